Source: an optimization exercise on an open RTL-to-GDS flow (aim: small area). Production flows keep margins and buffers that such runs may drop.
RTL that was checked went through simulation tests only; none was proved equivalent to the original.
Order is by start time. A run may have started before the one above it ended, and the first run may already hold edits.
Some runs may be left out. An edit can pass the tests and still lose a function that they never use.
No functional check of the RTL was part of runs 5 to 8 and 10.
No driver is modelled on the clock port, so clocking that relies on it looks cheaper here than on a real chip.
Power and IR drop assume default switching activity.

===== flow/run.sh =====
#!/bin/bash
# synth_recipe.tcl (not shown) runs the flow's synth.tcl, then flattens the netlist and writes it again
# the make line also repeats each setting of config.mk as NAME=value (left out here)
make -C /OpenROAD-flow-scripts/flow DESIGN_CONFIG=/design/flow/config.mk WORK_HOME=/design/flow/orfs CLKGATE_MAP_FILE= SYNTH_SCRIPT=/design/flow/synth_recipe.tcl finish

===== flow/design.v =====
`timescale 1ns/10ps
module frame_dec_top #(
    parameter logic [31:0] SYNC_WORD = 32'h1234_807F,
    parameter int          K_HASHES  = 5
) (
    input  logic        USER_CLK,
    input  logic        SYSTEM_RESET,
    input  logic        cs_i,
    input  logic [31:0] rx_data_i,
    output logic        synched_o,
    output logic        busy_o,
    output logic [7:0]  byte_o,
    output logic        byte_valid_o,
    output logic [31:0] frame_count_o
);
    logic [23:0] prev_q;
    logic        prev_ok_q;   
    logic        hit_q;
    logic [1:0]  off_q;       
    logic        syn_q;
    logic        rdy_q;
    logic [4:0]  cnt_q;
    logic        shift;
    logic [3:0]  m;
    logic [1:0]  m_off;
    logic        release_w;
    assign shift = cs_i & ~rdy_q;
    assign m[0] = prev_ok_q && prev_q[23:0]  == SYNC_WORD[23:0] && rx_data_i[7:0]  == SYNC_WORD[31:24];
    assign m[1] = prev_ok_q && prev_q[23:8]  == SYNC_WORD[15:0] && rx_data_i[15:0] == SYNC_WORD[31:16];
    assign m[2] = prev_ok_q && prev_q[23:16] == SYNC_WORD[7:0]  && rx_data_i[23:0] == SYNC_WORD[31:8];
    assign m[3] = rx_data_i == SYNC_WORD;
    assign m_off = m[0] ? 2'd0 : m[1] ? 2'd1 : m[2] ? 2'd2 : 2'd3;
    always_ff @(posedge USER_CLK)
    begin
        if (cs_i)
            prev_q <= rx_data_i[31:8];
    end
    always_ff @(posedge USER_CLK)
    begin
        if (SYSTEM_RESET)
        begin
            prev_ok_q <= 1'b0;
            hit_q     <= 1'b0;
            syn_q     <= 1'b0;
            rdy_q     <= 1'b0;
            cnt_q     <= '0;
        end
        else if (cs_i)
        begin
            if (rdy_q)
            begin
                if (release_w)
                    rdy_q <= 1'b0;
            end
            else
            begin
                prev_ok_q <= ~syn_q;   
                hit_q     <= ~syn_q & (|m);
                if (syn_q)
                begin
                    cnt_q <= cnt_q + 1'b1;   
                    if (cnt_q == 5'd31)
                    begin
                        syn_q <= 1'b0;
                        rdy_q <= 1'b1;
                    end
                end
                else if (hit_q)
                    syn_q <= 1'b1;
            end
        end
    end
    always_ff @(posedge USER_CLK)
    begin
        if (shift && !syn_q && !hit_q)
            off_q <= m_off;
    end
    logic [31:0] al;      
    logic [30:0] wsel;    
    logic [23:0] kill;    
    logic [23:0] acc_q;
    assign al = {rx_data_i, prev_q} >> {off_q, 3'b000};
    always_comb
    begin
        wsel[0] = ~syn_q;
        for (int n = 1; n < 31; n++)
            wsel[n] = syn_q && (cnt_q == 5'(n - 1));
    end
    assign kill[0] = (wsel[0] & ~al[1]) | (wsel[0] & ~al[2]) | (wsel[0] & ~al[4]) | (wsel[0] & ~al[8]) | (wsel[0] & ~al[16]);
    assign kill[1] = (wsel[1] & ~al[0]) | (wsel[2] & ~al[0]) | (wsel[4] & ~al[1]) | (wsel[8] & ~al[2]) | (wsel[16] & ~al[4]);
    assign kill[2] = (wsel[0] & ~al[9]) | (wsel[0] & ~al[18]) | (wsel[1] & ~al[4]) | (wsel[2] & ~al[8]) | (wsel[4] & ~al[17]);
    assign kill[3] = (wsel[9] & ~al[2]) | (wsel[18] & ~al[4]) | (wsel[4] & ~al[8]) | (wsel[8] & ~al[16]) | (wsel[17] & ~al[0]);
    assign kill[4] = (wsel[2] & ~al[1]) | (wsel[4] & ~al[3]) | (wsel[8] & ~al[6]) | (wsel[16] & ~al[12]) | (wsel[0] & ~al[25]);
    assign kill[5] = (wsel[1] & ~al[18]) | (wsel[3] & ~al[4]) | (wsel[6] & ~al[9]) | (wsel[12] & ~al[19]) | (wsel[25] & ~al[6]);
    assign kill[6] = (wsel[18] & ~al[13]) | (wsel[4] & ~al[26]) | (wsel[9] & ~al[20]) | (wsel[19] & ~al[8]) | (wsel[6] & ~al[16]);
    assign kill[7] = (wsel[13] & ~al[1]) | (wsel[26] & ~al[2]) | (wsel[20] & ~al[4]) | (wsel[8] & ~al[9]) | (wsel[16] & ~al[18]);
    assign kill[8] = (wsel[1] & ~al[5]) | (wsel[2] & ~al[10]) | (wsel[4] & ~al[21]) | (wsel[9] & ~al[10]) | (wsel[18] & ~al[20]);
    assign kill[9] = (wsel[5] & ~al[8]) | (wsel[10] & ~al[16]) | (wsel[21] & ~al[1]) | (wsel[10] & ~al[3]) | (wsel[20] & ~al[7]);
    assign kill[10] = (wsel[8] & ~al[15]) | (wsel[16] & ~al[30]) | (wsel[1] & ~al[29]) | (wsel[3] & ~al[26]) | (wsel[7] & ~al[21]);
    assign kill[11] = (wsel[15] & ~al[11]) | (wsel[30] & ~al[23]) | (wsel[29] & ~al[14]) | (wsel[26] & ~al[29]) | (wsel[21] & ~al[26]);
    assign kill[12] = (wsel[11] & ~al[21]) | (wsel[23] & ~al[11]) | (wsel[14] & ~al[22]) | (wsel[29] & ~al[13]) | (wsel[26] & ~al[27]);
    assign kill[13] = (wsel[21] & ~al[22]) | (wsel[11] & ~al[13]) | (wsel[22] & ~al[27]) | (wsel[13] & ~al[22]) | (wsel[27] & ~al[12]);
    assign kill[14] = (wsel[22] & ~al[24]) | (wsel[13] & ~al[16]) | (wsel[27] & ~al[0]) | (wsel[22] & ~al[0]) | (wsel[12] & ~al[0]);
    assign kill[15] = (wsel[24] & ~al[0]) | (wsel[16] & ~al[1]) | (wsel[0] & ~al[3]) | (wsel[0] & ~al[6]) | (wsel[0] & ~al[12]);
    assign kill[16] = (wsel[0] & ~al[24]) | (wsel[1] & ~al[16]) | (wsel[3] & ~al[0]) | (wsel[6] & ~al[1]) | (wsel[12] & ~al[3]);
    assign kill[17] = (wsel[24] & ~al[6]) | (wsel[16] & ~al[13]) | (wsel[0] & ~al[27]) | (wsel[1] & ~al[22]) | (wsel[3] & ~al[12]);
    assign kill[18] = (wsel[6] & ~al[25]) | (wsel[13] & ~al[19]) | (wsel[27] & ~al[6]) | (wsel[22] & ~al[12]) | (wsel[12] & ~al[24]);
    assign kill[19] = (wsel[25] & ~al[16]) | (wsel[19] & ~al[1]) | (wsel[6] & ~al[2]) | (wsel[12] & ~al[5]) | (wsel[24] & ~al[10]);
    assign kill[20] = (wsel[16] & ~al[21]) | (wsel[1] & ~al[11]) | (wsel[2] & ~al[22]) | (wsel[5] & ~al[13]) | (wsel[10] & ~al[26]);
    assign kill[21] = (wsel[21] & ~al[21]) | (wsel[11] & ~al[11]) | (wsel[22] & ~al[23]) | (wsel[13] & ~al[14]) | (wsel[26] & ~al[28]);
    assign kill[22] = (wsel[21] & ~al[24]) | (wsel[11] & ~al[17]) | (wsel[23] & ~al[3]) | (wsel[14] & ~al[6]) | (wsel[28] & ~al[13]);
    assign kill[23] = (wsel[24] & ~al[27]) | (wsel[17] & ~al[23]) | (wsel[3] & ~al[15]) | (wsel[6] & ~al[31]) | (wsel[13] & ~al[31]);
    always_ff @(posedge USER_CLK)
    begin
        if (shift)
            acc_q <= (syn_q ? acc_q : 24'hFF_FFFF) & ~kill;
    end
    localparam logic [1:0] S_IDLE = 2'd0, S_HASH = 2'd1, S_SRCH = 2'd3, S_DONE = 2'd2;
    logic [1:0]  st_q;
    logic [7:0]  c_q;
    logic [7:0]  tgt_q;
    logic [31:0] count_q;
    logic        code_ok;
    logic        found;
    assign code_ok = acc_q[15:8] == ~acc_q[23:16] &&
                     acc_q[7:0] == {acc_q[16], acc_q[17], acc_q[18], acc_q[19],
                                    acc_q[20], acc_q[21], acc_q[22], acc_q[23]};
    assign found     = (c_q == tgt_q);
    assign release_w = (st_q == S_HASH) && (c_q == 8'hFF);
    always_ff @(posedge USER_CLK)
    begin
        if (SYSTEM_RESET)
        begin
            st_q    <= S_IDLE;
            count_q <= '0;
        end
        else if (cs_i)
        begin
            case (st_q)
                S_IDLE:
                begin
                    if (rdy_q)
                        st_q <= S_HASH;
                end
                S_HASH:
                begin
                    if (c_q == 8'hFF)
                        st_q <= S_SRCH;
                end
                S_SRCH:
                begin
                    if (found)
                    begin
                        st_q    <= S_DONE;
                        count_q <= count_q + 1'b1;
                    end
                end
                default:
                    st_q <= S_IDLE;
            endcase
        end
    end
    always_ff @(posedge USER_CLK)
    begin
        if (cs_i)
        begin
            if (st_q == S_IDLE)
                c_q <= 8'd135;
            else
                c_q <= c_q + 1'b1;
        end
    end
    always_ff @(posedge USER_CLK)
    begin
        if (cs_i && st_q == S_IDLE && rdy_q)
            tgt_q <= code_ok ? acc_q[23:16] : 8'hFF;
    end
    assign synched_o     = syn_q;
    assign busy_o        = (st_q != S_IDLE);
    assign byte_o        = tgt_q;
    assign byte_valid_o  = (st_q == S_DONE);
    assign frame_count_o = count_q;
endmodule

===== flow/constraint.sdc =====
create_clock -name core_clock -period 8.0 [get_ports {USER_CLK}]
set_input_delay 1.6000 -clock core_clock [delete_from_list [all_inputs] [get_ports {USER_CLK}]]
set_output_delay 1.6000 -clock core_clock [all_outputs]
set_load 0.01 [all_outputs]

===== flow/config.mk =====
export PLATFORM = sky130hd
export DESIGN_NAME = frame_dec_top
export DESIGN_NICKNAME = frame_dec_top
export VERILOG_FILES = /design/flow/design.v
export SDC_FILE = /design/flow/constraint.sdc
export NUM_CORES = 4
export LEC_CHECK = 0
export CAP_MARGIN = 20
export CORE_MARGIN = 2
export CORE_UTILIZATION = 40
export SLEW_MARGIN = 20

==> flow_summary.json, run 1 <==
{
  "synth_area_um2": 6708,
  "p_leak_nw": 2.555,
  "grt_start_max_net_pins": 47,
  "vdd_drop_max_uv": 98.56,
  "synth_warnings": 1,
  "numPortBuffers": 77,
  "start_util": 0.4074,
  "cts.sinks": 109,
  "dpl.hpwl_um": 16000,
  "finalMaxSlewViolations": 0,
  "min_path_type": "reg -> reg",
  "synth_top_cell_by_area": "edfxtp_1",
  "path_class": "in -> reg",
  "cts_buffers": 9,
  "grt_setup_unrepaired": "false",
  "ant_nets": 0,
  "min_period_ns": 4.009,
  "vias": 5985,
  "cap_violations": 0,
  "fin_nets": 768,
  "power_density_nw_per_um2": 146.4,
  "clockBufferDepth": 2,
  "dp.cells": 933,
  "maxSlewHeadroom": 0.3213,
  "area_growth_pct": 18.50,
  "place_congestion": 0.9941,
  "gr-usage-all-layers": 0.2491,
  "n_antenna_cell": 0,
  "yosysMostFrequentCell": "edfxtp_1",
  "first_pass_iters": 5,
  "dieWidth_um": 133.5,
  "antenna_found_initial": 0,
  "drt-initial-drc-count": 537,
  "hold_violations": 0,
  "setup_viol": 0,
  "end_kind": "flop",
  "clk_latency_ns": 0.36,
  "die_h_um": 133.5,
  "synth.top_cells.by_count": "edfxtp_1, a21oi_1, nand2_1, nor2_1, dfxtp_1",
  "cts-hold-fix-buffers": 0,
  "p_total_w": 0.001164,
  "wl_um": 21680,
  "syn_nets": 709,
  "cts_tree": "done",
  "yosysUniqueCellTypes": 60,
  "ys_seq_area_frac": 0.4238,
  "status": "finished clean",
  "syn_avg_cell_area_um2": 10.07,
  "clock.fmax_mhz": 249.4,
  "cts-htree-levels": 3,
  "grt_pass1_wl_um": 34230,
  "gr-total-overflow": 0,
  "post_cts_buffers": 0,
  "synth_top_flop_cell": "edfxtp_1",
  "cts.clk_slew.worst_paths_ns": 0.08,
  "final_cells": 950,
  "grt_pass1_vias": 5748,
  "yosysTopAreaCellShare": 0.2955,
  "die_area_um2": 17820,
  "finalCritPeriodShare": 0.5012,
  "async_flop_share": 0,
  "critical_path_required_ns": 8.28,
  "root_buffer": "clkbuf_16",
  "worstPathArrival_ns": 4.29,
  "crit_fanout": 38,
  "ios": 78,
  "syn_inst": 666,
  "vias_per_cell": 6.300,
  "ys_ff_latch": 109,
  "fin_skew_ns": 0.007504,
  "nFillCells": 1570,
  "core_area_um2": 16470,
  "rows": 47,
  "synthTopCellsByArea": "edfxtp_1, dfxtp_1, mux4_2",
  "cts_resized": 0,
  "critPathLaunchType": "primary input",
  "timing.setup.tns_ns": 0,
  "tightest_slew_ns": 1.012,
  "final_layout_size_suffix_gt1_frac": 0.08767,
  "drc": 0,
  "wl_per_cell_um": 22.82,
  "synth_edf_count": 66
}
critical path, cell delays in order:
cell,delay [ns]
clkdlybuf4s50_1,0.45
buf_4,0.43
and3_1,0.25
and3_1,0.21
nand4_1,0.36
buf_6,0.30
or4_1,0.50
a21oi_1,0.16
metrics by stage:
step / worst slack, ns / hold WS (ns) / area (um2) / util
6_report: 3.991 / 0.4750 / 7949 / 0.4828
5_1_grt: 3.819 / 0.4854 / 7949 / 0.4828
4_1_cts: 3.533 / 0.4789 / 7938 / 0.4821
3_5_place_dp: 3.159 / 0.4682 / 7650 / 0.4646
3_3_place_gp: 3.310 / 0.4624 / 7650 / 0.4646
2_1_floorplan: 5.095 / 0.4457 / 6708 / -
logic make-up after synthesis:
group	count (synthesis)	share of synthesized area
mux	57	0.1302
fa+ha+maj	8	0.01492
buf+inv	61	0.03675
simple gates	263	0.2251
compound gates	148	0.1431
xor+xnor	20	0.02611
flops	109	0.4238
registers in the layout, summed over array words and instances (netlist names):
register	count
cnt_q	5
rdy_q	1
syn_q	1
prev_q	24
count_q	32
tgt_q	8
st_q	2
prev_ok_q	1
hit_q	1
off_q	2
c_q	8
acc_q	24
final timing paths:
kind | startpoint | slack (ns) | to | cells after the start
worst min-delay path | hit_q$_SDFFE_PP0P_ | 0.48 | hit_q$_SDFFE_PP0P_ | 2
worst max register to register | count_q[12]$_SDFFE_PP0P_ | 5.29 | count_q[31]$_SDFFE_PP0P_ | 5
worst max-delay path | cs_i | 3.99 | count_q[18]$_SDFFE_PP0P_ | 8
worst min register to register | hit_q$_SDFFE_PP0P_ | 0.48 | hit_q$_SDFFE_PP0P_ | 2
report_power, final:
| group | switching (W) | total (W) | internal (W) |
|---|---|---|---|
| Sequential | 0.0000141 | 0.000622 | 0.000608 |
| Combinational | 0.0000495 | 0.0000892 | 0.0000397 |
| Clock | 0.000218 | 0.000453 | 0.000234 |
| Total | 0.000282 | 0.00116 | 0.000882 |
area by class of cell:
| class | instances | area [um2] | share of cell area |
|---|---|---|---|
| clock buffer | 11 | 257.7 | 0.03243 |
| clock inverter | 5 | 30.03 | 0.003778 |
| inverter | 24 | 90.09 | 0.01133 |
| multi-input combinational | 496 | 3618 | 0.4552 |
| sequential | 109 | 2843 | 0.3576 |
| tap | 220 | 275.3 | 0.03463 |
| timing repair buffer | 85 | 834.6 | 0.1050 |
layer usage:
| layer | up-vias | part of all wire | track usage |
|---|---|---|---|
| li1 | 2729 | - | - |
| met1 | 2911 | 0.42 | 0.3376 |
| met2 | 300 | 0.46 | 0.3909 |
| met3 | 45 | 0.080 | 0.05632 |
| met4 | 0 | 0.031 | 0.09456 |
| met5 | - | 0 | 0 |
cells in the final DEF, fill, tap and decap left out, drive strengths merged, types with 4 or more instances in the layout:
cell	n
a211oi	6
a21oi	48
and3	7
and3b	6
buf	8
clkbuf	11
clkdlybuf4s50	77
dfxtp	43
edfxtp	66
ha	8
inv	26
mux2	12
mux2i	22
mux4	23
nand2	47
nand2b	11
nand3	25
nand3b	4
nand4	17
nor2	44
nor2b	10
nor3	16
nor3b	11
nor4	11
nor4b	6
nor4bb	7
o21ai	16
o221ai	5
o22ai	23
o31ai	21
o32ai	6
o41ai	4
or2	5
or3	8
or4	19
xnor2	7
xor2	13
==> run 2: changes to the inputs <==
--- a/flow/design.v
+++ b/flow/design.v
@@ -45,3 +45,2 @@
             rdy_q     <= 1'b0;
-            cnt_q     <= '0;
         end
@@ -60,3 +59,2 @@
                 begin
-                    cnt_q <= cnt_q + 1'b1;   
                     if (cnt_q == 5'd31)
@@ -72,2 +70,16 @@
     end
+    logic [5:0] ntog;
+    always_comb
+    begin
+        ntog[0] = shift & syn_q;
+        for (int i = 0; i < 5; i++)
+            ntog[i+1] = ntog[i] & cnt_q[i];
+    end
+    always_ff @(posedge USER_CLK)
+    begin
+        if (SYSTEM_RESET)
+            cnt_q <= '0;
+        else
+            cnt_q <= cnt_q ^ ntog[4:0];
+    end
     always_ff @(posedge USER_CLK)
@@ -84,5 +96,5 @@
     begin
-        wsel[0] = ~syn_q;
+        wsel[0] = shift & ~syn_q;
         for (int n = 1; n < 31; n++)
-            wsel[n] = syn_q && (cnt_q == 5'(n - 1));
+            wsel[n] = shift && syn_q && (cnt_q == 5'(n - 1));
     end
@@ -114,4 +126,3 @@
     begin
-        if (shift)
-            acc_q <= (syn_q ? acc_q : 24'hFF_FFFF) & ~kill;
+        acc_q <= (acc_q | {24{shift & ~syn_q}}) & ~kill;
     end
@@ -134,3 +145,2 @@
             st_q    <= S_IDLE;
-            count_q <= '0;
         end
@@ -152,6 +162,3 @@
                     if (found)
-                    begin
-                        st_q    <= S_DONE;
-                        count_q <= count_q + 1'b1;
-                    end
+                        st_q <= S_DONE;
                 end
@@ -162,11 +169,28 @@
     end
-    always_ff @(posedge USER_CLK)
-    begin
-        if (cs_i)
-        begin
-            if (st_q == S_IDLE)
-                c_q <= 8'd135;
-            else
-                c_q <= c_q + 1'b1;
-        end
+    logic [32:0] tog;
+    always_comb
+    begin
+        tog[0] = cs_i && st_q == S_SRCH && found;
+        for (int i = 0; i < 32; i++)
+            tog[i+1] = tog[i] & count_q[i];
+    end
+    always_ff @(posedge USER_CLK)
+    begin
+        if (SYSTEM_RESET)
+            count_q <= '0;
+        else
+            count_q <= count_q ^ tog[31:0];
+    end
+    logic [8:0] ctog;
+    logic       c_ld;
+    assign c_ld = cs_i && st_q == S_IDLE;
+    always_comb
+    begin
+        ctog[0] = cs_i && st_q != S_IDLE;
+        for (int i = 0; i < 8; i++)
+            ctog[i+1] = ctog[i] & c_q[i];
+    end
+    always_ff @(posedge USER_CLK)
+    begin
+        c_q <= ((c_q ^ ctog[7:0]) & ~{8{c_ld}}) | ({8{c_ld}} & 8'd135);
     end
--- a/flow/config.mk
+++ b/flow/config.mk
@@ -9,3 +9,7 @@
 export CORE_MARGIN = 2
-export CORE_UTILIZATION = 40
+export CORE_UTILIZATION = 55
+export CTS_BUF_LIST = sky130_fd_sc_hd__clkbuf_8
+export CTS_CLUSTER_DIAMETER = 100
+export CTS_CLUSTER_SIZE = 30
+export PLACE_DENSITY = 0.75
 export SLEW_MARGIN = 20
==> flow_summary.json, run 2 <==
{
  "end_kind": "flop",
  "gr-usage-all-layers": 0.2803,
  "path_class": "in -> reg",
  "ys_ff_latch": 109,
  "dp_slack_ns": -0.3524,
  "tightest_slew_ns": 0.7857,
  "rows": 38,
  "hold_violations": 0,
  "drc": 0,
  "fin_nets": 716,
  "synth_area_um2": 6043,
  "setup_ws_ns": 0.4516,
  "min_period_ns": 7.548,
  "antenna_found_initial": 0,
  "synth_edf_count": 34,
  "regMostFlops": "count_q",
  "cts.clk_slew.worst_paths_ns": 0.10,
  "crit_fanout": 2,
  "async_flop_share": 0,
  "clock.fmax_mhz": 132.5,
  "cp_common_cell": "ha_1",
  "worstPathArrival_ns": 7.83,
  "final_cell_mix": "clkdlybuf4s50_1, dfxtp_1, nor2b_1",
  "area_growth_pct": 17.66,
  "layout_commonest_cell": "clkdlybuf4s50_1",
  "maxSlewHeadroom": 0.4751,
  "dp.cells": 768,
  "die_area_um2": 11840,
  "grt_pass1_vias": 4676,
  "cts-htree-levels": 3,
  "final_cells": 784,
  "critical_path_required_ns": 8.28,
  "worstHoldStart": "prev_ok_q$_SDFFE_PP0P_",
  "status": "finished clean",
  "vias": 5010,
  "yosysUniqueCellTypes": 65,
  "syn_avg_cell_area_um2": 10.64,
  "cp_slowest_cell": "dlymetal6s2s_1",
  "vias_per_cell": 6.390,
  "final_layout_size_suffix_gt1_frac": 0.09006,
  "core_area_um2": 10790,
  "finalCritPeriodShare": 0.9436,
  "cts_buffers": 9,
  "ios": 78,
  "n_antenna_cell": 0,
  "syn_nets": 645,
  "crit-reg2reg-launch": "tgt_q[0]$_SDFFCE_PN1P_",
  "top_regs": "count_q: 32 flops, acc_q: 24 flops, prev_q: 24 flops",
  "wl_per_cell_um": 20.38,
  "root_buffer": "clkbuf_8",
  "first_pass_iters": 5,
  "cap_violations": 0,
  "power_density_nw_per_um2": 142.7,
  "postLayoutCellArea_um2": 7111,
  "place_area_um2": 6918,
  "finalMaxSlewViolations": 0,
  "ant_nets": 0,
  "grt_pass1_wl_um": 24990,
  "start_util": 0.5599,
  "cts-hold-fix-buffers": 0,
  "ys_seq_area_frac": 0.4174,
  "cts.sinks": 109,
  "fin_skew_ns": 0.01052,
  "syn_inst": 568,
  "numPortBuffers": 77,
  "critPathLaunchType": "primary input",
  "dieWidth_um": 108.8,
  "yosysMostFrequentCell": "dfxtp_1",
  "place_congestion": 0.9951,
  "p_leak_nw": 2.725,
  "synth.top_cells.by_count": "dfxtp_1, nor2b_1, nor2_1, ha_1, edfxtp_1",
  "gr-total-overflow": 0,
  "dpl.hpwl_um": 12080,
  "synth_top_flop_cell": "dfxtp_1",
  "grt_setup_unrepaired": "false",
  "cts_tree": "done",
  "synthTopCellsByArea": "dfxtp_1, edfxtp_1, ha_1",
  "largest_reg_flops": 32,
  "yosysTopAreaCellShare": 0.2484,
  "vdd_drop_max_uv": 130.0,
  "wl_um": 15970,
  "synth_top_cell_by_area": "dfxtp_1",
  "clockBufferDepth": 2,
  "grt_start_max_net_pins": 45,
  "synth_warnings": 1,
  "die_h_um": 108.8,
  "cp-startpoint": "cs_i",
  "drt-initial-drc-count": 433,
  "clk_latency_ns": 0.40,
  "setup_viol": 0,
  "min_path_type": "reg -> reg",
  "slowest_delay_ns": 0.19
}
## run 2: final cells by class
class,instances,area (um2)
Fill cell,851,3682
Multi-Input combinational cell,428,3377
Sequential cell,109,2522
Timing Repair Buffer,84,825.8
Tap cell,140,175.2
Clock buffer,10,137.6
Clock inverter,6,46.29
Inverter,7,26.28
## run 2: path summary, 6_finish.rpt
kind	to	depth (start not counted)	slack, ns
hold reg to reg	prev_ok_q$_SDFFE_PP0P_	2	0.48
setup reg to reg	count_q[31]$_SDFF_PP0_	37	1.13
setup / recovery	count_q[31]$_SDFF_PP0_	36	0.45
hold / removal	prev_ok_q$_SDFFE_PP0P_	2	0.48
## run 2: critical path, delay by kind of cell
family	cells	cell delay, ns
xor gates and xnor gates	1	0.15
and+or+nand+nor	3	0.20
adders and majority gates	31	5.63
buffers and inverters	1	0.19
## run 2: logic make-up (layout without fill, tap and decap cells)
group                      Yosys count  in the layout  synth area share
muxes                               42             42            0.1186
buffers and inverters               31            107           0.02484
DFF                                109            109            0.4174
xor gates and xnor gates            11             11           0.01594
adders and majority gates           42             42           0.08696
and+or+nand+nor                    247            247            0.2395
AOI/OAI and AO/OA                   86             86           0.09669
## run 2: what timing repair did
item,CTS,global route
gates resized for setup,0,1
setup buffers,0,0
endpoints found under the hold margin,0,0
setup endpoints to repair,0,3
## run 2: metrics by stage
step | util | hold WS [ns] | total power, W | setup TNS [ns]
detailed placement | 0.6410 | 0.4660 | 0.0006954 | -0.8631
CTS | 0.6580 | 0.4791 | 0.001013 | 0
finish | 0.6588 | 0.4805 | 0.001014 | 0
floorplan | - | 0.4290 | 0.0006472 | 0
global placement | 0.6410 | 0.4522 | 0.0006948 | -0.4579
global route | 0.6588 | 0.5030 | 0.001043 | 0
## run 2: power by group
group | switching (W) | internal [W]
Sequential | 0.0000123 | 0.000583
Clock | 0.000203 | 0.000125
Combinational | 0.0000488 | 0.0000414
Total | 0.000265 | 0.000750
## run 2: metal layers
layer  global-route usage  vias up  part of all wire
met2               0.4393      280              0.46
met3              0.06754       50             0.099
met4               0.1346        0             0.036
met5                    0        -                 0
met1               0.3657     2353              0.40
li1                     -     2327                 -
==> run 3: changes to the inputs <==
==> flow/flow/run.sh (new file) <==
#!/bin/bash
# Standard layout with two changes: the smallest buffer cell on the port
# buffers, and a clock tree of a few clkbuf_8 cells without dummy loads
set -euo pipefail
export BUFFER_PORTS_ARGS="-buffer_cell sky130_fd_sc_hd__buf_1"
export CTS_ARGS="-sink_clustering_enable -repair_clock_nets -dont_use_dummy_load -buf_list sky130_fd_sc_hd__clkbuf_8 -sink_clustering_size 30 -sink_clustering_max_diameter 100"
bash standard.sh > flow_standard.log 2>&1
==> flow/standard.sh (new file) <==
#!/bin/bash
# synth_recipe.tcl (not shown) runs the flow's synth.tcl, then flattens the netlist and writes it again
# the make line also repeats each setting of config.mk as NAME=value (left out here)
make -C /OpenROAD-flow-scripts/flow DESIGN_CONFIG=/design/flow/config.mk WORK_HOME=/design/flow/orfs CLKGATE_MAP_FILE= SYNTH_SCRIPT=/design/flow/synth_recipe.tcl "${@:-finish}"
--- a/flow/config.mk
+++ b/flow/config.mk
@@ -10,5 +10,2 @@
 export CORE_UTILIZATION = 55
-export CTS_BUF_LIST = sky130_fd_sc_hd__clkbuf_8
-export CTS_CLUSTER_DIAMETER = 100
-export CTS_CLUSTER_SIZE = 30
 export PLACE_DENSITY = 0.75
removed: flow/run.sh
==> flow_summary.json, run 3 <==
{
  "status": "finished clean",
  "n_antenna_cell": 0,
  "die_area_um2": 11840,
  "synth_top_flop_cell": "dfxtp_1",
  "final_cell_mix": "dfxtp_1, buf_1, nor2b_1",
  "wl_um": 16470,
  "cts_resized": 0,
  "vdd_drop_max_uv": 155.1,
  "synth_top_cell_by_area": "dfxtp_1",
  "first_pass_iters": 5,
  "clk_latency_ns": 0.38,
  "cap_violations": 0,
  "clockBufferDepth": 2,
  "worst-path-buf-inv": 1,
  "vias_per_cell": 6.297,
  "die_h_um": 108.8,
  "yosysUniqueCellTypes": 65,
  "cp_common_cell": "ha_1",
  "ant_nets": 0,
  "multi_input_area_um2": 3383,
  "postLayoutCellArea_um2": 6575,
  "power_density_nw_per_um2": 144.1,
  "finalCritPeriodShare": 0.9444,
  "synth.top_cells.by_count": "dfxtp_1, nor2b_1, nor2_1, ha_1, edfxtp_1",
  "final_layout_size_suffix_gt1_frac": 0.08634,
  "end_kind": "flop",
  "min_path_type": "reg -> reg",
  "cts_tree": "done",
  "dieWidth_um": 108.8,
  "synth_area_um2": 6043,
  "core_area_um2": 10790,
  "grt_pass1_wl_um": 25860,
  "path_class": "in -> reg",
  "hold_end": "acc_q[15]$_DFF_P_",
  "use_met1": 0.4012,
  "area_growth_pct": 8.799,
  "vias": 4893,
  "largest_reg_flops": 32,
  "antenna_found_initial": 0,
  "top_regs": "count_q: 32 flops, acc_q: 24 flops, prev_q: 24 flops",
  "rr_endpoint": "count_q[30]$_SDFF_PP0_",
  "cts.clk_slew.worst_paths_ns": 0.10,
  "p_leak_nw": 2.492,
  "regMostFlops": "count_q",
  "drc": 0,
  "cts-htree-levels": 3,
  "async_flop_share": 0,
  "crit-reg2reg-launch": "tgt_q[5]$_SDFFCE_PN1P_",
  "wl_per_cell_um": 21.19,
  "grt_setup_unrepaired": "false",
  "syn_inst": 568,
  "crit_fanout": 2,
  "crit_family": "adder cells",
  "ys_seq_area_frac": 0.4174,
  "ios": 78,
  "met2_usage": 0.4670,
  "min_period_ns": 7.555,
  "grt_start_max_net_pins": 45,
  "syn_avg_cell_area_um2": 10.64,
  "critical_path_required_ns": 8.25,
  "worstPathArrival_ns": 7.80,
  "syn_nets": 645,
  "slowest_delay_ns": 0.26,
  "gr-usage-all-layers": 0.2932,
  "seq_area_um2": 2522,
  "cts_buffers": 9,
  "yosysTopAreaCellShare": 0.2484,
  "post_cts_buffers": 0,
  "critPathLaunchType": "primary input",
  "fin_skew_ns": 0.02090,
  "cts.sinks": 109,
  "setup_viol": 0,
  "dpl.hpwl_um": 12580,
  "fin_nets": 716,
  "start_util": 0.5599,
  "worstHoldStart": "acc_q[15]$_DFF_P_",
  "gr-total-overflow": 0,
  "use_met3": 0.04603,
  "min_path_cells": 2,
  "finalMaxSlewViolations": 0,
  "root_buffer": "clkbuf_8",
  "rows": 38,
  "maxSlewHeadroom": 0.3878,
  "tightest_slew_ns": 0.9053,
  "cts-hold-fix-buffers": 0,
  "clock.fmax_mhz": 132.4,
  "numPortBuffers": 77,
  "yosysMostFrequentCell": "dfxtp_1",
  "hold_violations": 0,
  "synth_edf_count": 34,
  "grt_pass1_vias": 4744,
  "synthTopCellsByArea": "dfxtp_1, edfxtp_1, ha_1",
  "ys_ff_latch": 109,
  "drt-initial-drc-count": 328,
  "synth_warnings": 1,
  "top_usage_layer": "met2",
  "place_area_um2": 6445,
  "cp_slowest_cell": "ha_1",
  "ff2ff_setup_slack_ns": 1.10,
  "nFillCells": 941,
  "r2r_cells": 36,
  "timing.setup.tns_ns": 0,
  "place_congestion": 0.9596
}
==> run 3: worst min-delay path: cells and delay by family (launching register included) <==
family             cells  cell delay [ns]
AOI/OAI and AO/OA      1             0.05
DFF                    1             0.33
and+or+nand+nor        1             0.06
==> run 3: area by class of cell <==
type,count,area share
clock buffers,9,0.01884
well taps,140,0.02664
repair buffers,84,0.05233
multi-input cells,428,0.5146
inverters,7,0.003996
flip-flops and latches,109,0.3836
==> run 3: cell families after synthesis <==
family	synth area share
AND/OR/NAND/NOR	0.2395
flip-flops	0.4174
adder cells (fa/ha/maj)	0.08696
AO/OA/AOI/OAI	0.09669
multiplexers	0.1186
buffers and inverters	0.02484
XOR/XNOR	0.01594
==> run 3: how the worst max path moves through the flow <==
stage               slack [ns]                     end  cells past startpoint  from
floorplan                 0.49  count_q[30]$_SDFF_PP0_                     35  cs_i
global placement          0.20  count_q[31]$_SDFF_PP0_                     36  cs_i
detailed placement        0.08  count_q[30]$_SDFF_PP0_                     35  cs_i
CTS                       0.41  count_q[30]$_SDFF_PP0_                     35  cs_i
global route              0.13  count_q[31]$_SDFF_PP0_                     36  cs_i
finish                    0.45  count_q[30]$_SDFF_PP0_                     35  cs_i
==> run 3: layer usage <==
metal	vias to the layer above	wire length [um]
li1	2328	-
met1	2314	7112
met2	217	7792
met3	34	1083
met4	0	476
met5	-	0
==> run 3: report_power, final <==
group          leakage [nW]   total, W  internal, W  switching (W)
clock network        0.0647   0.000273     0.000102       0.000171
logic                  1.53  0.0000791    0.0000302      0.0000489
registers             0.901   0.000596     0.000583      0.0000127
==> run 3: through the flow <==
stage | utilization | instances | power, W | worst slack, ns | hold slack [ns]
2_1_floorplan | - | 568 | 0.0006472 | 0.4907 | 0.4290
3_3_place_gp | 0.5971 | 768 | 0.0006837 | 0.2048 | 0.4586
3_5_place_dp | 0.5971 | 768 | 0.0006847 | 0.07819 | 0.4647
4_1_cts | 0.6086 | 777 | 0.0009497 | 0.4090 | 0.4782
5_1_grt | 0.6092 | 777 | 0.0009773 | 0.1316 | 0.5106
6_report | 0.6092 | 777 | 0.0009476 | 0.4452 | 0.4784
==> run 4: changes to the inputs <==
==> flow/flow/run.sh (replaced) <==
#!/bin/bash
# Standard layout with two changes: the smallest buffer cell on the port
# buffers, and a clock tree of clkbuf_16 leaves without dummy loads
set -euo pipefail
export BUFFER_PORTS_ARGS="-buffer_cell sky130_fd_sc_hd__buf_1"
export CTS_ARGS="-sink_clustering_enable -repair_clock_nets -dont_use_dummy_load -buf_list sky130_fd_sc_hd__clkbuf_16 -sink_clustering_size 40 -sink_clustering_max_diameter 300"
bash standard.sh > flow_standard.log 2>&1
--- a/flow/config.mk
+++ b/flow/config.mk
@@ -7,6 +7,6 @@
 export LEC_CHECK = 0
-export CAP_MARGIN = 20
+export CAP_MARGIN = 0
 export CORE_MARGIN = 2
-export CORE_UTILIZATION = 55
-export PLACE_DENSITY = 0.75
-export SLEW_MARGIN = 20
+export CORE_UTILIZATION = 45
+export PLACE_DENSITY = 0.65
+export SLEW_MARGIN = 0
==> flow_summary.json, run 4 <==
{
  "ant_nets": 0,
  "rr_endpoint": "count_q[30]$_SDFF_PP0_",
  "crit_cells": 35,
  "dieWidth_um": 119.9,
  "yosysTopAreaCellShare": 0.2484,
  "wl_um": 16470,
  "post_cts_buffers": 0,
  "worst-path-buf-inv": 1,
  "tightest_slew_ns": 1.150,
  "synth_top_flop_cell": "dfxtp_1",
  "worstHoldStart": "acc_q[15]$_DFF_P_",
  "finalCritPeriodShare": 0.9409,
  "synth_top_cell_by_area": "dfxtp_1",
  "maxSlewHeadroom": 0.2259,
  "synth_area_um2": 6043,
  "cts.clk_slew.worst_paths_ns": 0.06,
  "regMostFlops": "count_q",
  "wl_met2_um": 7620,
  "place_congestion": 0.9601,
  "min_path_cells": 2,
  "root_buffer": "clkbuf_16",
  "path_class": "in -> reg",
  "final_cell_mix": "dfxtp_1, buf_1, nor2b_1",
  "grt_setup_unrepaired": "false",
  "slowest_delay_ns": 0.26,
  "dpl.hpwl_um": 12590,
  "crit_fanout": 2,
  "worstPathArrival_ns": 7.74,
  "ys_seq_area_frac": 0.4174,
  "power.switching_w": 0.0002434,
  "clk_latency_ns": 0.36,
  "setup_viol": 0,
  "syn_inst": 568,
  "critPathLaunchType": "primary input",
  "vias_per_cell": 6.206,
  "syn_avg_cell_area_um2": 10.64,
  "ios": 78,
  "ff2ff_setup_slack_ns": 1.15,
  "first_pass_iters": 5,
  "cts-htree-levels": 3,
  "cts-hold-fix-buffers": 0,
  "core_area_um2": 13190,
  "synthTopCellsByArea": "dfxtp_1, edfxtp_1, ha_1",
  "grt_start_max_net_pins": 45,
  "crit_family": "adder cells",
  "min_path_type": "reg -> reg",
  "p_int_w": 0.0008124,
  "grt_pass1_wl_um": 26050,
  "hold_violations": 0,
  "grt_pass1_vias": 4715,
  "yosysUniqueCellTypes": 65,
  "final_layout_size_suffix_gt1_frac": 0.08044,
  "clockPowerShare": 0.360,
  "cts.sinks": 109,
  "highest_layer": "met4",
  "r2r_cells": 36,
  "seq_power_share": 0.564,
  "synth_warnings": 1,
  "timing.setup.tns_ns": 0,
  "async_flop_share": 0,
  "end_kind": "flop",
  "fin_skew_ns": 0.01580,
  "cp_common_cell": "ha_1",
  "power_density_nw_per_um2": 157.8,
  "cap_violations": 0,
  "start_util": 0.4582,
  "wl_per_cell_um": 20.33,
  "min_period_ns": 7.527,
  "cp_slowest_cell": "ha_1",
  "met3_length_um": 1136,
  "vias": 5027,
  "top_regs": "count_q: 32 flops, acc_q: 24 flops, prev_q: 24 flops",
  "numPortBuffers": 77,
  "p_leak_nw": 2.521,
  "drc": 0,
  "fin_nets": 713,
  "synth_edf_count": 34,
  "p_total_w": 0.001056,
  "rows": 42,
  "clockBufferDepth": 2,
  "die_area_um2": 14370,
  "synth.top_cells.by_count": "dfxtp_1, nor2b_1, nor2_1, ha_1, edfxtp_1",
  "cts_resized": 0,
  "syn_nets": 645,
  "clock.fmax_mhz": 132.9,
  "area_growth_pct": 10.75,
  "die_h_um": 119.9,
  "largest_reg_flops": 32,
  "cts_buffers": 9,
  "comb_power_share": 0.075,
  "hold_end": "acc_q[15]$_DFF_P_",
  "vdd_drop_max_uv": 92.65,
  "met1_length_um": 7134,
  "crit-reg2reg-launch": "tgt_q[5]$_SDFFCE_PN1P_",
  "yosysMostFrequentCell": "dfxtp_1",
  "cts_tree": "done",
  "critical_path_required_ns": 8.21,
  "gr-total-overflow": 0,
  "status": "finished clean",
  "n_antenna_cell": 0,
  "drt-initial-drc-count": 351,
  "finalMaxSlewViolations": 0,
  "swShare": 0.2306,
  "ys_ff_latch": 109,
  "antenna_found_initial": 0,
  "gr-usage-all-layers": 0.2364
}
-- run 4: cell types whose count changed in the layout (fill, tap and decap cells not counted) --
| cell | delta |
|---|---|
| nor4_2 | -1 |
| clkbuf_8 | -9 |
| clkbuf_16 | +9 |
| buf_4 | -3 |
| nor4_1 | +1 |
-- run 4: how the worst max path moves through the flow --
stage / from / endpoint / slack (ns)
after floorplan: cs_i / count_q[30]$_SDFF_PP0_ / 0.49
after global placement: cs_i / count_q[31]$_SDFF_PP0_ / 0.18
after detailed placement: cs_i / count_q[31]$_SDFF_PP0_ / 0.09
after CTS: cs_i / count_q[30]$_SDFF_PP0_ / 0.41
after global routing: cs_i / count_q[31]$_SDFF_PP0_ / 0.08
final: cs_i / count_q[30]$_SDFF_PP0_ / 0.47
-- run 4: cells by family (layout without fill, tap and decap cells) --
group | after synthesis | count (layout) | synth area share
simple gates | 247 | 247 | 0.2395
flops | 109 | 109 | 0.4174
compound gates | 86 | 86 | 0.09669
fa+ha+maj | 42 | 42 | 0.08696
mux | 42 | 42 | 0.1186
buf+inv | 31 | 97 | 0.02484
xor+xnor | 11 | 11 | 0.01594
-- run 4: final cells by class --
cell class                 instances  area (um2)
fill                            1204        6497
multi-input combinational        428        3377
sequential                       109        2522
timing repair buffer              81       321.6
clock buffer                       9       225.2
tap                              176       220.2
inverter                           7       26.28
-- run 4: worst register-to-register path: cells and delay by family, from the launching register on --
family | cells | cell delay (ns)
fa+ha+maj | 31 | 5.73
flops | 1 | 0.40
xor+xnor | 1 | 0.21
simple gates | 4 | 0.40
-- run 4: layer usage --
| layer | global-route usage | vias to the layer above |
|---|---|---|
| li1 | - | 2315 |
| met1 | 0.3167 | 2418 |
| met2 | 0.3696 | 251 |
| met3 | 0.04515 | 43 |
| met4 | 0.1125 | 0 |
| met5 | 0 | - |
-- run 4: per-stage QoR --
stage	hold slack [ns]	cell area, um2	setup slack [ns]	instances	util
after floorplan	0.4290	6043	0.4907	568	-
after global placement	0.4542	6467	0.1761	801	0.4903
after detailed placement	0.4571	6467	0.09203	801	0.4903
after CTS	0.4667	6693	0.4132	810	0.5074
after global routing	0.4908	6693	0.08464	810	0.5074
final	0.4706	6693	0.4728	810	0.5074
-- run 4: power by group through the flow --
stage / Clock [W] / Sequential [W] / Combinational, W
final: 0.000380 / 0.000596 / 0.0000795
after global routing: 0.000411 / 0.000597 / 0.0000839
after CTS: 0.000390 / 0.000595 / 0.0000780
after detailed placement: 0 / 0.000607 / 0.0000778
after global placement: 0 / 0.000607 / 0.0000772
after floorplan: 0 / 0.000603 / 0.0000446
==> run 5: changes to the inputs <==
--- a/flow/design.v
+++ b/flow/design.v
@@ -138,4 +138,4 @@
                                     acc_q[20], acc_q[21], acc_q[22], acc_q[23]};
-    assign found     = (c_q == tgt_q);
-    assign release_w = (st_q == S_HASH) && (c_q == 8'hFF);
+    assign found     = (c_q == 8'd0);
+    assign release_w = (st_q == S_HASH) && found;
     always_ff @(posedge USER_CLK)
@@ -156,3 +156,3 @@
                 begin
-                    if (c_q == 8'hFF)
+                    if (found)
                         st_q <= S_SRCH;
@@ -185,3 +185,5 @@
     logic       c_ld;
-    assign c_ld = cs_i && st_q == S_IDLE;
+    logic       c_ldt;
+    assign c_ld  = cs_i && st_q == S_IDLE;
+    assign c_ldt = cs_i && st_q == S_HASH && found;
     always_comb
@@ -190,7 +192,12 @@
         for (int i = 0; i < 8; i++)
-            ctog[i+1] = ctog[i] & c_q[i];
-    end
-    always_ff @(posedge USER_CLK)
-    begin
-        c_q <= ((c_q ^ ctog[7:0]) & ~{8{c_ld}}) | ({8{c_ld}} & 8'd135);
+            ctog[i+1] = ctog[i] & ~c_q[i];
+    end
+    always_ff @(posedge USER_CLK)
+    begin
+        if (c_ld)
+            c_q <= 8'd120;
+        else if (c_ldt)
+            c_q <= tgt_q;
+        else
+            c_q <= c_q ^ ctog[7:0];
     end
==> flow/flow/run.sh (replaced) <==
#!/bin/bash
# Standard layout with two changes: the smallest buffer cell on the port
# buffers, and a clock tree of a few clkbuf_8 cells without dummy loads
set -euo pipefail
export BUFFER_PORTS_ARGS="-buffer_cell sky130_fd_sc_hd__buf_1"
export CTS_ARGS="-sink_clustering_enable -repair_clock_nets -dont_use_dummy_load -buf_list sky130_fd_sc_hd__clkbuf_8 -sink_clustering_size 30 -sink_clustering_max_diameter 100"
bash standard.sh > flow_standard.log 2>&1
--- a/flow/config.mk
+++ b/flow/config.mk
@@ -7,6 +7,6 @@
 export LEC_CHECK = 0
-export CAP_MARGIN = 0
+export CAP_MARGIN = 20
 export CORE_MARGIN = 2
-export CORE_UTILIZATION = 45
-export PLACE_DENSITY = 0.65
-export SLEW_MARGIN = 0
+export CORE_UTILIZATION = 55
+export PLACE_DENSITY = 0.75
+export SLEW_MARGIN = 20
==> flow_summary.json, run 5 <==
{
  "setup_ws_ns": 0.4088,
  "syn_avg_cell_area_um2": 10.61,
  "yosysUniqueCellTypes": 53,
  "cts.sinks": 109,
  "antenna_found_initial": 0,
  "swShare": 0.2435,
  "cp_slowest_cell": "ha_1",
  "fin_skew_ns": 0.04155,
  "synth.top_cells.by_count": "dfxtp_1, nor2_1, nor2b_1, ha_1, o22ai_1",
  "hold_violations": 0,
  "final_layout_size_suffix_gt1_frac": 0.08000,
  "nFillCells": 915,
  "fin_nets": 704,
  "end_kind": "flop",
  "clockBufferDepth": 2,
  "min_period_ns": 7.591,
  "drt-initial-drc-count": 504,
  "clockPowerShare": 0.289,
  "final_cell_mix": "buf_1, dfxtp_1, nor2_1",
  "grt_setup_unrepaired": "false",
  "cts-htree-levels": 3,
  "crit_fanout": 2,
  "final_cells": 765,
  "ff2ff_setup_slack_ns": 1.41,
  "start_util": 0.5569,
  "syn_inst": 564,
  "synthTopCellsByArea": "dfxtp_1, edfxtp_1, mux4_2",
  "gr-usage-all-layers": 0.2955,
  "die_area_um2": 11730,
  "wl_um": 16650,
  "regMostFlops": "count_q",
  "worstHoldStart": "acc_q[0]$_DFF_P_",
  "synth_area_um2": 5984,
  "grt_pass1_vias": 4712,
  "tightest_slew_ns": 0.8649,
  "status": "finished clean",
  "cts-hold-fix-buffers": 0,
  "postLayoutCellArea_um2": 6476,
  "drc": 0,
  "dp_slack_ns": -0.02401,
  "worstPathArrival_ns": 7.85,
  "ys_ff_latch": 109,
  "critPathLaunchType": "primary input",
  "cts_resized": 0,
  "gr-total-overflow": 0,
  "syn_nets": 641,
  "die_h_um": 108.3,
  "dieWidth_um": 108.3,
  "finalMaxSlewViolations": 0,
  "cts.clk_slew.worst_paths_ns": 0.10,
  "wl_per_cell_um": 21.76,
  "cp_common_cell": "ha_1",
  "cp-startpoint": "cs_i",
  "post_cts_buffers": 0,
  "core_area_um2": 10750,
  "root_buffer": "clkbuf_8",
  "synth_warnings": 1,
  "vdd_drop_max_uv": 97.12,
  "finalCritPeriodShare": 0.9489,
  "clk_latency_ns": 0.40,
  "setup_viol": 0,
  "comb_power_share": 0.079,
  "synth_edf_count": 34,
  "yosysMostFrequentCell": "dfxtp_1",
  "top_regs": "count_q: 32 flops, acc_q: 24 flops, prev_q: 24 flops",
  "critical_path_required_ns": 8.25,
  "grt_pass1_wl_um": 25780,
  "vias_per_cell": 6.603,
  "dpl.hpwl_um": 12530,
  "power_density_nw_per_um2": 145.5,
  "slowest_delay_ns": 0.26,
  "p_int_w": 0.0007129,
  "seq_power_share": 0.632,
  "place_congestion": 1.015,
  "maxSlewHeadroom": 0.4234,
  "area_growth_pct": 8.217,
  "async_flop_share": 0,
  "dp.cells": 756,
  "n_antenna_cell": 0,
  "clock.fmax_mhz": 131.7,
  "p_leak_nw": 2.461,
  "grt_start_max_net_pins": 45,
  "power.switching_w": 0.0002295,
  "place_area_um2": 6346,
  "timing.setup.tns_ns": 0,
  "layout_commonest_cell": "buf_1",
  "cap_violations": 0,
  "cts_buffers": 9,
  "largest_reg_flops": 32,
  "crit-reg2reg-launch": "c_q[2]$_SDFF_PP0_",
  "ios": 78,
  "ant_nets": 0,
  "rows": 38,
  "numPortBuffers": 77,
  "synth_top_flop_cell": "dfxtp_1",
  "path_class": "in -> reg",
  "min_path_type": "reg -> reg",
  "synth_top_cell_by_area": "dfxtp_1",
  "yosysTopAreaCellShare": 0.2509,
  "vias": 5051,
  "cts_tree": "done",
  "ys_seq_area_frac": 0.4215,
  "first_pass_iters": 5
}
-- run 5: power by group through the flow --
stage	combinational (W)	clock, W	sequential [W]
6_report	0.0000746	0.000272	0.000596
5_1_grt	0.0000783	0.000299	0.000597
4_1_cts	0.0000723	0.000276	0.000596
3_5_place_dp	0.0000721	0	0.000608
3_3_place_gp	0.0000718	0	0.000608
2_1_floorplan	0.0000416	0	0.000602
-- run 5: final timing paths --
check / end / depth (start not counted)
setup / recovery: count_q[30]$_SDFF_PP0_ / 35
hold / removal: acc_q[0]$_DFF_P_ / 2
hold reg to reg: acc_q[0]$_DFF_P_ / 2
setup reg to reg: count_q[30]$_SDFF_PP0_ / 35
-- run 5: stage by stage --
stage                     total power, W  utilization  hold WS (ns)
after detailed placement       0.0006803       0.5906        0.4708
after CTS                      0.0009442       0.6021        0.4808
after global placement         0.0006799       0.5906        0.4642
final                          0.0009425       0.6027        0.4823
after global routing           0.0009747       0.6027        0.5050
after floorplan                0.0006438            -        0.4405
-- run 5: metal layers --
layer / GRT usage / part of all wire
met1: 0.3821 / 0.40
met4: 0.1255 / 0.029
met5: 0 / 0
met3: 0.05184 / 0.081
met2: 0.4906 / 0.49
-- run 5: logic make-up (layout without fill, tap and decap cells) --
kind of cell    count (synthesis)  count (layout)  synth area share
compound gates                 91              91           0.09868
mux                            40              40            0.1238
flops                         109             109            0.4215
simple gates                  238             238            0.2333
fa+ha+maj                      42              42           0.08781
xor+xnor                        3               3          0.004391
buf+inv                        41             102           0.03052
-- run 5: worst max-delay path: cells and delay by family --
family	cells	cell delay, ns
adder cells (fa/ha/maj)	31	5.76
AND/OR/NAND/NOR	3	0.34
buffers and inverters	1	0.17
-- run 5: cell type report --
type                    count  area (um2)  share of cell area
inverters                  11       41.29            0.006376
clock buffers               9       123.9             0.01913
repair buffers             82       327.8             0.05062
flip-flops and latches    109        2522              0.3895
multi-input cells         414        3286              0.5073
well taps                 140       175.2             0.02705
==> run 6: changes to the inputs <==
==> flow/flow/run.sh (replaced) <==
#!/bin/bash
# Standard layout with two changes: the smallest buffer cell on the port
# buffers, and a clock tree of small buffers without dummy loads
set -euo pipefail
export BUFFER_PORTS_ARGS="-buffer_cell sky130_fd_sc_hd__buf_1"
export CTS_ARGS="-sink_clustering_enable -repair_clock_nets -dont_use_dummy_load -root_buf sky130_fd_sc_hd__clkbuf_8 -buf_list sky130_fd_sc_hd__clkbuf_4"
bash standard.sh > flow_standard.log 2>&1
--- a/flow/config.mk
+++ b/flow/config.mk
@@ -7,6 +7,6 @@
 export LEC_CHECK = 0
-export CAP_MARGIN = 20
+export CAP_MARGIN = 0
 export CORE_MARGIN = 2
-export CORE_UTILIZATION = 55
-export PLACE_DENSITY = 0.75
-export SLEW_MARGIN = 20
+export CORE_UTILIZATION = 50
+export PLACE_DENSITY = 0.7
+export SLEW_MARGIN = 0
==> flow_summary.json, run 6 <==
{
  "status": "finished clean",
  "place_area_um2": 6344,
  "power_density_nw_per_um2": 146.7,
  "place_congestion": 0.9661,
  "start_util": 0.5175,
  "numPortBuffers": 77,
  "root_buffer": "clkbuf_8",
  "grt_pass1_vias": 4791,
  "wl_um": 16880,
  "vias": 4968,
  "cp_common_cell": "ha_1",
  "die_area_um2": 12860,
  "cts.clk_slew.worst_paths_ns": 0.10,
  "clockBufferDepth": 2,
  "syn_inst": 564,
  "gr-usage-all-layers": 0.2692,
  "antenna_found_initial": 0,
  "cts-htree-levels": 3,
  "ys_seq_area_frac": 0.4215,
  "cp_slowest_cell": "ha_1",
  "postLayoutCellArea_um2": 6467,
  "yosysTopAreaCellShare": 0.2509,
  "setup_viol": 0,
  "cts_tree": "done",
  "cts_resized": 0,
  "dpl.hpwl_um": 12800,
  "clock.fmax_mhz": 132.5,
  "p_leak_nw": 2.459,
  "critical_path_required_ns": 8.26,
  "critPathLaunchType": "primary input",
  "synth.top_cells.by_count": "dfxtp_1, nor2_1, nor2b_1, ha_1, o22ai_1",
  "slowest_delay_ns": 0.19,
  "die_h_um": 113.4,
  "first_pass_iters": 5,
  "fin_skew_ns": 0.02784,
  "vias_per_cell": 6.477,
  "whs_ns": 0.4866,
  "final_layout_size_suffix_gt1_frac": 0.07853,
  "syn_nets": 641,
  "ys_ff_latch": 109,
  "min_period_ns": 7.549,
  "post_cts_buffers": 0,
  "synth_warnings": 1,
  "cts.sinks": 109,
  "n_antenna_cell": 0,
  "drt-initial-drc-count": 422,
  "rows": 39,
  "final_cell_mix": "dfxtp_1, buf_1, nor2_1",
  "regMostFlops": "count_q",
  "grt_start_max_net_pins": 45,
  "synthTopCellsByArea": "dfxtp_1, edfxtp_1, mux4_2",
  "maxSlewHeadroom": 0.2069,
  "tightest_slew_ns": 1.179,
  "dieWidth_um": 113.4,
  "hold_violations": 0,
  "yosysUniqueCellTypes": 53,
  "nFillCells": 996,
  "fin_nets": 703,
  "core_area_um2": 11560,
  "cts-hold-fix-buffers": 0,
  "ios": 78,
  "p_total_w": 0.0009491,
  "async_flop_share": 0,
  "clk_latency_ns": 0.39,
  "ant_nets": 0,
  "setup_ws_ns": 0.4512,
  "cts_buffers": 9,
  "synth_top_flop_cell": "dfxtp_1",
  "vdd_drop_max_uv": 114.5,
  "grt_setup_unrepaired": "false",
  "finalMaxSlewViolations": 0,
  "path_class": "in -> reg",
  "yosysMostFrequentCell": "dfxtp_1",
  "area_growth_pct": 8.070,
  "worstPathArrival_ns": 7.81,
  "wl_per_cell_um": 22.00,
  "min_path_type": "reg -> reg",
  "crit_fanout": 4,
  "grt_pass1_wl_um": 26380,
  "synth_area_um2": 5984,
  "drc": 0,
  "finalCritPeriodShare": 0.9436,
  "dp_slack_ns": 0.007343,
  "syn_avg_cell_area_um2": 10.61,
  "largest_reg_flops": 32,
  "synth_top_cell_by_area": "dfxtp_1",
  "gr-total-overflow": 0,
  "end_kind": "flop",
  "timing.setup.tns_ns": 0,
  "cap_violations": 0,
  "top_regs": "count_q: 32 flops, acc_q: 24 flops, prev_q: 24 flops",
  "synth_edf_count": 34
}
## run 6: cell counts after synthesis
No cell type changed its count.
## run 6: metrics by stage
stage,std cells,util
2_1_floorplan,564,-
3_3_place_gp,758,0.5485
3_5_place_dp,758,0.5485
4_1_cts,767,0.5592
5_1_grt,767,0.5592
6_report,767,0.5592
## run 6: critical path, delay by kind of cell
kind / cells / cell delay [ns]
XOR/XNOR: 1 / 0.16
buffers and inverters: 1 / 0.15
AND/OR/NAND/NOR: 3 / 0.29
adder cells (fa/ha/maj): 31 / 5.65
## run 6: cell type report
cell class | count | area (um2) | share of cell area
Multi-Input combinational cell | 414 | 3279 | 0.5071
Sequential cell | 109 | 2522 | 0.3900
Timing Repair Buffer | 81 | 321.6 | 0.04972
Tap cell | 143 | 178.9 | 0.02766
Clock buffer | 9 | 123.9 | 0.01915
Inverter | 11 | 41.29 | 0.006384
## run 6: cells by family (layout without fill, tap and decap cells)
family | Yosys count | in the layout | share of synthesized area
and+or+nand+nor | 238 | 238 | 0.2333
DFF | 109 | 109 | 0.4215
AOI/OAI and AO/OA | 91 | 91 | 0.09868
adders and majority gates | 42 | 42 | 0.08781
buffers and inverters | 41 | 101 | 0.03052
muxes | 40 | 40 | 0.1238
xor gates and xnor gates | 3 | 3 | 0.004391
## run 6: path summary, 6_finish.rpt
| kind | startpoint | to | slack (ns) | depth (start not counted) |
|---|---|---|---|---|
| hold / removal | acc_q[15]$_DFF_P_ | acc_q[15]$_DFF_P_ | 0.49 | 2 |
| setup reg to reg | c_q[4]$_SDFF_PP1_ | count_q[31]$_SDFF_PP0_ | 1.38 | 36 |
| hold reg to reg | acc_q[15]$_DFF_P_ | acc_q[15]$_DFF_P_ | 0.49 | 2 |
| setup / recovery | cs_i | count_q[31]$_SDFF_PP0_ | 0.45 | 36 |
## run 6: power breakdown
group	total, W	switching, W	internal [W]	leakage [nW]
logic	0.0000753	0.0000466	0.0000286	1.49
registers	0.000596	0.0000135	0.000583	0.900
clock network	0.000277	0.000176	0.000102	0.0647
## run 6: routing by layer
layer	global-route usage	up-vias	routed length [um]
li1	-	2286	-
met1	0.3700	2422	7265
met2	0.4307	229	7851
met3	0.05207	31	1346
met4	0.09106	0	412
met5	0	-	0
==> run 7: changes to the inputs <==
==> flow/flow/run.sh (replaced) <==
#!/bin/bash
# The standard layout with three changes:
#  - synthesis is the standard flow's own script, except that ABC maps the logic with
#    flow/abc_map.script, an area-oriented script (the registers come from
#    dfflibmap before ABC runs, so they are the standard synthesis's)
#  - the port buffers use the smallest buffer cell
#  - the clock tree uses small buffers and no dummy loads
set -euo pipefail
W=$PWD
{
    echo 'proc synth {args} { yosys synth -nofsm -noshare {*}$args }'
    echo "proc abc {args} { set i [lsearch -exact \$args -script]; if {\$i >= 0} { lset args [expr {\$i + 1}] $W/flow/abc_map.script }; yosys abc {*}\$args }"
    tail -n +2 "$W/synth_recipe.tcl"
} > "$W/own_synth.tcl"
sed "s#SYNTH_SCRIPT=[^ ]*#SYNTH_SCRIPT=$W/own_synth.tcl#" "$W/standard.sh" > "$W/own_standard.sh"
grep -q "SYNTH_SCRIPT=$W/own_synth.tcl" "$W/own_standard.sh"
export BUFFER_PORTS_ARGS="-buffer_cell sky130_fd_sc_hd__buf_1"
export CTS_ARGS="-sink_clustering_enable -repair_clock_nets -dont_use_dummy_load -root_buf sky130_fd_sc_hd__clkbuf_8 -buf_list sky130_fd_sc_hd__clkbuf_4"
bash "$W/own_standard.sh" > "$W/flow_standard.log" 2>&1
==> flow/flow/abc_map.script (new file) <==
strash
&get -n
&st
&syn3
&dch -f
&put
amap -F 2 -A 8 -m
topo
dnsize -c
==> flow_summary.json, run 7 <==
{
  "status": "finished clean",
  "fin_nets": 731,
  "first_pass_iters": 5,
  "gr-usage-all-layers": 0.2803,
  "comb_power_share": 0.072,
  "ios": 78,
  "clk_latency_ns": 0.39,
  "yosysTopAreaCellShare": 0.2764,
  "dieWidth_um": 108.2,
  "multi_input_area_um2": 2751,
  "die_area_um2": 11710,
  "cts-hold-fix-buffers": 0,
  "final_cell_mix": "o22ai_1, dfxtp_1, buf_1",
  "setup_ws_ns": 0.4348,
  "power.switching_w": 0.0002267,
  "slowest_delay_ns": 0.26,
  "root_buffer": "clkbuf_8",
  "ant_nets": 0,
  "wl_per_cell_um": 20.27,
  "power_density_nw_per_um2": 153.5,
  "use_met3": 0.05304,
  "end_kind": "flop",
  "synth_warnings": 1,
  "area_growth_pct": 11.61,
  "numPortBuffers": 77,
  "dp.cells": 783,
  "path_class": "in -> reg",
  "grt_pass1_wl_um": 25090,
  "synth_area_um2": 5433,
  "critPathLaunchType": "primary input",
  "vias": 5124,
  "cp_common_cell": "ha_1",
  "min_path_type": "reg -> reg",
  "clock.fmax_mhz": 132.2,
  "grt_setup_unrepaired": "false",
  "critical_path_required_ns": 8.25,
  "place_congestion": 1.001,
  "dpl.hpwl_um": 12120,
  "clockPowerShare": 0.288,
  "worstPathArrival_ns": 7.81,
  "top_regs": "count_q: 32 flops, acc_q: 24 flops, prev_q: 24 flops",
  "p_leak_nw": 2.187,
  "whs_ns": 0.4720,
  "rows": 38,
  "gr-total-overflow": 0,
  "async_flop_share": 0,
  "yosysUniqueCellTypes": 39,
  "core_area_um2": 10700,
  "antenna_found_initial": 0,
  "n_antenna_cell": 0,
  "seq_power_share": 0.640,
  "synth_edf_count": 34,
  "dp_slack_ns": -0.04504,
  "cp_slowest_cell": "ha_1",
  "syn_nets": 638,
  "top_usage_layer": "met2",
  "die_h_um": 108.2,
  "post_cts_buffers": 0,
  "cts_buffers": 9,
  "layout_commonest_cell": "o22ai_1",
  "syn_avg_cell_area_um2": 9.684,
  "seq_area_um2": 2522,
  "crit_fanout": 2,
  "ys_ff_latch": 109,
  "grt_start_max_net_pins": 44,
  "cts-htree-levels": 3,
  "drc": 0,
  "regMostFlops": "count_q",
  "swShare": 0.2436,
  "final_layout_size_suffix_gt1_frac": 0.02761,
  "cts.sinks": 109,
  "cap_violations": 0,
  "synthTopCellsByArea": "dfxtp_1, edfxtp_1, o22ai_1",
  "yosysMostFrequentCell": "o22ai_1",
  "maxSlewHeadroom": 0.3497,
  "largest_reg_flops": 32,
  "nFillCells": 995,
  "hold_violations": 0,
  "finalMaxSlewViolations": 0,
  "tightest_slew_ns": 0.9754,
  "wl_um": 16060,
  "finalCritPeriodShare": 0.9456,
  "setup_viol": 0,
  "vias_per_cell": 6.470,
  "start_util": 0.5078,
  "grt_pass1_vias": 4841,
  "cts_tree": "done",
  "synth.top_cells.by_count": "o22ai_1, dfxtp_1, clkinv_1, ha_1, nor2_1",
  "fin_skew_ns": 0.02930,
  "ys_seq_area_frac": 0.4643,
  "syn_inst": 561,
  "final_cells": 792,
  "cts.clk_slew.worst_paths_ns": 0.10,
  "synth_top_flop_cell": "dfxtp_1",
  "met2_usage": 0.4367,
  "clockBufferDepth": 2,
  "p_int_w": 0.0007039,
  "vdd_drop_max_uv": 89.89,
  "min_period_ns": 7.565,
  "use_met1": 0.3688,
  "synth_top_cell_by_area": "dfxtp_1",
  "drt-initial-drc-count": 549,
  "ff2ff_setup_slack_ns": 1.30
}
[run 7: metal layers]
layer,vias to the layer above,routed length (um),share of wire
met5,-,0,0
met4,0,737,0.046
met3,61,1354,0.084
met2,283,7236,0.45
met1,2381,6726,0.42
li1,2399,-,-
[run 7: power by group through the flow]
stage | registers [W] | logic (W) | clock network, W
global placement | 0.000607 | 0.0000647 | 0
finish | 0.000595 | 0.0000669 | 0.000268
floorplan | 0.000602 | 0.0000306 | 0
detailed placement | 0.000607 | 0.0000647 | 0
global route | 0.000597 | 0.0000705 | 0.000295
CTS | 0.000595 | 0.0000650 | 0.000274
[run 7: final timing paths]
kind | from | end | cells after the start
min reg2reg | acc_q[14]$_DFF_P_ | acc_q[14]$_DFF_P_ | 2
max | cs_i | count_q[30]$_SDFF_PP0_ | 37
min | acc_q[14]$_DFF_P_ | acc_q[14]$_DFF_P_ | 2
max reg2reg | c_q[2]$_SDFF_PP0_ | count_q[30]$_SDFF_PP0_ | 37
[run 7: cell families after synthesis]
kind of cell	count (synthesis)	share of synthesized area
AOI/OAI and AO/OA	166	0.2052
adders and majority gates	42	0.09673
buffers and inverters	43	0.02971
DFF	109	0.4643
and+or+nand+nor	201	0.2041
[run 7: layout make-up]
cell class | instances | area share
clock buffers | 9 | 0.02043
inverters | 43 | 0.02662
multi-input cells | 409 | 0.4538
flip-flops and latches | 109 | 0.4160
well taps | 140 | 0.02889
repair buffers | 82 | 0.05427
[run 7: critical path, delay by kind of cell]
family,cells,cell delay (ns)
simple gates,3,0.23
buf+inv,3,0.26
fa+ha+maj,31,5.71
[run 7: metrics by stage]
step           cell area (um2)  total power [W]   TNS, ns  utilization
3_3_place_gp              5938        0.0006719         0       0.5551
4_1_cts                   6062        0.0009333         0       0.5667
5_1_grt                   6063        0.0009617         0       0.5668
6_report                  6063        0.0009306         0       0.5668
3_5_place_dp              5938        0.0006720  -0.08749       0.5551
2_1_floorplan             5433        0.0006328         0            -
[run 7: timing repair]
| item | in CTS | in global routing |
|---|---|---|
| hold endpoints to repair | 0 | 0 |
| setup endpoints to repair | 0 | 2 |
| resized for setup | 0 | 2 |
==> run 8: changes to the inputs <==
==> flow/flow/abc_map.script (replaced) <==
strash
&get -n
&st
&syn3
&syn3
&dch -f
&put
amap -F 2 -A 8 -m
topo
dnsize -c
==> flow_summary.json, run 8 <==
{
  "status": "finished clean",
  "grt_start_max_net_pins": 44,
  "synth_edf_count": 34,
  "final_cell_mix": "o22ai_1, buf_1, dfxtp_1",
  "clk_latency_ns": 0.38,
  "largest_reg_flops": 32,
  "wl_um": 15740,
  "end_kind": "flop",
  "p_total_w": 0.0009321,
  "final_util": 0.5655,
  "synth_comb_area_leader": "compound AO/OA/AOI/OAI gates",
  "cts_tree": "done",
  "cts.sinks": 109,
  "regMostFlops": "count_q",
  "dp.cells": 779,
  "yosysUniqueCellTypes": 37,
  "rr_endpoint": "count_q[31]$_SDFF_PP0_",
  "ys_seq_area_frac": 0.4652,
  "yosysMostFrequentCell": "o22ai_1",
  "finalCritPeriodShare": 0.9493,
  "grt_pass1_wl_um": 24330,
  "n_antenna_cell": 0,
  "drc": 0,
  "maxSlewHeadroom": 0.3942,
  "rows": 38,
  "synth_top_flop_cell": "dfxtp_1",
  "ios": 78,
  "layout_commonest_cell": "o22ai_1",
  "crit_fanout": 2,
  "cts-hold-fix-buffers": 0,
  "cp_slowest_cell": "a211oi_1",
  "final_layout_size_suffix_gt1_frac": 0.02315,
  "core_area_um2": 10700,
  "synth_warnings": 1,
  "grt_setup_unrepaired": "false",
  "clockBufferDepth": 2,
  "syn_nets": 634,
  "crit-reg2reg-launch": "c_q[2]$_SDFF_PP0_",
  "gr-usage-all-layers": 0.2732,
  "worstPathArrival_ns": 7.87,
  "start_util": 0.5069,
  "cap_violations": 0,
  "synthTopCellsByArea": "dfxtp_1, edfxtp_1, o22ai_1",
  "synth_top_cell_by_area": "dfxtp_1",
  "r2r_cells": 37,
  "synth_fa_ha_area_frac": 0.09691,
  "ff2ff_setup_slack_ns": 1.30,
  "cts_resized": 0,
  "ys_ff_latch": 109,
  "antenna_found_initial": 0,
  "worst-path-buf-inv": 3,
  "multi_input_area_um2": 2720,
  "min_path_cells": 2,
  "fin_skew_ns": 0.02547,
  "area_growth_pct": 11.56,
  "p_leak_nw": 2.155,
  "async_flop_share": 0,
  "post_cts_buffers": 0,
  "gr-total-overflow": 0,
  "synth_area_um2": 5423,
  "critPathLaunchType": "primary input",
  "first_pass_iters": 7,
  "path_class": "in -> reg",
  "synthSimpleGateAreaFrac": 0.1991,
  "top_regs": "count_q: 32 flops, acc_q: 24 flops, prev_q: 24 flops",
  "synth-compound-area-share": 0.2056,
  "tightest_slew_ns": 0.9087,
  "crit_family": "adder cells",
  "timing.setup.tns_ns": 0,
  "worstHoldStart": "acc_q[0]$_DFF_P_",
  "numPortBuffers": 77,
  "vias_per_cell": 6.491,
  "power_density_nw_per_um2": 154.1,
  "cp_common_cell": "ha_1",
  "slowest_delay_ns": 0.24,
  "cts.clk_slew.worst_paths_ns": 0.10,
  "finalMaxSlewViolations": 0,
  "synth.top_cells.by_count": "o22ai_1, dfxtp_1, clkinv_1, ha_1, nor2b_1",
  "fin_nets": 727,
  "nFillCells": 1000,
  "min_path_type": "reg -> reg",
  "critical_path_required_ns": 8.28,
  "root_buffer": "clkbuf_8",
  "place_congestion": 1.028,
  "drt-initial-drc-count": 588,
  "synthXorXnorAreaFrac": 0,
  "muxShareOfSynthArea": 0,
  "setup_viol": 0,
  "dp_slack_ns": -0.02765,
  "final_cells": 788,
  "grt_pass1_vias": 4742,
  "seq_area_um2": 2522,
  "wl_per_cell_um": 19.98,
  "ant_nets": 0,
  "min_period_ns": 7.594,
  "cts_buffers": 9,
  "clock.fmax_mhz": 131.7,
  "syn_avg_cell_area_um2": 9.736,
  "hold_violations": 0,
  "dieWidth_um": 108.1,
  "hold_end": "acc_q[0]$_DFF_P_",
  "die_h_um": 108.1,
  "vdd_drop_max_uv": 97.63,
  "yosysTopAreaCellShare": 0.2769,
  "setup_ws_ns": 0.4058,
  "die_area_um2": 11690,
  "cts-htree-levels": 3,
  "dpl.hpwl_um": 12010,
  "syn_inst": 557,
  "vias": 5115
}
-- run 8: cells by family (layout without fill, tap and decap cells) --
kind of cell | count (synthesis) | in the layout
and+or+nand+nor | 194 | 194
AOI/OAI and AO/OA | 164 | 164
buffers and inverters | 48 | 139
adders and majority gates | 42 | 42
DFF | 109 | 109
-- run 8: metal layers --
metal	GRT usage	vias to the layer above	part of all wire
met5	0	-	0
met4	0.1392	0	0.045
met3	0.06148	62	0.097
met2	0.4281	343	0.45
met1	0.3548	2326	0.41
li1	-	2384	-
-- run 8: worst max path at each step --
stage / from / to / slack [ns] / cells past startpoint
global route: cs_i / count_q[31]$_SDFF_PP0_ / 0.07 / 37
global placement: cs_i / count_q[30]$_SDFF_PP0_ / 0.17 / 37
detailed placement: cs_i / count_q[31]$_SDFF_PP0_ / -0.03 / 37
CTS: cs_i / count_q[31]$_SDFF_PP0_ / 0.35 / 37
floorplan: cs_i / count_q[30]$_SDFF_PP0_ / 0.57 / 36
finish: cs_i / count_q[31]$_SDFF_PP0_ / 0.41 / 37
-- run 8: worst min-delay path, cell delays in order (launching register included) --
cell	delay (ns)
dfxtp_1	0.33
clkinv_1	0.05
o32ai_1	0.06
-- run 8: report_power, final --
part / switching (W) / internal [W]
sequential: 0.0000125 / 0.000583
combinational: 0.0000472 / 0.0000198
clock: 0.000168 / 0.000102
-- run 8: cell type report --
cell class	instances	area share
multi-input combinational	400	0.4496
sequential	109	0.4170
tap	140	0.02896
inverter	48	0.02978
clock buffer	9	0.02048
timing repair buffer	82	0.05419
-- run 8: through the flow --
stage	area, um2	hold WS, ns
after floorplan	5423	0.4452
after global routing	6050	0.5269
after global placement	5926	0.4561
after CTS	6050	0.4887
final	6050	0.4863
after detailed placement	5926	0.4742
==> run 9: changes to the inputs <==
--- a/flow/design.v
+++ b/flow/design.v
@@ -15,3 +15,3 @@
 );
-    logic [23:0] prev_q;
+    logic [2:0]  pm_q;
     logic        prev_ok_q;   
@@ -27,5 +27,5 @@
     assign shift = cs_i & ~rdy_q;
-    assign m[0] = prev_ok_q && prev_q[23:0]  == SYNC_WORD[23:0] && rx_data_i[7:0]  == SYNC_WORD[31:24];
-    assign m[1] = prev_ok_q && prev_q[23:8]  == SYNC_WORD[15:0] && rx_data_i[15:0] == SYNC_WORD[31:16];
-    assign m[2] = prev_ok_q && prev_q[23:16] == SYNC_WORD[7:0]  && rx_data_i[23:0] == SYNC_WORD[31:8];
+    assign m[0] = prev_ok_q && pm_q[0] && rx_data_i[7:0]  == SYNC_WORD[31:24];
+    assign m[1] = prev_ok_q && pm_q[1] && rx_data_i[15:0] == SYNC_WORD[31:16];
+    assign m[2] = prev_ok_q && pm_q[2] && rx_data_i[23:0] == SYNC_WORD[31:8];
     assign m[3] = rx_data_i == SYNC_WORD;
@@ -35,3 +35,7 @@
         if (cs_i)
-            prev_q <= rx_data_i[31:8];
+        begin
+            pm_q[0] <= rx_data_i[31:8]  == SYNC_WORD[23:0];
+            pm_q[1] <= rx_data_i[31:16] == SYNC_WORD[15:0];
+            pm_q[2] <= rx_data_i[31:24] == SYNC_WORD[7:0];
+        end
     end
@@ -89,40 +93,47 @@
     end
-    logic [31:0] al;      
-    logic [30:0] wsel;    
+    logic [1:0]  a;
+    logic [1:0]  a1;
+    logic [31:0] rr;      
+    logic [3:0]  g;
+    logic [31:0] ws;      
     logic [23:0] kill;    
     logic [23:0] acc_q;
-    assign al = {rx_data_i, prev_q} >> {off_q, 3'b000};
-    always_comb
-    begin
-        wsel[0] = shift & ~syn_q;
-        for (int n = 1; n < 31; n++)
-            wsel[n] = shift && syn_q && (cnt_q == 5'(n - 1));
-    end
-    assign kill[0] = (wsel[0] & ~al[1]) | (wsel[0] & ~al[2]) | (wsel[0] & ~al[4]) | (wsel[0] & ~al[8]) | (wsel[0] & ~al[16]);
-    assign kill[1] = (wsel[1] & ~al[0]) | (wsel[2] & ~al[0]) | (wsel[4] & ~al[1]) | (wsel[8] & ~al[2]) | (wsel[16] & ~al[4]);
-    assign kill[2] = (wsel[0] & ~al[9]) | (wsel[0] & ~al[18]) | (wsel[1] & ~al[4]) | (wsel[2] & ~al[8]) | (wsel[4] & ~al[17]);
-    assign kill[3] = (wsel[9] & ~al[2]) | (wsel[18] & ~al[4]) | (wsel[4] & ~al[8]) | (wsel[8] & ~al[16]) | (wsel[17] & ~al[0]);
-    assign kill[4] = (wsel[2] & ~al[1]) | (wsel[4] & ~al[3]) | (wsel[8] & ~al[6]) | (wsel[16] & ~al[12]) | (wsel[0] & ~al[25]);
-    assign kill[5] = (wsel[1] & ~al[18]) | (wsel[3] & ~al[4]) | (wsel[6] & ~al[9]) | (wsel[12] & ~al[19]) | (wsel[25] & ~al[6]);
-    assign kill[6] = (wsel[18] & ~al[13]) | (wsel[4] & ~al[26]) | (wsel[9] & ~al[20]) | (wsel[19] & ~al[8]) | (wsel[6] & ~al[16]);
-    assign kill[7] = (wsel[13] & ~al[1]) | (wsel[26] & ~al[2]) | (wsel[20] & ~al[4]) | (wsel[8] & ~al[9]) | (wsel[16] & ~al[18]);
-    assign kill[8] = (wsel[1] & ~al[5]) | (wsel[2] & ~al[10]) | (wsel[4] & ~al[21]) | (wsel[9] & ~al[10]) | (wsel[18] & ~al[20]);
-    assign kill[9] = (wsel[5] & ~al[8]) | (wsel[10] & ~al[16]) | (wsel[21] & ~al[1]) | (wsel[10] & ~al[3]) | (wsel[20] & ~al[7]);
-    assign kill[10] = (wsel[8] & ~al[15]) | (wsel[16] & ~al[30]) | (wsel[1] & ~al[29]) | (wsel[3] & ~al[26]) | (wsel[7] & ~al[21]);
-    assign kill[11] = (wsel[15] & ~al[11]) | (wsel[30] & ~al[23]) | (wsel[29] & ~al[14]) | (wsel[26] & ~al[29]) | (wsel[21] & ~al[26]);
-    assign kill[12] = (wsel[11] & ~al[21]) | (wsel[23] & ~al[11]) | (wsel[14] & ~al[22]) | (wsel[29] & ~al[13]) | (wsel[26] & ~al[27]);
-    assign kill[13] = (wsel[21] & ~al[22]) | (wsel[11] & ~al[13]) | (wsel[22] & ~al[27]) | (wsel[13] & ~al[22]) | (wsel[27] & ~al[12]);
-    assign kill[14] = (wsel[22] & ~al[24]) | (wsel[13] & ~al[16]) | (wsel[27] & ~al[0]) | (wsel[22] & ~al[0]) | (wsel[12] & ~al[0]);
-    assign kill[15] = (wsel[24] & ~al[0]) | (wsel[16] & ~al[1]) | (wsel[0] & ~al[3]) | (wsel[0] & ~al[6]) | (wsel[0] & ~al[12]);
-    assign kill[16] = (wsel[0] & ~al[24]) | (wsel[1] & ~al[16]) | (wsel[3] & ~al[0]) | (wsel[6] & ~al[1]) | (wsel[12] & ~al[3]);
-    assign kill[17] = (wsel[24] & ~al[6]) | (wsel[16] & ~al[13]) | (wsel[0] & ~al[27]) | (wsel[1] & ~al[22]) | (wsel[3] & ~al[12]);
-    assign kill[18] = (wsel[6] & ~al[25]) | (wsel[13] & ~al[19]) | (wsel[27] & ~al[6]) | (wsel[22] & ~al[12]) | (wsel[12] & ~al[24]);
-    assign kill[19] = (wsel[25] & ~al[16]) | (wsel[19] & ~al[1]) | (wsel[6] & ~al[2]) | (wsel[12] & ~al[5]) | (wsel[24] & ~al[10]);
-    assign kill[20] = (wsel[16] & ~al[21]) | (wsel[1] & ~al[11]) | (wsel[2] & ~al[22]) | (wsel[5] & ~al[13]) | (wsel[10] & ~al[26]);
-    assign kill[21] = (wsel[21] & ~al[21]) | (wsel[11] & ~al[11]) | (wsel[22] & ~al[23]) | (wsel[13] & ~al[14]) | (wsel[26] & ~al[28]);
-    assign kill[22] = (wsel[21] & ~al[24]) | (wsel[11] & ~al[17]) | (wsel[23] & ~al[3]) | (wsel[14] & ~al[6]) | (wsel[28] & ~al[13]);
-    assign kill[23] = (wsel[24] & ~al[27]) | (wsel[17] & ~al[23]) | (wsel[3] & ~al[15]) | (wsel[6] & ~al[31]) | (wsel[13] & ~al[31]);
-    always_ff @(posedge USER_CLK)
-    begin
-        acc_q <= (acc_q | {24{shift & ~syn_q}}) & ~kill;
+    assign a  = (syn_q | hit_q) ? off_q : m_off;
+    assign a1 = a + 2'd1;
+    assign rr = 32'({rx_data_i, rx_data_i} >> {a1, 3'b000});
+    assign g  = {1'b1, a != 2'd0, a[1], a == 2'd3};
+    always_comb
+    begin
+        ws[0] = shift & ~syn_q & ~hit_q;
+        ws[1] = shift & ~syn_q & hit_q;
+        for (int n = 2; n < 32; n++)
+            ws[n] = shift && syn_q && (cnt_q == 5'(n - 2));
+    end
+    assign kill[0] = ((g[0] ? ws[1] : ws[0]) & ~rr[1]) | ((g[0] ? ws[1] : ws[0]) & ~rr[2]) | ((g[0] ? ws[1] : ws[0]) & ~rr[4]) | ((g[1] ? ws[1] : ws[0]) & ~rr[8]) | ((g[2] ? ws[1] : ws[0]) & ~rr[16]);
+    assign kill[1] = ((g[0] ? ws[2] : ws[1]) & ~rr[0]) | ((g[0] ? ws[3] : ws[2]) & ~rr[0]) | ((g[0] ? ws[5] : ws[4]) & ~rr[1]) | ((g[0] ? ws[9] : ws[8]) & ~rr[2]) | ((g[0] ? ws[17] : ws[16]) & ~rr[4]);
+    assign kill[2] = ((g[1] ? ws[1] : ws[0]) & ~rr[9]) | ((g[2] ? ws[1] : ws[0]) & ~rr[18]) | ((g[0] ? ws[2] : ws[1]) & ~rr[4]) | ((g[1] ? ws[3] : ws[2]) & ~rr[8]) | ((g[2] ? ws[5] : ws[4]) & ~rr[17]);
+    assign kill[3] = ((g[0] ? ws[10] : ws[9]) & ~rr[2]) | ((g[0] ? ws[19] : ws[18]) & ~rr[4]) | ((g[1] ? ws[5] : ws[4]) & ~rr[8]) | ((g[2] ? ws[9] : ws[8]) & ~rr[16]) | ((g[0] ? ws[18] : ws[17]) & ~rr[0]);
+    assign kill[4] = ((g[0] ? ws[3] : ws[2]) & ~rr[1]) | ((g[0] ? ws[5] : ws[4]) & ~rr[3]) | ((g[0] ? ws[9] : ws[8]) & ~rr[6]) | ((g[1] ? ws[17] : ws[16]) & ~rr[12]) | (ws[1] & ~rr[25]);
+    assign kill[5] = ((g[2] ? ws[2] : ws[1]) & ~rr[18]) | ((g[0] ? ws[4] : ws[3]) & ~rr[4]) | ((g[1] ? ws[7] : ws[6]) & ~rr[9]) | ((g[2] ? ws[13] : ws[12]) & ~rr[19]) | ((g[0] ? ws[26] : ws[25]) & ~rr[6]);
+    assign kill[6] = ((g[1] ? ws[19] : ws[18]) & ~rr[13]) | (ws[5] & ~rr[26]) | ((g[2] ? ws[10] : ws[9]) & ~rr[20]) | ((g[1] ? ws[20] : ws[19]) & ~rr[8]) | ((g[2] ? ws[7] : ws[6]) & ~rr[16]);
+    assign kill[7] = ((g[0] ? ws[14] : ws[13]) & ~rr[1]) | ((g[0] ? ws[27] : ws[26]) & ~rr[2]) | ((g[0] ? ws[21] : ws[20]) & ~rr[4]) | ((g[1] ? ws[9] : ws[8]) & ~rr[9]) | ((g[2] ? ws[17] : ws[16]) & ~rr[18]);
+    assign kill[8] = ((g[0] ? ws[2] : ws[1]) & ~rr[5]) | ((g[1] ? ws[3] : ws[2]) & ~rr[10]) | ((g[2] ? ws[5] : ws[4]) & ~rr[21]) | ((g[1] ? ws[10] : ws[9]) & ~rr[10]) | ((g[2] ? ws[19] : ws[18]) & ~rr[20]);
+    assign kill[9] = ((g[1] ? ws[6] : ws[5]) & ~rr[8]) | ((g[2] ? ws[11] : ws[10]) & ~rr[16]) | ((g[0] ? ws[22] : ws[21]) & ~rr[1]) | ((g[0] ? ws[11] : ws[10]) & ~rr[3]) | ((g[0] ? ws[21] : ws[20]) & ~rr[7]);
+    assign kill[10] = ((g[1] ? ws[9] : ws[8]) & ~rr[15]) | (ws[17] & ~rr[30]) | (ws[2] & ~rr[29]) | (ws[4] & ~rr[26]) | ((g[2] ? ws[8] : ws[7]) & ~rr[21]);
+    assign kill[11] = ((g[1] ? ws[16] : ws[15]) & ~rr[11]) | ((g[2] ? ws[31] : ws[30]) & ~rr[23]) | ((g[1] ? ws[30] : ws[29]) & ~rr[14]) | (ws[27] & ~rr[29]) | (ws[22] & ~rr[26]);
+    assign kill[12] = ((g[2] ? ws[12] : ws[11]) & ~rr[21]) | ((g[1] ? ws[24] : ws[23]) & ~rr[11]) | ((g[2] ? ws[15] : ws[14]) & ~rr[22]) | ((g[1] ? ws[30] : ws[29]) & ~rr[13]) | (ws[27] & ~rr[27]);
+    assign kill[13] = ((g[2] ? ws[22] : ws[21]) & ~rr[22]) | ((g[1] ? ws[12] : ws[11]) & ~rr[13]) | (ws[23] & ~rr[27]) | ((g[2] ? ws[14] : ws[13]) & ~rr[22]) | ((g[1] ? ws[28] : ws[27]) & ~rr[12]);
+    assign kill[14] = (ws[23] & ~rr[24]) | ((g[2] ? ws[14] : ws[13]) & ~rr[16]) | ((g[0] ? ws[28] : ws[27]) & ~rr[0]) | ((g[0] ? ws[23] : ws[22]) & ~rr[0]) | ((g[0] ? ws[13] : ws[12]) & ~rr[0]);
+    assign kill[15] = ((g[0] ? ws[25] : ws[24]) & ~rr[0]) | ((g[0] ? ws[17] : ws[16]) & ~rr[1]) | ((g[0] ? ws[1] : ws[0]) & ~rr[3]) | ((g[0] ? ws[1] : ws[0]) & ~rr[6]) | ((g[1] ? ws[1] : ws[0]) & ~rr[12]);
+    assign kill[16] = (ws[1] & ~rr[24]) | ((g[2] ? ws[2] : ws[1]) & ~rr[16]) | ((g[0] ? ws[4] : ws[3]) & ~rr[0]) | ((g[0] ? ws[7] : ws[6]) & ~rr[1]) | ((g[0] ? ws[13] : ws[12]) & ~rr[3]);
+    assign kill[17] = ((g[0] ? ws[25] : ws[24]) & ~rr[6]) | ((g[1] ? ws[17] : ws[16]) & ~rr[13]) | (ws[1] & ~rr[27]) | ((g[2] ? ws[2] : ws[1]) & ~rr[22]) | ((g[1] ? ws[4] : ws[3]) & ~rr[12]);
+    assign kill[18] = (ws[7] & ~rr[25]) | ((g[2] ? ws[14] : ws[13]) & ~rr[19]) | ((g[0] ? ws[28] : ws[27]) & ~rr[6]) | ((g[1] ? ws[23] : ws[22]) & ~rr[12]) | (ws[13] & ~rr[24]);
+    assign kill[19] = ((g[2] ? ws[26] : ws[25]) & ~rr[16]) | ((g[0] ? ws[20] : ws[19]) & ~rr[1]) | ((g[0] ? ws[7] : ws[6]) & ~rr[2]) | ((g[0] ? ws[13] : ws[12]) & ~rr[5]) | ((g[1] ? ws[25] : ws[24]) & ~rr[10]);
+    assign kill[20] = ((g[2] ? ws[17] : ws[16]) & ~rr[21]) | ((g[1] ? ws[2] : ws[1]) & ~rr[11]) | ((g[2] ? ws[3] : ws[2]) & ~rr[22]) | ((g[1] ? ws[6] : ws[5]) & ~rr[13]) | (ws[11] & ~rr[26]);
+    assign kill[21] = ((g[2] ? ws[22] : ws[21]) & ~rr[21]) | ((g[1] ? ws[12] : ws[11]) & ~rr[11]) | ((g[2] ? ws[23] : ws[22]) & ~rr[23]) | ((g[1] ? ws[14] : ws[13]) & ~rr[14]) | (ws[27] & ~rr[28]);
+    assign kill[22] = (ws[22] & ~rr[24]) | ((g[2] ? ws[12] : ws[11]) & ~rr[17]) | ((g[0] ? ws[24] : ws[23]) & ~rr[3]) | ((g[0] ? ws[15] : ws[14]) & ~rr[6]) | ((g[1] ? ws[29] : ws[28]) & ~rr[13]);
+    assign kill[23] = (ws[25] & ~rr[27]) | ((g[2] ? ws[18] : ws[17]) & ~rr[23]) | ((g[1] ? ws[4] : ws[3]) & ~rr[15]) | (ws[7] & ~rr[31]) | (ws[14] & ~rr[31]);
+    always_ff @(posedge USER_CLK)
+    begin
+        acc_q <= (acc_q | {24{ws[0]}}) & ~kill;
     end
==> flow/flow/abc_map.script (replaced) <==
strash
&get -n
&st
&syn3
&dch -f
&put
amap -F 2 -A 8 -m
topo
dnsize -c
--- a/flow/config.mk
+++ b/flow/config.mk
@@ -9,4 +9,3 @@
 export CORE_MARGIN = 2
-export CORE_UTILIZATION = 50
-export PLACE_DENSITY = 0.7
+export CORE_UTILIZATION = 40
 export SLEW_MARGIN = 0
==> flow_summary.json, run 9 <==
{
  "status": "finished clean",
  "area_growth_pct": 14.41,
  "maxSlewHeadroom": 0.3929,
  "grt_pass1_wl_um": 28300,
  "path_class": "in -> reg",
  "layout_commonest_cell": "o22ai_1",
  "synth_top_cell_by_area": "dfxtp_1",
  "fin_skew_ns": 0.02482,
  "grt_pass1_vias": 5231,
  "yosysTopAreaCellShare": 0.2892,
  "clockPowerShare": 0.326,
  "vias_per_cell": 6.215,
  "critical_path_required_ns": 8.24,
  "ys_seq_area_frac": 0.3644,
  "cap_violations": 0,
  "drc": 0,
  "power.switching_w": 0.0001926,
  "cp_slowest_cell": "ha_1",
  "ios": 78,
  "p_int_w": 0.0005676,
  "antenna_found_initial": 1,
  "seq_power_share": 0.591,
  "syn_avg_cell_area_um2": 8.319,
  "cts_buffers": 9,
  "dp.cells": 888,
  "crit_fanout": 2,
  "final_layout_size_suffix_gt1_frac": 0.03586,
  "core_area_um2": 12670,
  "min_path_type": "reg -> reg",
  "worstPathArrival_ns": 7.75,
  "final_cell_mix": "o22ai_1, buf_1, dfxtp_1",
  "dieWidth_um": 117.9,
  "crit-reg2reg-launch": "c_q[0]$_SDFF_PP0_",
  "grt_start_max_net_pins": 44,
  "syn_nets": 703,
  "synth_area_um2": 5191,
  "grt_setup_unrepaired": "false",
  "ff2ff_setup_slack_ns": 1.28,
  "synth_warnings": 1,
  "postLayoutCellArea_um2": 5939,
  "clock.fmax_mhz": 133.1,
  "largest_reg_flops": 32,
  "rows": 41,
  "root_buffer": "clkbuf_8",
  "min_period_ns": 7.513,
  "synth_edf_count": 13,
  "start_util": 0.4097,
  "vias": 5575,
  "gr-usage-all-layers": 0.2613,
  "tightest_slew_ns": 0.9107,
  "slowest_delay_ns": 0.26,
  "finalMaxSlewViolations": 0,
  "fin_nets": 806,
  "yosysMostFrequentCell": "o22ai_1",
  "place_area_um2": 5816,
  "finalCritPeriodShare": 0.9391,
  "clockBufferDepth": 2,
  "clk_latency_ns": 0.38,
  "first_pass_iters": 9,
  "min_path_cells": 1,
  "post_cts_buffers": 0,
  "power_density_nw_per_um2": 128.0,
  "die_area_um2": 13910,
  "cts_tree": "done",
  "dpl.hpwl_um": 14120,
  "cp-startpoint": "cs_i",
  "async_flop_share": 0,
  "synthTopCellsByArea": "dfxtp_1, o22ai_1, ha_1",
  "timing.setup.tns_ns": 0,
  "gr-total-overflow": 0,
  "swShare": 0.2534,
  "cts-htree-levels": 3,
  "rr_endpoint": "count_q[30]$_SDFF_PP0_",
  "syn_inst": 624,
  "setup_viol": 0,
  "n_antenna_cell": 0,
  "vdd_drop_max_uv": 59.49,
  "r2r_cells": 37,
  "cts.clk_slew.worst_paths_ns": 0.09,
  "wl_um": 18290,
  "end_kind": "flop",
  "yosysUniqueCellTypes": 35,
  "drt-initial-drc-count": 711,
  "final_cells": 897,
  "cts-hold-fix-buffers": 0,
  "numPortBuffers": 77,
  "p_leak_nw": 2.074,
  "synth.top_cells.by_count": "o22ai_1, dfxtp_1, clkinv_1, nor2_1, ha_1",
  "die_h_um": 117.9,
  "hold_violations": 0,
  "ant_nets": 0,
  "ys_ff_latch": 88,
  "regMostFlops": "count_q",
  "wl_per_cell_um": 20.39,
  "setup.worst_path.end": "count_q[30]$_SDFF_PP0_",
  "comb_power_share": 0.084,
  "cts.sinks": 88,
  "cp_common_cell": "ha_1",
  "critPathLaunchType": "primary input",
  "top_regs": "count_q: 32 flops, acc_q: 24 flops",
  "cts_resized": 0,
  "place_congestion": 1.006,
  "synth_top_flop_cell": "dfxtp_1"
}
## run 9: final cells by class
class	count	area (um2)
clock buffer	9	123.9
timing repair buffer	92	402.9
multi-input combinational	463	3032
inverter	73	274.0
sequential	88	1892
fill	1312	6731
tap	172	215.2
## run 9: power by group through the flow
stage / registers (W) / clock network, W / logic [W]
after floorplan: 0.000459 / 0 / 0.0000282
after global placement: 0.000459 / 0 / 0.0000608
after detailed placement: 0.000459 / 0 / 0.0000609
after CTS: 0.000449 / 0.000257 / 0.0000612
after global routing: 0.000449 / 0.000271 / 0.0000674
final: 0.000449 / 0.000248 / 0.0000636
## run 9: cell families (layout without fill, tap and decap cells)
group                    count (synthesis)  after routing  share of synthesized area
AND/OR/NAND/NOR                        237            237                     0.2401
AO/OA/AOI/OAI                          182            182                     0.2367
flip-flops                              88             88                     0.3644
buffers and inverters                   73            174                    0.05278
adder cells (fa/ha/maj)                 44             44                     0.1061
## run 9: worst min path at each step
stage / slack (ns) / start / end
after floorplan: 0.47 / st_q[1]$_SDFFE_PP0P_ / st_q[0]$_SDFFE_PP0P_
after global placement: 0.46 / count_q[31]$_SDFF_PP0_ / count_q[31]$_SDFF_PP0_
after CTS: 0.51 / count_q[31]$_SDFF_PP0_ / count_q[31]$_SDFF_PP0_
after detailed placement: 0.49 / count_q[31]$_SDFF_PP0_ / count_q[31]$_SDFF_PP0_
final: 0.50 / count_q[31]$_SDFF_PP0_ / count_q[31]$_SDFF_PP0_
after global routing: 0.52 / count_q[31]$_SDFF_PP0_ / count_q[31]$_SDFF_PP0_
## run 9: worst max-delay path: cells and delay by family
| family | cells | cell delay [ns] |
|---|---|---|
| AND/OR/NAND/NOR | 3 | 0.23 |
| buffers and inverters | 3 | 0.21 |
| adder cells (fa/ha/maj) | 31 | 5.69 |
## run 9: stage by stage
step | utilization | worst slack [ns] | total power (W) | hold WS [ns]
3_5_place_dp | 0.4590 | 0.08097 | 0.0005200 | 0.4941
2_1_floorplan | - | 0.5746 | 0.0004871 | 0.4658
4_1_cts | 0.4687 | 0.4640 | 0.0007676 | 0.5124
5_1_grt | 0.4687 | 0.09391 | 0.0007879 | 0.5151
3_3_place_gp | 0.4590 | 0.1490 | 0.0005199 | 0.4591
6_report | 0.4687 | 0.4868 | 0.0007603 | 0.4966
## run 9: routing by layer
metal | GRT usage | vias to the layer above | part of all wire
met5 | 0 | - | 0.00060
met4 | 0.1401 | 2 | 0.040
met3 | 0.07897 | 66 | 0.10
met2 | 0.3975 | 299 | 0.45
met1 | 0.3311 | 2585 | 0.41
li1 | - | 2623 | -
==> run 10: changes to the inputs <==
--- a/flow/design.v
+++ b/flow/design.v
@@ -104,4 +104,14 @@
     assign g  = {1'b1, a != 2'd0, a[1], a == 2'd3};
-    always_comb
-    begin
+    logic [3:0]    hi;
+    logic [7:0]    lo;
+    logic [2:0][6:0] lg;
+    always_comb
+    begin
+        for (int h = 0; h < 4; h++)
+            hi[h] = shift && syn_q && cnt_q[4:3] == 2'(h);
+        for (int l = 0; l < 8; l++)
+            lo[l] = cnt_q[2:0] == 3'(l);
+        for (int j = 0; j < 3; j++)
+            for (int y = 0; y < 7; y++)
+                lg[j][y] = g[j] ? lo[y+1] : lo[y];
         ws[0] = shift & ~syn_q & ~hit_q;
@@ -109,28 +119,28 @@
         for (int n = 2; n < 32; n++)
-            ws[n] = shift && syn_q && (cnt_q == 5'(n - 2));
+            ws[n] = hi[(n - 2) >> 3] & lo[(n - 2) & 7];
     end
     assign kill[0] = ((g[0] ? ws[1] : ws[0]) & ~rr[1]) | ((g[0] ? ws[1] : ws[0]) & ~rr[2]) | ((g[0] ? ws[1] : ws[0]) & ~rr[4]) | ((g[1] ? ws[1] : ws[0]) & ~rr[8]) | ((g[2] ? ws[1] : ws[0]) & ~rr[16]);
-    assign kill[1] = ((g[0] ? ws[2] : ws[1]) & ~rr[0]) | ((g[0] ? ws[3] : ws[2]) & ~rr[0]) | ((g[0] ? ws[5] : ws[4]) & ~rr[1]) | ((g[0] ? ws[9] : ws[8]) & ~rr[2]) | ((g[0] ? ws[17] : ws[16]) & ~rr[4]);
-    assign kill[2] = ((g[1] ? ws[1] : ws[0]) & ~rr[9]) | ((g[2] ? ws[1] : ws[0]) & ~rr[18]) | ((g[0] ? ws[2] : ws[1]) & ~rr[4]) | ((g[1] ? ws[3] : ws[2]) & ~rr[8]) | ((g[2] ? ws[5] : ws[4]) & ~rr[17]);
-    assign kill[3] = ((g[0] ? ws[10] : ws[9]) & ~rr[2]) | ((g[0] ? ws[19] : ws[18]) & ~rr[4]) | ((g[1] ? ws[5] : ws[4]) & ~rr[8]) | ((g[2] ? ws[9] : ws[8]) & ~rr[16]) | ((g[0] ? ws[18] : ws[17]) & ~rr[0]);
-    assign kill[4] = ((g[0] ? ws[3] : ws[2]) & ~rr[1]) | ((g[0] ? ws[5] : ws[4]) & ~rr[3]) | ((g[0] ? ws[9] : ws[8]) & ~rr[6]) | ((g[1] ? ws[17] : ws[16]) & ~rr[12]) | (ws[1] & ~rr[25]);
-    assign kill[5] = ((g[2] ? ws[2] : ws[1]) & ~rr[18]) | ((g[0] ? ws[4] : ws[3]) & ~rr[4]) | ((g[1] ? ws[7] : ws[6]) & ~rr[9]) | ((g[2] ? ws[13] : ws[12]) & ~rr[19]) | ((g[0] ? ws[26] : ws[25]) & ~rr[6]);
-    assign kill[6] = ((g[1] ? ws[19] : ws[18]) & ~rr[13]) | (ws[5] & ~rr[26]) | ((g[2] ? ws[10] : ws[9]) & ~rr[20]) | ((g[1] ? ws[20] : ws[19]) & ~rr[8]) | ((g[2] ? ws[7] : ws[6]) & ~rr[16]);
-    assign kill[7] = ((g[0] ? ws[14] : ws[13]) & ~rr[1]) | ((g[0] ? ws[27] : ws[26]) & ~rr[2]) | ((g[0] ? ws[21] : ws[20]) & ~rr[4]) | ((g[1] ? ws[9] : ws[8]) & ~rr[9]) | ((g[2] ? ws[17] : ws[16]) & ~rr[18]);
-    assign kill[8] = ((g[0] ? ws[2] : ws[1]) & ~rr[5]) | ((g[1] ? ws[3] : ws[2]) & ~rr[10]) | ((g[2] ? ws[5] : ws[4]) & ~rr[21]) | ((g[1] ? ws[10] : ws[9]) & ~rr[10]) | ((g[2] ? ws[19] : ws[18]) & ~rr[20]);
-    assign kill[9] = ((g[1] ? ws[6] : ws[5]) & ~rr[8]) | ((g[2] ? ws[11] : ws[10]) & ~rr[16]) | ((g[0] ? ws[22] : ws[21]) & ~rr[1]) | ((g[0] ? ws[11] : ws[10]) & ~rr[3]) | ((g[0] ? ws[21] : ws[20]) & ~rr[7]);
-    assign kill[10] = ((g[1] ? ws[9] : ws[8]) & ~rr[15]) | (ws[17] & ~rr[30]) | (ws[2] & ~rr[29]) | (ws[4] & ~rr[26]) | ((g[2] ? ws[8] : ws[7]) & ~rr[21]);
-    assign kill[11] = ((g[1] ? ws[16] : ws[15]) & ~rr[11]) | ((g[2] ? ws[31] : ws[30]) & ~rr[23]) | ((g[1] ? ws[30] : ws[29]) & ~rr[14]) | (ws[27] & ~rr[29]) | (ws[22] & ~rr[26]);
-    assign kill[12] = ((g[2] ? ws[12] : ws[11]) & ~rr[21]) | ((g[1] ? ws[24] : ws[23]) & ~rr[11]) | ((g[2] ? ws[15] : ws[14]) & ~rr[22]) | ((g[1] ? ws[30] : ws[29]) & ~rr[13]) | (ws[27] & ~rr[27]);
-    assign kill[13] = ((g[2] ? ws[22] : ws[21]) & ~rr[22]) | ((g[1] ? ws[12] : ws[11]) & ~rr[13]) | (ws[23] & ~rr[27]) | ((g[2] ? ws[14] : ws[13]) & ~rr[22]) | ((g[1] ? ws[28] : ws[27]) & ~rr[12]);
-    assign kill[14] = (ws[23] & ~rr[24]) | ((g[2] ? ws[14] : ws[13]) & ~rr[16]) | ((g[0] ? ws[28] : ws[27]) & ~rr[0]) | ((g[0] ? ws[23] : ws[22]) & ~rr[0]) | ((g[0] ? ws[13] : ws[12]) & ~rr[0]);
-    assign kill[15] = ((g[0] ? ws[25] : ws[24]) & ~rr[0]) | ((g[0] ? ws[17] : ws[16]) & ~rr[1]) | ((g[0] ? ws[1] : ws[0]) & ~rr[3]) | ((g[0] ? ws[1] : ws[0]) & ~rr[6]) | ((g[1] ? ws[1] : ws[0]) & ~rr[12]);
-    assign kill[16] = (ws[1] & ~rr[24]) | ((g[2] ? ws[2] : ws[1]) & ~rr[16]) | ((g[0] ? ws[4] : ws[3]) & ~rr[0]) | ((g[0] ? ws[7] : ws[6]) & ~rr[1]) | ((g[0] ? ws[13] : ws[12]) & ~rr[3]);
-    assign kill[17] = ((g[0] ? ws[25] : ws[24]) & ~rr[6]) | ((g[1] ? ws[17] : ws[16]) & ~rr[13]) | (ws[1] & ~rr[27]) | ((g[2] ? ws[2] : ws[1]) & ~rr[22]) | ((g[1] ? ws[4] : ws[3]) & ~rr[12]);
-    assign kill[18] = (ws[7] & ~rr[25]) | ((g[2] ? ws[14] : ws[13]) & ~rr[19]) | ((g[0] ? ws[28] : ws[27]) & ~rr[6]) | ((g[1] ? ws[23] : ws[22]) & ~rr[12]) | (ws[13] & ~rr[24]);
-    assign kill[19] = ((g[2] ? ws[26] : ws[25]) & ~rr[16]) | ((g[0] ? ws[20] : ws[19]) & ~rr[1]) | ((g[0] ? ws[7] : ws[6]) & ~rr[2]) | ((g[0] ? ws[13] : ws[12]) & ~rr[5]) | ((g[1] ? ws[25] : ws[24]) & ~rr[10]);
-    assign kill[20] = ((g[2] ? ws[17] : ws[16]) & ~rr[21]) | ((g[1] ? ws[2] : ws[1]) & ~rr[11]) | ((g[2] ? ws[3] : ws[2]) & ~rr[22]) | ((g[1] ? ws[6] : ws[5]) & ~rr[13]) | (ws[11] & ~rr[26]);
-    assign kill[21] = ((g[2] ? ws[22] : ws[21]) & ~rr[21]) | ((g[1] ? ws[12] : ws[11]) & ~rr[11]) | ((g[2] ? ws[23] : ws[22]) & ~rr[23]) | ((g[1] ? ws[14] : ws[13]) & ~rr[14]) | (ws[27] & ~rr[28]);
-    assign kill[22] = (ws[22] & ~rr[24]) | ((g[2] ? ws[12] : ws[11]) & ~rr[17]) | ((g[0] ? ws[24] : ws[23]) & ~rr[3]) | ((g[0] ? ws[15] : ws[14]) & ~rr[6]) | ((g[1] ? ws[29] : ws[28]) & ~rr[13]);
-    assign kill[23] = (ws[25] & ~rr[27]) | ((g[2] ? ws[18] : ws[17]) & ~rr[23]) | ((g[1] ? ws[4] : ws[3]) & ~rr[15]) | (ws[7] & ~rr[31]) | (ws[14] & ~rr[31]);
+    assign kill[1] = ((g[0] ? ws[2] : ws[1]) & ~rr[0]) | ((hi[0] & lg[0][0]) & ~rr[0]) | ((hi[0] & lg[0][2]) & ~rr[1]) | ((hi[0] & lg[0][6]) & ~rr[2]) | ((hi[1] & lg[0][6]) & ~rr[4]);
+    assign kill[2] = ((g[1] ? ws[1] : ws[0]) & ~rr[9]) | ((g[2] ? ws[1] : ws[0]) & ~rr[18]) | ((g[0] ? ws[2] : ws[1]) & ~rr[4]) | ((hi[0] & lg[1][0]) & ~rr[8]) | ((hi[0] & lg[2][2]) & ~rr[17]);
+    assign kill[3] = ((g[0] ? ws[10] : ws[9]) & ~rr[2]) | ((hi[2] & lg[0][0]) & ~rr[4]) | ((hi[0] & lg[1][2]) & ~rr[8]) | ((hi[0] & lg[2][6]) & ~rr[16]) | ((g[0] ? ws[18] : ws[17]) & ~rr[0]);
+    assign kill[4] = ((hi[0] & lg[0][0]) & ~rr[1]) | ((hi[0] & lg[0][2]) & ~rr[3]) | ((hi[0] & lg[0][6]) & ~rr[6]) | ((hi[1] & lg[1][6]) & ~rr[12]) | (ws[1] & ~rr[25]);
+    assign kill[5] = ((g[2] ? ws[2] : ws[1]) & ~rr[18]) | ((hi[0] & lg[0][1]) & ~rr[4]) | ((hi[0] & lg[1][4]) & ~rr[9]) | ((hi[1] & lg[2][2]) & ~rr[19]) | ((g[0] ? ws[26] : ws[25]) & ~rr[6]);
+    assign kill[6] = ((hi[2] & lg[1][0]) & ~rr[13]) | (ws[5] & ~rr[26]) | ((g[2] ? ws[10] : ws[9]) & ~rr[20]) | ((hi[2] & lg[1][1]) & ~rr[8]) | ((hi[0] & lg[2][4]) & ~rr[16]);
+    assign kill[7] = ((hi[1] & lg[0][3]) & ~rr[1]) | ((hi[3] & lg[0][0]) & ~rr[2]) | ((hi[2] & lg[0][2]) & ~rr[4]) | ((hi[0] & lg[1][6]) & ~rr[9]) | ((hi[1] & lg[2][6]) & ~rr[18]);
+    assign kill[8] = ((g[0] ? ws[2] : ws[1]) & ~rr[5]) | ((hi[0] & lg[1][0]) & ~rr[10]) | ((hi[0] & lg[2][2]) & ~rr[21]) | ((g[1] ? ws[10] : ws[9]) & ~rr[10]) | ((hi[2] & lg[2][0]) & ~rr[20]);
+    assign kill[9] = ((hi[0] & lg[1][3]) & ~rr[8]) | ((hi[1] & lg[2][0]) & ~rr[16]) | ((hi[2] & lg[0][3]) & ~rr[1]) | ((hi[1] & lg[0][0]) & ~rr[3]) | ((hi[2] & lg[0][2]) & ~rr[7]);
+    assign kill[10] = ((hi[0] & lg[1][6]) & ~rr[15]) | (ws[17] & ~rr[30]) | (ws[2] & ~rr[29]) | (ws[4] & ~rr[26]) | ((hi[0] & lg[2][5]) & ~rr[21]);
+    assign kill[11] = ((hi[1] & lg[1][5]) & ~rr[11]) | ((hi[3] & lg[2][4]) & ~rr[23]) | ((hi[3] & lg[1][3]) & ~rr[14]) | (ws[27] & ~rr[29]) | (ws[22] & ~rr[26]);
+    assign kill[12] = ((hi[1] & lg[2][1]) & ~rr[21]) | ((hi[2] & lg[1][5]) & ~rr[11]) | ((hi[1] & lg[2][4]) & ~rr[22]) | ((hi[3] & lg[1][3]) & ~rr[13]) | (ws[27] & ~rr[27]);
+    assign kill[13] = ((hi[2] & lg[2][3]) & ~rr[22]) | ((hi[1] & lg[1][1]) & ~rr[13]) | (ws[23] & ~rr[27]) | ((hi[1] & lg[2][3]) & ~rr[22]) | ((hi[3] & lg[1][1]) & ~rr[12]);
+    assign kill[14] = (ws[23] & ~rr[24]) | ((hi[1] & lg[2][3]) & ~rr[16]) | ((hi[3] & lg[0][1]) & ~rr[0]) | ((hi[2] & lg[0][4]) & ~rr[0]) | ((hi[1] & lg[0][2]) & ~rr[0]);
+    assign kill[15] = ((hi[2] & lg[0][6]) & ~rr[0]) | ((hi[1] & lg[0][6]) & ~rr[1]) | ((g[0] ? ws[1] : ws[0]) & ~rr[3]) | ((g[0] ? ws[1] : ws[0]) & ~rr[6]) | ((g[1] ? ws[1] : ws[0]) & ~rr[12]);
+    assign kill[16] = (ws[1] & ~rr[24]) | ((g[2] ? ws[2] : ws[1]) & ~rr[16]) | ((hi[0] & lg[0][1]) & ~rr[0]) | ((hi[0] & lg[0][4]) & ~rr[1]) | ((hi[1] & lg[0][2]) & ~rr[3]);
+    assign kill[17] = ((hi[2] & lg[0][6]) & ~rr[6]) | ((hi[1] & lg[1][6]) & ~rr[13]) | (ws[1] & ~rr[27]) | ((g[2] ? ws[2] : ws[1]) & ~rr[22]) | ((hi[0] & lg[1][1]) & ~rr[12]);
+    assign kill[18] = (ws[7] & ~rr[25]) | ((hi[1] & lg[2][3]) & ~rr[19]) | ((hi[3] & lg[0][1]) & ~rr[6]) | ((hi[2] & lg[1][4]) & ~rr[12]) | (ws[13] & ~rr[24]);
+    assign kill[19] = ((g[2] ? ws[26] : ws[25]) & ~rr[16]) | ((hi[2] & lg[0][1]) & ~rr[1]) | ((hi[0] & lg[0][4]) & ~rr[2]) | ((hi[1] & lg[0][2]) & ~rr[5]) | ((hi[2] & lg[1][6]) & ~rr[10]);
+    assign kill[20] = ((hi[1] & lg[2][6]) & ~rr[21]) | ((g[1] ? ws[2] : ws[1]) & ~rr[11]) | ((hi[0] & lg[2][0]) & ~rr[22]) | ((hi[0] & lg[1][3]) & ~rr[13]) | (ws[11] & ~rr[26]);
+    assign kill[21] = ((hi[2] & lg[2][3]) & ~rr[21]) | ((hi[1] & lg[1][1]) & ~rr[11]) | ((hi[2] & lg[2][4]) & ~rr[23]) | ((hi[1] & lg[1][3]) & ~rr[14]) | (ws[27] & ~rr[28]);
+    assign kill[22] = (ws[22] & ~rr[24]) | ((hi[1] & lg[2][1]) & ~rr[17]) | ((hi[2] & lg[0][5]) & ~rr[3]) | ((hi[1] & lg[0][4]) & ~rr[6]) | ((hi[3] & lg[1][2]) & ~rr[13]);
+    assign kill[23] = (ws[25] & ~rr[27]) | ((g[2] ? ws[18] : ws[17]) & ~rr[23]) | ((hi[0] & lg[1][1]) & ~rr[15]) | (ws[7] & ~rr[31]) | (ws[14] & ~rr[31]);
     always_ff @(posedge USER_CLK)
==> flow_summary.json, run 10 <==
{
  "final_cell_mix": "o22ai_1, buf_1, dfxtp_1",
  "yosysMostFrequentCell": "o22ai_1",
  "r2r_cells": 37,
  "syn_inst": 607,
  "crit-reg2reg-launch": "c_q[1]$_SDFF_PP0_",
  "drt-initial-drc-count": 716,
  "drc": 0,
  "fin_skew_ns": 0.02396,
  "grt_setup_unrepaired": "false",
  "worstPathArrival_ns": 7.77,
  "numPortBuffers": 77,
  "timing.setup.tns_ns": 0,
  "layout_commonest_cell": "o22ai_1",
  "cts-htree-levels": 3,
  "grt_pass1_wl_um": 27410,
  "worstHoldStart": "count_q[31]$_SDFF_PP0_",
  "cts.sinks": 88,
  "gr-usage-all-layers": 0.2641,
  "ys_ff_latch": 88,
  "status": "finished clean",
  "ys_seq_area_frac": 0.3691,
  "first_pass_iters": 5,
  "synth_edf_count": 13,
  "cts.clk_slew.worst_paths_ns": 0.08,
  "critPathLaunchType": "primary input",
  "final_layout_size_suffix_gt1_frac": 0.02849,
  "yosysUniqueCellTypes": 32,
  "ant_nets": 0,
  "wl_per_cell_um": 20.57,
  "place_congestion": 1.037,
  "core_area_um2": 12570,
  "tightest_slew_ns": 0.9662,
  "synth_warnings": 1,
  "ff2ff_setup_slack_ns": 1.26,
  "hold_end": "count_q[31]$_SDFF_PP0_",
  "top_regs": "count_q: 32 flops, acc_q: 24 flops",
  "grt_pass1_vias": 5063,
  "p_total_w": 0.0007540,
  "synthTopCellsByArea": "dfxtp_1, o22ai_1, ha_1",
  "gr-total-overflow": 0,
  "min_path_type": "reg -> reg",
  "die_h_um": 117.2,
  "syn_avg_cell_area_um2": 8.445,
  "syn_nets": 686,
  "ios": 78,
  "vias_per_cell": 6.324,
  "yosysTopAreaCellShare": 0.2929,
  "clockBufferDepth": 2,
  "n_antenna_cell": 0,
  "clk_latency_ns": 0.37,
  "dpl.hpwl_um": 13840,
  "cp_slowest_cell": "ha_1",
  "slowest_delay_ns": 0.26,
  "hold_violations": 0,
  "rr_endpoint": "count_q[30]$_SDFF_PP0_",
  "synth_area_um2": 5126,
  "vdd_drop_max_uv": 66.65,
  "antenna_found_initial": 0,
  "clock.fmax_mhz": 132.5,
  "cts-hold-fix-buffers": 0,
  "end_kind": "flop",
  "grt_start_max_net_pins": 44,
  "maxSlewHeadroom": 0.3559,
  "cts_buffers": 9,
  "fin_nets": 783,
  "root_buffer": "clkbuf_8",
  "post_cts_buffers": 0,
  "crit_fanout": 2,
  "area_growth_pct": 13.72,
  "min_path_cells": 1,
  "rows": 41,
  "cap_violations": 0,
  "cp_common_cell": "ha_1",
  "path_class": "in -> reg",
  "synth.top_cells.by_count": "o22ai_1, dfxtp_1, nor2_1, clkinv_1, ha_1",
  "synth_top_flop_cell": "dfxtp_1",
  "vias": 5527,
  "critical_path_required_ns": 8.23,
  "largest_reg_flops": 32,
  "finalCritPeriodShare": 0.9431,
  "wl_um": 17980,
  "cts_resized": 0,
  "start_util": 0.4079,
  "setup_viol": 0,
  "synth_top_cell_by_area": "dfxtp_1",
  "die_area_um2": 13740,
  "async_flop_share": 0,
  "nFillCells": 1260,
  "power_density_nw_per_um2": 129.3,
  "finalMaxSlewViolations": 0,
  "min_period_ns": 7.545,
  "dieWidth_um": 117.2,
  "cts_tree": "done",
  "p_leak_nw": 2.000,
  "regMostFlops": "count_q"
}
run 10: worst max-delay path by stage:
stage / from / endpoint / depth (start not counted) / slack (ns)
floorplan: cs_i / count_q[30]$_SDFF_PP0_ / 36 / 0.57
global placement: cs_i / count_q[30]$_SDFF_PP0_ / 37 / 0.15
detailed placement: cs_i / count_q[30]$_SDFF_PP0_ / 37 / 0.05
CTS: cs_i / count_q[30]$_SDFF_PP0_ / 37 / 0.42
global route: cs_i / count_q[31]$_SDFF_PP0_ / 38 / 0.08
finish: cs_i / count_q[30]$_SDFF_PP0_ / 37 / 0.45
run 10: cells by family (layout without fill, tap and decap cells):
| logic type | count (synthesis) | in the layout | share of synthesized area |
|---|---|---|---|
| and+or+nand+nor | 237 | 237 | 0.2409 |
| AOI/OAI and AO/OA | 183 | 183 | 0.2424 |
| DFF | 88 | 88 | 0.3690 |
| buffers and inverters | 55 | 150 | 0.04027 |
| adders and majority gates | 44 | 44 | 0.1074 |
run 10: final cells by class:
type                            count  area, um2  area share
Clock buffer                        9      123.9     0.02125
Inverter                           55      206.4     0.03542
Multi-Input combinational cell    464       3034      0.5205
Sequential cell                    88       1892      0.3245
Tap cell                          172      215.2     0.03692
Timing Repair Buffer               86      357.8     0.06139
run 10: through the flow:
step | hold slack [ns] | setup WS, ns | instances | utilization | cell area [um2]
floorplan | 0.4658 | 0.5746 | 607 | - | 5126
global placement | 0.4704 | 0.1548 | 865 | 0.4540 | 5705
detailed placement | 0.4744 | 0.05006 | 865 | 0.4540 | 5705
CTS | 0.4872 | 0.4151 | 874 | 0.4638 | 5829
global route | 0.5310 | 0.07743 | 874 | 0.4638 | 5829
finish | 0.4940 | 0.4549 | 874 | 0.4638 | 5829
run 10: power breakdown:
group	total, W	switching (W)	internal (W)	leakage [nW]
Combinational	0.0000606	0.0000434	0.0000171	1.23
Clock	0.000244	0.000144	0.000101	0.0647
Sequential	0.000449	0.000000701	0.000448	0.709
Total	0.000754	0.000188	0.000566	2.00
run 10: layer usage:
layer | GRT usage | vias up | wire length [um]
met3 | 0.05767 | 59 | 1635
met2 | 0.4207 | 332 | 8014
met5 | 0 | - | 0
met4 | 0.1247 | 0 | 703
li1 | - | 2553 | -
met1 | 0.3407 | 2583 | 7621
run 10: critical path: cells and delay by family:
family                     cells  cell delay (ns)
and+or+nand+nor                3             0.22
adders and majority gates     31             5.75
buffers and inverters          3             0.21
==> run 11: changes to the inputs <==
--- a/flow/design.v
+++ b/flow/design.v
@@ -15,4 +15,3 @@
 );
-    logic [2:0]  pm_q;
-    logic        prev_ok_q;   
+    logic [1:0]  pm_q;
     logic        hit_q;
@@ -27,21 +26,16 @@
     assign shift = cs_i & ~rdy_q;
-    assign m[0] = prev_ok_q && pm_q[0] && rx_data_i[7:0]  == SYNC_WORD[31:24];
-    assign m[1] = prev_ok_q && pm_q[1] && rx_data_i[15:0] == SYNC_WORD[31:16];
-    assign m[2] = prev_ok_q && pm_q[2] && rx_data_i[23:0] == SYNC_WORD[31:8];
+    assign m[0] = pm_q == 2'd1 && rx_data_i[7:0]  == SYNC_WORD[31:24];
+    assign m[1] = pm_q == 2'd2 && rx_data_i[15:0] == SYNC_WORD[31:16];
+    assign m[2] = pm_q == 2'd3 && rx_data_i[23:0] == SYNC_WORD[31:8];
     assign m[3] = rx_data_i == SYNC_WORD;
     assign m_off = m[0] ? 2'd0 : m[1] ? 2'd1 : m[2] ? 2'd2 : 2'd3;
-    always_ff @(posedge USER_CLK)
-    begin
-        if (cs_i)
-        begin
-            pm_q[0] <= rx_data_i[31:8]  == SYNC_WORD[23:0];
-            pm_q[1] <= rx_data_i[31:16] == SYNC_WORD[15:0];
-            pm_q[2] <= rx_data_i[31:24] == SYNC_WORD[7:0];
-        end
-    end
-    always_ff @(posedge USER_CLK)
-    begin
-        if (SYSTEM_RESET)
-        begin
-            prev_ok_q <= 1'b0;
+    logic [1:0] pm_next;
+    assign pm_next = rx_data_i[31:8]  == SYNC_WORD[23:0] ? 2'd1 :
+                     rx_data_i[31:16] == SYNC_WORD[15:0] ? 2'd2 :
+                     rx_data_i[31:24] == SYNC_WORD[7:0]  ? 2'd3 : 2'd0;
+    always_ff @(posedge USER_CLK)
+    begin
+        if (SYSTEM_RESET)
+        begin
+            pm_q      <= 2'd0;
             hit_q     <= 1'b0;
@@ -59,3 +53,3 @@
             begin
-                prev_ok_q <= ~syn_q;   
+                pm_q      <= syn_q ? 2'd0 : pm_next;   
                 hit_q     <= ~syn_q & (|m);
==> flow_summary.json, run 11 <==
{
  "slowest_delay_ns": 0.26,
  "p_leak_nw": 1.937,
  "die_h_um": 116.7,
  "critPathLaunchType": "primary input",
  "seq_area_um2": 1822,
  "timing.setup.tns_ns": 0,
  "vdd_drop_max_uv": 55.85,
  "die_area_um2": 13620,
  "area_growth_pct": 13.69,
  "gr-usage-all-layers": 0.2619,
  "dieWidth_um": 116.7,
  "wl_met2_um": 8026,
  "met1_length_um": 7514,
  "finalMaxSlewViolations": 0,
  "min_period_ns": 7.576,
  "tightest_slew_ns": 0.9471,
  "drc": 0,
  "ys_ff_latch": 86,
  "end_kind": "flop",
  "highest_layer": "met4",
  "ios": 78,
  "hold_violations": 0,
  "yosysMostFrequentCell": "o22ai_1",
  "synth_warnings": 1,
  "cp_common_cell": "ha_1",
  "async_flop_share": 0,
  "nFillCells": 1313,
  "top_regs": "count_q: 32 flops, acc_q: 24 flops",
  "rows": 41,
  "fin_nets": 781,
  "final_cells": 872,
  "min_path_type": "reg -> reg",
  "synth_edf_count": 10,
  "dpl.hpwl_um": 13430,
  "drt-initial-drc-count": 744,
  "multi_input_area_um2": 3078,
  "maxSlewHeadroom": 0.3686,
  "ant_nets": 0,
  "place_congestion": 0.9865,
  "synthTopCellsByArea": "dfxtp_1, o22ai_1, ha_1",
  "met3_length_um": 1254,
  "synth_top_flop_cell": "dfxtp_1",
  "finalCritPeriodShare": 0.9470,
  "root_buffer": "clkbuf_8",
  "setup_viol": 0,
  "regMostFlops": "count_q",
  "syn_inst": 606,
  "clockBufferDepth": 2,
  "antenna_found_initial": 0,
  "vias_per_cell": 6.257,
  "numPortBuffers": 77,
  "cap_violations": 0,
  "grt_start_max_net_pins": 45,
  "cp_slowest_cell": "ha_1",
  "power_density_nw_per_um2": 127.5,
  "yosysUniqueCellTypes": 36,
  "cts_tree": "done",
  "synth_area_um2": 5081,
  "n_antenna_cell": 0,
  "cts-hold-fix-buffers": 0,
  "wl_um": 17440,
  "syn_nets": 685,
  "grt_pass1_wl_um": 27310,
  "cts_resized": 0,
  "status": "finished clean",
  "wl_per_cell_um": 20.00,
  "clk_latency_ns": 0.37,
  "cts-htree-levels": 3,
  "post_cts_buffers": 0,
  "cts.clk_slew.worst_paths_ns": 0.09,
  "yosysTopAreaCellShare": 0.2994,
  "crit_fanout": 4,
  "vias": 5456,
  "critical_path_required_ns": 8.24,
  "syn_avg_cell_area_um2": 8.385,
  "grt_pass1_vias": 5007,
  "final_layout_size_suffix_gt1_frac": 0.02714,
  "clock.fmax_mhz": 132.0,
  "core_area_um2": 12520,
  "layout_commonest_cell": "o22ai_1",
  "path_class": "in -> reg",
  "cts.sinks": 86,
  "gr-total-overflow": 0,
  "ys_seq_area_frac": 0.3585,
  "worstPathArrival_ns": 7.82,
  "fin_skew_ns": 0.01732,
  "synth.top_cells.by_count": "o22ai_1, dfxtp_1, nor2_1, clkinv_1, ha_1",
  "start_util": 0.4059,
  "first_pass_iters": 8,
  "synth_top_cell_by_area": "dfxtp_1",
  "dp.cells": 863,
  "largest_reg_flops": 32,
  "final_cell_mix": "o22ai_1, dfxtp_1, buf_1",
  "cts_buffers": 9,
  "grt_setup_unrepaired": "false"
}
run 11: final cells by class:
cell class	count	share of cell area
Multi-Input combinational cell	470	0.5328
Sequential cell	86	0.3154
Timing Repair Buffer	85	0.06065
Tap cell	172	0.03725
Inverter	50	0.03249
Clock buffer	9	0.02144
run 11: kinds of logic after synthesis:
| family | synth area share |
|---|---|
| adder cells (fa/ha/maj) | 0.1083 |
| XOR/XNOR | 0.001724 |
| flip-flops | 0.3585 |
| AO/OA/AOI/OAI | 0.2418 |
| AND/OR/NAND/NOR | 0.2527 |
| buffers and inverters | 0.03694 |
run 11: worst max-delay path, delay by kind of cell:
kind          cells  cell delay, ns
simple gates      3            0.23
fa+ha+maj        31            5.74
buf+inv           3            0.27
run 11: path summary, 6_finish.rpt:
path	endpoint	slack, ns	cells after the start	startpoint
hold reg to reg	count_q[31]$_SDFF_PP0_	0.48	1	count_q[31]$_SDFF_PP0_
setup / recovery	count_q[30]$_SDFF_PP0_	0.42	37	cs_i
setup reg to reg	count_q[30]$_SDFF_PP0_	1.32	37	c_q[0]$_SDFF_PP0_
hold / removal	count_q[31]$_SDFF_PP0_	0.48	1	count_q[31]$_SDFF_PP0_
run 11: through the flow:
stage                     hold slack, ns  utilization  worst slack (ns)   power, W  instance area (um2)
after floorplan                   0.4389            -            0.5783  0.0004699                 5081
after global placement            0.4604       0.4516            0.1932  0.0004992                 5653
after detailed placement          0.4670       0.4516          0.003237  0.0004998                 5653
after CTS                         0.4794       0.4615            0.3801  0.0007416                 5777
after global routing              0.5184       0.4615          0.006979  0.0007630                 5777
final                             0.4789       0.4615            0.4237  0.0007367                 5777
run 11: layer usage:
metal,track usage,up-vias
li1,-,2563
met3,0.03944,47
met2,0.4328,299
met5,0,-
met1,0.3384,2547
met4,0.1176,0
run 11: report_power, final:
part	total, W	switching [W]	internal, W
logic	0.0000572	0.0000409	0.0000163
registers	0.000435	0.0000000187	0.000435
clock network	0.000245	0.000144	0.000101
==> run 12: changes to the inputs <==
--- a/flow/config.mk
+++ b/flow/config.mk
@@ -10,2 +10,3 @@
 export CORE_UTILIZATION = 40
+export GPL_TIMING_DRIVEN = 0
 export SLEW_MARGIN = 0
==> flow_summary.json, run 12 <==
{
  "worstPathArrival_ns": 7.84,
  "core_area_um2": 12520,
  "ff2ff_setup_slack_ns": 1.38,
  "ys_seq_area_frac": 0.3585,
  "ys_ff_latch": 86,
  "rows": 41,
  "die_area_um2": 13620,
  "rr_endpoint": "count_q[30]$_SDFF_PP0_",
  "synth_area_um2": 5081,
  "cts-htree-levels": 3,
  "fin_nets": 775,
  "drc": 0,
  "final_cell_mix": "o22ai_1, dfxtp_1, buf_1",
  "clockPowerShare": 0.326,
  "path_class": "in -> reg",
  "cts.clk_slew.worst_paths_ns": 0.08,
  "drt-initial-drc-count": 669,
  "end_kind": "flop",
  "synth_top_cell_by_area": "dfxtp_1",
  "status": "finished clean",
  "grt_pass1_vias": 5022,
  "cts_tree": "done",
  "root_buffer": "clkbuf_8",
  "postLayoutCellArea_um2": 5749,
  "wl_um": 16550,
  "p_int_w": 0.0005518,
  "top_regs": "count_q: 32 flops, acc_q: 24 flops",
  "comb_power_share": 0.077,
  "clk_latency_ns": 0.37,
  "min_period_ns": 7.609,
  "clockBufferDepth": 2,
  "vdd_drop_max_uv": 63.00,
  "finalCritPeriodShare": 0.9512,
  "dp.cells": 857,
  "synth_edf_count": 10,
  "final_layout_size_suffix_gt1_frac": 0.02017,
  "dpl.hpwl_um": 12920,
  "n_antenna_cell": 0,
  "gr-usage-all-layers": 0.2507,
  "synthTopCellsByArea": "dfxtp_1, o22ai_1, ha_1",
  "layout_commonest_cell": "o22ai_1",
  "antenna_found_initial": 0,
  "power.switching_w": 0.0001777,
  "die_h_um": 116.7,
  "area_growth_pct": 13.15,
  "yosysTopAreaCellShare": 0.2994,
  "first_pass_iters": 5,
  "start_util": 0.4059,
  "numPortBuffers": 77,
  "fin_skew_ns": 0.03019,
  "cts.sinks": 86,
  "cts_resized": 0,
  "critPathLaunchType": "primary input",
  "syn_avg_cell_area_um2": 8.385,
  "grt_pass1_wl_um": 26700,
  "post_cts_buffers": 0,
  "min_path_type": "reg -> reg",
  "cp-startpoint": "cs_i",
  "synth.top_cells.by_count": "o22ai_1, dfxtp_1, nor2_1, clkinv_1, ha_1",
  "hold_violations": 0,
  "seq_power_share": 0.596,
  "cp_slowest_cell": "ha_1",
  "r2r_cells": 37,
  "p_leak_nw": 1.912,
  "setup.worst_path.end": "count_q[30]$_SDFF_PP0_",
  "dieWidth_um": 116.7,
  "cts-hold-fix-buffers": 0,
  "critical_path_required_ns": 8.23,
  "crit_fanout": 4,
  "setup_viol": 0,
  "grt_start_max_net_pins": 45,
  "yosysUniqueCellTypes": 36,
  "power_density_nw_per_um2": 126.9,
  "synth_top_flop_cell": "dfxtp_1",
  "crit-reg2reg-launch": "c_q[1]$_SDFF_PP0_",
  "place_congestion": 0.9900,
  "slowest_delay_ns": 0.26,
  "swShare": 0.2436,
  "maxSlewHeadroom": 0.2329,
  "syn_inst": 606,
  "gr-total-overflow": 0,
  "regMostFlops": "count_q",
  "ant_nets": 0,
  "tightest_slew_ns": 1.142,
  "p_total_w": 0.0007296,
  "cap_violations": 0,
  "grt_setup_unrepaired": "false",
  "largest_reg_flops": 32,
  "syn_nets": 685,
  "vias": 5408,
  "final_cells": 866,
  "synth_warnings": 1,
  "clock.fmax_mhz": 131.4,
  "async_flop_share": 0,
  "cp_common_cell": "ha_1",
  "yosysMostFrequentCell": "o22ai_1",
  "finalMaxSlewViolations": 0,
  "vias_per_cell": 6.245,
  "ios": 78,
  "cts_buffers": 9,
  "wl_per_cell_um": 19.11,
  "place_area_um2": 5625
}
## run 12: critical path: cells and delay by family
kind                       cells  cell delay [ns]
and+or+nand+nor                3             0.25
buffers and inverters          3             0.31
adders and majority gates     31             5.70
## run 12: layer usage
layer,track usage,vias up,part of all wire
met5,0,-,0
met4,0.1004,0,0.040
met3,0.04515,47,0.084
met2,0.4046,293,0.45
met1,0.3323,2510,0.43
li1,-,2558,-
## run 12: worst min-delay path by stage
stage                            from                endpoint  cells after the start
2_1_floorplan    pm_q[0]$_SDFFE_PP0P_    pm_q[0]$_SDFFE_PP0P_                      2
6_report       count_q[31]$_SDFF_PP0_  count_q[31]$_SDFF_PP0_                      1
3_5_place_dp   count_q[31]$_SDFF_PP0_  count_q[31]$_SDFF_PP0_                      1
4_1_cts        count_q[31]$_SDFF_PP0_  count_q[31]$_SDFF_PP0_                      1
3_3_place_gp   count_q[31]$_SDFF_PP0_  count_q[31]$_SDFF_PP0_                      1
5_1_grt        count_q[31]$_SDFF_PP0_  count_q[31]$_SDFF_PP0_                      1
## run 12: cell families (layout without fill, tap and decap cells)
group	after synthesis	in the layout	share of synthesized area
AND/OR/NAND/NOR	243	243	0.2527
adder cells (fa/ha/maj)	44	44	0.1083
flip-flops	86	86	0.3585
AO/OA/AOI/OAI	182	182	0.2418
buffers and inverters	50	138	0.03694
XOR/XNOR	1	1	0.001724
## run 12: layout make-up
class / instances / area [um2]
Fill cell: 1329 / 6768
Multi-Input combinational cell: 470 / 3080
Sequential cell: 86 / 1822
Timing Repair Buffer: 79 / 320.3
Tap cell: 172 / 215.2
Inverter: 50 / 187.7
Clock buffer: 9 / 123.9
## run 12: metrics by stage
| step | setup TNS, ns | utilization | hold WS (ns) | worst slack [ns] |
|---|---|---|---|---|
| 6_report | 0 | 0.4593 | 0.4726 | 0.3908 |
| 5_1_grt | 0 | 0.4593 | 0.5159 | 0.02614 |
| 4_1_cts | 0 | 0.4593 | 0.4799 | 0.3611 |
| 3_5_place_dp | -0.01422 | 0.4494 | 0.4555 | -0.01422 |
| 3_3_place_gp | -0.01504 | 0.4462 | 0.4527 | -0.01340 |
| 2_1_floorplan | 0 | - | 0.4389 | 0.5783 |
## run 12: power by group through the flow
stage          clock (W)  sequential (W)  combinational (W)
2_1_floorplan          0        0.000445          0.0000251
3_3_place_gp           0        0.000445          0.0000530
3_5_place_dp           0        0.000445          0.0000544
4_1_cts         0.000246        0.000435          0.0000546
5_1_grt         0.000265        0.000435          0.0000605
6_report        0.000238        0.000435          0.0000564
==> run 13: changes to the inputs <==
--- a/flow/flow/run.sh
+++ b/flow/flow/run.sh
@@ -3,4 +3,6 @@
 #  - synthesis is the standard flow's own script, except that ABC maps the logic with
-#    flow/abc_map.script, an area-oriented script (the registers come from
-#    dfflibmap before ABC runs, so they are the standard synthesis's)
+#    flow/abc_map.script, an area-oriented script, and adders are left to
+#    ABC instead of being mapped to half-adder cells first (the registers
+#    come from dfflibmap before ABC runs, so they are the standard
+#    synthesis's)
 #  - the port buffers use the smallest buffer cell
@@ -14,4 +16,6 @@
 } > "$W/own_synth.tcl"
-sed "s#SYNTH_SCRIPT=[^ ]*#SYNTH_SCRIPT=$W/own_synth.tcl#" "$W/standard.sh" > "$W/own_standard.sh"
+sed -e "s#SYNTH_SCRIPT=[^ ]*#SYNTH_SCRIPT=$W/own_synth.tcl#" \
+    -e "s#CLKGATE_MAP_FILE= #CLKGATE_MAP_FILE= ADDER_MAP_FILE= #" "$W/standard.sh" > "$W/own_standard.sh"
 grep -q "SYNTH_SCRIPT=$W/own_synth.tcl" "$W/own_standard.sh"
+grep -q "ADDER_MAP_FILE= " "$W/own_standard.sh"
 export BUFFER_PORTS_ARGS="-buffer_cell sky130_fd_sc_hd__buf_1"
==> flow_summary.json, run 13 <==
{
  "syn_inst": 661,
  "muxShareOfSynthArea": 0,
  "ff2ff_setup_slack_ns": 2.28,
  "synth_top_cell_by_area": "dfxtp_1",
  "ys_seq_area_frac": 0.3709,
  "min_path_type": "reg -> reg",
  "grt_start_max_net_pins": 45,
  "use_met3": 0.06431,
  "die_area_um2": 13180,
  "critical_path_required_ns": 8.20,
  "gr-total-overflow": 0,
  "root_buffer": "clkbuf_8",
  "cts_buffers": 9,
  "ys_ff_latch": 86,
  "top_usage_layer": "met2",
  "async_flop_share": 0,
  "ios": 78,
  "synth_top_flop_cell": "dfxtp_1",
  "fin_skew_ns": 0.02325,
  "n_antenna_cell": 0,
  "core_area_um2": 12010,
  "numPortBuffers": 77,
  "hold_end": "count_q[31]$_SDFF_PP0_",
  "first_pass_iters": 7,
  "die_h_um": 114.8,
  "worstHoldStart": "count_q[31]$_SDFF_PP0_",
  "dpl.hpwl_um": 13720,
  "synth.top_cells.by_count": "nor2_1, o22ai_1, dfxtp_1, nor3_1, clkinv_1",
  "use_met1": 0.3637,
  "yosysUniqueCellTypes": 35,
  "layout_commonest_cell": "nor2_1",
  "min_period_ns": 7.031,
  "power_density_nw_per_um2": 132.0,
  "met2_usage": 0.4387,
  "regMostFlops": "count_q",
  "drt-initial-drc-count": 845,
  "cap_violations": 0,
  "hold_violations": 0,
  "crit_fanout": 38,
  "cts-htree-levels": 3,
  "critPathLaunchType": "primary input",
  "fin_nets": 787,
  "worstPathArrival_ns": 7.23,
  "vdd_drop_max_uv": 60.63,
  "drc": 0,
  "place_congestion": 0.9304,
  "cts-hold-fix-buffers": 0,
  "synth-compound-area-share": 0.2621,
  "clockBufferDepth": 2,
  "end_kind": "flop",
  "synthTopCellsByArea": "dfxtp_1, o22ai_1, nor2_1",
  "tightest_slew_ns": 0.9923,
  "crit-reg2reg-launch": "pm_q[0]$_SDFFE_PP0P_",
  "syn_nets": 696,
  "rr_endpoint": "acc_q[8]$_DFF_P_",
  "setup_viol": 0,
  "start_util": 0.4090,
  "vias": 5631,
  "cts.clk_slew.worst_paths_ns": 0.07,
  "area_growth_pct": 13.40,
  "synth_warnings": 1,
  "path_class": "in -> reg",
  "clock.fmax_mhz": 142.2,
  "finalCritPeriodShare": 0.8789,
  "cts_tree": "done",
  "grt_pass1_wl_um": 27820,
  "largest_reg_flops": 32,
  "min_path_cells": 1,
  "top_regs": "count_q: 32 flops, acc_q: 24 flops",
  "synthXorXnorAreaFrac": 0,
  "post_cts_buffers": 0,
  "ant_nets": 0,
  "cts_resized": 0,
  "synthSimpleGateAreaFrac": 0.3197,
  "yosysTopAreaCellShare": 0.3097,
  "wl_per_cell_um": 19.83,
  "finalMaxSlewViolations": 0,
  "final_layout_size_suffix_gt1_frac": 0.02133,
  "multi_input_area_um2": 2873,
  "antenna_found_initial": 0,
  "final_cell_mix": "nor2_1, o22ai_1, dfxtp_1, buf_1, nor3_1",
  "rows": 40,
  "synth_fa_ha_area_frac": 0,
  "yosysMostFrequentCell": "nor2_1",
  "wl_um": 17780,
  "cts.sinks": 86,
  "maxSlewHeadroom": 0.3344,
  "p_leak_nw": 1.606,
  "p_total_w": 0.0007355,
  "clk_latency_ns": 0.37,
  "synth_comb_area_leader": "simple AND/OR/NAND/NOR gates",
  "seq_area_um2": 1822,
  "r2r_cells": 13,
  "dieWidth_um": 114.8,
  "grt_setup_unrepaired": "false",
  "syn_avg_cell_area_um2": 7.431,
  "vias_per_cell": 6.278,
  "status": "finished clean",
  "nFillCells": 1262,
  "final_util": 0.4638,
  "grt_pass1_vias": 5175,
  "synth_area_um2": 4912,
  "gr-usage-all-layers": 0.2735,
  "synth_edf_count": 10
}
run 13: area by class of cell:
| type | count | area share |
|---|---|---|
| multi-input combinational | 513 | 0.5157 |
| inverter | 62 | 0.04178 |
| tap | 147 | 0.03302 |
| timing repair buffer | 80 | 0.06020 |
| clock buffer | 9 | 0.02224 |
| sequential | 86 | 0.3270 |
run 13: cells by family (layout without fill, tap and decap cells):
kind of cell | after synthesis | after routing
DFF | 86 | 86
AOI/OAI and AO/OA | 195 | 195
buffers and inverters | 62 | 151
and+or+nand+nor | 318 | 318
run 13: worst max path at each step:
stage | start | endpoint
3_3_place_gp | rx_data_i[8] | acc_q[8]$_DFF_P_
6_report | rx_data_i[8] | acc_q[8]$_DFF_P_
4_1_cts | rx_data_i[8] | acc_q[8]$_DFF_P_
5_1_grt | rx_data_i[8] | acc_q[8]$_DFF_P_
3_5_place_dp | rx_data_i[8] | acc_q[8]$_DFF_P_
2_1_floorplan | rx_data_i[8] | acc_q[9]$_DFF_P_
run 13: report_power, final:
| part | leakage [nW] | internal [W] | switching, W | total [W] |
|---|---|---|---|---|
| Combinational | 0.869 | 0.0000168 | 0.0000407 | 0.0000574 |
| Sequential | 0.672 | 0.000435 | 0.000000192 | 0.000435 |
| Clock | 0.0647 | 0.000101 | 0.000142 | 0.000243 |
run 13: per-stage QoR:
stage	TNS, ns	setup WS (ns)	hold slack, ns	area [um2]	instances
detailed placement	0	0.8427	0.4525	5446	888
global placement	-24.38	-1.423	0.4468	5385	885
finish	0	0.9686	0.4626	5570	897
CTS	0	1.198	0.4663	5570	897
floorplan	0	0.5967	0.4346	4912	661
global route	0	0.5068	0.4988	5570	897
run 13: layer usage:
layer | up-vias | share of wire
met5 | - | 0
met4 | 0 | 0.029
met3 | 37 | 0.081
met2 | 269 | 0.46
met1 | 2616 | 0.43
li1 | 2709 | -
run 13: worst max-delay path: stages:
cell and delay [ns]:
buf_1 0.12, or3_1 0.40, or4b_1 0.56, nor4_1 0.30, nor2_1 0.18, o22ai_2 0.47, buf_8 0.27, clkinv_1 0.81
nor2_1 0.89, clkinv_1 0.47, o22ai_1 0.39, or3_1 0.21, nor3_1 0.06, a2111oi_0 0.48
==> run 14: changes to the inputs <==
--- a/flow/design.v
+++ b/flow/design.v
@@ -16,2 +16,3 @@
     logic [1:0]  pm_q;
+    logic [1:0]  fs_q;        
     logic        hit_q;
@@ -20,2 +21,5 @@
     logic        rdy_q;
+    assign hit_q = fs_q == 2'd1;
+    assign syn_q = fs_q == 2'd2;
+    assign rdy_q = fs_q == 2'd3;
     logic [4:0]  cnt_q;
@@ -40,5 +44,3 @@
             pm_q      <= 2'd0;
-            hit_q     <= 1'b0;
-            syn_q     <= 1'b0;
-            rdy_q     <= 1'b0;
+            fs_q      <= 2'd0;
         end
@@ -49,3 +51,3 @@
                 if (release_w)
-                    rdy_q <= 1'b0;
+                    fs_q <= 2'd0;
             end
@@ -53,4 +55,3 @@
             begin
-                pm_q      <= syn_q ? 2'd0 : pm_next;   
-                hit_q     <= ~syn_q & (|m);
+                pm_q <= syn_q ? 2'd0 : pm_next;   
                 if (syn_q)
@@ -58,9 +59,8 @@
                     if (cnt_q == 5'd31)
-                    begin
-                        syn_q <= 1'b0;
-                        rdy_q <= 1'b1;
-                    end
+                        fs_q <= 2'd3;
                 end
                 else if (hit_q)
-                    syn_q <= 1'b1;
+                    fs_q <= 2'd2;
+                else
+                    fs_q <= {1'b0, |m};
             end
@@ -189,3 +189,3 @@
         for (int i = 0; i < 32; i++)
-            tog[i+1] = tog[i] & count_q[i];
+            tog[i+1] = (i == 15) ? tog[0] & (&count_q[15:0]) : tog[i] & count_q[i];
     end
==> flow_summary.json, run 14 <==
{
  "area_growth_pct": 13.40,
  "wl_um": 17980,
  "synthTopCellsByArea": "dfxtp_1, o22ai_1, nor2_1",
  "synth_area_um2": 4910,
  "min_period_ns": 7.180,
  "ios": 78,
  "drc": 0,
  "end_kind": "flop",
  "ys_seq_area_frac": 0.3670,
  "grt_start_max_net_pins": 44,
  "cts-htree-levels": 3,
  "critical_path_required_ns": 8.19,
  "path_cells": "buf_1 > or3_1 > or3_1 > nor3_1 > a41oi_1 > o22ai_2 > buf_8 > clkinv_1 > nor2_1 > clkinv_1 > o22ai_1 > or3_1 > nor3_1 > a2111oi_0",
  "cts_tree": "done",
  "regMostFlops": "count_q",
  "timing.setup.tns_ns": 0,
  "cts-hold-fix-buffers": 0,
  "ant_nets": 0,
  "synth_top_flop_cell": "dfxtp_1",
  "power_density_nw_per_um2": 133.0,
  "dieWidth_um": 114.8,
  "gr-total-overflow": 0,
  "synth_warnings": 1,
  "fin_nets": 780,
  "grt_pass1_vias": 5180,
  "finalMaxSlewViolations": 0,
  "vias": 5692,
  "dpl.hpwl_um": 13840,
  "finalCritPeriodShare": 0.8975,
  "root_buffer": "clkbuf_8",
  "layout_commonest_cell": "nor2_1",
  "synth_edf_count": 10,
  "synthXorXnorAreaFrac": 0,
  "die_area_um2": 13180,
  "vdd_drop_max_uv": 51.43,
  "status": "finished clean",
  "die_h_um": 114.8,
  "tightest_slew_ns": 1.018,
  "wl_per_cell_um": 20.20,
  "yosysMostFrequentCell": "nor2_1",
  "min_path_type": "reg -> reg",
  "syn_inst": 654,
  "top_regs": "count_q: 32 flops, acc_q: 24 flops",
  "synth_comb_area_leader": "simple AND/OR/NAND/NOR gates",
  "clock.fmax_mhz": 139.3,
  "clk_latency_ns": 0.38,
  "cp_common_cell": "or3_1",
  "cap_violations": 0,
  "cts.sinks": 85,
  "core_area_um2": 12010,
  "place_congestion": 1.003,
  "worstPathArrival_ns": 7.37,
  "post_cts_buffers": 0,
  "async_flop_share": 0,
  "clockBufferDepth": 2,
  "gr-usage-all-layers": 0.2761,
  "slowest_delay_ns": 0.91,
  "yosysUniqueCellTypes": 40,
  "rows": 40,
  "setup_viol": 0,
  "final_layout_size_suffix_gt1_frac": 0.02153,
  "path_class": "in -> reg",
  "crit_family": "simple AND/OR/NAND/NOR gates",
  "fin_skew_ns": 0.01881,
  "grt_pass1_wl_um": 28200,
  "synth_top_cell_by_area": "dfxtp_1",
  "p_total_w": 0.0007403,
  "synth-compound-area-share": 0.2709,
  "crit_fanout": 38,
  "cts_buffers": 9,
  "grt_setup_unrepaired": "false",
  "first_pass_iters": 5,
  "cts.clk_slew.worst_paths_ns": 0.09,
  "ys_ff_latch": 85,
  "largest_reg_flops": 32,
  "drt-initial-drc-count": 711,
  "whs_ns": 0.4795,
  "synth.top_cells.by_count": "nor2_1, o22ai_1, dfxtp_1, nor3_1, clkinv_1",
  "worst-path-buf-inv": 4,
  "synth_fa_ha_area_frac": 0,
  "final_cell_mix": "nor2_1, o22ai_1, buf_1",
  "antenna_found_initial": 0,
  "cp_slowest_cell": "nor2_1",
  "start_util": 0.4088,
  "p_leak_nw": 1.626,
  "maxSlewHeadroom": 0.3161,
  "syn_avg_cell_area_um2": 7.507,
  "synthSimpleGateAreaFrac": 0.3208,
  "hold_violations": 0,
  "n_antenna_cell": 0,
  "muxShareOfSynthArea": 0,
  "cts_resized": 0,
  "critPathLaunchType": "primary input",
  "syn_nets": 689,
  "vias_per_cell": 6.396,
  "numPortBuffers": 77,
  "yosysTopAreaCellShare": 0.3058
}
-- run 14: changes by cell type after synthesis, moves of 4 or more --
cell,before,now
nand3_1,9,14
o21ai_0,13,17
clkinv_1,62,54
nor4_1,15,11
a21oi_1,24,7
or4_1,11,7
-- run 14: final cells by class --
type                            instances  area (um2)
Fill cell                            1240        6444
Multi-Input combinational cell        515        2920
Sequential cell                        85        1802
Timing Repair Buffer                   80       335.3
Inverter                               54       202.7
Tap cell                              147       183.9
Clock buffer                            9       123.9
-- run 14: path summary, 6_finish.rpt --
| path | start | endpoint | slack, ns | cells after the start |
|---|---|---|---|---|
| max reg2reg | fs_q[1]$_SDFFE_PP0P_ | acc_q[12]$_DFF_P_ | 1.99 | 14 |
| max | rx_data_i[14] | acc_q[12]$_DFF_P_ | 0.82 | 14 |
| min | c_q[7]$_SDFF_PP0_ | c_q[7]$_SDFF_PP0_ | 0.48 | 1 |
| min reg2reg | c_q[7]$_SDFF_PP0_ | c_q[7]$_SDFF_PP0_ | 0.48 | 1 |
-- run 14: metal layers --
metal	wire, um	vias up	track usage	part of all wire
met5	0	-	0	0
met4	888	0	0.1478	0.049
met3	1458	69	0.04270	0.081
met2	7986	291	0.4292	0.44
met1	7647	2626	0.3703	0.43
li1	-	2706	-	-
-- run 14: cells by family (layout without fill, tap and decap cells) --
| logic type | Yosys count | after routing |
|---|---|---|
| AND/OR/NAND/NOR | 322 | 322 |
| AO/OA/AOI/OAI | 193 | 193 |
| flip-flops | 85 | 85 |
| buffers and inverters | 54 | 143 |
-- run 14: where the power goes --
group / internal, W / switching [W] / leakage, nW / total, W
registers: 0.000431 / 0.000000585 / 0.688 / 0.000431
logic: 0.0000176 / 0.0000434 / 0.873 / 0.0000611
clock network: 0.000101 / 0.000147 / 0.0647 / 0.000248
-- run 14: metrics by stage --
stage	setup slack, ns	std cells	utilization	cell area [um2]
finish	0.8202	890	0.4635	5568
global route	0.5287	890	0.4635	5568
CTS	1.076	890	0.4635	5568
detailed placement	0.7157	881	0.4532	5444
global placement	-1.749	878	0.4481	5383
floorplan	0.7604	654	-	4910
==> run 15: changes to the inputs <==
--- a/flow/design.v
+++ b/flow/design.v
@@ -15,6 +15,9 @@
 );
+    logic [1:0]  x_q;
     logic [1:0]  pm_q;
+    logic [1:0]  off_q;
     logic [1:0]  fs_q;        
     logic        hit_q;
-    logic [1:0]  off_q;       
+    assign pm_q  = x_q;
+    assign off_q = x_q;
     logic        syn_q;
@@ -34,12 +37,14 @@
     assign m[3] = rx_data_i == SYNC_WORD;
-    assign m_off = m[0] ? 2'd0 : m[1] ? 2'd1 : m[2] ? 2'd2 : 2'd3;
+    assign m_off = (|m[2:0]) ? pm_q - 2'd1 : 2'd3;
     logic [1:0] pm_next;
-    assign pm_next = rx_data_i[31:8]  == SYNC_WORD[23:0] ? 2'd1 :
-                     rx_data_i[31:16] == SYNC_WORD[15:0] ? 2'd2 :
-                     rx_data_i[31:24] == SYNC_WORD[7:0]  ? 2'd3 : 2'd0;
-    always_ff @(posedge USER_CLK)
-    begin
-        if (SYSTEM_RESET)
-        begin
-            pm_q      <= 2'd0;
+    logic [3:1] pe;
+    assign pe[1] = rx_data_i[31:8]  == SYNC_WORD[23:0];
+    assign pe[2] = rx_data_i[31:16] == SYNC_WORD[15:0];
+    assign pe[3] = rx_data_i[31:24] == SYNC_WORD[7:0];
+    assign pm_next = {pe[2] | pe[3], pe[1] | pe[3]};
+    always_ff @(posedge USER_CLK)
+    begin
+        if (SYSTEM_RESET)
+        begin
+            x_q       <= 2'd0;
             fs_q      <= 2'd0;
@@ -55,3 +60,2 @@
             begin
-                pm_q <= syn_q ? 2'd0 : pm_next;   
                 if (syn_q)
@@ -59,3 +63,6 @@
                     if (cnt_q == 5'd31)
+                    begin
                         fs_q <= 2'd3;
+                        x_q  <= 2'd0;   
+                    end
                 end
@@ -64,3 +71,6 @@
                 else
+                begin
                     fs_q <= {1'b0, |m};
+                    x_q  <= (|m) ? m_off : pm_next;
+                end
             end
@@ -81,7 +91,2 @@
             cnt_q <= cnt_q ^ ntog[4:0];
-    end
-    always_ff @(posedge USER_CLK)
-    begin
-        if (shift && !syn_q && !hit_q)
-            off_q <= m_off;
     end
==> flow_summary.json, run 15 <==
{
  "cts.sinks": 83,
  "core_area_um2": 11860,
  "wl_um": 17510,
  "vias_per_cell": 6.424,
  "cts_buffers": 9,
  "path_cells": "buf_1 > or3_1 > or4_1 > o32a_1 > nor2_1 > a21oi_1 > or2_0 > o22ai_2 > buf_8 > clkinv_1 > nor2_1 > clkinv_1 > a22oi_1 > o21ai_0 > or2_0 > nor2_1 > nor3_1 > o311a_1",
  "cts_resized": 0,
  "drt-initial-drc-count": 637,
  "seq_area_um2": 1742,
  "rows": 40,
  "cp_slowest_cell": "nor2_1",
  "clockBufferDepth": 2,
  "final_layout_size_suffix_gt1_frac": 0.02201,
  "setup_viol": 0,
  "yosysUniqueCellTypes": 38,
  "yosysMostFrequentCell": "o22ai_1",
  "ios": 78,
  "p_leak_nw": 1.600,
  "cts_tree": "done",
  "layout_commonest_cell": "o22ai_1",
  "ant_nets": 0,
  "synth_top_flop_cell": "dfxtp_1",
  "critical_path_required_ns": 8.24,
  "ys_seq_area_frac": 0.3617,
  "grt_setup_unrepaired": "false",
  "place_congestion": 0.9897,
  "crit_fanout": 33,
  "postLayoutCellArea_um2": 5470,
  "antenna_found_initial": 0,
  "tightest_slew_ns": 1.076,
  "gr-usage-all-layers": 0.2679,
  "synth.top_cells.by_count": "o22ai_1, nor2_1, dfxtp_1, nor3_1, clkinv_1",
  "path_class": "in -> reg",
  "min_path_cells": 1,
  "cp_common_cell": "nor2_1",
  "syn_nets": 673,
  "synth_area_um2": 4815,
  "rr_endpoint": "acc_q[16]$_DFF_P_",
  "dieWidth_um": 113.7,
  "r2r_cells": 14,
  "synthTopCellsByArea": "dfxtp_1, o22ai_1, nor2_1",
  "grt_pass1_vias": 5003,
  "cts-htree-levels": 3,
  "largest_reg_flops": 32,
  "synth_warnings": 1,
  "drc": 0,
  "ff2ff_setup_slack_ns": 1.87,
  "min_path_type": "reg -> reg",
  "die_area_um2": 12930,
  "root_buffer": "clkbuf_8",
  "wl_per_cell_um": 20.04,
  "gr-total-overflow": 0,
  "grt_start_max_net_pins": 44,
  "post_cts_buffers": 0,
  "whs_ns": 0.4755,
  "start_util": 0.4059,
  "synth_edf_count": 8,
  "nFillCells": 1260,
  "cts-hold-fix-buffers": 0,
  "fin_skew_ns": 0.02163,
  "cts.clk_slew.worst_paths_ns": 0.07,
  "final_cell_mix": "o22ai_1, nor2_1, buf_1",
  "async_flop_share": 0,
  "worstPathArrival_ns": 7.31,
  "maxSlewHeadroom": 0.2772,
  "hold_violations": 0,
  "finalCritPeriodShare": 0.8836,
  "numPortBuffers": 77,
  "fin_nets": 764,
  "min_period_ns": 7.069,
  "area_growth_pct": 13.62,
  "first_pass_iters": 6,
  "multi_input_area_um2": 2909,
  "place_area_um2": 5346,
  "final_util": 0.4612,
  "hold_end": "count_q[31]$_SDFF_PP0_",
  "clk_latency_ns": 0.37,
  "finalMaxSlewViolations": 0,
  "critPathLaunchType": "primary input",
  "die_h_um": 113.7,
  "ys_ff_latch": 83,
  "n_antenna_cell": 0,
  "timing.setup.tns_ns": 0,
  "grt_pass1_wl_um": 27120,
  "yosysTopAreaCellShare": 0.3119,
  "synth_top_cell_by_area": "dfxtp_1",
  "crit-reg2reg-launch": "fs_q[1]$_SDFFE_PP0P_",
  "status": "finished clean",
  "dpl.hpwl_um": 13400,
  "cap_violations": 0,
  "slowest_delay_ns": 0.78,
  "worstHoldStart": "count_q[31]$_SDFF_PP0_",
  "vdd_drop_max_uv": 55.38,
  "vias": 5615,
  "regMostFlops": "count_q",
  "power_density_nw_per_um2": 135.0,
  "syn_avg_cell_area_um2": 7.546,
  "top_regs": "count_q: 32 flops, acc_q: 24 flops",
  "end_kind": "flop",
  "clock.fmax_mhz": 141.5,
  "syn_inst": 638
}
## run 15: changes by cell type after synthesis, sizes merged, moves of 6 or more
cell	previous run	this run
o22ai	97	108
a2111oi	12	4
nand2	24	16
a21oi	7	14
o32ai	8	14
clkinv	54	48
nor2	119	101
## run 15: cells by family (layout without fill, tap and decap cells)
| family | after synthesis | count (layout) | share of synthesized area |
|---|---|---|---|
| DFF | 83 | 83 | 0.3617 |
| AOI/OAI and AO/OA | 198 | 198 | 0.2765 |
| and+or+nand+nor | 309 | 309 | 0.3243 |
| buffers and inverters | 48 | 137 | 0.03742 |
## run 15: layout make-up
type	count	area share
multi-input combinational	507	0.5318
sequential	83	0.3184
timing repair buffer	80	0.06061
tap	147	0.03362
inverter	48	0.03294
clock buffer	9	0.02264
## run 15: power by group
part / internal [W] / switching [W]
combinational: 0.0000205 / 0.0000495
sequential: 0.000423 / 0.00000443
clock: 0.000101 / 0.000140
## run 15: how the worst max path moves through the flow
stage	startpoint	end	slack, ns	cells after the start
detailed placement	rx_data_i[3]	acc_q[18]$_DFF_P_	0.74	18
CTS	rx_data_i[3]	acc_q[18]$_DFF_P_	1.12	18
global placement	rx_data_i[3]	acc_q[18]$_DFF_P_	-1.08	17
finish	rx_data_i[6]	acc_q[18]$_DFF_P_	0.93	18
global route	rx_data_i[6]	acc_q[18]$_DFF_P_	0.67	18
floorplan	rx_data_i[3]	acc_q[18]$_DFF_P_	0.49	16
## run 15: per-layer routing
layer | part of all wire | GRT usage | up-vias
met5 | 0 | 0 | -
met3 | 0.076 | 0.05473 | 61
li1 | - | - | 2683
met4 | 0.036 | 0.1138 | 0
met1 | 0.44 | 0.3476 | 2607
met2 | 0.45 | 0.4347 | 264
## run 15: worst max-delay path: cells and delay by family
kind / cells / cell delay, ns
AOI/OAI and AO/OA: 6 / 1.65
and+or+nand+nor: 8 / 2.61
buffers and inverters: 4 / 1.44
## run 15: stage by stage
step / setup WS (ns) / instances / total power [W]
CTS: 1.125 / 874 / 0.0007457
global placement: -1.080 / 862 / 0.0005045
floorplan: 0.4857 / 638 / 0.0004719
finish: 0.9312 / 874 / 0.0007384
global route: 0.6735 / 874 / 0.0007668
detailed placement: 0.7357 / 865 / 0.0005051
==> run 16: changes to the inputs <==
--- a/flow/flow/run.sh
+++ b/flow/flow/run.sh
@@ -8,3 +8,5 @@
 #  - the port buffers use the smallest buffer cell
-#  - the clock tree uses small buffers and no dummy loads
+#  - the clock tree uses small buffers and no dummy loads, and after CTS
+#    flow/cts_trim.tcl gives clkbuf_4 to the tree buffers whose flip-flop
+#    clock pins keep a slew well under the limit with it
 set -euo pipefail
@@ -21,2 +23,3 @@
 export BUFFER_PORTS_ARGS="-buffer_cell sky130_fd_sc_hd__buf_1"
+export POST_CTS_TCL="$W/flow/cts_trim.tcl"
 export CTS_ARGS="-sink_clustering_enable -repair_clock_nets -dont_use_dummy_load -root_buf sky130_fd_sc_hd__clkbuf_8 -buf_list sky130_fd_sc_hd__clkbuf_4"
==> flow/flow/cts_trim.tcl (new file) <==
# After CTS: use clkbuf_4 for clock-tree buffers whose flip-flop clock pins
# stay well inside the slew limit with it (estimated with placement parasitics)
set trim_limit 0.105
set trim_small [get_lib_cells sky130_fd_sc_hd__clkbuf_4]
proc trim_worst_clk_slew {} {
  set w 0.0
  foreach pin [get_pins -hierarchical */CLK] {
    set s [get_property $pin slew_max]
    if { $s > $w } { set w $s }
  }
  return $w
}
estimate_parasitics -placement
puts "cts_trim: worst clock pin slew before [trim_worst_clk_slew]"
foreach inst [get_cells clkbuf_*_USER_CLK] {
  set old [get_property [get_property $inst liberty_cell] name]
  if { $old eq "sky130_fd_sc_hd__clkbuf_4" } { continue }
  replace_cell $inst $trim_small
  estimate_parasitics -placement
  set w [trim_worst_clk_slew]
  if { $w > $trim_limit } {
    replace_cell $inst [get_lib_cells $old]
    estimate_parasitics -placement
    puts "cts_trim: kept [get_property $inst name] as $old ($w)"
  } else {
    puts "cts_trim: [get_property $inst name] now clkbuf_4 ($w)"
  }
}
puts "cts_trim: worst clock pin slew after [trim_worst_clk_slew]"
==> flow_summary.json, run 16 <==
{
  "status": "finished clean",
  "clk_latency_ns": 0.46,
  "gr-total-overflow": 0,
  "ys_seq_area_frac": 0.3617,
  "grt_start_max_net_pins": 44,
  "wl_per_cell_um": 20.05,
  "dp_slack_ns": 0.7357,
  "setup_ws_ns": 1.006,
  "cap_violations": 0,
  "vias_per_cell": 6.431,
  "final_util": 0.4596,
  "critical_path_required_ns": 8.36,
  "drt-initial-drc-count": 651,
  "r2r_cells": 14,
  "start_util": 0.4059,
  "cts.sinks": 83,
  "yosysUniqueCellTypes": 38,
  "cts.clk_slew.worst_paths_ns": 0.10,
  "power_density_nw_per_um2": 131.7,
  "layout_commonest_cell": "o22ai_1",
  "crit_fanout": 33,
  "maxSlewHeadroom": 0.2761,
  "top_regs": "count_q: 32 flops, acc_q: 24 flops",
  "die_area_um2": 12930,
  "finalMaxSlewViolations": 0,
  "path_class": "in -> reg",
  "ff2ff_setup_slack_ns": 1.94,
  "ant_nets": 0,
  "ios": 78,
  "synth.top_cells.by_count": "o22ai_1, nor2_1, dfxtp_1, nor3_1, clkinv_1",
  "path_cells": "buf_1 > or3_1 > or4_1 > o32a_1 > nor2_1 > a21oi_1 > or2_0 > o22ai_2 > buf_8 > clkinv_1 > nor2_1 > clkinv_1 > a22oi_1 > o21ai_0 > or2_0 > nor2_1 > nor3_1 > o311a_1",
  "dpl.hpwl_um": 13400,
  "min_path_type": "reg -> reg",
  "die_h_um": 113.7,
  "synthSimpleGateAreaFrac": 0.3243,
  "synth_warnings": 1,
  "wl_um": 17520,
  "synth_area_um2": 4815,
  "finalCritPeriodShare": 0.8743,
  "syn_nets": 673,
  "hold_violations": 0,
  "yosysMostFrequentCell": "o22ai_1",
  "vias": 5621,
  "fin_skew_ns": 0.02835,
  "cp_common_cell": "nor2_1",
  "syn_avg_cell_area_um2": 7.546,
  "regMostFlops": "count_q",
  "n_antenna_cell": 0,
  "synthXorXnorAreaFrac": 0,
  "gr-usage-all-layers": 0.2688,
  "place_congestion": 0.9897,
  "muxShareOfSynthArea": 0,
  "setup_viol": 0,
  "rr_endpoint": "acc_q[16]$_DFF_P_",
  "grt_pass1_vias": 5013,
  "setup.worst_path.end": "acc_q[18]$_DFF_P_",
  "syn_inst": 638,
  "vdd_drop_max_uv": 53.17,
  "end_kind": "flop",
  "p_leak_nw": 1.592,
  "worstPathArrival_ns": 7.35,
  "grt_pass1_wl_um": 27180,
  "synth-compound-area-share": 0.2765,
  "worst-path-buf-inv": 4,
  "cp-startpoint": "rx_data_i[6]",
  "clock.fmax_mhz": 143.0,
  "critPathLaunchType": "primary input",
  "area_growth_pct": 13.23,
  "crit_family": "simple AND/OR/NAND/NOR gates",
  "crit-reg2reg-launch": "fs_q[1]$_SDFFE_PP0P_",
  "ys_ff_latch": 83,
  "synth_top_cell_by_area": "dfxtp_1",
  "tightest_slew_ns": 1.078,
  "synth_comb_area_leader": "simple AND/OR/NAND/NOR gates",
  "dieWidth_um": 113.7,
  "min_period_ns": 6.994,
  "crit_cells": 18,
  "core_area_um2": 11860,
  "synth_fa_ha_area_frac": 0,
  "antenna_found_initial": 0,
  "slowest_delay_ns": 0.79,
  "cts_tree": "done",
  "cp_slowest_cell": "nor2_1",
  "numPortBuffers": 77,
  "final_layout_size_suffix_gt1_frac": 0.02201,
  "largest_reg_flops": 32,
  "first_pass_iters": 7,
  "final_cell_mix": "o22ai_1, nor2_1, buf_1",
  "async_flop_share": 0,
  "synthTopCellsByArea": "dfxtp_1, o22ai_1, nor2_1",
  "rows": 40,
  "grt_setup_unrepaired": "false",
  "yosysTopAreaCellShare": 0.3119,
  "drc": 0,
  "synth_edf_count": 8,
  "fin_nets": 764,
  "synth_top_flop_cell": "dfxtp_1"
}
==> run 16: kinds of logic (layout without fill, tap and decap cells) <==
group	Yosys count	count (layout)
AO/OA/AOI/OAI	198	198
buffers and inverters	48	137
flip-flops	83	83
AND/OR/NAND/NOR	309	309
==> run 16: worst min path at each step <==
stage | start | end | slack, ns | cells past startpoint
after floorplan | c_q[7]$_SDFF_PP0_ | c_q[7]$_SDFF_PP0_ | 0.45 | 1
after global placement | count_q[31]$_SDFF_PP0_ | count_q[31]$_SDFF_PP0_ | 0.45 | 1
after detailed placement | count_q[31]$_SDFF_PP0_ | count_q[31]$_SDFF_PP0_ | 0.46 | 1
after global routing | count_q[31]$_SDFF_PP0_ | count_q[31]$_SDFF_PP0_ | 0.52 | 1
final | count_q[31]$_SDFF_PP0_ | count_q[31]$_SDFF_PP0_ | 0.48 | 1
==> run 16: worst reg2reg max path, stage by stage, from the launching register on <==
cell and delay, ns:
dfxtp_1 0.40, clkinv_1 0.19, nor2_1 0.33, clkinv_1 0.18, o21ai_0 0.26, clkinv_1 0.24
a22oi_2 0.57, buf_8 0.27, clkinv_1 0.79, nor2_1 0.90, clkinv_1 0.45, a22oi_1 0.39
or2_0 0.34, o22ai_1 0.15, a2111oi_0 0.46
==> run 16: cell type report <==
| class | count | area [um2] |
|---|---|---|
| clock buffers | 9 | 105.1 |
| fillers | 1262 | 6410 |
| inverters | 48 | 180.2 |
| multi-input cells | 507 | 2909 |
| flip-flops and latches | 83 | 1742 |
| well taps | 147 | 183.9 |
| repair buffers | 80 | 331.6 |
==> run 16: power breakdown <==
| group | internal [W] | switching [W] | total, W |
|---|---|---|---|
| combinational | 0.0000205 | 0.0000496 | 0.0000700 |
| clock | 0.0000837 | 0.000137 | 0.000221 |
| sequential | 0.000423 | 0.00000443 | 0.000428 |
==> run 16: stage by stage <==
step | instance area, um2 | hold WS, ns | setup TNS [ns] | instances | power, W
after floorplan | 4815 | 0.4526 | 0 | 638 | 0.0004719
after global placement | 5288 | 0.4458 | -15.95 | 862 | 0.0005045
after detailed placement | 5346 | 0.4634 | 0 | 865 | 0.0005051
after global routing | 5451 | 0.5222 | 0 | 874 | 0.0007491
final | 5451 | 0.4791 | 0 | 874 | 0.0007182
==> run 16: routing by layer <==
metal / routed length, um / vias up / track usage
met1: 7570 / 2609 / 0.3513
met2: 7968 / 278 / 0.4335
met5: 0 / - / 0
li1: - / 2685 / -
met4: 566 / 0 / 0.1138
met3: 1417 / 49 / 0.05473
==> run 17: changes to the inputs <==
--- a/flow/config.mk
+++ b/flow/config.mk
@@ -11,2 +11,3 @@
 export GPL_TIMING_DRIVEN = 0
+export PLACE_DENSITY = 0.8
 export SLEW_MARGIN = 0
==> flow_summary.json, run 17 <==
{
  "die_h_um": 113.7,
  "crit_family": "simple AND/OR/NAND/NOR gates",
  "path_cells": "buf_1 > or3_1 > or4_1 > o32a_1 > nor2_1 > a21oi_1 > or2_0 > o22ai_2 > buf_8 > clkinv_1 > nor2_1 > clkinv_1 > a22oi_1 > o21ai_0 > or2_0 > nor2_1 > nor3_1 > o311a_1",
  "place_congestion": 1.057,
  "die_area_um2": 12930,
  "syn_inst": 638,
  "postLayoutCellArea_um2": 5456,
  "worstHoldStart": "c_q[7]$_SDFF_PP0_",
  "critPathLaunchType": "primary input",
  "synth_edf_count": 8,
  "top_regs": "count_q: 32 flops, acc_q: 24 flops",
  "fin_skew_ns": 0.02917,
  "multi_input_area_um2": 2909,
  "yosysUniqueCellTypes": 38,
  "place_area_um2": 5358,
  "ys_seq_area_frac": 0.3617,
  "vdd_drop_max_uv": 59.71,
  "cts.clk_slew.worst_paths_ns": 0.09,
  "synth_top_flop_cell": "dfxtp_1",
  "grt_setup_unrepaired": "false",
  "dieWidth_um": 113.7,
  "final_layout_size_suffix_gt1_frac": 0.02335,
  "grt_pass1_wl_um": 25980,
  "worst-path-buf-inv": 4,
  "clk_latency_ns": 0.45,
  "vias": 5684,
  "finalCritPeriodShare": 0.8439,
  "rows": 40,
  "maxSlewHeadroom": 0.2564,
  "async_flop_share": 0,
  "path_class": "in -> reg",
  "tightest_slew_ns": 1.107,
  "status": "finished clean",
  "wl_um": 16300,
  "first_pass_iters": 6,
  "power_density_nw_per_um2": 130.1,
  "synth.top_cells.by_count": "o22ai_1, nor2_1, dfxtp_1, nor3_1, clkinv_1",
  "gr-usage-all-layers": 0.2518,
  "r2r_cells": 14,
  "layout_commonest_cell": "o22ai_1",
  "start_util": 0.4059,
  "crit_fanout": 33,
  "hold_end": "c_q[7]$_SDFF_PP0_",
  "area_growth_pct": 13.33,
  "clock.fmax_mhz": 148.1,
  "min_path_type": "reg -> reg",
  "synthTopCellsByArea": "dfxtp_1, o22ai_1, nor2_1",
  "n_antenna_cell": 0,
  "nFillCells": 1230,
  "slowest_delay_ns": 0.72,
  "drt-initial-drc-count": 939,
  "cp_slowest_cell": "nor2_1",
  "grt_start_max_net_pins": 44,
  "ios": 78,
  "crit-reg2reg-launch": "fs_q[1]$_SDFFE_PP0P_",
  "final_cell_mix": "o22ai_1, nor2_1, buf_1",
  "fin_nets": 765,
  "numPortBuffers": 77,
  "core_area_um2": 11860,
  "hold_violations": 0,
  "antenna_found_initial": 0,
  "cts.sinks": 83,
  "drc": 0,
  "cap_violations": 0,
  "critical_path_required_ns": 8.34,
  "cts_tree": "done",
  "synth_top_cell_by_area": "dfxtp_1",
  "p_leak_nw": 1.596,
  "end_kind": "flop",
  "min_path_cells": 1,
  "synth_warnings": 1,
  "ff2ff_setup_slack_ns": 1.74,
  "finalMaxSlewViolations": 0,
  "cp_common_cell": "nor2_1",
  "min_period_ns": 6.751,
  "largest_reg_flops": 32,
  "vias_per_cell": 6.496,
  "synth_area_um2": 4815,
  "gr-total-overflow": 0,
  "setup_viol": 0,
  "grt_pass1_vias": 5190,
  "syn_nets": 673,
  "syn_avg_cell_area_um2": 7.546,
  "worstPathArrival_ns": 7.09,
  "ant_nets": 0,
  "yosysTopAreaCellShare": 0.3119,
  "rr_endpoint": "acc_q[16]$_DFF_P_",
  "wl_per_cell_um": 18.62,
  "dpl.hpwl_um": 12230,
  "regMostFlops": "count_q",
  "setup_ws_ns": 1.249,
  "yosysMostFrequentCell": "o22ai_1",
  "ys_ff_latch": 83,
  "whs_ns": 0.4793,
  "seq_area_um2": 1742,
  "dp_slack_ns": 0.9213
}
==> run 17: cell counts after synthesis <==
No cell type changed its count.
==> run 17: metrics by stage <==
step,util,cells,power [W],setup TNS (ns)
3_3_place_gp,0.4458,862,0.0005021,-16.03
2_1_floorplan,-,638,0.0004719,0
3_5_place_dp,0.4517,866,0.0005037,0
5_1_grt,0.4600,875,0.0007402,0
6_report,0.4600,875,0.0007101,0
==> run 17: worst register-to-register path, delay by kind of cell, from the launching register on <==
family	cells	cell delay (ns)
AO/OA/AOI/OAI	5	1.84
AND/OR/NAND/NOR	3	1.74
buffers and inverters	6	2.19
flip-flops	1	0.40
==> run 17: area by class of cell <==
class | instances | share of cell area
Clock buffer | 9 | 0.01812
Inverter | 48 | 0.03302
Multi-Input combinational cell | 507 | 0.5331
Sequential cell | 83 | 0.3192
Tap cell | 147 | 0.03371
Timing Repair Buffer | 81 | 0.06283
==> run 17: kinds of logic after synthesis <==
kind of cell           count (synthesis)  share of synthesized area
AO/OA/AOI/OAI                        198                     0.2765
AND/OR/NAND/NOR                      309                     0.3243
buffers and inverters                 48                    0.03742
flip-flops                            83                     0.3617
==> run 17: how the worst max path moves through the flow <==
stage | end | from | slack, ns | cells past startpoint
after floorplan | acc_q[18]$_DFF_P_ | rx_data_i[3] | 0.49 | 16
after global placement | acc_q[16]$_DFF_P_ | rx_data_i[14] | -1.05 | 15
after detailed placement | acc_q[18]$_DFF_P_ | rx_data_i[3] | 0.92 | 18
after global routing | acc_q[18]$_DFF_P_ | rx_data_i[3] | 0.75 | 18
final | acc_q[18]$_DFF_P_ | rx_data_i[3] | 1.25 | 18
==> run 17: report_power, final <==
part           switching [W]  internal, W
clock network       0.000135    0.0000785
logic              0.0000484    0.0000210
registers         0.00000437     0.000423
==> run 17: layer usage <==
metal | part of all wire | routed length (um) | global-route usage
met2 | 0.43 | 7067 | 0.3908
met5 | 0 | 0 | 0
met1 | 0.41 | 6625 | 0.3166
met3 | 0.11 | 1799 | 0.08555
met4 | 0.049 | 804 | 0.1163
==> run 18: changes to the inputs <==
==> flow/design.v (replaced) <==
`timescale 1ns/10ps
module frame_dec_top #(
    parameter logic [31:0] SYNC_WORD = 32'h1234_807F,
    parameter int          K_HASHES  = 5
) (
    input  logic        USER_CLK,
    input  logic        SYSTEM_RESET,
    input  logic        cs_i,
    input  logic [31:0] rx_data_i,
    output logic        synched_o,
    output logic        busy_o,
    output logic [7:0]  byte_o,
    output logic        byte_valid_o,
    output logic [31:0] frame_count_o
);
    logic [1:0]  x_q;
    logic [1:0]  pm_q;
    logic [1:0]  off_q;
    logic [1:0]  fs_q;        
    logic        hit_q;
    assign pm_q  = x_q;
    assign off_q = x_q;
    logic        syn_q;
    logic        rdy_q;
    assign hit_q = fs_q == 2'd1;
    assign syn_q = fs_q == 2'd2;
    assign rdy_q = fs_q == 2'd3;
    logic [4:0]  cnt_q;
    logic        shift;
    logic [3:0]  m;
    logic [1:0]  m_off;
    logic        release_w;
    assign shift = cs_i & ~rdy_q;
    assign m[0] = pm_q == 2'd1 && rx_data_i[7:0]  == SYNC_WORD[31:24];
    assign m[1] = pm_q == 2'd2 && rx_data_i[15:0] == SYNC_WORD[31:16];
    assign m[2] = pm_q == 2'd3 && rx_data_i[23:0] == SYNC_WORD[31:8];
    assign m[3] = rx_data_i == SYNC_WORD;
    assign m_off = (|m[2:0]) ? pm_q - 2'd1 : 2'd3;
    logic [1:0] pm_next;
    logic [3:1] pe;
    assign pe[1] = rx_data_i[31:8]  == SYNC_WORD[23:0];
    assign pe[2] = rx_data_i[31:16] == SYNC_WORD[15:0];
    assign pe[3] = rx_data_i[31:24] == SYNC_WORD[7:0];
    assign pm_next = {pe[2] | pe[3], pe[1] | pe[3]};
    always_ff @(posedge USER_CLK)
    begin
        if (SYSTEM_RESET)
        begin
            x_q       <= 2'd0;
            fs_q      <= 2'd0;
        end
        else if (cs_i)
        begin
            if (rdy_q)
            begin
                if (release_w)
                    fs_q <= 2'd0;
            end
            else
            begin
                if (syn_q)
                begin
                    if (cnt_q == 5'd31)
                    begin
                        fs_q <= 2'd3;
                        x_q  <= 2'd0;   
                    end
                end
                else if (hit_q)
                    fs_q <= 2'd2;
                else
                begin
                    fs_q <= {1'b0, |m};
                    x_q  <= (|m) ? m_off : pm_next;
                end
            end
        end
    end
    logic [5:0] ntog;
    assign ntog[0] = shift & syn_q;
    for (genvar i = 0; i < 5; i++)
    begin : g_ntog
        assign ntog[i+1] = ntog[i] & cnt_q[i];
    end
    always_ff @(posedge USER_CLK)
    begin
        if (SYSTEM_RESET)
            cnt_q <= '0;
        else
            cnt_q <= cnt_q ^ ntog[4:0];
    end
    logic [1:0]  a;
    logic [1:0]  a1;
    logic [31:0] rr;      
    logic [3:0]  g;
    logic [31:0] ws;      
    logic [23:0] kill;    
    logic [23:0] acc_q;
    assign a  = (syn_q | hit_q) ? off_q : m_off;
    assign a1 = a + 2'd1;
    assign rr = 32'({rx_data_i, rx_data_i} >> {a1, 3'b000});
    assign g  = {1'b1, a != 2'd0, a[1], a == 2'd3};
    logic [3:0]  hi;
    logic [7:0]  lo;
    logic [20:0] lg;
    for (genvar h = 0; h < 4; h++)
    begin : g_hi
        assign hi[h] = shift && syn_q && cnt_q[4:3] == h;
    end
    for (genvar l = 0; l < 8; l++)
    begin : g_lo
        assign lo[l] = cnt_q[2:0] == l;
    end
    for (genvar j = 0; j < 3; j++)
    begin : g_lgj
        for (genvar y = 0; y < 7; y++)
        begin : g_lgy
            assign lg[7*j + y] = g[j] ? lo[y+1] : lo[y];
        end
    end
    assign ws[0] = shift & ~syn_q & ~hit_q;
    assign ws[1] = shift & ~syn_q & hit_q;
    for (genvar n = 2; n < 32; n++)
    begin : g_ws
        assign ws[n] = hi[(n - 2) >> 3] & lo[(n - 2) & 7];
    end
    assign kill[0] = ((g[0] ? ws[1] : ws[0]) & ~rr[1]) | ((g[0] ? ws[1] : ws[0]) & ~rr[2]) | ((g[0] ? ws[1] : ws[0]) & ~rr[4]) | ((g[1] ? ws[1] : ws[0]) & ~rr[8]) | ((g[2] ? ws[1] : ws[0]) & ~rr[16]);
    assign kill[1] = ((g[0] ? ws[2] : ws[1]) & ~rr[0]) | ((hi[0] & lg[0]) & ~rr[0]) | ((hi[0] & lg[2]) & ~rr[1]) | ((hi[0] & lg[6]) & ~rr[2]) | ((hi[1] & lg[6]) & ~rr[4]);
    assign kill[2] = ((g[1] ? ws[1] : ws[0]) & ~rr[9]) | ((g[2] ? ws[1] : ws[0]) & ~rr[18]) | ((g[0] ? ws[2] : ws[1]) & ~rr[4]) | ((hi[0] & lg[7]) & ~rr[8]) | ((hi[0] & lg[16]) & ~rr[17]);
    assign kill[3] = ((g[0] ? ws[10] : ws[9]) & ~rr[2]) | ((hi[2] & lg[0]) & ~rr[4]) | ((hi[0] & lg[9]) & ~rr[8]) | ((hi[0] & lg[20]) & ~rr[16]) | ((g[0] ? ws[18] : ws[17]) & ~rr[0]);
    assign kill[4] = ((hi[0] & lg[0]) & ~rr[1]) | ((hi[0] & lg[2]) & ~rr[3]) | ((hi[0] & lg[6]) & ~rr[6]) | ((hi[1] & lg[13]) & ~rr[12]) | (ws[1] & ~rr[25]);
    assign kill[5] = ((g[2] ? ws[2] : ws[1]) & ~rr[18]) | ((hi[0] & lg[1]) & ~rr[4]) | ((hi[0] & lg[11]) & ~rr[9]) | ((hi[1] & lg[16]) & ~rr[19]) | ((g[0] ? ws[26] : ws[25]) & ~rr[6]);
    assign kill[6] = ((hi[2] & lg[7]) & ~rr[13]) | (ws[5] & ~rr[26]) | ((g[2] ? ws[10] : ws[9]) & ~rr[20]) | ((hi[2] & lg[8]) & ~rr[8]) | ((hi[0] & lg[18]) & ~rr[16]);
    assign kill[7] = ((hi[1] & lg[3]) & ~rr[1]) | ((hi[3] & lg[0]) & ~rr[2]) | ((hi[2] & lg[2]) & ~rr[4]) | ((hi[0] & lg[13]) & ~rr[9]) | ((hi[1] & lg[20]) & ~rr[18]);
    assign kill[8] = ((g[0] ? ws[2] : ws[1]) & ~rr[5]) | ((hi[0] & lg[7]) & ~rr[10]) | ((hi[0] & lg[16]) & ~rr[21]) | ((g[1] ? ws[10] : ws[9]) & ~rr[10]) | ((hi[2] & lg[14]) & ~rr[20]);
    assign kill[9] = ((hi[0] & lg[10]) & ~rr[8]) | ((hi[1] & lg[14]) & ~rr[16]) | ((hi[2] & lg[3]) & ~rr[1]) | ((hi[1] & lg[0]) & ~rr[3]) | ((hi[2] & lg[2]) & ~rr[7]);
    assign kill[10] = ((hi[0] & lg[13]) & ~rr[15]) | (ws[17] & ~rr[30]) | (ws[2] & ~rr[29]) | (ws[4] & ~rr[26]) | ((hi[0] & lg[19]) & ~rr[21]);
    assign kill[11] = ((hi[1] & lg[12]) & ~rr[11]) | ((hi[3] & lg[18]) & ~rr[23]) | ((hi[3] & lg[10]) & ~rr[14]) | (ws[27] & ~rr[29]) | (ws[22] & ~rr[26]);
    assign kill[12] = ((hi[1] & lg[15]) & ~rr[21]) | ((hi[2] & lg[12]) & ~rr[11]) | ((hi[1] & lg[18]) & ~rr[22]) | ((hi[3] & lg[10]) & ~rr[13]) | (ws[27] & ~rr[27]);
    assign kill[13] = ((hi[2] & lg[17]) & ~rr[22]) | ((hi[1] & lg[8]) & ~rr[13]) | (ws[23] & ~rr[27]) | ((hi[1] & lg[17]) & ~rr[22]) | ((hi[3] & lg[8]) & ~rr[12]);
    assign kill[14] = (ws[23] & ~rr[24]) | ((hi[1] & lg[17]) & ~rr[16]) | ((hi[3] & lg[1]) & ~rr[0]) | ((hi[2] & lg[4]) & ~rr[0]) | ((hi[1] & lg[2]) & ~rr[0]);
    assign kill[15] = ((hi[2] & lg[6]) & ~rr[0]) | ((hi[1] & lg[6]) & ~rr[1]) | ((g[0] ? ws[1] : ws[0]) & ~rr[3]) | ((g[0] ? ws[1] : ws[0]) & ~rr[6]) | ((g[1] ? ws[1] : ws[0]) & ~rr[12]);
    assign kill[16] = (ws[1] & ~rr[24]) | ((g[2] ? ws[2] : ws[1]) & ~rr[16]) | ((hi[0] & lg[1]) & ~rr[0]) | ((hi[0] & lg[4]) & ~rr[1]) | ((hi[1] & lg[2]) & ~rr[3]);
    assign kill[17] = ((hi[2] & lg[6]) & ~rr[6]) | ((hi[1] & lg[13]) & ~rr[13]) | (ws[1] & ~rr[27]) | ((g[2] ? ws[2] : ws[1]) & ~rr[22]) | ((hi[0] & lg[8]) & ~rr[12]);
    assign kill[18] = (ws[7] & ~rr[25]) | ((hi[1] & lg[17]) & ~rr[19]) | ((hi[3] & lg[1]) & ~rr[6]) | ((hi[2] & lg[11]) & ~rr[12]) | (ws[13] & ~rr[24]);
    assign kill[19] = ((g[2] ? ws[26] : ws[25]) & ~rr[16]) | ((hi[2] & lg[1]) & ~rr[1]) | ((hi[0] & lg[4]) & ~rr[2]) | ((hi[1] & lg[2]) & ~rr[5]) | ((hi[2] & lg[13]) & ~rr[10]);
    assign kill[20] = ((hi[1] & lg[20]) & ~rr[21]) | ((g[1] ? ws[2] : ws[1]) & ~rr[11]) | ((hi[0] & lg[14]) & ~rr[22]) | ((hi[0] & lg[10]) & ~rr[13]) | (ws[11] & ~rr[26]);
    assign kill[21] = ((hi[2] & lg[17]) & ~rr[21]) | ((hi[1] & lg[8]) & ~rr[11]) | ((hi[2] & lg[18]) & ~rr[23]) | ((hi[1] & lg[10]) & ~rr[14]) | (ws[27] & ~rr[28]);
    assign kill[22] = (ws[22] & ~rr[24]) | ((hi[1] & lg[15]) & ~rr[17]) | ((hi[2] & lg[5]) & ~rr[3]) | ((hi[1] & lg[4]) & ~rr[6]) | ((hi[3] & lg[9]) & ~rr[13]);
    assign kill[23] = (ws[25] & ~rr[27]) | ((g[2] ? ws[18] : ws[17]) & ~rr[23]) | ((hi[0] & lg[8]) & ~rr[15]) | (ws[7] & ~rr[31]) | (ws[14] & ~rr[31]);
    always_ff @(posedge USER_CLK)
    begin
        acc_q <= (acc_q | {24{ws[0]}}) & ~kill;
    end
    localparam logic [1:0] S_IDLE = 2'd0, S_HASH = 2'd1, S_SRCH = 2'd3, S_DONE = 2'd2;
    logic [1:0]  st_q;
    logic [7:0]  c_q;
    logic [7:0]  tgt_q;
    logic [31:0] count_q;
    logic        code_ok;
    logic        found;
    assign code_ok = acc_q[15:8] == ~acc_q[23:16] &&
                     acc_q[7:0] == {acc_q[16], acc_q[17], acc_q[18], acc_q[19],
                                    acc_q[20], acc_q[21], acc_q[22], acc_q[23]};
    assign found     = (c_q == 8'd0);
    assign release_w = (st_q == S_HASH) && found;
    always_ff @(posedge USER_CLK)
    begin
        if (SYSTEM_RESET)
        begin
            st_q    <= S_IDLE;
        end
        else if (cs_i)
        begin
            case (st_q)
                S_IDLE:
                begin
                    if (rdy_q)
                        st_q <= S_HASH;
                end
                S_HASH:
                begin
                    if (found)
                        st_q <= S_SRCH;
                end
                S_SRCH:
                begin
                    if (found)
                        st_q <= S_DONE;
                end
                default:
                    st_q <= S_IDLE;
            endcase
        end
    end
    logic [32:0] tog;
    assign tog[0] = cs_i && st_q == S_SRCH && found;
    for (genvar i = 0; i < 32; i++)
    begin : g_tog
        if (i == 15)
        begin : g_half
            assign tog[i+1] = tog[0] & (&count_q[15:0]);
        end
        else
        begin : g_ripple
            assign tog[i+1] = tog[i] & count_q[i];
        end
    end
    always_ff @(posedge USER_CLK)
    begin
        if (SYSTEM_RESET)
            count_q <= '0;
        else
            count_q <= count_q ^ tog[31:0];
    end
    logic [8:0] ctog;
    logic       c_ld;
    logic       c_ldt;
    assign c_ld  = cs_i && st_q == S_IDLE;
    assign c_ldt = cs_i && st_q == S_HASH && found;
    assign ctog[0] = cs_i && st_q != S_IDLE;
    for (genvar i = 0; i < 8; i++)
    begin : g_ctog
        assign ctog[i+1] = ctog[i] & ~c_q[i];
    end
    always_ff @(posedge USER_CLK)
    begin
        if (c_ld)
            c_q <= 8'd120;
        else if (c_ldt)
            c_q <= tgt_q;
        else
            c_q <= c_q ^ ctog[7:0];
    end
    always_ff @(posedge USER_CLK)
    begin
        if (cs_i && st_q == S_IDLE && rdy_q)
            tgt_q <= code_ok ? acc_q[23:16] : 8'hFF;
    end
    assign synched_o     = syn_q;
    assign busy_o        = (st_q != S_IDLE);
    assign byte_o        = tgt_q;
    assign byte_valid_o  = (st_q == S_DONE);
    assign frame_count_o = count_q;
endmodule
--- a/flow/config.mk
+++ b/flow/config.mk
@@ -11,3 +11,2 @@
 export GPL_TIMING_DRIVEN = 0
-export PLACE_DENSITY = 0.8
 export SLEW_MARGIN = 0
==> flow_summary.json, run 18 <==
{
  "power_density_nw_per_um2": 128.0,
  "yosysUniqueCellTypes": 42,
  "status": "finished clean",
  "fin_skew_ns": 0.03861,
  "cts_tree": "done",
  "place_area_um2": 5385,
  "clockPowerShare": 0.319,
  "vias_per_cell": 6.440,
  "regMostFlops": "count_q",
  "place_congestion": 0.9483,
  "worst-path-buf-inv": 5,
  "p_leak_nw": 1.664,
  "dp.cells": 880,
  "synth_top_cell_by_area": "dfxtp_1",
  "core_area_um2": 11910,
  "maxSlewHeadroom": 0.1974,
  "final_layout_size_suffix_gt1_frac": 0.02156,
  "cp_slowest_cell": "nor2_1",
  "crit_fanout": 37,
  "seq_power_share": 0.598,
  "clock.fmax_mhz": 161.3,
  "antenna_found_initial": 0,
  "vias": 5725,
  "cap_violations": 0,
  "n_antenna_cell": 0,
  "largest_reg_flops": 32,
  "syn_nets": 688,
  "top_regs": "count_q: 32 flops, acc_q: 24 flops",
  "grt_pass1_wl_um": 28630,
  "dpl.hpwl_um": 14210,
  "grt_setup_unrepaired": "false",
  "die_h_um": 114.1,
  "yosysMostFrequentCell": "nor2_1",
  "syn_avg_cell_area_um2": 7.429,
  "critPathLaunchType": "primary input",
  "first_pass_iters": 7,
  "setup_viol": 0,
  "numPortBuffers": 77,
  "gr-total-overflow": 0,
  "path_class": "in -> reg",
  "whs_ns": 0.4572,
  "wl_um": 18480,
  "yosysTopAreaCellShare": 0.3095,
  "fin_nets": 779,
  "drt-initial-drc-count": 682,
  "finalMaxSlewViolations": 0,
  "crit_family": "compound AO/OA/AOI/OAI gates",
  "synth_top_flop_cell": "dfxtp_1",
  "area_growth_pct": 13.18,
  "gr-usage-all-layers": 0.2849,
  "dieWidth_um": 114.1,
  "hold_violations": 0,
  "synth_warnings": 1,
  "final_cells": 889,
  "ios": 78,
  "postLayoutCellArea_um2": 5490,
  "die_area_um2": 13020,
  "tightest_slew_ns": 1.195,
  "layout_commonest_cell": "nor2_1",
  "ant_nets": 0,
  "comb_power_share": 0.084,
  "cts.clk_slew.worst_paths_ns": 0.11,
  "min_path_type": "reg -> reg",
  "final_cell_mix": "nor2_1, o22ai_1, buf_1",
  "async_flop_share": 0,
  "swShare": 0.2620,
  "syn_inst": 653,
  "synth.top_cells.by_count": "nor2_1, o22ai_1, dfxtp_1, nor3_1, clkinv_1",
  "synth_edf_count": 8,
  "clk_latency_ns": 0.47,
  "synth_area_um2": 4851,
  "slowest_delay_ns": 0.78,
  "grt_start_max_net_pins": 43,
  "min_period_ns": 6.198,
  "p_int_w": 0.0005185,
  "finalCritPeriodShare": 0.7748,
  "power.switching_w": 0.0001841,
  "ys_seq_area_frac": 0.3590,
  "wl_per_cell_um": 20.79,
  "worstPathArrival_ns": 6.56,
  "vdd_drop_max_uv": 59.30,
  "final_util": 0.4609,
  "drc": 0,
  "rows": 40,
  "ys_ff_latch": 83,
  "start_util": 0.4072,
  "cts.sinks": 83,
  "critical_path_required_ns": 8.36,
  "grt_pass1_vias": 5238,
  "synthTopCellsByArea": "dfxtp_1, o22ai_1, nor2_1",
  "end_kind": "flop",
  "path_cells": "buf_1 > clkinv_1 > nand4_1 > nor3_1 > nand4_1 > o32a_1 > nor2_1 > a22oi_2 > buf_8 > clkinv_1 > nor2_1 > clkinv_1 > o22ai_1 > or3_1 > o22ai_1 > a21oi_1 > nor2_1 > a2111oi_0"
}
-- run 18: changes by cell type in the layout (fill, tap and decap cells not counted), moves of 3 or more --
cell and change:
o221ai_1 +4, or3_1 -13, or2_0 -12, a2111oi_0 +3
o21ai_0 +5, nor2_1 +6, o22ai_1 -10, nand2_1 +12
clkinv_1 +14
-- run 18: worst paths after layout --
check	startpoint	to	slack [ns]	cells after the start
setup / recovery	rx_data_i[10]	acc_q[14]$_DFF_P_	1.80	18
hold / removal	count_q[31]$_SDFF_PP0_	count_q[31]$_SDFF_PP0_	0.46	1
setup reg to reg	fs_q[1]$_SDFFE_PP0P_	acc_q[14]$_DFF_P_	1.96	16
hold reg to reg	count_q[31]$_SDFF_PP0_	count_q[31]$_SDFF_PP0_	0.46	1
-- run 18: cell type report --
class                           instances  area, um2
Inverter                               62      232.7
Timing Repair Buffer                   80      335.3
Multi-Input combinational cell        508       2892
Fill cell                            1262       6421
Clock buffer                            9      105.1
Tap cell                              147      183.9
Sequential cell                        83       1742
-- run 18: logic make-up (layout without fill, tap and decap cells) --
logic type / Yosys count / count (layout) / share of synthesized area
AOI/OAI and AO/OA: 206 / 206 / 0.2871
buffers and inverters: 62 / 151 / 0.04797
and+or+nand+nor: 301 / 301 / 0.3036
muxes: 1 / 1 / 0.002321
DFF: 83 / 83 / 0.3590
-- run 18: power by group through the flow --
stage                     sequential [W]  combinational [W]  clock (W)
after floorplan                 0.000429          0.0000262          0
after global placement          0.000430          0.0000565          0
after detailed placement        0.000430          0.0000570          0
after global routing            0.000420          0.0000625   0.000243
final                           0.000420          0.0000588   0.000224
-- run 18: worst register-to-register path: cells and delay by family, from the launching register on --
kind                   cells  cell delay (ns)
AO/OA/AOI/OAI              6             1.96
AND/OR/NAND/NOR            4             1.56
buffers and inverters      6             2.01
flip-flops                 1             0.43
-- run 18: per-stage QoR --
step           power (W)  setup slack [ns]  setup TNS (ns)
6_report       0.0007026             1.802               0
2_1_floorplan  0.0004557             1.264               0
3_3_place_gp   0.0004860           -0.7087          -5.146
3_5_place_dp   0.0004867             1.482               0
5_1_grt        0.0007261             1.217               0
-- run 18: layer usage --
metal,GRT usage,up-vias,share of wire
li1,-,2724,-
met1,0.3789,2650,0.42
met2,0.4421,293,0.44
met3,0.05558,58,0.088
met4,0.1423,0,0.047
met5,0,-,0

==> afterwards: timing with drivers on the ports <==
The flow's constraints put no driver on any port. The routed layouts listed below were extracted and timed again, unchanged, in two steps.
Step 1, drivers: a clkbuf_16 drives USER_CLK and a buf_2 each remaining input, both assumed.
Step 2 times the ports against the registers' clock, not the clock port: input delays grow and output delays shrink by t, the midpoint of the rising clock arrivals with the driver on.
Three values: ideal, step 1, step 2; two values: the first two.
run	shift t [ns]	slack for setup (ns)	cell pins on the clock port's net
run 1	0.399	3.991 / 4.010 / 3.611	1
run 2	0.428	0.452 / 0.459 / 0.031	1
run 3	0.406	0.445 / 0.459 / 0.052	1
run 4	0.390	0.473 / 0.489 / 0.099	1
run 5	0.417	0.409 / 0.424 / 0.006	1
run 6	0.413	0.451 / 0.461 / 0.048	1
run 7	0.408	0.435 / 0.452 / 0.044	1
run 8	0.402	0.406 / 0.423 / 0.020	1
run 9	0.408	0.487 / 0.501 / 0.093	1
run 10	0.393	0.455 / 0.467 / 0.075	1
run 11	0.396	0.424 / 0.440 / 0.044	1
run 12	0.389	0.391 / 0.402 / 0.013	1
run 13	0.398	0.969 / 0.983 / 0.584	1
run 14	0.403	0.820 / 0.838 / 0.434	1
run 15	0.391	0.931 / 0.944 / 0.554	1
run 16	0.477	1.006 / 1.016 / 0.539	1
run 17	0.467	1.249 / 1.256 / 0.789	1
run 18	0.486	1.802 / 1.815 / 1.329	1
After both steps setup and hold are still met in every run listed. The setup slack of run 18, which loses most, moves by +0.013 ns with the drivers and by -0.473 ns with both steps.
